From an optimization exercise on the open Yosys and OpenROAD flow, aimed at small area; shortcuts taken in it are not production practice.
Only simulation tests tie the RTL to the original design; equivalence was not proved.
Runs are listed by start time; runs that overlapped did not see each other's results, and the first one shown may already differ from the original design.
Not every run is shown, and edits may drop behaviour that the tests do not exercise.
Power is estimated from default activity; no workload was simulated.

## design.v

```verilog
`default_nettype none
package snake_pkg;
    typedef struct packed {
        logic [7-1:0] x;     
        logic [7-1:0] y;     
    } cell_t;
    typedef enum logic [1:0] {
        HEAD_UP    = 2'd0,
        HEAD_DOWN  = 2'd1,
        HEAD_LEFT  = 2'd2,
        HEAD_RIGHT = 2'd3
    } heading_t;
    typedef enum logic [2:0] {
        IDLE         = 3'd0,
        WAIT         = 3'd1,
        COLLISION    = 3'd2,
        MOVING       = 3'd3,
        MOVE_DONE    = 3'd4,
        EATEN_FRUIT  = 3'd5,
        FRUIT_UPDATE = 3'd6,
        RESET_IDLE   = 3'd7
    } game_state_t;
    typedef struct packed {
        logic move;      
        logic grow;      
        logic place;     
        logic restart;   
    } game_ctrl_t;
    typedef struct packed {
        logic turn_right;
        logic turn_left;
    } turn_t;
endpackage
`default_nettype wire
`timescale 1ns/1ps
`default_nettype none
module button_sync (
    input  wire              clock_25,
    input  wire              reset,
    input  wire              turn_right_button,
    input  wire              turn_left_button,
    output snake_pkg::turn_t presses
);
    logic [1:0] raw_buttons;
    logic [1:0] stage_new;   
    logic [1:0] stage_old;   
    assign raw_buttons = {turn_right_button, turn_left_button};
    always_ff @(posedge clock_25 or negedge reset) begin
        if (!reset) begin
            stage_new <= '0;
            stage_old <= '0;
            presses   <= '0;
        end else begin
            stage_new <= raw_buttons;
            stage_old <= stage_new;
            presses.turn_right <= stage_new[1] & ~stage_old[1];
            presses.turn_left  <= stage_new[0] & ~stage_old[0];
        end
    end
endmodule
`default_nettype wire
`timescale 1ns/1ps
`default_nettype none
module snake_control (
    input  wire                   clock_25,
    input  wire                   reset,
    input  wire snake_pkg::turn_t presses,
    input  wire                   game_tick,
    input  wire                   head_crash,
    input  wire                   fruit_hit,
    input  wire                   fruit_bad,
    output snake_pkg::game_ctrl_t ctrl,
    output logic                  started,
    output logic                  game_over
);
    snake_pkg::game_state_t state;
    snake_pkg::game_state_t state_next;
    logic        any_press;
    assign any_press = presses.turn_right | presses.turn_left;   
    always_ff @(posedge clock_25 or negedge reset) begin
        if (!reset) state <= snake_pkg::RESET_IDLE;
        else        state <= state_next;
    end
    always_comb begin
        state_next = state;                              
        case (state)
            snake_pkg::RESET_IDLE:   state_next = snake_pkg::IDLE;
            snake_pkg::IDLE:         if (any_press) state_next = snake_pkg::WAIT;     
            snake_pkg::WAIT:         if (game_tick) state_next = snake_pkg::MOVING;
            snake_pkg::MOVING:       state_next = snake_pkg::MOVE_DONE;
            snake_pkg::MOVE_DONE: begin
                if (head_crash)     state_next = snake_pkg::COLLISION;
                else if (fruit_hit) state_next = snake_pkg::EATEN_FRUIT;
                else                state_next = snake_pkg::WAIT;
            end
            snake_pkg::EATEN_FRUIT:  state_next = snake_pkg::FRUIT_UPDATE;
            snake_pkg::FRUIT_UPDATE: if (!fruit_bad) state_next = snake_pkg::WAIT;    
            snake_pkg::COLLISION:    if (any_press) state_next = snake_pkg::RESET_IDLE;
            default:      state_next = snake_pkg::RESET_IDLE;
        endcase
    end
    always_comb begin
        ctrl         = '0;
        ctrl.move    = (state == snake_pkg::MOVING);
        ctrl.grow    = (state == snake_pkg::EATEN_FRUIT);
        ctrl.place   = (state == snake_pkg::FRUIT_UPDATE);
        ctrl.restart = (state == snake_pkg::RESET_IDLE);
    end
    assign started   = (state == snake_pkg::WAIT)      || (state == snake_pkg::MOVING) ||
                       (state == snake_pkg::MOVE_DONE) || (state == snake_pkg::EATEN_FRUIT) ||
                       (state == snake_pkg::FRUIT_UPDATE);
    assign game_over = (state == snake_pkg::COLLISION);
endmodule
`default_nettype wire
`timescale 1ns/1ps
`default_nettype none
module snake_steering (
    input  wire                        clock_25,
    input  wire                        reset,
    input  wire snake_pkg::turn_t      presses,
    input  wire snake_pkg::game_ctrl_t ctrl,
    input  wire                        started,
    input  wire snake_pkg::cell_t      head,
    input  wire snake_pkg::cell_t      neck,
    output snake_pkg::heading_t        heading
);
    snake_pkg::turn_t    turn_req;      
    snake_pkg::heading_t travel;        
    snake_pkg::heading_t turned;
    always_ff @(posedge clock_25 or negedge reset) begin
        if (!reset) begin
            turn_req <= '0;
        end else if (ctrl.restart) begin
            turn_req <= '0;
        end else if (started && (presses.turn_right || presses.turn_left)) begin
            if (presses.turn_right && presses.turn_left) turn_req <= '0;   
            else                                         turn_req <= presses;
        end else if (ctrl.move) begin
            turn_req <= '0;                              
        end
    end
    always_comb begin
        travel = heading;
        if (head.y == neck.y && head.x > neck.x)      travel = snake_pkg::HEAD_RIGHT;
        else if (head.y == neck.y && head.x < neck.x) travel = snake_pkg::HEAD_LEFT;
        else if (head.x == neck.x && head.y < neck.y) travel = snake_pkg::HEAD_UP;
        else if (head.x == neck.x && head.y > neck.y) travel = snake_pkg::HEAD_DOWN;
    end
    always_comb begin
        turned = travel;
        case (travel)
            snake_pkg::HEAD_UP:    turned = turn_req.turn_right ? snake_pkg::HEAD_RIGHT : snake_pkg::HEAD_LEFT;
            snake_pkg::HEAD_RIGHT: turned = turn_req.turn_right ? snake_pkg::HEAD_DOWN  : snake_pkg::HEAD_UP;
            snake_pkg::HEAD_DOWN:  turned = turn_req.turn_right ? snake_pkg::HEAD_LEFT  : snake_pkg::HEAD_RIGHT;
            snake_pkg::HEAD_LEFT:  turned = turn_req.turn_right ? snake_pkg::HEAD_UP    : snake_pkg::HEAD_DOWN;
            default:    turned = travel;
        endcase
    end
    always_ff @(posedge clock_25 or negedge reset) begin
        if (!reset)                                     heading <= snake_pkg::HEAD_RIGHT;
        else if (ctrl.restart)                          heading <= snake_pkg::HEAD_RIGHT;   
        else if (turn_req.turn_right || turn_req.turn_left) heading <= turned;
    end
endmodule
`default_nettype wire
`timescale 1ns/1ps
`default_nettype none
module snake_body (
    input  wire                        clock_25,
    input  wire                        reset,
    input  wire snake_pkg::game_ctrl_t ctrl,
    input  wire snake_pkg::heading_t   heading,
    output snake_pkg::cell_t           head,
    output snake_pkg::cell_t           neck,
    output logic [6-1:0] length,
    output logic                       head_crash,
    input  wire snake_pkg::cell_t      query,
    output logic                       occupied
);
    localparam int CB     = 7;
    localparam int SEGS   = 63 - 1;          
    localparam int X_LAST = 124 - 1;
    localparam int Y_LAST = 81 - 1;
    logic [SEGS-1:0][2*CB-1:0] segs;     
    snake_pkg::cell_t head_step;
    logic  self_hit;
    logic  wall_hit;
    always_comb begin
        head_step = head;
        case (heading)
            snake_pkg::HEAD_UP:    if (head.y != '0)         head_step.y = head.y - CB'(1);
            snake_pkg::HEAD_DOWN:  if (head.y != CB'(Y_LAST)) head_step.y = head.y + CB'(1);
            snake_pkg::HEAD_LEFT:  if (head.x != '0)         head_step.x = head.x - CB'(1);
            snake_pkg::HEAD_RIGHT: if (head.x != CB'(X_LAST)) head_step.x = head.x + CB'(1);
            default:    head_step = head;
        endcase
    end
    always_ff @(posedge clock_25 or negedge reset) begin
        if (!reset) begin
            head.x <= CB'(8);
            head.y <= CB'(40);
            length <= 6'(6);
        end else if (ctrl.restart) begin
            head.x <= CB'(8);               
            head.y <= CB'(40);
            length <= 6'(6);
        end else begin
            if (ctrl.move) head <= head_step;
            if (ctrl.grow && length != 6'(63))
                length <= length + 6'(1);  
        end
    end
    for (genvar g = 0; g < SEGS; g++) begin : g_seg
        always_ff @(posedge clock_25) begin
            if (ctrl.restart) begin
                if (g < 6 - 1)
                    segs[g] <= {CB'(8 - 1 - g),    
                                CB'(40)};
                else
                    segs[g] <= {(2*CB){1'b1}};           
            end else if (ctrl.move) begin
                if (g == 0)                        segs[g] <= head;
                else if (g < int'(length) - 1)     segs[g] <= segs[(g == 0) ? 0 : g-1];
            end
        end
    end
    always_comb begin
        self_hit = 1'b0;
        occupied = (query == head);
        for (int i = 0; i < SEGS; i++) begin
            if (i < int'(length) - 1) begin
                self_hit = self_hit | (segs[i] == head);
                occupied = occupied | (segs[i] == query);
            end
        end
    end
    assign wall_hit = (head.x == '0          && heading == snake_pkg::HEAD_LEFT)  ||
                      (head.x == CB'(X_LAST) && heading == snake_pkg::HEAD_RIGHT) ||
                      (head.y == '0          && heading == snake_pkg::HEAD_UP)    ||
                      (head.y == CB'(Y_LAST) && heading == snake_pkg::HEAD_DOWN);
    assign head_crash = self_hit | wall_hit;
    assign neck       = segs[0];
endmodule
`default_nettype wire
`timescale 1ns/1ps
`default_nettype none
module fruit_keeper (
    input  wire                        clock_25,
    input  wire                        reset,
    input  wire snake_pkg::game_ctrl_t ctrl,
    input  wire snake_pkg::cell_t      head,
    input  wire                        occupied,
    output snake_pkg::cell_t           query,
    output snake_pkg::cell_t           fruit,
    output logic                       fruit_hit,
    output logic                       fruit_bad,
    output logic [6:0]                 score
);
    localparam int CB = 7;
    logic [CB-1:0] lfsr_x;
    logic [CB-1:0] lfsr_y;
    snake_pkg::cell_t         candidate;
    always_ff @(posedge clock_25 or negedge reset) begin
        if (!reset) begin
            lfsr_x <= CB'(28);
            lfsr_y <= CB'(48);
        end else begin
            lfsr_x <= {lfsr_x[CB-2:0], lfsr_x[6] ^ lfsr_x[5]};
            lfsr_y <= {lfsr_y[CB-2:0], lfsr_y[6] ^ lfsr_y[5]};
        end
    end
    assign candidate = {lfsr_x, lfsr_y};
    always_ff @(posedge clock_25 or negedge reset) begin
        if (!reset) begin
            fruit.x <= CB'(9);
            fruit.y <= CB'(40);
            score   <= '0;
        end else if (ctrl.restart) begin
            fruit.x <= CB'(9);              
            fruit.y <= CB'(40);
            score   <= '0;
        end else if (ctrl.grow) begin
            fruit <= candidate;                          
            if (score == 7'(99)) score <= '0;
            else                          score <= score + 7'd1;
        end else if (ctrl.place && fruit_bad) begin
            fruit <= candidate;                          
        end
    end
    assign query = fruit;                                
    assign fruit_bad = occupied ||
                       (fruit.x >= CB'(124 - 1)) ||
                       (fruit.y >= CB'(81 - 1));
    assign fruit_hit = (fruit == head);
endmodule
`default_nettype wire
`timescale 1ns/1ps
`default_nettype none
module snake_game_top (
    input  wire                        clock_25,
    input  wire                        reset,
    input  wire                        turn_right_button,
    input  wire                        turn_left_button,
    input  wire                        game_tick,
    output snake_pkg::cell_t           head,
    output snake_pkg::cell_t           fruit,
    output logic [6-1:0] length,
    output logic [6:0]                 score,
    output logic                       started,
    output logic                       game_over
);
    snake_pkg::turn_t      presses;     
    snake_pkg::game_ctrl_t ctrl;        
    snake_pkg::heading_t   heading;
    snake_pkg::cell_t      neck;
    snake_pkg::cell_t      query;       
    logic       head_crash;
    logic       occupied;
    logic       fruit_hit;
    logic       fruit_bad;
    button_sync button_sync_i (
        .clock_25          (clock_25),
        .reset             (reset),
        .turn_right_button (turn_right_button),
        .turn_left_button  (turn_left_button),
        .presses           (presses)
    );
    snake_control snake_control_i (
        .clock_25   (clock_25),
        .reset      (reset),
        .presses    (presses),
        .game_tick  (game_tick),
        .head_crash (head_crash),
        .fruit_hit  (fruit_hit),
        .fruit_bad  (fruit_bad),
        .ctrl       (ctrl),
        .started    (started),
        .game_over  (game_over)
    );
    snake_steering snake_steering_i (
        .clock_25 (clock_25),
        .reset    (reset),
        .presses  (presses),
        .ctrl     (ctrl),
        .started  (started),
        .head     (head),
        .neck     (neck),
        .heading  (heading)
    );
    snake_body snake_body_i (
        .clock_25   (clock_25),
        .reset      (reset),
        .ctrl       (ctrl),
        .heading    (heading),
        .head       (head),
        .neck       (neck),
        .length     (length),
        .head_crash (head_crash),
        .query      (query),
        .occupied   (occupied)
    );
    fruit_keeper fruit_keeper_i (
        .clock_25  (clock_25),
        .reset     (reset),
        .ctrl      (ctrl),
        .head      (head),
        .occupied  (occupied),
        .query     (query),
        .fruit     (fruit),
        .fruit_hit (fruit_hit),
        .fruit_bad (fruit_bad),
        .score     (score)
    );
endmodule
`default_nettype wire
```

## run.sh

```bash
#!/bin/bash
# synth_recipe.tcl (not shown) runs the flow's synth.tcl, then flattens the netlist and writes it again
# the make line also repeats each setting of config.mk as NAME=value (left out here)
make -C /OpenROAD-flow-scripts/flow DESIGN_CONFIG=/design/flow/config.mk WORK_HOME=/design/flow/orfs CLKGATE_MAP_FILE= SYNTH_SCRIPT=/design/flow/synth_recipe.tcl finish
```

## constraint.sdc

```tcl
create_clock -name core_clock -period 10.0 [get_ports {clock_25}]
set_input_delay 2.0000 -clock core_clock [delete_from_list [all_inputs] [get_ports {clock_25}]]
set_output_delay 2.0000 -clock core_clock [all_outputs]
set_load 0.01 [all_outputs]
```

## config.mk

```make
export PLATFORM = sky130hd
export DESIGN_NAME = snake_game_top
export DESIGN_NICKNAME = snake_game_top
export VERILOG_FILES = /design/flow/design.v
export SDC_FILE = /design/flow/constraint.sdc
export NUM_CORES = 4
export LEC_CHECK = 0
export CAP_MARGIN = 20
export CORE_MARGIN = 2
export CORE_UTILIZATION = 40
export SLEW_MARGIN = 20
```

==> flow_metrics.tcl, run 1 <==
set metrics [dict create \
    pre_cts_slack_ns 4.44 \
    drt_iter0_markers 5927 \
    p_leak_uw 0.0244 \
    drtPass1Iterations 7 \
    hold_ws_ns 0.372 \
    pwr-share-seq_pct 40.2 \
    internal_power_uw 11800 \
    synth_top_cell_by_area "dfxtp_1" \
    rows 137 \
    vias 50900 \
    yosys_register_bits 936 \
    die_h_um 378 \
    synth.top_cell.area_share_pct 31.0 \
    die_w_um 378 \
    cts.path.max_buffers 3 \
    synth_common_cells "1,756 x nand2_1, 881 x xor2_1, 872 x xnor2_1" \
    dieArea_um2 143000 \
    reg2reg_depth 13 \
    synthArstFlopShare_pct 7.26 \
    p_per_area_nw_per_um2 343 \
    synth.distinct_cells 89 \
    globalplace.congestion 1.00 \
    endpoint "snake_control_i.state[0]" \
    core_um2 139000 \
    clk_pin_slew_worst_paths_ns 0.07 \
    end_kind "flip-flop" \
    synthFlopType "dfxtp_1" \
    r2r-end "snake_control_i.state[0]" \
    rsz0062_at_grt "no" \
    ios 48 \
    synth-edff-count 0 \
    finalCriticalPeriod_ns 5.64 \
    clock-sinks 936 \
    grt_pass1_wl_mm 326 \
    drv_cap 0 \
    critPathLaunch "snake_body_i.length[1]" \
    cts_tree "done" \
    avgSynthCellArea_um2 7.86 \
    critPathMaxFanout 24 \
    grt_pass1_vias 48300 \
    arrival_ns 6.30 \
    yosysSeqAreaShare_pct 34.1 \
    worst_slew_pin_slew_ns 1.32 \
    p_sw_share_pct 44.0 \
    io_buffer_count 47 \
    slew_violations 0 \
    yosys-top-cells-area "dfxtp_1 31%, xor2_1 14%, xnor2_1 14%" \
    worstReg2RegStart "snake_body_i.length[1]" \
    p_sw_uw 9300 \
    ir_drop_mv 0.207 \
    slew_headroom_pct 11.3 \
    ant_nets 0 \
    fin_ws_ns 4.36 \
    min_path_type "reg2reg" \
    drive_above_1_share_pct 5.35 \
    initial_utilization_pct 40.2 \
    fin_skew_ns 0.0348 \
    comb_power_share_pct 39.6 \
    dp.cells 8651 \
    r2r_slack_ns 4.36 \
    cp-start-kind "flip-flop" \
    grt.total_usage_pct 30.0 \
    synth_cells 7132 \
    drc 0 \
    cts_inserted_buffers 104 \
    antenna_found_initial 3 \
    tns_ns 0 \
    synth_most_common_cell "nand2_1" \
    grt-ovfl-total 0 \
    finalNetCount 6917 \
    finalNonFillerCells 8849 \
    setup_viol 0 \
    grt_start_max_net_pins 210 \
    finalWirelength_mm 220 \
    htreeDepth 3 \
    clkPwrFrac_pct 20.2 \
    holdBufCountCts 0 \
    routedWlPerCell_um 24.9 \
    post-route-util_pct 44.1 \
    critPathRequiredTime_ns 10.66 \
    synth_nets 7167 \
    insertion_delay_ns 0.75 \
    period_share_pct 56.4 \
    crit_type "reg2reg" \
    fmax_ghz 0.177 \
    dp_hpwl_mm 145 \
    syn_to_final_growth_pct 9.63 \
    cts_resized 0 \
    finalHoldViolations 0 \
    clock_tree.root_cell "clkbuf_16" \
    postCtsSetupBuffers 0 \
    synth_warnings 5 \
    via_per_inst 5.75 \
    outcome "complete, no violations" \
    netlist_area_um2 56100 \
]
-- placed cells by master, fill, tap and decap left out, drive strengths merged, types with 18 or more instances in the layout --
cell type,instances
nand2,1756
nor2,120
mux2i,86
dfrtp,49
a31oi,20
nor3,97
dfstp,19
nand3,850
nor2b,18
a21oi,101
dfxtp,868
buf,106
xnor2,872
o22ai,25
ha,28
bufinv,18
clkbuf,145
clkdlybuf4s50,46
o21ai,73
xor2,881
clkinv,24
nand4,227
inv,48
nor4,241
-- worst min-delay path by stage --
| stage | start | endpoint | slack [ns] | cells past startpoint |
|---|---|---|---|---|
| 2_1_floorplan | button_sync_i.stage_new[0] | button_sync_i.stage_old[0] | 0.35 | 0 |
| 3_3_place_gp | button_sync_i.stage_new[0] | button_sync_i.stage_old[0] | 0.35 | 0 |
| 3_5_place_dp | button_sync_i.stage_new[1] | button_sync_i.stage_old[1] | 0.36 | 0 |
| 4_1_cts | fruit_keeper_i.lfsr_y[4] | fruit_keeper_i.lfsr_y[5] | 0.37 | 0 |
| 5_1_grt | fruit_keeper_i.lfsr_y[4] | fruit_keeper_i.lfsr_y[5] | 0.38 | 0 |
| 6_report | button_sync_i.stage_new[1] | button_sync_i.stage_old[1] | 0.37 | 0 |
-- metal layers --
layer	GRT usage, %	routed length (um)
met5	0	26
met4	13.0	10500
met3	5.70	19300
met2	45.2	93900
met1	41.6	96100
-- critical path, stage by stage, from the launching register on --
cell and delay, ns:
dfstp_2 0.90, inv_1 0.17, ha_1 0.41, buf_4 0.30
nor2b_1 0.18, o31ai_2 0.63, nand2_1 0.26, o21ai_1 0.45
o22ai_1 0.21, a2111oi_0 0.90, nand4_1 0.21, or3_1 0.53
o32a_1 0.32, o311ai_1 0.07
-- layout make-up --
cell class	count	area (um^2)
Timing Repair Buffer	152	1350
Tap cell	1876	2350
Fill cell	13900	77900
Antenna cell	3	7.51
Clock buffer	145	3020
Sequential cell	936	19200
Inverter	48	180
Clock inverter	49	724
Multi-Input combinational cell	5640	34600
-- power groups by stage --
stage               logic [uW]  registers [uW]  clock network [uW]
finish                    8360            8490                4260
global route              9190            8650                4450
CTS                       8270            8370                4300
detailed placement        8220            8430                   0
global placement          8020            8420                   0
floorplan                 6730            7170                   0
-- flip-flops by register name, indices dropped and copies added, names as in the netlist --
register	count
button_sync_i.stage_old	2
snake_body_i.length	6
snake_steering_i.turn_req	2
button_sync_i.stage_new	2
fruit_keeper_i.score	7
snake_body_i.head	14
fruit_keeper_i.fruit	14
snake_control_i.state	3
snake_steering_i.heading	2
fruit_keeper_i.lfsr_y	7
button_sync_i.presses	2
snake_body_i.segs	868
fruit_keeper_i.lfsr_x	7
-- kinds of logic (layout without fill, tap and decap cells) --
| logic type | Yosys count | count (layout) | share of synthesized area, % |
|---|---|---|---|
| flops | 936 | 936 | 34.1 |
| buf+inv | 556 | 394 | 4.33 |
| mux | 96 | 96 | 1.74 |
| other cells | 0 | 3 | 0 |
| fa+ha+maj | 30 | 30 | 0.696 |
| compound gates | 362 | 362 | 4.18 |
| simple gates | 3399 | 3399 | 27.6 |
| xor+xnor | 1753 | 1753 | 27.4 |
-- metrics by stage --
step / power [uW] / area, um^2
2_1_floorplan: 13900 / 56100
3_3_place_gp: 16400 / 57700
3_5_place_dp: 16700 / 57700
4_1_cts: 20900 / 61400
5_1_grt: 22300 / 61500
6_report: 21100 / 61500
==> run 2, diff against run 1 <==
--- a/design.v
+++ b/design.v
@@ -70,6 +70,7 @@
     input  wire                   fruit_hit,
     input  wire                   fruit_bad,
     output snake_pkg::game_ctrl_t ctrl,
+    output logic                  check_head,
     output logic                  started,
     output logic                  game_over
 );
@@ -110,6 +111,7 @@
                        (state == snake_pkg::MOVE_DONE) || (state == snake_pkg::EATEN_FRUIT) ||
                        (state == snake_pkg::FRUIT_UPDATE);
     assign game_over = (state == snake_pkg::COLLISION);
+    assign check_head = (state == snake_pkg::MOVE_DONE);
 endmodule
 `default_nettype wire
 `timescale 1ns/1ps
@@ -175,6 +177,7 @@
     output logic [6-1:0] length,
     output logic                       head_crash,
     input  wire snake_pkg::cell_t      query,
+    input  wire                        check_head,  
     output logic                       occupied
 );
     localparam int CB     = 7;
@@ -212,28 +215,32 @@
     end
     for (genvar g = 0; g < SEGS; g++) begin : g_seg
         always_ff @(posedge clock_25) begin
-            if (ctrl.restart) begin
-                if (g < 6 - 1)
-                    segs[g] <= {CB'(8 - 1 - g),    
-                                CB'(40)};
-                else
-                    segs[g] <= {(2*CB){1'b1}};           
+            if (ctrl.restart && g < 6 - 1) begin
+                segs[g] <= {CB'(8 - 1 - g),    
+                            CB'(40)};
             end else if (ctrl.move) begin
-                if (g == 0)                        segs[g] <= head;
-                else if (g < int'(length) - 1)     segs[g] <= segs[(g == 0) ? 0 : g-1];
+                if (g == 0) segs[g] <= head;
+                else        segs[g] <= segs[(g == 0) ? 0 : g-1];
             end
         end
     end
+    logic fresh;
+    always_ff @(posedge clock_25) begin
+        if (ctrl.restart || ctrl.move) fresh <= 1'b0;
+        else if (ctrl.grow && length != 6'(63)) fresh <= 1'b1;
+    end
+    logic [6-1:0] nvalid;     
+    assign nvalid = length - 6'(1) - 6'(fresh);
+    snake_pkg::cell_t probe;
+    logic             body_hit;
+    assign probe = check_head ? head : query;
     always_comb begin
-        self_hit = 1'b0;
-        occupied = (query == head);
-        for (int i = 0; i < SEGS; i++) begin
-            if (i < int'(length) - 1) begin
-                self_hit = self_hit | (segs[i] == head);
-                occupied = occupied | (segs[i] == query);
-            end
-        end
+        body_hit = 1'b0;
+        for (int i = 0; i < SEGS; i++)
+            if (i < int'(nvalid)) body_hit = body_hit | (segs[i] == probe);
     end
+    assign self_hit = body_hit;
+    assign occupied = body_hit | (query == head);
     assign wall_hit = (head.x == '0          && heading == snake_pkg::HEAD_LEFT)  ||
                       (head.x == CB'(X_LAST) && heading == snake_pkg::HEAD_RIGHT) ||
                       (head.y == '0          && heading == snake_pkg::HEAD_UP)    ||
@@ -318,6 +325,7 @@
     logic       occupied;
     logic       fruit_hit;
     logic       fruit_bad;
+    logic       check_head;
     button_sync button_sync_i (
         .clock_25          (clock_25),
         .reset             (reset),
@@ -334,6 +342,7 @@
         .fruit_hit  (fruit_hit),
         .fruit_bad  (fruit_bad),
         .ctrl       (ctrl),
+        .check_head (check_head),
         .started    (started),
         .game_over  (game_over)
     );
@@ -357,6 +366,7 @@
         .length     (length),
         .head_crash (head_crash),
         .query      (query),
+        .check_head (check_head),
         .occupied   (occupied)
     );
     fruit_keeper fruit_keeper_i (
==> run 2 against run 1 <==
Net effect: worst hold slack worse by 0.0012 ns; global-route usage is 0.47 points higher; utilization is 0.92 points higher; clock power is 12% lower; synthesized cell count is 45% lower; sequential cell count is 1 higher; combinational power is 28% lower; cell area is 14% lower; largest power group unchanged; cell count is 37% lower; routed wire length is 14% lower; via count is 28% lower.
==> flow_metrics.tcl, run 2 <==
set metrics [dict create \
    largest_register_ffs 868 \
    initial_utilization_pct 40.3 \
    pwr-share-seq_pct 40.8 \
    cts.path.max_buffers 3 \
    critPathRequiredTime_ns 10.58 \
    rows 126 \
    hold_path_end "button_sync_i.stage_old[0]" \
    cts_resized 0 \
    die_h_um 349 \
    seq_area_um2 27100 \
    htreeDepth 3 \
    hold_depth 0 \
    slowest_delay_ns 1.02 \
    synth_most_common_cell "edfxtp_1" \
    synth.distinct_cells 92 \
    synthArstFlopShare_pct 7.26 \
    finalNonFillerCells 5544 \
    setup_viol 0 \
    crit_type "reg2reg" \
    cts_tree "done" \
    synthFlopType "edfxtp_1" \
    postCtsSetupBuffers 0 \
    ir_drop_mv 0.263 \
    reg.largest.list "snake_body_i.segs x868, fruit_keeper_i.fruit x14, snake_body_i.head x14" \
    synth_nets 3972 \
    post-route-util_pct 45.0 \
    holdBufCountCts 0 \
    p_per_area_nw_per_um2 313 \
    yosys_register_bits 937 \
    clkPwrFrac_pct 22.6 \
    grt_pass1_vias 34200 \
    via_per_inst 6.57 \
    drtPass1Iterations 7 \
    clock-sinks 937 \
    io_buffer_count 47 \
    clock_tree.root_cell "clkbuf_16" \
    cp_slowest_cell "dfstp_2" \
    synth_warnings 5 \
    avgSynthCellArea_um2 12.1 \
    synth_top_cell_by_area "edfxtp_1" \
    tns_ns 0 \
    end_kind "flip-flop" \
    p_sw_uw 6880 \
    fin_skew_ns 0.0300 \
    rsz0062_at_grt "no" \
    n_fill_cell 10700 \
    grt_pass1_wl_mm 264 \
    synth_common_cells "798 x edfxtp_1, 486 x xnor2_1, 380 x xor2_1" \
    finalNetCount 3963 \
    dieArea_um2 122000 \
    hold_path_startpoint "button_sync_i.stage_new[0]" \
    drc 0 \
    place_area_um2 49900 \
    final_common_cell "edfxtp_1" \
    yosys-top-cells-area "edfxtp_1 50%, xnor2_1 9.0%, xor2_1 7.0%" \
    grt-ovfl-total 0 \
    cts_inserted_buffers 101 \
    ios 48 \
    worst_slew_pin_slew_ns 1.24 \
    r2r_slack_ns 2.91 \
    globalplace.congestion 0.970 \
    grt_start_max_net_pins 188 \
    routedWlPerCell_um 34.2 \
    p_leak_uw 0.0173 \
    drive_above_1_share_pct 8.76 \
    dp.cells 5360 \
    netlist_area_um2 47500 \
    arrival_ns 7.67 \
    drv_cap 0 \
    min_path_type "reg2reg" \
    dp_hpwl_mm 118 \
    critPathTopFamily "simple AND/OR/NAND/NOR gates" \
    core_um2 118000 \
    grt.total_usage_pct 30.5 \
    cp-start-kind "flip-flop" \
    finalWirelength_mm 189 \
    reg2reg_depth 14 \
    p_sw_share_pct 41.4 \
    synth_cells 3936 \
    slew_headroom_pct 16.5 \
    finalCriticalPeriod_ns 7.09 \
    clk_pin_slew_worst_paths_ns 0.06 \
    finish.instance_area_um2 53100 \
    multiInputGateArea_um2 18900 \
    vias 36400 \
    worstReg2RegStart "snake_control_i.state[1]" \
    period_share_pct 70.9 \
    hold_ws_ns 0.371 \
    die_w_um 349 \
    finalHoldViolations 0 \
    insertion_delay_ns 0.70 \
    cp_cell_sequence "or3b_4 > buf_12 > mux2i_4 > buf_4 > buf_4 > a2111oi_0 > o2111ai_1 > or4_1 > nand4_1 > nor4_1 > nand4_1 > and4bb_4 > nor4b_1 > a211o_1" \
    r2r-end "fruit_keeper_i.fruit[13]" \
    path_buf_inv 3 \
    ant_nets 0 \
    yosysSeqAreaShare_pct 57.1 \
    outcome "complete, no violations" \
    comb_power_share_pct 36.5 \
    syn_to_final_growth_pct 11.8 \
    final_cell_mix "798 x edfxtp_1, 486 x xnor2_1, 380 x xor2_1" \
    synth-edff-count 798 \
    critPathMaxFanout 120 \
    top_register "snake_body_i.segs" \
    internal_power_uw 9720 \
    drt_iter0_markers 6338 \
    fmax_ghz 0.141 \
    slew_violations 0 \
    synth.top_cell.area_share_pct 50.4 \
    antenna_found_initial 4 \
]
run 2: cell types whose count changed after synthesis, sizes merged, moves of 128 or more:
cell,previous run,this run
edfxtp,0,798
xor2,881,380
nand3,850,69
nand2,1756,152
dfxtp,868,71
nand4,227,99
xnor2,872,486
run 2: cell families (layout without fill, tap and decap cells):
kind of cell	after synthesis	after routing	share of synthesized area, %
other cells	0	2	0
compound gates	837	837	12.7
mux	18	18	0.508
buf+inv	416	486	3.56
xor+xnor	866	866	16.0
flops	937	937	57.1
simple gates	831	831	9.36
fa+ha+maj	31	31	0.848
run 2: layout make-up:
type | instances | area share, %
tap | 1536 | 3.62
clock buffer | 127 | 5.10
clock inverter | 55 | 0.990
antenna | 2 | 0.00942
multi-input combinational | 2583 | 35.6
inverter | 140 | 0.990
sequential | 937 | 51.1
timing repair buffer | 164 | 2.65
run 2: worst max path at each step:
| stage | start | endpoint | cells after the start |
|---|---|---|---|
| after floorplan | snake_control_i.state[1] | snake_body_i.head[6] | 7 |
| after global placement | snake_control_i.state[1] | fruit_keeper_i.fruit[13] | 12 |
| after detailed placement | snake_control_i.state[1] | fruit_keeper_i.fruit[2] | 13 |
| after CTS | snake_control_i.state[1] | fruit_keeper_i.fruit[13] | 13 |
| after global routing | snake_control_i.state[1] | fruit_keeper_i.fruit[13] | 12 |
| final | snake_control_i.state[1] | fruit_keeper_i.fruit[13] | 14 |
run 2: power by group through the flow:
stage                     Combinational, uW  Sequential [uW]  Clock [uW]
after CTS                              5860             6710        3780
after global routing                   6350             6820        3930
final                                  6060             6780        3760
after global placement                 5820             6780           0
after detailed placement               5850             6770           0
after floorplan                        3840             6660           0
run 2: per-stage QoR:
step / power (uW) / worst slack (ns)
after CTS: 16300 / 3.22
after global routing: 17100 / 2.96
after global placement: 12600 / 3.34
final: 16600 / 2.91
after floorplan: 10500 / -4.88
after detailed placement: 12600 / 3.21
run 2: worst register-to-register path, cell delays in order (launching register included):
cell and delay, ns:
dfstp_2 1.02, or3b_4 0.61, buf_12 0.60, mux2i_4 0.59
buf_4 0.41, buf_4 0.58, a2111oi_0 0.27, o2111ai_1 0.19
or4_1 0.19, nand4_1 0.26, nor4_1 0.65, nand4_1 0.41
and4bb_4 0.76, nor4b_1 0.13, a211o_1 0.30
run 2: per-layer routing:
metal	track usage (%)	wire (um)	up-vias
li1	-	-	14800
met1	40.6	71000	18000
met2	45.0	80700	2941
met3	8.72	25600	653
met4	16.4	12200	2
met5	0	11	-
==> run 3, diff against run 2 <==
--- a/design.v
+++ b/design.v
@@ -122,12 +122,10 @@
     input  wire snake_pkg::turn_t      presses,
     input  wire snake_pkg::game_ctrl_t ctrl,
     input  wire                        started,
-    input  wire snake_pkg::cell_t      head,
-    input  wire snake_pkg::cell_t      neck,
+    input  wire snake_pkg::heading_t   travel,     
     output snake_pkg::heading_t        heading
 );
     snake_pkg::turn_t    turn_req;      
-    snake_pkg::heading_t travel;        
     snake_pkg::heading_t turned;
     always_ff @(posedge clock_25 or negedge reset) begin
         if (!reset) begin
@@ -142,13 +140,6 @@
         end
     end
     always_comb begin
-        travel = heading;
-        if (head.y == neck.y && head.x > neck.x)      travel = snake_pkg::HEAD_RIGHT;
-        else if (head.y == neck.y && head.x < neck.x) travel = snake_pkg::HEAD_LEFT;
-        else if (head.x == neck.x && head.y < neck.y) travel = snake_pkg::HEAD_UP;
-        else if (head.x == neck.x && head.y > neck.y) travel = snake_pkg::HEAD_DOWN;
-    end
-    always_comb begin
         turned = travel;
         case (travel)
             snake_pkg::HEAD_UP:    turned = turn_req.turn_right ? snake_pkg::HEAD_RIGHT : snake_pkg::HEAD_LEFT;
@@ -173,7 +164,7 @@
     input  wire snake_pkg::game_ctrl_t ctrl,
     input  wire snake_pkg::heading_t   heading,
     output snake_pkg::cell_t           head,
-    output snake_pkg::cell_t           neck,
+    output snake_pkg::heading_t        travel,      
     output logic [6-1:0] length,
     output logic                       head_crash,
     input  wire snake_pkg::cell_t      query,
@@ -184,10 +175,16 @@
     localparam int SEGS   = 63 - 1;          
     localparam int X_LAST = 124 - 1;
     localparam int Y_LAST = 81 - 1;
-    logic [SEGS-1:0][2*CB-1:0] segs;     
+    localparam int G      = 8;                           
+    localparam int NG     = (SEGS + G - 1) / G;
+    logic [SEGS-1:0] step_u;     
+    logic [SEGS-1:0] step_v;
     snake_pkg::cell_t head_step;
+    logic  clamped;              
+    logic  fresh;                
     logic  self_hit;
     logic  wall_hit;
+    logic  body_hit;
     always_comb begin
         head_step = head;
         case (heading)
@@ -213,40 +210,93 @@
                 length <= length + 6'(1);  
         end
     end
-    for (genvar g = 0; g < SEGS; g++) begin : g_seg
-        always_ff @(posedge clock_25) begin
-            if (ctrl.restart && g < 6 - 1) begin
-                segs[g] <= {CB'(8 - 1 - g),    
-                            CB'(40)};
-            end else if (ctrl.move) begin
-                if (g == 0) segs[g] <= head;
-                else        segs[g] <= segs[(g == 0) ? 0 : g-1];
-            end
+    always_ff @(posedge clock_25) begin
+        if (ctrl.restart) begin
+            step_u[6-2:0] <= '1;
+            step_v[6-2:0] <= '1;
+        end else if (ctrl.move) begin
+            step_u <= {step_u[SEGS-2:0], heading[0]};
+            step_v <= {step_v[SEGS-2:0], ~(heading[1] ^ heading[0])};
         end
     end
-    logic fresh;
     always_ff @(posedge clock_25) begin
-        if (ctrl.restart || ctrl.move) fresh <= 1'b0;
-        else if (ctrl.grow && length != 6'(63)) fresh <= 1'b1;
+        if (ctrl.move) begin
+            clamped <= (head_step == head);
+            fresh   <= 1'b0;
+        end else if (ctrl.grow && length != 6'(63)) begin
+            fresh   <= 1'b1;
+        end
     end
+    assign travel = snake_pkg::heading_t'({~(step_u[0] ^ step_v[0]), step_u[0]});
+    logic [7:0] dx, dy;                  
+    logic [8:0] du, dv, du1, dv1;
+    logic [7:0] ku, kv;                  
+    assign dx  = {1'b0, head.x} - {1'b0, query.x};
+    assign dy  = {1'b0, head.y} - {1'b0, query.y};
+    assign du  = check_head ? 9'd0 : ({dx[7], dx} + {dy[7], dy});
+    assign dv  = check_head ? 9'd0 : ({dx[7], dx} - {dy[7], dy});
+    assign du1 = du + 9'd1;
+    assign dv1 = dv + 9'd1;
+    assign ku  = du1[8:1];
+    assign kv  = dv1[8:1];
+    logic far;
+    assign far = (ku[7:5] != 3'b000 && ku[7:5] != 3'b111) ||
+                 (kv[7:5] != 3'b000 && kv[7:5] != 3'b111);
+    logic [SEGS-1:0] active;
     logic [6-1:0] nvalid;     
     assign nvalid = length - 6'(1) - 6'(fresh);
-    snake_pkg::cell_t probe;
-    logic             body_hit;
-    assign probe = check_head ? head : query;
-    always_comb begin
-        body_hit = 1'b0;
-        for (int i = 0; i < SEGS; i++)
-            if (i < int'(nvalid)) body_hit = body_hit | (segs[i] == probe);
+    for (genvar i = 0; i < SEGS; i++) begin : g_act
+        assign active[i] = (nvalid > 6'(i));
+    end
+    logic [6:0] tu [0:NG];
+    logic [6:0] tv [0:NG];
+    assign tu[0] = {ku[5], ku[5:0]};
+    assign tv[0] = {kv[5], kv[5:0]};
+    logic [SEGS-1:0] hit;
+    for (genvar k = 0; k < NG; k++) begin : g_grp
+        localparam int N = (SEGS - k*G < G) ? SEGS - k*G : G;
+        logic [3:0] pu, pv;
+        always_comb begin
+            pu = '0;
+            pv = '0;
+            for (int j = 0; j < N; j++) begin
+                pu = pu + 4'(step_u[k*G+j]);
+                pv = pv + 4'(step_v[k*G+j]);
+            end
+        end
+        assign tu[k+1] = tu[k] + 7'(G/2) - 7'(pu);
+        assign tv[k+1] = tv[k] + 7'(G/2) - 7'(pv);
+        logic in_u, in_v;
+        assign in_u = (tu[k][6:3] == 4'b0000) || (tu[k][6:3] == 4'b1111);
+        assign in_v = (tv[k][6:3] == 4'b0000) || (tv[k][6:3] == 4'b1111);
+        logic [3:0] ru [0:N];
+        logic [3:0] rv [0:N];
+        assign ru[0] = tu[k][3:0];
+        assign rv[0] = tv[k][3:0];
+        for (genvar j = 0; j < N; j++) begin : g_seg
+            if (j % 2 == 0) begin : g_even
+                assign ru[j+1] = ru[j] - 4'(step_u[k*G+j]);
+                assign rv[j+1] = rv[j] - 4'(step_v[k*G+j]);
+            end else begin : g_odd
+                assign ru[j+1] = ru[j] + 4'(!step_u[k*G+j]);
+                assign rv[j+1] = rv[j] + 4'(!step_v[k*G+j]);
+            end
+            assign hit[k*G+j] = in_u && in_v && (ru[j+1] == 4'd0) && (rv[j+1] == 4'd0) &&
+                                active[k*G+j];
+        end
+    end
+    logic [SEGS-1:0] odd_mask;
+    for (genvar i = 0; i < SEGS; i++) begin : g_par
+        assign odd_mask[i] = (i % 2 == 1);
     end
-    assign self_hit = body_hit;
+    assign body_hit = !far && (du[0] ? |(hit & ~odd_mask) : |(hit & odd_mask));
+    assign self_hit = body_hit | clamped;
     assign occupied = body_hit | (query == head);
     assign wall_hit = (head.x == '0          && heading == snake_pkg::HEAD_LEFT)  ||
                       (head.x == CB'(X_LAST) && heading == snake_pkg::HEAD_RIGHT) ||
                       (head.y == '0          && heading == snake_pkg::HEAD_UP)    ||
                       (head.y == CB'(Y_LAST) && heading == snake_pkg::HEAD_DOWN);
     assign head_crash = self_hit | wall_hit;
-    assign neck       = segs[0];
 endmodule
 `default_nettype wire
 `timescale 1ns/1ps
@@ -319,7 +369,7 @@
     snake_pkg::turn_t      presses;     
     snake_pkg::game_ctrl_t ctrl;        
     snake_pkg::heading_t   heading;
-    snake_pkg::cell_t      neck;
+    snake_pkg::heading_t   travel;      
     snake_pkg::cell_t      query;       
     logic       head_crash;
     logic       occupied;
@@ -352,8 +402,7 @@
         .presses  (presses),
         .ctrl     (ctrl),
         .started  (started),
-        .head     (head),
-        .neck     (neck),
+        .travel   (travel),
         .heading  (heading)
     );
     snake_body snake_body_i (
@@ -362,7 +411,7 @@
         .ctrl       (ctrl),
         .heading    (heading),
         .head       (head),
-        .neck       (neck),
+        .travel     (travel),
         .length     (length),
         .head_crash (head_crash),
         .query      (query),
==> run 3 against run 2 <==
Net effect: the layout now fails its checks (negative setup slack); critical path depth up 32; cell area decreased by 35%; routed wire length fell by 59%; via count down 35%; first-iteration DRC count is 77% lower; cell count shrank 17%.
==> flow_metrics.tcl, run 3 <==
set metrics [dict create \
    rows 96 \
    yosys-top-cells-area "ha_1 22%, edfxtp_1 12%, inv_1 7.9%" \
    reg2reg_depth 46 \
    n_fill_cell 6558 \
    grt.total_usage_pct 22.0 \
    ant_nets 0 \
    final_common_cell "inv_1" \
    dp_hpwl_mm 63.9 \
    hold_depth 0 \
    synth-edff-count 115 \
    avgSynthCellArea_um2 8.89 \
    arrival_ns 12.82 \
    end_kind "flip-flop" \
    tns_ns -40.40 \
    routedWlPerCell_um 16.7 \
    die_h_um 267 \
    netlist_area_um2 27700 \
    drv_cap 0 \
    insertion_delay_ns 0.52 \
    ios 48 \
    synth.distinct_cells 94 \
    via_per_inst 5.13 \
    slew_headroom_pct 17.5 \
    finalHoldViolations 0 \
    outcome "finished with violations" \
    core_um2 68600 \
    grt_start_max_net_pins 69 \
    yosysSeqAreaShare_pct 19.5 \
    synth_cells 3119 \
    die_w_um 267 \
    cts_tree "done" \
    clock-sinks 194 \
    clock_tree.root_cell "clkbuf_16" \
    synthFlopType "edfxtp_1" \
    critPathRequiredTime_ns 10.40 \
    finalCriticalPeriod_ns 12.42 \
    final_cell_mix "568 x inv_1, 545 x buf_4, 471 x ha_1" \
    htreeDepth 4 \
    io_buffer_count 47 \
    finalNetCount 4249 \
    cp_slowest_cell "fa_2" \
    num_antenna_cells 0 \
    min_path_type "reg2reg" \
    critPathMaxFanout 14 \
    r2r_slack_ns -2.42 \
    period_share_pct 124 \
    grt-ovfl-total 0 \
    so_faults "negative setup slack" \
    synth_warnings 23 \
    initial_utilization_pct 40.4 \
    post-route-util_pct 50.1 \
    grt_pass1_wl_mm 123 \
    drc 0 \
    finalWirelength_mm 77.4 \
    slew_violations 0 \
    setup_viol 17 \
    cts_inserted_buffers 17 \
    rsz0062_at_grt "yes" \
    drive_above_1_share_pct 19.8 \
    slowest_delay_ns 0.60 \
    cts.path.max_buffers 2 \
    reg.largest.list "snake_body_i.step_u x62, snake_body_i.step_v x62" \
    crit_type "reg2reg" \
    pre_cts_slack_ns -2.40 \
    fmax_ghz 0.0805 \
    antenna_found_initial 1 \
    synth_top_cell_by_area "ha_1" \
    vias 23700 \
    fin_skew_ns 0.0220 \
    clk_pin_slew_worst_paths_ns 0.09 \
    hold_ws_ns 0.378 \
    cpMostUsedCell "inv_2" \
    drt_iter0_markers 1476 \
    globalplace.congestion 0.878 \
    synth_most_common_cell "inv_1" \
    dieArea_um2 71500 \
    fin_ws_ns -2.42 \
    synthArstFlopShare_pct 35.1 \
    synth_nets 3686 \
    synth_common_cells "584 x inv_1, 488 x ha_1, 188 x xnor2_1" \
    grt_pass1_vias 23300 \
    syn_to_final_growth_pct 23.9 \
    drtPass1Iterations 5 \
    cp-start-kind "flip-flop" \
    synth.top_cell.area_share_pct 22.0 \
    yosys_register_bits 194 \
    worst_slew_pin_slew_ns 1.24 \
]
run 3: changes by cell type after synthesis, sizes merged, moves of 60 or more:
cell    previous run  this run
xor2             380       148
nor3b              4        67
edfxtp           798       115
fa                 2        74
xnor2            486       190
inv              131       585
buf              125         8
dfxtp             71        11
o22ai             95        15
nor4             117        47
clkbuf           151        46
ha                29       488
run 3: worst paths after layout:
| kind | to | from |
|---|---|---|
| max reg2reg | fruit_keeper_i.fruit[4] | snake_body_i.step_u[0] |
| min reg2reg | button_sync_i.stage_old[0] | button_sync_i.stage_new[0] |
| max in group asynchronous | snake_body_i.head[0] | reset |
| min in group asynchronous | snake_body_i.head[13] | reset |
| min | button_sync_i.stage_old[0] | button_sync_i.stage_new[0] |
| max | fruit_keeper_i.fruit[4] | snake_body_i.step_u[0] |
run 3: repair_timing:
action / 4_1_cts / 5_1_grt
setup buffers: 8 / 11
endpoints found under the setup margin: 17 / 17
resized for setup: 21 / 45
pin swaps: 11 / 39
hold buffers: 0 / 0
run 3: worst max-delay path: cells and delay by family, from the launching register on:
family	cells	cell delay, ns
adder cells (fa/ha/maj)	20	8.26
XOR/XNOR	4	1.06
AO/OA/AOI/OAI	4	0.92
AND/OR/NAND/NOR	4	0.87
buffers and inverters	14	0.83
flip-flops	1	0.34
run 3: cell type report:
cell class,count,area [um^2],share of cell area (%)
timing repair buffer,598,4630,13.5
inverter,585,2200,6.40
multi-input combinational,2286,20400,59.3
sequential,194,5410,15.7
clock inverter,14,175,0.510
tap,931,1160,3.39
clock buffer,18,429,1.25
run 3: per-layer routing:
metal | vias to the layer above | global-route usage, % | part of all wire, %
met1 | 11200 | 30.0 | 48
met3 | 81 | 3.88 | 4.8
met5 | - | 0 | 0.017
met2 | 444 | 35.6 | 45
met4 | 2 | 6.24 | 2.2
li1 | 12000 | - | -
run 3: metrics by stage:
step | cells | cell area, um^2
6_report | 4626 | 34400
5_1_grt | 4626 | 34400
4_1_cts | 4617 | 34100
3_5_place_dp | 4579 | 33400
3_3_place_gp | 4579 | 33400
2_1_floorplan | 3119 | 27900
run 3: cell families (layout without fill, tap and decap cells):
group / count (synthesis) / after routing / share of synthesized area (%)
buffers and inverters: 639 / 1215 / 8.72
AO/OA/AOI/OAI: 510 / 510 / 12.1
multiplexers: 28 / 28 / 1.03
flip-flops: 194 / 194 / 19.5
adder cells (fa/ha/maj): 562 / 562 / 27.4
XOR/XNOR: 399 / 399 / 15.8
AND/OR/NAND/NOR: 787 / 787 / 15.5
Power of run 3 is not shown: default switching activity piles up to over one toggle a cycle in this logic, so the estimate is an artifact.
==> run 4, diff against run 3 <==
==> flow/run.sh (new file) <==
#!/bin/bash
# Own layout flow: the standard flow (standard.sh), with one change to synthesis.
# Synthesis is synth_recipe.tcl unchanged except that the adder step is skipped
# (ADDER_MAP_FILE empty) and abc maps with its default script at the real clock
# period (10000 ps) instead of ORFS's speed script. Registers are the same as in
# the standard synthesis: same passes before and after, same flop mapping.
set -euo pipefail
cd "$(dirname "$0")/.."
bash flow/mk_synth.sh synth_recipe.tcl > my_synth.tcl
bash standard.sh SYNTH_SCRIPT="$PWD/my_synth.tcl" ADDER_MAP_FILE= ABC_CLOCK_PERIOD_IN_PS=10000 finish > standard.log 2>&1
==> flow/mk_synth.sh (new file) <==
#!/bin/bash
# Called by run.sh
# make my_synth.tcl from synth_recipe.tcl: same synthesis, abc run with its default script
# usage: mk_synth.sh synth_recipe.tcl > my_synth.tcl
head -1 "$1"
cat <<'T'
proc abc {args} {
  set keep {}
  set skip 0
  foreach a $args {
    if {$skip} { set skip 0; continue }
    if {$a eq "-script"} { set skip 1; continue }
    lappend keep $a
  }
  yosys abc {*}$keep
}
T
tail -n +2 "$1"
==> standard.sh (new file) <==
#!/bin/bash
# synth_recipe.tcl (not shown) runs the flow's synth.tcl, then flattens the netlist and writes it again
# the make line also repeats each setting of config.mk as NAME=value (left out here)
make -C /OpenROAD-flow-scripts/flow DESIGN_CONFIG=/design/flow/config.mk WORK_HOME=/design/flow/orfs CLKGATE_MAP_FILE= SYNTH_SCRIPT=/design/flow/synth_recipe.tcl "${@:-finish}"
removed: run.sh
==> run 4 against run 3 <==
Net effect: still fails the layout checks on negative setup slack; cell count fell by 15%; largest cell class unchanged; first-iteration DRC count fell by 31%; clock-buffer cell count rose by 1; sequential cell count did not move.
==> flow_metrics.tcl, run 4 <==
set metrics [dict create \
    hold_ws_ns 0.375 \
    synth.top_cell.area_share_pct 15.8 \
    dieArea_um2 56500 \
    cts_tree "done" \
    grt_pass1_wl_mm 105 \
    critPathRequiredTime_ns 10.39 \
    slowest_delay_ns 0.44 \
    clock-sinks 194 \
    finalWirelength_mm 65.7 \
    final_common_cell "buf_4" \
    grt.total_usage_pct 23.6 \
    finalHoldViolations 0 \
    avgSynthCellArea_um2 8.74 \
    arrival_ns 11.99 \
    worst_slew_pin_slew_ns 0.993 \
    synthArstFlopShare_pct 35.1 \
    drt_iter0_markers 1017 \
    synth_most_common_cell "xnor2_1" \
    rsz0062_at_grt "yes" \
    initial_utilization_pct 40.5 \
    io_buffer_count 47 \
    cp-start-kind "flip-flop" \
    end_kind "flip-flop" \
    yosys_register_bits 194 \
    core_um2 53900 \
    synthFlopType "edfxtp_1" \
    finalNetCount 3228 \
    cp_slowest_cell "xnor3_1" \
    synth_nets 2502 \
    crit_type "reg2reg" \
    via_per_inst 5.18 \
    cts_inserted_buffers 17 \
    drv_cap 0 \
    outcome "finished with violations" \
    drtPass1Iterations 8 \
    drive_above_1_share_pct 30.7 \
    critPathMaxFanout 7 \
    synth_common_cells "366 x xnor2_1, 295 x nand2_1, 291 x nor2_1" \
    slew_violations 0 \
    dp_hpwl_mm 52.2 \
    cpMostUsedCell "xnor3_1" \
    grt_start_max_net_pins 70 \
    clock_tree.root_cell "clkbuf_16" \
    ant_nets 0 \
    globalplace.congestion 0.937 \
    synth.distinct_cells 99 \
    period_share_pct 116 \
    clk_pin_slew_worst_paths_ns 0.09 \
    grt_pass1_vias 20800 \
    fmax_ghz 0.0862 \
    synth_warnings 23 \
    final_cell_mix "690 x buf_4, 326 x xnor2_1, 292 x nand2_1" \
    netlist_area_um2 21800 \
    routedWlPerCell_um 16.7 \
    yosys-top-cells-area "edfxtp_1 16%, xnor2_1 15%, xor2_1 9.5%" \
    syn_to_final_growth_pct 36.8 \
    vias 20400 \
    htreeDepth 4 \
    drc 0 \
    synth_cells 2497 \
    cts.path.max_buffers 2 \
    so_faults "negative setup slack" \
    rows 85 \
    die_h_um 238 \
    insertion_delay_ns 0.52 \
    antenna_found_initial 2 \
    die_w_um 238 \
    fin_skew_ns 0.0143 \
    synth-edff-count 115 \
    setup_viol 17 \
    grt-ovfl-total 0 \
    ios 48 \
    finalCriticalPeriod_ns 11.60 \
    min_path_type "reg2reg" \
    synth_top_cell_by_area "edfxtp_1" \
    fin_ws_ns -1.60 \
    reg.largest.list "snake_body_i.step_u x62, snake_body_i.step_v x62" \
    slew_headroom_pct 33.8 \
    yosysSeqAreaShare_pct 24.7 \
]
## run 4: changes by cell type after synthesis, moves of 45 or more
cell      change
fa_1         -74
ha_1        -488
inv_1       -509
maj3_1       +69
nand2_1     +164
nand2b_1     +45
nor2_1      +154
nor3b_1      -63
o21ai_0      -46
xnor2_1     +178
xor2_1       +92
## run 4: final cells by class
| type | instances | area (um^2) |
|---|---|---|
| clock inverters | 13 | 175 |
| diodes | 1 | 2.50 |
| well taps | 696 | 871 |
| multi-input cells | 2188 | 16900 |
| flip-flops and latches | 194 | 5400 |
| repair buffers | 747 | 5780 |
| clock buffers | 19 | 453 |
| inverters | 75 | 284 |
| fillers | 4859 | 24100 |
## run 4: worst max-delay path, delay by kind of cell, from the launching register on
family / cells / cell delay [ns]
xor+xnor: 24 / 6.52
mux: 4 / 0.76
compound gates: 7 / 1.35
fa+ha+maj: 1 / 0.30
buf+inv: 5 / 0.75
flops: 1 / 0.40
simple gates: 7 / 1.35
## run 4: cell families (layout without fill, tap and decap cells)
kind of cell	count (synthesis)	in the layout	share of synthesized area [%]
fa+ha+maj	69	69	3.16
xor+xnor	721	721	36.3
other cells	0	1	0
buf+inv	115	854	2.28
simple gates	1046	1046	22.9
compound gates	334	334	9.69
flops	194	194	24.7
mux	18	18	0.906
## run 4: per-layer routing
metal  part of all wire (%)  GRT usage (%)
met5                  0.020              0
met4                    3.9           10.5
met3                    3.7           3.65
met2                     50           41.6
met1                     43           28.3
## run 4: stage by stage
stage	utilization (%)	worst slack, ns	cells	instance area (um^2)	TNS [ns]
finish	55.4	-1.60	3933	29900	-26.66
global route	55.4	-2.16	3932	29900	-36.12
CTS	54.8	-1.62	3918	29500	-27.03
detailed placement	51.6	-2.26	3824	27800	-37.90
global placement	51.6	-2.19	3824	27800	-36.85
floorplan	-	-1.40	2497	22000	-21.90
## run 4: worst paths after layout
| path | from | endpoint | slack [ns] | depth (start not counted) |
|---|---|---|---|---|
| max | snake_body_i.head[0] | fruit_keeper_i.fruit[8] | -1.60 | 48 |
| min reg2reg | fruit_keeper_i.lfsr_x[2] | fruit_keeper_i.lfsr_x[3] | 0.38 | 0 |
| max in group asynchronous | reset | fruit_keeper_i.fruit[8] | 7.70 | 2 |
| min | fruit_keeper_i.lfsr_x[2] | fruit_keeper_i.lfsr_x[3] | 0.38 | 0 |
| max reg2reg | snake_body_i.head[0] | fruit_keeper_i.fruit[8] | -1.60 | 48 |
| min in group asynchronous | reset | snake_body_i.head[6] | 1.67 | 2 |
## run 4: repair_timing
action / in CTS / in global routing
gates cloned: 1 / 0
endpoints found under the setup margin: 17 / 17
pin swaps: 27 / 12
setup buffers: 63 / 15
hold endpoints to repair: 0 / 0
resized for setup: 129 / 43
hold buffers: 0 / 0
Power of run 4 is left out for the same reason.
==> run 5, diff against run 4 <==
--- a/design.v
+++ b/design.v
@@ -168,6 +168,7 @@
     output logic [6-1:0] length,
     output logic                       head_crash,
     input  wire snake_pkg::cell_t      query,
+    input  wire snake_pkg::cell_t      next_query,  
     input  wire                        check_head,  
     output logic                       occupied
 );
@@ -175,8 +176,9 @@
     localparam int SEGS   = 63 - 1;          
     localparam int X_LAST = 124 - 1;
     localparam int Y_LAST = 81 - 1;
-    localparam int G      = 8;                           
+    localparam int G      = 6;                           
     localparam int NG     = (SEGS + G - 1) / G;
+    localparam int RW     = 3;                           
     logic [SEGS-1:0] step_u;     
     logic [SEGS-1:0] step_v;
     snake_pkg::cell_t head_step;
@@ -231,17 +233,30 @@
     logic [7:0] dx, dy;                  
     logic [8:0] du, dv, du1, dv1;
     logic [7:0] ku, kv;                  
-    assign dx  = {1'b0, head.x} - {1'b0, query.x};
-    assign dy  = {1'b0, head.y} - {1'b0, query.y};
-    assign du  = check_head ? 9'd0 : ({dx[7], dx} + {dy[7], dy});
-    assign dv  = check_head ? 9'd0 : ({dx[7], dx} - {dy[7], dy});
+    assign dx  = {1'b0, head.x} - {1'b0, next_query.x};
+    assign dy  = {1'b0, head.y} - {1'b0, next_query.y};
+    assign du  = {dx[7], dx} + {dy[7], dy};
+    assign dv  = {dx[7], dx} - {dy[7], dy};
     assign du1 = du + 9'd1;
     assign dv1 = dv + 9'd1;
     assign ku  = du1[8:1];
     assign kv  = dv1[8:1];
-    logic far;
-    assign far = (ku[7:5] != 3'b000 && ku[7:5] != 3'b111) ||
+    logic [5:0] q_ku, q_kv;              
+    logic       q_far;
+    logic       q_odd;                   
+    always_ff @(posedge clock_25) begin
+        q_ku  <= ku[5:0];
+        q_kv  <= kv[5:0];
+        q_far <= (ku[7:5] != 3'b000 && ku[7:5] != 3'b111) ||
                  (kv[7:5] != 3'b000 && kv[7:5] != 3'b111);
+        q_odd <= du[0];
+    end
+    logic [5:0] pu, pv;
+    logic       far, odd;
+    assign pu  = check_head ? 6'd0 : q_ku;
+    assign pv  = check_head ? 6'd0 : q_kv;
+    assign far = !check_head && q_far;
+    assign odd = !check_head && q_odd;
     logic [SEGS-1:0] active;
     logic [6-1:0] nvalid;     
     assign nvalid = length - 6'(1) - 6'(fresh);
@@ -250,38 +265,38 @@
     end
     logic [6:0] tu [0:NG];
     logic [6:0] tv [0:NG];
-    assign tu[0] = {ku[5], ku[5:0]};
-    assign tv[0] = {kv[5], kv[5:0]};
+    assign tu[0] = {pu[5], pu};
+    assign tv[0] = {pv[5], pv};
     logic [SEGS-1:0] hit;
     for (genvar k = 0; k < NG; k++) begin : g_grp
         localparam int N = (SEGS - k*G < G) ? SEGS - k*G : G;
-        logic [3:0] pu, pv;
+        logic [3:0] cu, cv;
         always_comb begin
-            pu = '0;
-            pv = '0;
+            cu = '0;
+            cv = '0;
             for (int j = 0; j < N; j++) begin
-                pu = pu + 4'(step_u[k*G+j]);
-                pv = pv + 4'(step_v[k*G+j]);
+                cu = cu + 4'(step_u[k*G+j]);
+                cv = cv + 4'(step_v[k*G+j]);
             end
         end
-        assign tu[k+1] = tu[k] + 7'(G/2) - 7'(pu);
-        assign tv[k+1] = tv[k] + 7'(G/2) - 7'(pv);
+        assign tu[k+1] = tu[k] + 7'(G/2) - 7'(cu);
+        assign tv[k+1] = tv[k] + 7'(G/2) - 7'(cv);
         logic in_u, in_v;
-        assign in_u = (tu[k][6:3] == 4'b0000) || (tu[k][6:3] == 4'b1111);
-        assign in_v = (tv[k][6:3] == 4'b0000) || (tv[k][6:3] == 4'b1111);
-        logic [3:0] ru [0:N];
-        logic [3:0] rv [0:N];
-        assign ru[0] = tu[k][3:0];
-        assign rv[0] = tv[k][3:0];
+        assign in_u = (tu[k][6:RW-1] == '0) || (tu[k][6:RW-1] == '1);
+        assign in_v = (tv[k][6:RW-1] == '0) || (tv[k][6:RW-1] == '1);
+        logic [RW-1:0] ru [0:N];
+        logic [RW-1:0] rv [0:N];
+        assign ru[0] = tu[k][RW-1:0];
+        assign rv[0] = tv[k][RW-1:0];
         for (genvar j = 0; j < N; j++) begin : g_seg
             if (j % 2 == 0) begin : g_even
-                assign ru[j+1] = ru[j] - 4'(step_u[k*G+j]);
-                assign rv[j+1] = rv[j] - 4'(step_v[k*G+j]);
+                assign ru[j+1] = ru[j] - RW'(step_u[k*G+j]);
+                assign rv[j+1] = rv[j] - RW'(step_v[k*G+j]);
             end else begin : g_odd
-                assign ru[j+1] = ru[j] + 4'(!step_u[k*G+j]);
-                assign rv[j+1] = rv[j] + 4'(!step_v[k*G+j]);
+                assign ru[j+1] = ru[j] + RW'(!step_u[k*G+j]);
+                assign rv[j+1] = rv[j] + RW'(!step_v[k*G+j]);
             end
-            assign hit[k*G+j] = in_u && in_v && (ru[j+1] == 4'd0) && (rv[j+1] == 4'd0) &&
+            assign hit[k*G+j] = in_u && in_v && (ru[j+1] == '0) && (rv[j+1] == '0) &&
                                 active[k*G+j];
         end
     end
@@ -289,7 +304,7 @@
     for (genvar i = 0; i < SEGS; i++) begin : g_par
         assign odd_mask[i] = (i % 2 == 1);
     end
-    assign body_hit = !far && (du[0] ? |(hit & ~odd_mask) : |(hit & odd_mask));
+    assign body_hit = !far && (odd ? |(hit & ~odd_mask) : |(hit & odd_mask));
     assign self_hit = body_hit | clamped;
     assign occupied = body_hit | (query == head);
     assign wall_hit = (head.x == '0          && heading == snake_pkg::HEAD_LEFT)  ||
@@ -308,6 +323,7 @@
     input  wire snake_pkg::cell_t      head,
     input  wire                        occupied,
     output snake_pkg::cell_t           query,
+    output snake_pkg::cell_t           next_query,
     output snake_pkg::cell_t           fruit,
     output logic                       fruit_hit,
     output logic                       fruit_bad,
@@ -344,7 +360,8 @@
             fruit <= candidate;                          
         end
     end
-    assign query = fruit;                                
+    assign query      = fruit;                           
+    assign next_query = candidate;                       
     assign fruit_bad = occupied ||
                        (fruit.x >= CB'(124 - 1)) ||
                        (fruit.y >= CB'(81 - 1));
@@ -371,6 +388,7 @@
     snake_pkg::heading_t   heading;
     snake_pkg::heading_t   travel;      
     snake_pkg::cell_t      query;       
+    snake_pkg::cell_t      next_query;  
     logic       head_crash;
     logic       occupied;
     logic       fruit_hit;
@@ -415,6 +433,7 @@
         .length     (length),
         .head_crash (head_crash),
         .query      (query),
+        .next_query (next_query),
         .check_head (check_head),
         .occupied   (occupied)
     );
@@ -425,6 +444,7 @@
         .head      (head),
         .occupied  (occupied),
         .query     (query),
+        .next_query(next_query),
         .fruit     (fruit),
         .fruit_hit (fruit_hit),
         .fruit_bad (fruit_bad),
==> run 5 against run 4 <==
Net effect: now clean on timing, DRC and antenna; via count decreased by 17%; cell area decreased by 24%; area after synthesis fell by 10%; first-iteration DRC count shrank 1.6%; critical path type unchanged; highest routed layer is now met4.
==> flow_metrics.tcl, run 5 <==
set metrics [dict create \
    dp_hpwl_mm 42.3 \
    reg2reg_depth 35 \
    synth-edff-count 115 \
    finalNetCount 2477 \
    core_um2 48600 \
    yosys-top-cells-area "edfxtp_1 18%, xnor2_1 16%, xor2_1 11%" \
    final_cell_mix "331 x xnor2_1, 263 x nand2_1, 259 x nor2_1" \
    cts_tree "done" \
    hold_depth 0 \
    finalCriticalPeriod_ns 9.54 \
    cp_slowest_cell "xnor3_2" \
    avgSynthCellArea_um2 8.42 \
    fmax_ghz 0.105 \
    synth_most_common_cell "xnor2_1" \
    grt.total_usage_pct 21.2 \
    drtPass1Iterations 6 \
    pre_cts_slack_ns -0.372 \
    synth_cells 2329 \
    fin_skew_ns 0.0737 \
    synth_top_cell_by_area "edfxtp_1" \
    via_per_inst 5.40 \
    synth_nets 2334 \
    cp.depth 35 \
    synth_common_cells "347 x xnor2_1, 263 x nand2_1, 259 x nor2_1" \
    clock_tree.root_cell "clkbuf_16" \
    drv_cap 0 \
    cpMostUsedCell "xnor3_2" \
    critPathTopFamily "XOR/XNOR gates" \
    vias 16800 \
    worstReg2RegStart "snake_body_i.step_v[0]" \
    critPathRequiredTime_ns 10.50 \
    fin_ws_ns 0.456 \
    final_common_cell "xnor2_1" \
    grt_start_max_net_pins 69 \
    finalHoldViolations 0 \
    num_antenna_cells 0 \
    netlist_area_um2 19600 \
    htreeDepth 1 \
    r2r_slack_ns 0.46 \
    cts_inserted_buffers 28 \
    die_h_um 225 \
    arrival_ns 10.04 \
    synth.distinct_cells 69 \
    routedWlPerCell_um 17.4 \
    dp.cells 3055 \
    min_path_type "reg2reg" \
    slew_violations 0 \
    die_w_um 225 \
    antenna_found_initial 0 \
    syn_to_final_growth_pct 16.4 \
    synth.top_cell.area_share_pct 17.6 \
    worst_slew_pin_slew_ns 1.04 \
    slew_headroom_pct 30.2 \
    ant_nets 0 \
    r2r-end "fruit_keeper_i.fruit[12]" \
    critPathMaxFanout 9 \
    end_kind "flip-flop" \
    clk_pin_slew_worst_paths_ns 0.06 \
    drive_above_1_share_pct 9.98 \
    synth_warnings 29 \
    n_fill_cell 4677 \
    yosysSeqAreaShare_pct 29.0 \
    slowest_delay_ns 0.45 \
    finalWirelength_mm 54.2 \
    io_buffer_count 47 \
    yosys_register_bits 208 \
    hold_path_startpoint "button_sync_i.stage_new[0]" \
    synthArstFlopShare_pct 32.7 \
    dieArea_um2 50800 \
    synthFlopType "edfxtp_1" \
    post-route-util_pct 46.9 \
    outcome "complete, no violations" \
    period_share_pct 95.4 \
    cts.path.max_buffers 3 \
    ios 48 \
    globalplace.congestion 0.925 \
    drt_iter0_markers 1001 \
    grt_pass1_wl_mm 85.8 \
    setup_viol 0 \
    cp-start-kind "flip-flop" \
    insertion_delay_ns 0.62 \
    reg.largest.list "snake_body_i.step_u x62, snake_body_i.step_v x62" \
    path_buf_inv 1 \
    initial_utilization_pct 40.3 \
    grt_pass1_vias 16400 \
    grt-ovfl-total 0 \
    holdBufCountCts 0 \
    clock-sinks 208 \
    rows 81 \
    finalNonFillerCells 3116 \
    hold_path_end "button_sync_i.stage_old[0]" \
    crit_type "reg2reg" \
    drc 0 \
]
-- run 5: cell count changes after synthesis, moves of 15 or more --
cell / previous run / this run
o21ai_0: 92 / 111
inv_1: 75 / 91
nand2_1: 295 / 263
nor2_1: 291 / 259
xnor2_1: 366 / 347
o21ai_1: 15 / 0
xnor3_1: 71 / 29
-- run 5: how the worst max path moves through the flow --
stage / from / end / slack [ns]
floorplan: snake_body_i.step_v[1] / fruit_keeper_i.fruit[12] / 0.02
global placement: snake_body_i.step_v[0] / fruit_keeper_i.fruit[11] / -0.12
detailed placement: snake_body_i.step_v[0] / fruit_keeper_i.fruit[12] / -0.37
CTS: snake_body_i.step_v[0] / fruit_keeper_i.fruit[0] / 0.0006
global route: snake_body_i.step_v[6] / fruit_keeper_i.fruit[0] / -0.05
finish: snake_body_i.step_v[0] / fruit_keeper_i.fruit[12] / 0.46
-- run 5: layer usage --
layer,GRT usage (%),vias up,routed length (um)
li1,-,8341,-
met1,27.1,8059,24200
met2,36.4,323,25800
met3,2.88,96,2230
met4,7.67,0,1960
met5,0,-,0
-- run 5: logic make-up after synthesis --
group / Yosys count / synth area share (%)
compound gates: 346 / 11.0
xor+xnor: 627 / 30.6
fa+ha+maj: 71 / 3.63
buf+inv: 134 / 2.58
flops: 208 / 29.0
mux: 19 / 1.00
simple gates: 924 / 22.2
-- run 5: final cells by class --
cell class                      count  area (um^2)  share of cell area (%)
Timing Repair Buffer              156         1300                    5.68
Multi-Input combinational cell   1987        13700                    60.1
Inverter                           91          344                    1.51
Tap cell                          622          778                    3.41
Sequential cell                   208         5680                    24.9
Clock inverter                      8          103                   0.449
Clock buffer                       44          903                    3.96
-- run 5: through the flow --
step | hold slack (ns) | cell area (um^2) | TNS (ns)
2_1_floorplan | 0.347 | 19600 | 0
3_3_place_gp | 0.355 | 21500 | -0.489
3_5_place_dp | 0.361 | 21500 | -3.46
4_1_cts | 0.375 | 22500 | 0
5_1_grt | 0.389 | 22800 | -0.206
6_report | 0.373 | 22800 | 0
-- run 5: timing repair --
item	CTS	global route
resized for setup	3	42
setup endpoints to repair	14	17
setup buffers	3	6
pin swaps	0	9
Power of run 5 is left out for the same reason.
==> run 6, diff against run 5 <==
--- a/design.v
+++ b/design.v
@@ -70,7 +70,7 @@
     input  wire                   fruit_hit,
     input  wire                   fruit_bad,
     output snake_pkg::game_ctrl_t ctrl,
-    output logic                  check_head,
+    output logic                  check_move,
     output logic                  started,
     output logic                  game_over
 );
@@ -111,7 +111,7 @@
                        (state == snake_pkg::MOVE_DONE) || (state == snake_pkg::EATEN_FRUIT) ||
                        (state == snake_pkg::FRUIT_UPDATE);
     assign game_over = (state == snake_pkg::COLLISION);
-    assign check_head = (state == snake_pkg::MOVE_DONE);
+    assign check_move = (state == snake_pkg::MOVING);
 endmodule
 `default_nettype wire
 `timescale 1ns/1ps
@@ -166,23 +166,22 @@
     output snake_pkg::cell_t           head,
     output snake_pkg::heading_t        travel,      
     output logic [6-1:0] length,
-    output logic                       head_crash,
-    input  wire snake_pkg::cell_t      query,
-    input  wire snake_pkg::cell_t      next_query,  
-    input  wire                        check_head,  
-    output logic                       occupied
+    output logic                       head_crash,  
+    input  wire snake_pkg::cell_t      cand,        
+    input  wire snake_pkg::cell_t      cand_next,   
+    input  wire                        check_move,  
+    output logic                       fruit_bad    
 );
     localparam int CB     = 7;
     localparam int SEGS   = 63 - 1;          
     localparam int X_LAST = 124 - 1;
     localparam int Y_LAST = 81 - 1;
-    localparam int G      = 6;                           
+    localparam int G      = 7;                           
     localparam int NG     = (SEGS + G - 1) / G;
     localparam int RW     = 3;                           
     logic [SEGS-1:0] step_u;     
     logic [SEGS-1:0] step_v;
     snake_pkg::cell_t head_step;
-    logic  clamped;              
     logic  fresh;                
     logic  self_hit;
     logic  wall_hit;
@@ -223,7 +222,6 @@
     end
     always_ff @(posedge clock_25) begin
         if (ctrl.move) begin
-            clamped <= (head_step == head);
             fresh   <= 1'b0;
         end else if (ctrl.grow && length != 6'(63)) begin
             fresh   <= 1'b1;
@@ -233,8 +231,8 @@
     logic [7:0] dx, dy;                  
     logic [8:0] du, dv, du1, dv1;
     logic [7:0] ku, kv;                  
-    assign dx  = {1'b0, head.x} - {1'b0, next_query.x};
-    assign dy  = {1'b0, head.y} - {1'b0, next_query.y};
+    assign dx  = {1'b0, head.x} - {1'b0, cand_next.x};
+    assign dy  = {1'b0, head.y} - {1'b0, cand_next.y};
     assign du  = {dx[7], dx} + {dy[7], dy};
     assign dv  = {dx[7], dx} - {dy[7], dy};
     assign du1 = du + 9'd1;
@@ -253,13 +251,13 @@
     end
     logic [5:0] pu, pv;
     logic       far, odd;
-    assign pu  = check_head ? 6'd0 : q_ku;
-    assign pv  = check_head ? 6'd0 : q_kv;
-    assign far = !check_head && q_far;
-    assign odd = !check_head && q_odd;
+    assign pu  = check_move ? {5'd0, !heading[0]} : q_ku;
+    assign pv  = check_move ? {5'd0, heading[1] ^ heading[0]} : q_kv;
+    assign far = !check_move && q_far;
+    assign odd = check_move || q_odd;
     logic [SEGS-1:0] active;
     logic [6-1:0] nvalid;     
-    assign nvalid = length - 6'(1) - 6'(fresh);
+    assign nvalid = length - 6'(1) - 6'(fresh | check_move);
     for (genvar i = 0; i < SEGS; i++) begin : g_act
         assign active[i] = (nvalid > 6'(i));
     end
@@ -269,7 +267,8 @@
     assign tv[0] = {pv[5], pv};
     logic [SEGS-1:0] hit;
     for (genvar k = 0; k < NG; k++) begin : g_grp
-        localparam int N = (SEGS - k*G < G) ? SEGS - k*G : G;
+        localparam int N    = (SEGS - k*G < G) ? SEGS - k*G : G;
+        localparam int NODD = (k*G + N) / 2 - (k*G) / 2;     
         logic [3:0] cu, cv;
         always_comb begin
             cu = '0;
@@ -279,17 +278,20 @@
                 cv = cv + 4'(step_v[k*G+j]);
             end
         end
-        assign tu[k+1] = tu[k] + 7'(G/2) - 7'(cu);
-        assign tv[k+1] = tv[k] + 7'(G/2) - 7'(cv);
+        assign tu[k+1] = tu[k] + 7'(NODD) - 7'(cu);
+        assign tv[k+1] = tv[k] + 7'(NODD) - 7'(cv);
+        logic [6:0] ou, ov;
         logic in_u, in_v;
-        assign in_u = (tu[k][6:RW-1] == '0) || (tu[k][6:RW-1] == '1);
-        assign in_v = (tv[k][6:RW-1] == '0) || (tv[k][6:RW-1] == '1);
+        assign ou   = tu[k] + 7'(NODD);
+        assign ov   = tv[k] + 7'(NODD);
+        assign in_u = (ou <= 7'(N));
+        assign in_v = (ov <= 7'(N));
         logic [RW-1:0] ru [0:N];
         logic [RW-1:0] rv [0:N];
         assign ru[0] = tu[k][RW-1:0];
         assign rv[0] = tv[k][RW-1:0];
         for (genvar j = 0; j < N; j++) begin : g_seg
-            if (j % 2 == 0) begin : g_even
+            if ((k*G + j) % 2 == 0) begin : g_even
                 assign ru[j+1] = ru[j] - RW'(step_u[k*G+j]);
                 assign rv[j+1] = rv[j] - RW'(step_v[k*G+j]);
             end else begin : g_odd
@@ -305,12 +307,19 @@
         assign odd_mask[i] = (i % 2 == 1);
     end
     assign body_hit = !far && (odd ? |(hit & ~odd_mask) : |(hit & odd_mask));
-    assign self_hit = body_hit | clamped;
-    assign occupied = body_hit | (query == head);
     assign wall_hit = (head.x == '0          && heading == snake_pkg::HEAD_LEFT)  ||
                       (head.x == CB'(X_LAST) && heading == snake_pkg::HEAD_RIGHT) ||
                       (head.y == '0          && heading == snake_pkg::HEAD_UP)    ||
                       (head.y == CB'(Y_LAST) && heading == snake_pkg::HEAD_DOWN);
+    logic check_q;
+    always_ff @(posedge clock_25) begin
+        if (check_move) check_q <= wall_hit || body_hit;
+        else            check_q <= body_hit || (cand == head) ||
+                                   (cand.x >= CB'(124 - 1)) ||
+                                   (cand.y >= CB'(81 - 1));
+    end
+    assign self_hit  = check_q;
+    assign fruit_bad = check_q;
     assign head_crash = self_hit | wall_hit;
 endmodule
 `default_nettype wire
@@ -321,12 +330,11 @@
     input  wire                        reset,
     input  wire snake_pkg::game_ctrl_t ctrl,
     input  wire snake_pkg::cell_t      head,
-    input  wire                        occupied,
-    output snake_pkg::cell_t           query,
-    output snake_pkg::cell_t           next_query,
+    input  wire                        fruit_bad,   
+    output snake_pkg::cell_t           cand,        
+    output snake_pkg::cell_t           cand_next,   
     output snake_pkg::cell_t           fruit,
     output logic                       fruit_hit,
-    output logic                       fruit_bad,
     output logic [6:0]                 score
 );
     localparam int CB = 7;
@@ -360,11 +368,9 @@
             fruit <= candidate;                          
         end
     end
-    assign query      = fruit;                           
-    assign next_query = candidate;                       
-    assign fruit_bad = occupied ||
-                       (fruit.x >= CB'(124 - 1)) ||
-                       (fruit.y >= CB'(81 - 1));
+    assign cand      = candidate;
+    assign cand_next = {lfsr_x[CB-2:0], lfsr_x[6] ^ lfsr_x[5],
+                        lfsr_y[CB-2:0], lfsr_y[6] ^ lfsr_y[5]};
     assign fruit_hit = (fruit == head);
 endmodule
 `default_nettype wire
@@ -387,13 +393,12 @@
     snake_pkg::game_ctrl_t ctrl;        
     snake_pkg::heading_t   heading;
     snake_pkg::heading_t   travel;      
-    snake_pkg::cell_t      query;       
-    snake_pkg::cell_t      next_query;  
+    snake_pkg::cell_t      cand;        
+    snake_pkg::cell_t      cand_next;   
     logic       head_crash;
-    logic       occupied;
     logic       fruit_hit;
     logic       fruit_bad;
-    logic       check_head;
+    logic       check_move;
     button_sync button_sync_i (
         .clock_25          (clock_25),
         .reset             (reset),
@@ -410,7 +415,7 @@
         .fruit_hit  (fruit_hit),
         .fruit_bad  (fruit_bad),
         .ctrl       (ctrl),
-        .check_head (check_head),
+        .check_move (check_move),
         .started    (started),
         .game_over  (game_over)
     );
@@ -432,22 +437,21 @@
         .travel     (travel),
         .length     (length),
         .head_crash (head_crash),
-        .query      (query),
-        .next_query (next_query),
-        .check_head (check_head),
-        .occupied   (occupied)
+        .cand       (cand),
+        .cand_next  (cand_next),
+        .check_move (check_move),
+        .fruit_bad  (fruit_bad)
     );
     fruit_keeper fruit_keeper_i (
         .clock_25  (clock_25),
         .reset     (reset),
         .ctrl      (ctrl),
         .head      (head),
-        .occupied  (occupied),
-        .query     (query),
-        .next_query(next_query),
+        .fruit_bad (fruit_bad),
+        .cand      (cand),
+        .cand_next (cand_next),
         .fruit     (fruit),
         .fruit_hit (fruit_hit),
-        .fruit_bad (fruit_bad),
         .score     (score)
     );
 endmodule
--- a/flow/run.sh
+++ b/flow/run.sh
@@ -1,7 +1,7 @@
 #!/bin/bash
 # Own layout flow: the standard flow (standard.sh), with one change to synthesis.
 # Synthesis is synth_recipe.tcl unchanged except that the adder step is skipped
-# (ADDER_MAP_FILE empty) and abc maps with its default script at the real clock
+# (ADDER_MAP_FILE empty) and abc maps with the script in mk_synth.sh at the real clock
 # period (10000 ps) instead of ORFS's speed script. Registers are the same as in
 # the standard synthesis: same passes before and after, same flop mapping.
 set -euo pipefail
==> flow/mk_synth.sh (replaced) <==
#!/bin/bash
# Called by run.sh: writes my_synth.tcl from synth_recipe.tcl (argument 1).
# Same synthesis, except that the final abc mapping runs an area-oriented script:
# deep AIG resynthesis (&deepsyn, bounded in time), then delay-aware
# restructuring and mapping (&synch2, &nf at the clock period).
head -1 "$1"
cat <<'T'
proc abc {args} {
  set keep {}
  set skip 0
  foreach a $args {
    if {$skip} { set skip 0; continue }
    if {$a eq "-script"} { set skip 1; continue }
    lappend keep $a
  }
  lappend keep -script "+strash;&get -n;&deepsyn -T 150;&synch2;&nf {D};&put"
  yosys abc {*}$keep
}
T
tail -n +2 "$1"
==> run 6 against run 5 <==
Net effect: still clean; worst setup slack improved by 0.84 ns; via count decreased by 5.0%; clock skew is 0.047 ns lower; utilization down 0.80 points; die area down 7.5%; area after synthesis decreased by 7.7%; register-to-register slack improved by 0.84 ns; critical path depth shrank 11; critical path type unchanged.
==> flow_metrics.tcl, run 6 <==
set metrics [dict create \
    outcome "complete, no violations" \
    critPathTopFamily "XOR/XNOR gates" \
    cts_inserted_buffers 29 \
    tns_ns 0 \
    clk_pin_slew_worst_paths_ns 0.06 \
    finalNetCount 2146 \
    finish.instance_area_um2 20500 \
    drtPass1Iterations 7 \
    cts_resized 0 \
    path_buf_inv 2 \
    die_w_um 217 \
    netlist_area_um2 18100 \
    crit_type "reg2reg" \
    multiInputGateArea_um2 12200 \
    synth_top_cell_by_area "edfxtp_1" \
    finalCriticalPeriod_ns 8.71 \
    core_um2 44400 \
    globalplace.congestion 0.929 \
    synth_common_cells "294 x xnor2_1, 204 x nor2_1, 183 x nand2_1" \
    clock-sinks 208 \
    drive_above_1_share_pct 4.25 \
    holdBufCountCts 0 \
    post-route-util_pct 46.1 \
    insertion_delay_ns 0.59 \
    avgSynthCellArea_um2 8.85 \
    cts.path.max_buffers 3 \
    cp.depth 24 \
    reg2reg_depth 24 \
    cp_slowest_cell "dfstp_2" \
    synth.top_cell.area_share_pct 18.9 \
    synth-edff-count 114 \
    grt-ovfl-total 0 \
    final_cell_mix "294 x xnor2_1, 204 x nor2_1, 183 x nand2_1" \
    routedWlPerCell_um 19.3 \
    synthFlopType "edfxtp_1" \
    die_h_um 217 \
    clock_tree.root_cell "clkbuf_16" \
    seq_area_um2 5670 \
    hold_depth 0 \
    grt.total_usage_pct 22.4 \
    ios 48 \
    slew_violations 0 \
    slowest_delay_ns 0.76 \
    arrival_ns 9.22 \
    antenna_found_initial 1 \
    vias 16000 \
    finalHoldViolations 0 \
    fmax_ghz 0.115 \
    dieArea_um2 47000 \
    n_fill_cell 4234 \
    grt_pass1_vias 15000 \
    syn_to_final_growth_pct 13.2 \
    slew_headroom_pct 17.8 \
    place_area_um2 19400 \
    rows 77 \
    io_buffer_count 47 \
    synth_warnings 25 \
    cpMostUsedCell "xnor2_1" \
    period_share_pct 87.1 \
    final_common_cell "xnor2_1" \
    reg.largest.list "snake_body_i.step_u x62, snake_body_i.step_v x62" \
    cts_tree "done" \
    fin_skew_ns 0.0266 \
    dp_hpwl_mm 40.9 \
    via_per_inst 5.80 \
    synth.distinct_cells 67 \
    htreeDepth 1 \
    drv_cap 0 \
    cp-start-kind "flip-flop" \
    yosys_register_bits 208 \
    yosys-top-cells-area "edfxtp_1 19%, xnor2_1 14%, xor2_1 7.8%" \
    synth_nets 2050 \
    finalWirelength_mm 53.3 \
    synth_cells 2045 \
    grt_pass1_wl_mm 84.3 \
    end_kind "flip-flop" \
    num_antenna_cells 0 \
    synthArstFlopShare_pct 32.7 \
    yosysSeqAreaShare_pct 31.3 \
    drt_iter0_markers 1342 \
    critPathMaxFanout 14 \
    min_path_type "reg2reg" \
    initial_utilization_pct 40.8 \
    grt_start_max_net_pins 69 \
    drc 0 \
    cp_cell_sequence "clkinv_1 > mux2i_1 > xor2_1 > buf_4 > xnor3_1 > o21ai_0 > xnor2_1 > xnor3_1 > xnor2_1 > xor2_1 > nand2_1 > o32ai_1 > mux2i_1 > xor2_1 > xnor3_1 > xor2_1 > xnor2_1 > xnor2_1 > xnor2_1 > nand2_1 > nor4_1 > a31oi_1 > a211o_1 > a32oi_1" \
    synth_most_common_cell "xnor2_1" \
    postCtsSetupBuffers 0 \
    critPathRequiredTime_ns 10.52 \
    ant_nets 0 \
    setup_viol 0 \
    hold_ws_ns 0.381 \
    worst_slew_pin_slew_ns 1.23 \
    rsz0062_at_grt "no" \
]
run 6: final timing paths:
check / from / slack [ns] / to
worst min register to register: button_sync_i.stage_new[1] / 0.38 / button_sync_i.stage_old[1]
max in group asynchronous: reset / 7.81 / snake_body_i.length[4]
min in group asynchronous: reset / 1.60 / fruit_keeper_i.fruit[4]
worst max-delay path: snake_steering_i.heading[0] / 1.29 / snake_body_i.check_q
worst max register to register: snake_steering_i.heading[0] / 1.29 / snake_body_i.check_q
worst min-delay path: button_sync_i.stage_new[1] / 0.38 / button_sync_i.stage_old[1]
run 6: metal layers:
layer / up-vias / track usage, % / part of all wire [%]
li1: 7712 / - / -
met1: 7723 / 30.3 / 45
met2: 447 / 37.0 / 47
met3: 96 / 2.88 / 5.3
met4: 0 / 7.53 / 3.1
met5: - / 0 / 0
run 6: kinds of logic (layout without fill, tap and decap cells):
family / count (synthesis) / in the layout / share of synthesized area, %
DFF: 208 / 208 / 31.3
muxes: 27 / 27 / 1.54
adders and majority gates: 42 / 42 / 2.32
AOI/OAI and AO/OA: 496 / 496 / 18.0
and+or+nand+nor: 727 / 727 / 19.3
buffers and inverters: 56 / 175 / 1.16
xor gates and xnor gates: 489 / 489 / 26.3
run 6: cell type report:
cell class,count,area share [%]
inverter,56,1.04
clock buffer,39,4.39
sequential,208,27.7
tap,592,3.62
timing repair buffer,65,2.93
multi-input combinational,1781,59.7
clock inverter,15,0.678
run 6: per-stage QoR:
step | setup slack (ns) | cells
2_1_floorplan | 1.53 | 2045
3_3_place_gp | 1.65 | 2702
3_5_place_dp | 1.32 | 2702
4_1_cts | 1.31 | 2756
5_1_grt | 0.501 | 2756
6_report | 1.29 | 2756
Power of run 6 is left out for the same reason.
==> run 7, diff against run 6 <==
==> flow/run.sh (replaced) <==
#!/bin/bash
# Own layout flow: the standard flow (standard.sh) with these changes:
# - synthesis: synth_recipe.tcl unchanged except that the adder step is skipped
#   (ADDER_MAP_FILE empty) and abc maps with the script in mk_synth.sh at the real
#   clock period (10000 ps). Registers are the same as in the standard synthesis:
#   same passes before and after, same flop mapping.
# - every port still gets its buffer, but a buf_1 instead of a delay buffer;
# - clock tree synthesis without dummy loads.
set -euo pipefail
cd "$(dirname "$0")/.."
bash flow/mk_synth.sh synth_recipe.tcl > my_synth.tcl
bash standard.sh SYNTH_SCRIPT="$PWD/my_synth.tcl" ADDER_MAP_FILE= ABC_CLOCK_PERIOD_IN_PS=10000 \
    BUFFER_PORTS_ARGS="-buffer_cell sky130_fd_sc_hd__buf_1" \
    CTS_ARGS="-sink_clustering_enable -repair_clock_nets -dont_use_dummy_load" \
    finish > standard.log 2>&1
==> run 7 against run 6 <==
Net effect: still clean; sequential cell count stayed put; routed wire length is 0.89% lower; synthesized cell count stayed put; area after synthesis stayed put; worst setup slack worse by 0.13 ns.
==> flow_metrics.tcl, run 7 <==
set metrics [dict create \
    outcome "complete, no violations" \
    ant_nets 0 \
    final_common_cell "xnor2_1" \
    fin_skew_ns 0.0621 \
    slowest_delay_ns 0.70 \
    synth_compound_area_share_pct 18.0 \
    cts_resized 0 \
    critPathRequiredTime_ns 10.45 \
    slew_headroom_pct 30.1 \
    clk_pin_slew_worst_paths_ns 0.06 \
    finalCriticalPeriod_ns 8.84 \
    finalHoldViolations 0 \
    dp_hpwl_mm 40.8 \
    drtPass1Iterations 6 \
    synth_common_cells "294 x xnor2_1, 204 x nor2_1, 183 x nand2_1" \
    min_path_type "reg2reg" \
    drc 0 \
    cp_slowest_cell "mux2i_1" \
    post-route-util_pct 44.8 \
    yosys_register_bits 208 \
    cts.path.max_buffers 3 \
    cp-start-kind "flip-flop" \
    path_buf_inv 1 \
    antenna_found_initial 1 \
    netlist_area_um2 18100 \
    drv_cap 0 \
    synth.distinct_cells 67 \
    grt_pass1_vias 15100 \
    grt_start_max_net_pins 69 \
    synth-edff-count 114 \
    synth_nets 2050 \
    clock_tree.root_cell "clkbuf_16" \
    drt_iter0_markers 1185 \
    io_buffer_count 47 \
    yosysSeqAreaShare_pct 31.3 \
    dieArea_um2 47000 \
    worst_slew_pin_slew_ns 1.04 \
    die_h_um 217 \
    cpMostUsedCell "xnor2_1" \
    yosys.area_share.adder_pct 2.32 \
    insertion_delay_ns 0.59 \
    end_kind "flip-flop" \
    fmax_ghz 0.113 \
    rsz0062_at_grt "no" \
    initial_utilization_pct 40.8 \
    postCtsSetupBuffers 0 \
    clock-sinks 208 \
    synth_most_common_cell "xnor2_1" \
    holdBufCountCts 0 \
    finalWirelength_mm 52.8 \
    htreeDepth 1 \
    synthArstFlopShare_pct 32.7 \
    cp_cell_sequence "nand3b_1 > mux2i_1 > xor2_1 > buf_4 > xnor3_1 > o21ai_0 > xnor2_1 > xnor3_1 > xnor2_1 > xor2_1 > nand2_1 > o32ai_1 > mux2i_1 > xor2_1 > xnor3_1 > xor2_1 > xnor2_1 > xnor2_1 > xnor2_1 > nand2_1 > nor4_1 > a31oi_1 > a211o_1 > a32oi_1" \
    ios 48 \
    synth_xor_area_share_pct 26.3 \
    grt.total_usage_pct 22.2 \
    synth_top_cell_by_area "edfxtp_1" \
    rows 77 \
    tns_ns 0 \
    arrival_ns 9.30 \
    synthFlopType "edfxtp_1" \
    final_cell_mix "294 x xnor2_1, 204 x nor2_1, 183 x nand2_1" \
    period_share_pct 88.4 \
    yosys-top-cells-area "edfxtp_1 19%, xnor2_1 14%, xor2_1 7.8%" \
    core_um2 44400 \
    reg.largest.list "snake_body_i.step_u x62, snake_body_i.step_v x62" \
    grt_pass1_wl_mm 83.9 \
    drive_above_1_share_pct 3.22 \
    syn_to_final_growth_pct 9.80 \
    cts_inserted_buffers 28 \
    die_w_um 217 \
    synth_cells 2045 \
    finalNetCount 2147 \
    crit_type "reg2reg" \
    slew_violations 0 \
    routedWlPerCell_um 19.3 \
    synth.top_cell.area_share_pct 18.9 \
    synth.mux.area_fraction_pct 1.54 \
    critPathMaxFanout 13 \
    grt-ovfl-total 0 \
    avgSynthCellArea_um2 8.85 \
    yosys.area_share.simple_pct 19.3 \
    via_per_inst 5.82 \
    cts_tree "done" \
    synth_comb_area_leader "XOR/XNOR gates" \
    globalplace.congestion 0.919 \
    synth_warnings 25 \
    vias 15900 \
    critPathTopFamily "XOR/XNOR gates" \
    setup_viol 0 \
]
-- run 7: cell count changes in the layout (fill, tap and decap cells not counted), sizes merged --
| cell | before | now |
|---|---|---|
| clkdlybuf4s50 | 46 | 0 |
| inv | 6 | 1 |
| bufinv | 1 | 0 |
| clkbuf | 39 | 28 |
| clkinv | 64 | 55 |
| diode | 0 | 1 |
| buf | 19 | 67 |
-- run 7: kinds of logic after synthesis --
group / count (synthesis)
AND/OR/NAND/NOR: 727
AO/OA/AOI/OAI: 496
XOR/XNOR: 489
flip-flops: 208
buffers and inverters: 56
adder cells (fa/ha/maj): 42
multiplexers: 27
-- run 7: through the flow --
stage	hold WS (ns)	instances	worst slack (ns)	area, um^2
finish	0.375	2733	1.16	19900
global route	0.392	2732	0.424	19900
CTS	0.380	2732	1.26	19900
detailed placement	0.367	2704	1.35	19200
global placement	0.363	2704	1.49	19200
floorplan	0.347	2045	1.53	18100
-- run 7: cell type report --
cell class / instances / area [um^2]
Fill cell: 4356 / 24500
Inverter: 56 / 213
Sequential cell: 208 / 5670
Multi-Input combinational cell: 1781 / 12200
Timing Repair Buffer: 67 / 328
Tap cell: 592 / 741
Antenna cell: 1 / 2.50
Clock buffer: 28 / 701
-- run 7: worst paths after layout --
kind                            slack, ns                        from                          to  cells after the start
worst max-delay path                 1.16    snake_control_i.state[1]        snake_body_i.check_q                     24
worst min-delay path                 0.37  button_sync_i.stage_new[0]  button_sync_i.stage_old[0]                      0
worst max register to register       1.16    snake_control_i.state[1]        snake_body_i.check_q                     24
worst min register to register       0.37  button_sync_i.stage_new[0]  button_sync_i.stage_old[0]                      0
max in group asynchronous            7.84                       reset     fruit_keeper_i.score[4]                      2
min in group asynchronous            1.61                       reset     fruit_keeper_i.fruit[4]                      2
-- run 7: metal layers --
layer / GRT usage (%) / wire length, um
met1: 28.7 / 23100
met5: 0 / 0
met2: 37.0 / 24600
met3: 4.36 / 3240
met4: 7.88 / 1910
Power of run 7 is left out for the same reason.
==> run 8, diff against run 7 <==
--- a/flow/run.sh
+++ b/flow/run.sh
@@ -5,11 +5,11 @@
 #   clock period (10000 ps). Registers are the same as in the standard synthesis:
 #   same passes before and after, same flop mapping.
 # - every port still gets its buffer, but a buf_1 instead of a delay buffer;
-# - clock tree synthesis without dummy loads.
+# - clock tree synthesis with clkbuf_8 buffers and without dummy loads.
 set -euo pipefail
 cd "$(dirname "$0")/.."
 bash flow/mk_synth.sh synth_recipe.tcl > my_synth.tcl
 bash standard.sh SYNTH_SCRIPT="$PWD/my_synth.tcl" ADDER_MAP_FILE= ABC_CLOCK_PERIOD_IN_PS=10000 \
     BUFFER_PORTS_ARGS="-buffer_cell sky130_fd_sc_hd__buf_1" \
-    CTS_ARGS="-sink_clustering_enable -repair_clock_nets -dont_use_dummy_load" \
+    CTS_ARGS="-sink_clustering_enable -repair_clock_nets -dont_use_dummy_load -buf_list sky130_fd_sc_hd__clkbuf_8" \
     finish > standard.log 2>&1
--- a/flow/mk_synth.sh
+++ b/flow/mk_synth.sh
@@ -13,7 +13,7 @@
     if {$a eq "-script"} { set skip 1; continue }
     lappend keep $a
   }
-  lappend keep -script "+strash;&get -n;&deepsyn -T 150;&synch2;&nf {D};&put"
+  lappend keep -script "+strash;&get -n;&deepsyn -T 300;&synch2;&nf {D};&put"
   yosys abc {*}$keep
 }
 T
==> run 8 against run 7 <==
Net effect: still clean; via count grew 0.46%; synthesized cell count shrank 0.20%; maximum frequency shrank 6.6%; first-iteration DRC count grew 8.5%; global-route usage grew 0.53 points; non-clock buffer count grew 1; register-to-register slack lost 0.63 ns; cell count grew 0.33%; clock-buffer cell count grew 13; area after synthesis shrank 2.0%; utilization shrank 0.67 points; cell area shrank 2.3%.
==> flow_metrics.tcl, run 8 <==
set metrics [dict create \
    outcome "complete, no violations" \
    synth.mux.area_fraction_pct 1.52 \
    routedWlPerCell_um 19.4 \
    core_um2 44000 \
    final_common_cell "xnor2_1" \
    syn_to_final_growth_pct 9.38 \
    pre_cts_slack_ns 0.608 \
    synthFlopType "edfxtp_1" \
    final_cell_mix "294 x xnor2_1, 216 x nor2_1, 176 x nand2_1" \
    ant_nets 0 \
    synth_top_cell_by_area "edfxtp_1" \
    clk_pin_slew_worst_paths_ns 0.05 \
    reg.largest.list "snake_body_i.step_u x62, snake_body_i.step_v x62" \
    cp_slowest_cell "xnor2_1" \
    postCtsSetupBuffers 0 \
    reg2reg_depth 24 \
    critPathRequiredTime_ns 10.49 \
    vias 16000 \
    critPathMaxFanout 14 \
    critPathLaunch "snake_control_i.state[1]" \
    die_w_um 215 \
    yosysSeqAreaShare_pct 31.9 \
    dp.cells 2701 \
    fin_ws_ns 0.530 \
    insertion_delay_ns 0.62 \
    synth.top_cell.area_share_pct 19.3 \
    grt_start_max_net_pins 69 \
    yosys.area_share.simple_pct 20.2 \
    r2r_slack_ns 0.53 \
    seq_area_um2 5670 \
    cp-start-kind "flip-flop" \
    via_per_inst 5.82 \
    cts_inserted_buffers 41 \
    drtPass1Iterations 5 \
    ios 48 \
    synth_most_common_cell "xnor2_1" \
    io_buffer_count 47 \
    finalWirelength_mm 53.1 \
    synth_warnings 25 \
    synthArstFlopShare_pct 32.7 \
    cp_cell_sequence "nand3b_1 > a22oi_1 > xor2_1 > xor2_1 > xnor2_1 > xnor2_1 > xnor3_1 > xnor2_2 > xnor2_1 > xnor2_1 > xor2_1 > xnor2_1 > xor2_1 > xor2_1 > xnor2_1 > xnor2_1 > nand2b_1 > a32oi_1 > o21ai_0 > o21ai_0 > a2111oi_0 > o2111ai_1 > a41o_1 > a22oi_1" \
    antenna_found_initial 0 \
    finalCriticalPeriod_ns 9.47 \
    initial_utilization_pct 40.3 \
    cts.path.max_buffers 3 \
    worst_slew_pin_slew_ns 1.03 \
    slew_headroom_pct 31.4 \
    fin_skew_ns 0.0913 \
    netlist_area_um2 17700 \
    yosys.area_share.adder_pct 2.31 \
    multiInputGateArea_um2 11900 \
    avgSynthCellArea_um2 8.69 \
    fmax_ghz 0.106 \
    min_path_type "reg2reg" \
    slew_violations 0 \
    synth_cells 2041 \
    grt_pass1_wl_mm 84.2 \
    drt_iter0_markers 1286 \
    grt.total_usage_pct 22.7 \
    globalplace.congestion 0.946 \
    synth.distinct_cells 69 \
    cpMostUsedCell "xnor2_1" \
    endpoint "snake_body_i.check_q" \
    arrival_ns 9.96 \
    synth_comb_area_leader "XOR/XNOR gates" \
    setup_viol 0 \
    finalNonFillerCells 2742 \
    clock_tree.root_cell "clkbuf_8" \
    grt-ovfl-total 0 \
    drc 0 \
    period_share_pct 94.7 \
    cts_tree "done" \
    synth-edff-count 114 \
    n_fill_cell 4345 \
    yosys_register_bits 208 \
    rows 77 \
    yosys-top-cells-area "edfxtp_1 19%, xnor2_1 15%, dfrtp_1 6.9%" \
    cp.depth 24 \
    drive_above_1_share_pct 4.00 \
    htreeDepth 2 \
    num_antenna_cells 0 \
    finalHoldViolations 0 \
    post-route-util_pct 44.1 \
    synth_nets 2046 \
    clock-sinks 208 \
    slowest_delay_ns 0.79 \
    path_buf_inv 0 \
    finalNetCount 2157 \
    end_kind "flip-flop" \
    r2r-end "snake_body_i.check_q" \
    crit_type "reg2reg" \
    synth_xor_area_share_pct 24.5 \
    grt_pass1_vias 15000 \
    synth_common_cells "296 x xnor2_1, 216 x nor2_1, 176 x nand2_1" \
    critPathTopFamily "XOR/XNOR gates" \
    dp_hpwl_mm 40.4 \
    hold_depth 0 \
    die_h_um 215 \
    synth_compound_area_share_pct 18.5 \
    dieArea_um2 46100 \
    worstReg2RegStart "snake_control_i.state[1]" \
    drv_cap 0 \
]
==> run 8: cell count changes after synthesis, moves of 9 or more <==
cell | previous run | this run
a21oi_1 | 123 | 139
a22oi_1 | 6 | 16
nor2_1 | 204 | 216
o21ai_0 | 96 | 128
o21bai_1 | 12 | 3
or2_0 | 13 | 26
xnor3_1 | 26 | 17
xor2_1 | 161 | 140
==> run 8: layout make-up <==
cell class | instances | share of cell area, %
Sequential cell | 208 | 29.2
Timing Repair Buffer | 68 | 1.73
Multi-Input combinational cell | 1781 | 61.3
Tap cell | 592 | 3.82
Inverter | 52 | 1.02
Clock buffer | 41 | 2.91
==> run 8: how the worst min path moves through the flow <==
stage	startpoint	to	slack (ns)
after CTS	button_sync_i.stage_new[0]	button_sync_i.stage_old[0]	0.38
after floorplan	button_sync_i.stage_new[0]	button_sync_i.stage_old[0]	0.35
after detailed placement	button_sync_i.stage_new[0]	button_sync_i.stage_old[0]	0.37
after global placement	button_sync_i.stage_new[0]	button_sync_i.stage_old[0]	0.36
final	button_sync_i.stage_new[1]	button_sync_i.stage_old[1]	0.37
after global routing	button_sync_i.stage_new[1]	button_sync_i.stage_old[1]	0.39
==> run 8: repair_timing <==
item / CTS / global route
hold buffers: 0 / 0
hold endpoints to repair: 0 / 0
gates resized for setup: 0 / 2
endpoints found under the setup margin: 0 / 1
==> run 8: cell families (layout without fill, tap and decap cells) <==
logic type | Yosys count | after routing
buffers and inverters | 52 | 161
xor gates and xnor gates | 459 | 459
DFF | 208 | 208
adders and majority gates | 41 | 41
muxes | 26 | 26
AOI/OAI and AO/OA | 514 | 514
and+or+nand+nor | 741 | 741
==> run 8: metal layers <==
metal / share of wire [%] / GRT usage, % / vias to the layer above
met3: 6.1 / 3.59 / 95
met2: 46 / 37.1 / 446
li1: - / - / 7702
met1: 45 / 30.7 / 7726
met4: 2.8 / 7.66 / 0
met5: 0 / 0 / -
==> run 8: per-stage QoR <==
step                      instance area, um^2  TNS [ns]  hold slack (ns)
after floorplan                         17700         0            0.347
after global placement                  18800         0            0.355
after detailed placement                18800         0            0.366
after CTS                               19400         0            0.378
after global routing                    19400   -0.0130            0.387
final                                   19400         0            0.372
Power of run 8 is left out for the same reason.
==> run 9, diff against run 8 <==
--- a/design.v
+++ b/design.v
@@ -166,6 +166,7 @@
     output snake_pkg::cell_t           head,
     output snake_pkg::heading_t        travel,      
     output logic [6-1:0] length,
+    input  wire [6:0]                  score,       
     output logic                       head_crash,  
     input  wire snake_pkg::cell_t      cand,        
     input  wire snake_pkg::cell_t      cand_next,   
@@ -196,21 +197,24 @@
             default:    head_step = head;
         endcase
     end
+    logic len_full;                      
     always_ff @(posedge clock_25 or negedge reset) begin
         if (!reset) begin
-            head.x <= CB'(8);
-            head.y <= CB'(40);
-            length <= 6'(6);
+            head.x   <= CB'(8);
+            head.y   <= CB'(40);
+            len_full <= 1'b0;
         end else if (ctrl.restart) begin
-            head.x <= CB'(8);               
-            head.y <= CB'(40);
-            length <= 6'(6);
+            head.x   <= CB'(8);             
+            head.y   <= CB'(40);
+            len_full <= 1'b0;
         end else begin
             if (ctrl.move) head <= head_step;
-            if (ctrl.grow && length != 6'(63))
-                length <= length + 6'(1);  
+            if (ctrl.grow && length == 6'(63 - 1))
+                len_full <= 1'b1;
         end
     end
+    assign length = len_full ? 6'(63)
+                             : 6'(6) + score[6-1:0];
     always_ff @(posedge clock_25) begin
         if (ctrl.restart) begin
             step_u[6-2:0] <= '1;
@@ -436,6 +440,7 @@
         .head       (head),
         .travel     (travel),
         .length     (length),
+        .score      (score),
         .head_crash (head_crash),
         .cand       (cand),
         .cand_next  (cand_next),
--- a/flow/mk_synth.sh
+++ b/flow/mk_synth.sh
@@ -13,7 +13,7 @@
     if {$a eq "-script"} { set skip 1; continue }
     lappend keep $a
   }
-  lappend keep -script "+strash;&get -n;&deepsyn -T 300;&synch2;&nf {D};&put"
+  lappend keep -script "+strash;&get -n;&deepsyn -T 600;&synch2;&nf {D};&put"
   yosys abc {*}$keep
 }
 T
==> run 9 against run 8 <==
Net effect: synthesized cell count is 3.2% lower; sequential share of layout area is 0.054 points lower; critical path depth shrank 1; clock skew fell by 0.0098 ns; die area fell by 2.1%; worst setup slack gained 0.47 ns; largest cell class unchanged; cell area shrank 2.1%; worst hold slack lost 0.0074 ns.
==> flow_metrics.tcl, run 9 <==
set metrics [dict create \
    grt_pass1_wl_mm 81.0 \
    dp_hpwl_mm 38.2 \
    finalCriticalPeriod_ns 9.00 \
    drt_iter0_markers 1160 \
    io_buffer_count 47 \
    multiInputGateArea_um2 11600 \
    cts_tree "done" \
    r2r_slack_ns 1.0 \
    min_path_type "reg2reg" \
    tns_ns 0 \
    core_um2 43000 \
    yosys-top-cells-area "edfxtp_1 20%, xnor2_1 12%, xor2_1 7.7%" \
    yosys.area_share.adder_pct 2.19 \
    clk_pin_slew_worst_paths_ns 0.05 \
    die_h_um 212 \
    place_area_um2 18500 \
    hold_path_startpoint "button_sync_i.stage_new[1]" \
    clock-sinks 203 \
    path_buf_inv 0 \
    dieArea_um2 45100 \
    synth_warnings 25 \
    synthArstFlopShare_pct 31.0 \
    die_w_um 212 \
    vias 15400 \
    final_common_cell "xnor2_1" \
    outcome "complete, no violations" \
    fin_ws_ns 0.998 \
    ant_nets 0 \
    drive_above_1_share_pct 3.98 \
    grt_pass1_vias 14300 \
    clock_tree.root_cell "clkbuf_8" \
    worstReg2RegStart "snake_body_i.step_u[0]" \
    synthFlopType "edfxtp_1" \
    period_share_pct 90.0 \
    grt.total_usage_pct 22.8 \
    synth_xor_area_share_pct 24.5 \
    fin_skew_ns 0.0815 \
    drc 0 \
    yosys.area_share.simple_pct 20.1 \
    synth_top_cell_by_area "edfxtp_1" \
    syn_to_final_growth_pct 9.47 \
    synth.top_cell.area_share_pct 19.7 \
    synth_comb_area_leader "XOR/XNOR gates" \
    hold_depth 0 \
    drtPass1Iterations 5 \
    end_kind "flip-flop" \
    cts_inserted_buffers 40 \
    synth.distinct_cells 68 \
    slew_headroom_pct 24.1 \
    final_cell_mix "232 x xnor2_1, 215 x nor2_1, 195 x nand2_1" \
    htreeDepth 2 \
    n_fill_cell 4314 \
    synth_cells 1975 \
    cts.path.max_buffers 3 \
    via_per_inst 5.77 \
    slew_violations 0 \
    setup_viol 0 \
    initial_utilization_pct 40.4 \
    finalHoldViolations 0 \
    grt_start_max_net_pins 64 \
    reg.largest.list "snake_body_i.step_u x62, snake_body_i.step_v x62" \
    synth-edff-count 114 \
    synth_compound_area_share_pct 18.0 \
    synth_most_common_cell "xnor2_1" \
    drv_cap 0 \
    netlist_area_um2 17400 \
    globalplace.congestion 0.939 \
    finalNetCount 2092 \
    routedWlPerCell_um 19.3 \
    cp_slowest_cell "xor3_1" \
    pre_cts_slack_ns 1.09 \
    yosys_register_bits 203 \
    reg2reg_depth 23 \
    hold_path_end "button_sync_i.stage_old[1]" \
    finalWirelength_mm 51.4 \
    cts_resized 0 \
    cp-start-kind "flip-flop" \
    ios 48 \
    cp_cell_sequence "xor3_1 > xnor3_1 > xor2_1 > xnor2_1 > nor2_1 > xor2_1 > xnor3_1 > xor2_1 > xor3_1 > xnor2_1 > xor2_1 > xnor2_1 > nor3b_1 > xnor3_1 > xnor2_1 > xnor3_1 > mux2_1 > nor2_1 > o22ai_1 > a21oi_1 > nor3_1 > o31ai_1 > a21oi_1" \
    worst_slew_pin_slew_ns 1.13 \
    synth_common_cells "232 x xnor2_1, 215 x nor2_1, 195 x nand2_1" \
    critPathRequiredTime_ns 10.37 \
    synth_nets 1980 \
    synth.mux.area_fraction_pct 2.13 \
    postCtsSetupBuffers 0 \
    arrival_ns 9.37 \
    antenna_found_initial 0 \
    hold_ws_ns 0.365 \
    crit_type "reg2reg" \
    insertion_delay_ns 0.60 \
    holdBufCountCts 0 \
    critPathMaxFanout 14 \
    rows 76 \
    yosysSeqAreaShare_pct 31.9 \
    finish.instance_area_um2 19000 \
    critPathTopFamily "XOR/XNOR gates" \
    avgSynthCellArea_um2 8.79 \
    r2r-end "snake_body_i.check_q" \
    num_antenna_cells 0 \
    slowest_delay_ns 0.67 \
    grt-ovfl-total 0 \
    rsz0062_at_grt "no" \
    fmax_ghz 0.111 \
    seq_area_um2 5540 \
]
-- run 9: routing by layer --
| layer | routed length, um | GRT usage, % | vias up | part of all wire, % |
|---|---|---|---|---|
| li1 | - | - | 7468 | - |
| met1 | 24500 | 32.9 | 7351 | 48 |
| met2 | 22300 | 34.9 | 488 | 43 |
| met3 | 3190 | 3.44 | 90 | 6.2 |
| met4 | 1470 | 7.07 | 0 | 2.9 |
| met5 | 0 | 0 | - | 0 |
-- run 9: metrics by stage --
stage,util (%),cells
2_1_floorplan,-,1975
3_3_place_gp,42.9,2630
3_5_place_dp,42.9,2630
4_1_cts,44.2,2670
5_1_grt,44.2,2670
6_report,44.2,2670
-- run 9: worst max-delay path by stage --
| stage | startpoint | endpoint | slack, ns | depth (start not counted) |
|---|---|---|---|---|
| final | snake_body_i.step_u[0] | snake_body_i.check_q | 1.0 | 23 |
| after global routing | snake_body_i.step_u[0] | snake_body_i.check_q | 0.23 | 23 |
| after CTS | snake_body_i.step_u[0] | snake_body_i.check_q | 0.99 | 23 |
| after detailed placement | snake_body_i.step_u[0] | snake_body_i.check_q | 1.09 | 23 |
| after global placement | snake_body_i.step_u[0] | snake_body_i.check_q | 1.34 | 23 |
| after floorplan | snake_control_i.state[0] | snake_body_i.check_q | 1.98 | 23 |
-- run 9: worst reg2reg max path, cell delays in order (launching register included) --
cell and delay [ns]:
dfxtp_1 0.64, xor3_1 0.62, xnor3_1 0.48, xor2_1 0.56, xnor2_1 0.37, nor2_1 0.24, xor2_1 0.29, xnor3_1 0.51
xor2_1 0.41, xor3_1 0.67, xnor2_1 0.57, xor2_1 0.36, xnor2_1 0.19, nor3b_1 0.47, xnor3_1 0.42, xnor2_1 0.35
xnor3_1 0.57, mux2_1 0.36, nor2_1 0.11, o22ai_1 0.07, a21oi_1 0.16, nor3_1 0.07, o31ai_1 0.25, a21oi_1 0.09
-- run 9: cells by family after synthesis --
family,Yosys count
and+or+nand+nor,734
AOI/OAI and AO/OA,488
xor gates and xnor gates,423
DFF,203
buffers and inverters,53
adders and majority gates,38
muxes,36
-- run 9: layout make-up --
cell class	instances	share of cell area (%)
multi-input cells	1719	61.2
flip-flops and latches	203	29.2
well taps	585	3.85
clock buffers	40	2.90
repair buffers	70	1.84
inverters	53	1.06
Power of run 9 is left out for the same reason.
==> run 10, diff against run 9 <==
--- a/design.v
+++ b/design.v
@@ -315,10 +315,12 @@
                       (head.x == CB'(X_LAST) && heading == snake_pkg::HEAD_RIGHT) ||
                       (head.y == '0          && heading == snake_pkg::HEAD_UP)    ||
                       (head.y == CB'(Y_LAST) && heading == snake_pkg::HEAD_DOWN);
+    logic cand_on_head;
+    assign cand_on_head = (q_ku == 6'd0) && (q_kv == 6'd0) && !q_odd && !q_far;
     logic check_q;
     always_ff @(posedge clock_25) begin
         if (check_move) check_q <= wall_hit || body_hit;
-        else            check_q <= body_hit || (cand == head) ||
+        else            check_q <= body_hit || cand_on_head ||
                                    (cand.x >= CB'(124 - 1)) ||
                                    (cand.y >= CB'(81 - 1));
     end
==> flow/run.sh (replaced) <==
#!/bin/bash
# Own layout flow: the standard flow (standard.sh) with these changes:
# - synthesis: synth_recipe.tcl unchanged except that the adder step is skipped
#   (ADDER_MAP_FILE empty) and abc maps with the script in mk_synth.sh at the real
#   clock period (10000 ps). Registers are the same as in the standard synthesis:
#   same passes before and after, same flop mapping.
# - every port still gets its buffer, but a buf_1 instead of a delay buffer;
# - clock tree synthesis with clkbuf_4 buffers and without dummy loads.
set -euo pipefail
cd "$(dirname "$0")/.."
bash flow/mk_synth.sh synth_recipe.tcl > my_synth.tcl
bash standard.sh SYNTH_SCRIPT="$PWD/my_synth.tcl" ADDER_MAP_FILE= ABC_CLOCK_PERIOD_IN_PS=10000 \
    BUFFER_PORTS_ARGS="-buffer_cell sky130_fd_sc_hd__buf_1" \
    CTS_ARGS="-sink_clustering_enable -repair_clock_nets -dont_use_dummy_load -buf_list sky130_fd_sc_hd__clkbuf_4" \
    finish > standard.log 2>&1
==> run 10 against run 9 <==
Net effect: utilization is 0.11 points lower; cell count rose by 0.97%; worst hold slack worse by 0.0033 ns; sequential share of layout area fell by 0.12 points; global-route usage is 0.45 points higher; critical path depth fell by 1; first-iteration DRC count increased by 3.1%; critical path type unchanged; area after synthesis rose by 1.4%; die area up 1.3%; non-clock buffer count fell by 8; synthesized cell count is 0.66% higher.
==> flow_metrics.tcl, run 10 <==
set metrics [dict create \
    insertion_delay_ns 0.84 \
    syn_to_final_growth_pct 8.44 \
    fin_skew_ns 0.158 \
    vias 15900 \
    netlist_area_um2 17600 \
    outcome "complete, no violations" \
    clk_pin_slew_worst_paths_ns 0.05 \
    drv_cap 0 \
    final_common_cell "xnor2_1" \
    min_path_type "reg2reg" \
    synthFlopType "edfxtp_1" \
    yosys_register_bits 203 \
    critPathTopFamily "XOR/XNOR gates" \
    synth_most_common_cell "xnor2_1" \
    crit_type "reg2reg" \
    drc 0 \
    htreeDepth 2 \
    critPathRequiredTime_ns 10.72 \
    synth-edff-count 114 \
    final_cell_mix "260 x xnor2_1, 200 x nor2_1, 196 x nand2_1" \
    cp_slowest_cell "xnor2_1" \
    hold_ws_ns 0.362 \
    die_h_um 214 \
    globalplace.congestion 0.916 \
    tns_ns 0 \
    routedWlPerCell_um 19.5 \
    cts_inserted_buffers 60 \
    end_kind "flip-flop" \
    slowest_delay_ns 0.81 \
    clock-sinks 203 \
    synth.distinct_cells 71 \
    yosysSeqAreaShare_pct 31.5 \
    arrival_ns 9.77 \
    reg.largest.list "snake_body_i.step_u x62, snake_body_i.step_v x62" \
    drtPass1Iterations 8 \
    synth_common_cells "260 x xnor2_1, 200 x nor2_1, 196 x nand2_1" \
    drive_above_1_share_pct 4.50 \
    synth.top_cell.area_share_pct 19.4 \
    path_buf_inv 0 \
    holdBufCountCts 0 \
    grt_pass1_vias 14800 \
    cts_tree "done" \
    grt.total_usage_pct 23.2 \
    die_w_um 214 \
    drt_iter0_markers 1196 \
    synth_warnings 25 \
    cts.path.max_buffers 3 \
    grt_pass1_wl_mm 82.6 \
    synth_cells 1988 \
    finalNetCount 2117 \
    initial_utilization_pct 40.7 \
    finalHoldViolations 0 \
    critPathMaxFanout 12 \
    worst_slew_pin_slew_ns 1.17 \
    finalWirelength_mm 52.6 \
    grt_start_max_net_pins 64 \
    rsz0062_at_grt "no" \
    period_share_pct 90.5 \
    core_um2 43300 \
    slew_violations 0 \
    dieArea_um2 45700 \
    antenna_found_initial 1 \
    fmax_ghz 0.110 \
    cp_cell_sequence "xor3_1 > xnor3_1 > xnor3_1 > nand2_1 > a22oi_1 > o21ai_0 > xnor2_1 > nand3_1 > a31oi_1 > xor3_1 > xnor2_1 > xnor2_1 > xnor3_1 > xnor3_1 > xnor2_1 > xor2_1 > o2111a_1 > o311ai_0 > a221oi_1 > o21ai_0 > a31oi_1 > o21a_1" \
    cp-start-kind "flip-flop" \
    avgSynthCellArea_um2 8.85 \
    finalCriticalPeriod_ns 9.05 \
    setup_viol 0 \
    synthArstFlopShare_pct 31.0 \
    cts_resized 0 \
    synth_nets 1993 \
    grt-ovfl-total 0 \
    ant_nets 0 \
    postCtsSetupBuffers 0 \
    synth_top_cell_by_area "edfxtp_1" \
    rows 76 \
    io_buffer_count 47 \
    dp_hpwl_mm 40.2 \
    clock_tree.root_cell "clkbuf_4" \
    via_per_inst 5.88 \
    post-route-util_pct 44.1 \
    slew_headroom_pct 21.1 \
    yosys-top-cells-area "edfxtp_1 19%, xnor2_1 13%, dfrtp_1 6.5%" \
    ios 48 \
]
-- run 10: cell count changes after synthesis, sizes merged, moves of 8 or more --
cell    previous run  this run
a211oi            15        26
a22o              18        10
a31oi             29        17
and2              28        36
nand3             50        68
nor2             215       200
nor3              72        64
o211ai            10        34
o21ai            123       104
xnor2            232       260
xor2             152       114
-- run 10: metrics by stage --
stage	instances	instance area, um^2	setup slack [ns]
6_report	2696	19100	0.949
3_5_place_dp	2634	18600	0.940
2_1_floorplan	1988	17600	1.04
3_3_place_gp	2634	18600	1.12
4_1_cts	2694	19100	1.05
5_1_grt	2696	19100	0.234
-- run 10: layout make-up --
type,count,area [um^2]
repair buffers,62,290
inverters,50,190
flip-flops and latches,203,5540
multi-input cells,1735,11900
clock buffers,60,450
fillers,4295,24200
well taps,585,732
diodes,1,2.50
-- run 10: worst paths after layout --
path | to | cells past startpoint | from | slack [ns]
worst max-delay path | snake_body_i.check_q | 22 | snake_body_i.step_u[3] | 0.95
worst min-delay path | button_sync_i.stage_old[0] | 0 | button_sync_i.stage_new[0] | 0.36
worst max register to register | snake_body_i.check_q | 22 | snake_body_i.step_u[3] | 0.95
worst min register to register | button_sync_i.stage_old[0] | 0 | button_sync_i.stage_new[0] | 0.36
max in group asynchronous | button_sync_i.stage_old[0] | 2 | reset | 7.99
min in group asynchronous | fruit_keeper_i.fruit[9] | 2 | reset | 1.34
-- run 10: kinds of logic (layout without fill, tap and decap cells) --
| family | count (synthesis) | count (layout) | synth area share, % |
|---|---|---|---|
| AO/OA/AOI/OAI | 498 | 498 | 19.0 |
| flip-flops | 203 | 203 | 31.5 |
| other | 0 | 1 | 0 |
| adder cells (fa/ha/maj) | 37 | 37 | 2.10 |
| AND/OR/NAND/NOR | 749 | 749 | 20.4 |
| XOR/XNOR | 415 | 415 | 23.9 |
| multiplexers | 36 | 36 | 2.10 |
| buffers and inverters | 50 | 172 | 1.07 |
-- run 10: per-layer routing --
layer  GRT usage, %  part of all wire, %  vias to the layer above
met1           31.9                   46                     7617
li1               -                    -                     7644
met4           10.2                  3.8                        0
met2           35.9                   44                      477
met3           3.95                  5.9                      118
met5              0                    0                        -
-- run 10: worst register-to-register path, cell delays in order, from the launching register on --
cell      delay, ns
dfxtp_1        0.46
xor3_1         0.58
xnor3_1        0.47
xnor3_1        0.70
nand2_1        0.23
a22oi_1        0.19
o21ai_0        0.24
xnor2_1        0.81
nand3_1        0.15
a31oi_1        0.53
xor3_1         0.45
xnor2_1        0.61
xnor2_1        0.31
xnor3_1        0.71
xnor3_1        0.56
xnor2_1        0.56
xor2_1         0.22
o2111a_1       0.28
o311ai_0       0.40
a221oi_1       0.18
o21ai_0        0.18
a31oi_1        0.10
o21a_1         0.19
Power of run 10 is left out for the same reason.
==> run 11, diff against run 10 <==
==> flow/run.sh (replaced) <==
#!/bin/bash
# Own layout flow: the standard flow (standard.sh) with these changes:
# - synthesis: synth_recipe.tcl unchanged except that the adder step is skipped
#   (ADDER_MAP_FILE empty) and abc maps with the script in mk_synth.sh at the real
#   clock period (10000 ps). Registers are the same as in the standard synthesis:
#   same passes before and after, same flop mapping.
# - every port still gets its buffer, but a buf_1 instead of a delay buffer;
# - clock tree synthesis with clkbuf_4 buffers, clusters of at most 12 sinks within
#   40 um, and without dummy loads.
set -euo pipefail
cd "$(dirname "$0")/.."
bash flow/mk_synth.sh synth_recipe.tcl > my_synth.tcl
bash standard.sh SYNTH_SCRIPT="$PWD/my_synth.tcl" ADDER_MAP_FILE= ABC_CLOCK_PERIOD_IN_PS=10000 \
    BUFFER_PORTS_ARGS="-buffer_cell sky130_fd_sc_hd__buf_1" \
    CTS_ARGS="-sink_clustering_enable -repair_clock_nets -dont_use_dummy_load -buf_list sky130_fd_sc_hd__clkbuf_4 -sink_clustering_size 12 -sink_clustering_max_diameter 40" \
    finish > standard.log 2>&1
==> run 11 against run 10 <==
Net effect: still clean; global-route usage shrank 0.12 points; register-to-register slack lost 0.12 ns; critical endpoint unchanged; critical path depth is the same.
==> flow_metrics.tcl, run 11 <==
set metrics [dict create \
    worst_slew_pin_slew_ns 1.18 \
    synth.distinct_cells 71 \
    drv_cap 0 \
    cts_inserted_buffers 38 \
    worstReg2RegStart "snake_body_i.step_u[3]" \
    via_per_inst 5.87 \
    synth.top_cell.area_share_pct 19.4 \
    setup_viol 0 \
    synthArstFlopShare_pct 31.0 \
    netlist_area_um2 17600 \
    synth-edff-count 114 \
    drc 0 \
    synth_warnings 25 \
    clock-sinks 203 \
    slew_violations 0 \
    drtPass1Iterations 15 \
    final_common_cell "xnor2_1" \
    reg.largest.list "snake_body_i.step_u x62, snake_body_i.step_v x62" \
    clock_tree.root_cell "clkbuf_4" \
    finalNetCount 2095 \
    outcome "complete, no violations" \
    yosys_register_bits 203 \
    synth_nets 1993 \
    vias 15700 \
    synth_top_cell_by_area "edfxtp_1" \
    arrival_ns 9.83 \
    grt_pass1_wl_mm 82.2 \
    holdBufCountCts 0 \
    fmax_ghz 0.109 \
    crit_type "reg2reg" \
    ios 48 \
    final_cell_mix "260 x xnor2_1, 200 x nor2_1, 196 x nand2_1" \
    grt-ovfl-total 0 \
    syn_to_final_growth_pct 7.50 \
    postCtsSetupBuffers 0 \
    grt.total_usage_pct 23.1 \
    rsz0062_at_grt "no" \
    min_path_type "reg2reg" \
    synth_cells 1988 \
    synth_common_cells "260 x xnor2_1, 200 x nor2_1, 196 x nand2_1" \
    hold_ws_ns 0.376 \
    cts.path.max_buffers 3 \
    critPathLaunch "snake_body_i.step_u[3]" \
    cp-start-kind "flip-flop" \
    htreeDepth 2 \
    r2r_slack_ns 0.83 \
    reg2reg_depth 22 \
    drive_above_1_share_pct 3.50 \
    finalHoldViolations 0 \
    io_buffer_count 47 \
    dp_hpwl_mm 40.2 \
    cts_tree "done" \
    rows 76 \
    synth_most_common_cell "xnor2_1" \
    grt_start_max_net_pins 64 \
    routedWlPerCell_um 19.6 \
    critPathRequiredTime_ns 10.66 \
    dieArea_um2 45700 \
    cts_resized 0 \
    tns_ns 0 \
    clk_pin_slew_worst_paths_ns 0.10 \
    finalCriticalPeriod_ns 9.17 \
    fin_skew_ns 0.106 \
    insertion_delay_ns 0.79 \
    r2r-end "snake_body_i.check_q" \
    yosysSeqAreaShare_pct 31.5 \
    yosys-top-cells-area "edfxtp_1 19%, xnor2_1 13%, dfrtp_1 6.5%" \
    die_h_um 214 \
    grt_pass1_vias 14600 \
    drt_iter0_markers 1218 \
    endpoint "snake_body_i.check_q" \
    end_kind "flip-flop" \
    period_share_pct 91.7 \
    globalplace.congestion 0.916 \
    initial_utilization_pct 40.7 \
    critPathMaxFanout 12 \
    finalWirelength_mm 52.3 \
    avgSynthCellArea_um2 8.85 \
    synthFlopType "edfxtp_1" \
    ant_nets 0 \
    core_um2 43300 \
    die_w_um 214 \
    slew_headroom_pct 20.5 \
    antenna_found_initial 1 \
]
## run 11: worst max-delay path: stages (launching register included)
cell      delay, ns
dfxtp_1        0.47
xor3_1         0.58
xnor3_1        0.46
xnor3_1        0.72
nand2_1        0.22
a22oi_1        0.19
o21ai_0        0.24
xnor2_1        0.81
nand3_1        0.15
a31oi_1        0.54
xor3_1         0.45
xnor2_1        0.60
xnor2_1        0.30
xnor3_1        0.71
xnor3_1        0.55
xnor2_1        0.57
xor2_1         0.23
o2111a_1       0.28
o311ai_0       0.40
a221oi_1       0.17
o21ai_0        0.18
a31oi_1        0.10
o21a_1         0.19
## run 11: cell families after synthesis
family          share of synthesized area (%)
flops                                    31.5
simple gates                             20.4
fa+ha+maj                                2.10
buf+inv                                  1.07
xor+xnor                                 23.9
compound gates                           19.0
mux                                      2.10
## run 11: final cells by class
| class | instances | area (um^2) |
|---|---|---|
| fillers | 4308 | 24300 |
| multi-input cells | 1735 | 11900 |
| flip-flops and latches | 203 | 5540 |
| well taps | 585 | 732 |
| repair buffers | 62 | 290 |
| clock buffers | 38 | 285 |
| inverters | 50 | 190 |
| diodes | 1 | 2.50 |
## run 11: worst min-delay path by stage
stage | start | to | slack (ns) | cells past startpoint
floorplan | button_sync_i.stage_new[0] | button_sync_i.stage_old[0] | 0.35 | 0
global placement | button_sync_i.stage_new[0] | button_sync_i.stage_old[0] | 0.35 | 0
detailed placement | button_sync_i.stage_new[0] | button_sync_i.stage_old[0] | 0.36 | 0
CTS | button_sync_i.stage_new[0] | button_sync_i.stage_old[0] | 0.38 | 0
global route | button_sync_i.stage_new[0] | button_sync_i.stage_old[0] | 0.40 | 0
finish | button_sync_i.stage_new[0] | button_sync_i.stage_old[0] | 0.38 | 0
## run 11: metal layers
layer	part of all wire (%)	wire [um]	track usage, %
met5	0	0	0
met4	4.0	2110	10.2
met3	6.3	3300	3.84
met2	44	23000	35.5
met1	46	23900	31.9
## run 11: per-stage QoR
stage | util, % | cell area, um^2 | std cells | setup WS, ns
after global routing | 43.7 | 18900 | 2674 | 0.145
after floorplan | - | 17600 | 1988 | 1.04
after CTS | 43.7 | 18900 | 2672 | 0.961
after detailed placement | 43.1 | 18600 | 2634 | 0.940
final | 43.7 | 18900 | 2674 | 0.832
after global placement | 43.0 | 18600 | 2634 | 1.12
Power of run 11 is left out for the same reason.
==> run 12, diff against run 11 <==
--- a/design.v
+++ b/design.v
@@ -315,12 +315,10 @@
                       (head.x == CB'(X_LAST) && heading == snake_pkg::HEAD_RIGHT) ||
                       (head.y == '0          && heading == snake_pkg::HEAD_UP)    ||
                       (head.y == CB'(Y_LAST) && heading == snake_pkg::HEAD_DOWN);
-    logic cand_on_head;
-    assign cand_on_head = (q_ku == 6'd0) && (q_kv == 6'd0) && !q_odd && !q_far;
     logic check_q;
     always_ff @(posedge clock_25) begin
         if (check_move) check_q <= wall_hit || body_hit;
-        else            check_q <= body_hit || cand_on_head ||
+        else            check_q <= body_hit || (cand == head) ||
                                    (cand.x >= CB'(124 - 1)) ||
                                    (cand.y >= CB'(81 - 1));
     end
==> run 12 against run 11 <==
Net effect: still clean on timing, DRC and antenna; worst setup slack better by 0.26 ns; utilization shrank 0.062 points; critical path depth grew 1; routed wire length fell by 2.4%; clock skew increased by 0.015 ns; cell area shrank 0.80%; die area down 1.3%; clock-buffer cell count up 3; sequential share of layout area grew 0.24 points; cell count hardly changed; synthesized cell count decreased by 0.65%; highest routed layer unchanged.
==> flow_metrics.tcl, run 12 <==
set metrics [dict create \
    yosysSeqAreaShare_pct 31.9 \
    synth.mux.area_fraction_pct 2.13 \
    finalNetCount 2093 \
    yosys_register_bits 203 \
    finalHoldViolations 0 \
    synth_compound_area_share_pct 18.0 \
    slowest_delay_ns 0.68 \
    grt_pass1_wl_mm 80.7 \
    synth-edff-count 114 \
    critPathMaxFanout 14 \
    postCtsSetupBuffers 0 \
    dp_hpwl_mm 38.2 \
    drive_above_1_share_pct 4.03 \
    cp_cell_sequence "xor3_1 > xnor3_1 > xor2_1 > xnor2_1 > nor2_1 > xor2_1 > xnor3_1 > xor2_1 > xor3_1 > xnor2_1 > xor2_1 > xnor2_1 > nor3b_1 > xnor3_1 > xnor2_1 > xnor3_1 > mux2_1 > nor2_1 > o22ai_1 > a21oi_1 > nor3_1 > o31ai_1 > a21oi_1" \
    hold_ws_ns 0.368 \
    synth.distinct_cells 68 \
    grt.total_usage_pct 22.8 \
    fin_skew_ns 0.121 \
    yosys.area_share.adder_pct 2.19 \
    finalCriticalPeriod_ns 8.91 \
    htreeDepth 2 \
    seq_area_um2 5540 \
    multiInputGateArea_um2 11600 \
    die_w_um 212 \
    synthFlopType "edfxtp_1" \
    ios 48 \
    synth_comb_area_leader "XOR/XNOR gates" \
    drv_cap 0 \
    grt_start_max_net_pins 64 \
    synth_most_common_cell "xnor2_1" \
    reg.largest.list "snake_body_i.step_u x62, snake_body_i.step_v x62" \
    netlist_area_um2 17400 \
    final_common_cell "xnor2_1" \
    synth_warnings 25 \
    slew_violations 0 \
    critPathRequiredTime_ns 10.54 \
    holdBufCountCts 0 \
    cts.path.max_buffers 3 \
    cts_resized 0 \
    avgSynthCellArea_um2 8.79 \
    path_buf_inv 0 \
    globalplace.congestion 0.939 \
    clock_tree.root_cell "clkbuf_4" \
    antenna_found_initial 2 \
    final_cell_mix "232 x xnor2_1, 215 x nor2_1, 195 x nand2_1" \
    dieArea_um2 45100 \
    cp_slowest_cell "xor3_1" \
    synth_top_cell_by_area "edfxtp_1" \
    clk_pin_slew_worst_paths_ns 0.09 \
    grt-ovfl-total 0 \
    synthArstFlopShare_pct 31.0 \
    arrival_ns 9.45 \
    synth.top_cell.area_share_pct 19.7 \
    crit_type "reg2reg" \
    drt_iter0_markers 1378 \
    grt_pass1_vias 14300 \
    vias 15500 \
    insertion_delay_ns 0.78 \
    tns_ns 0 \
    core_um2 43000 \
    io_buffer_count 47 \
    yosys-top-cells-area "edfxtp_1 20%, xnor2_1 12%, xor2_1 7.7%" \
    n_fill_cell 4344 \
    worst_slew_pin_slew_ns 1.14 \
    cts_inserted_buffers 41 \
    rows 76 \
    setup_viol 0 \
    yosys.area_share.simple_pct 20.1 \
    fmax_ghz 0.112 \
    cp-start-kind "flip-flop" \
    synth_cells 1975 \
    synth_nets 1980 \
    initial_utilization_pct 40.4 \
    outcome "complete, no violations" \
    syn_to_final_growth_pct 8.10 \
    die_h_um 212 \
    routedWlPerCell_um 19.1 \
    drtPass1Iterations 6 \
    clock-sinks 203 \
    min_path_type "reg2reg" \
    synth_xor_area_share_pct 24.5 \
    cts_tree "done" \
    rsz0062_at_grt "no" \
    slew_headroom_pct 23.5 \
    period_share_pct 89.1 \
    via_per_inst 5.79 \
    finalWirelength_mm 51.1 \
    critPathTopFamily "XOR/XNOR gates" \
    synth_common_cells "232 x xnor2_1, 215 x nor2_1, 195 x nand2_1" \
    end_kind "flip-flop" \
    drc 0 \
    ant_nets 0 \
]
-- run 12: cell types whose count changed after synthesis, sizes merged, moves of 11 or more --
cell,before,now
a211oi,26,15
a31oi,17,29
nand3,68,50
nor2,200,215
o211ai,34,10
o21ai,104,123
xnor2,260,232
xor2,114,152
-- run 12: layout make-up --
type | instances | share of cell area [%]
Multi-Input combinational cell | 1719 | 62.0
Clock buffer | 41 | 1.64
Timing Repair Buffer | 70 | 1.87
Inverter | 53 | 1.07
Tap cell | 585 | 3.90
Sequential cell | 203 | 29.5
Antenna cell | 2 | 0.0267
-- run 12: through the flow --
step / setup WS [ns] / std cells / instance area (um^2) / util (%)
after CTS: 1.08 / 2671 / 18800 / 43.7
final: 1.09 / 2673 / 18800 / 43.7
after global routing: 0.312 / 2673 / 18800 / 43.7
after global placement: 1.34 / 2630 / 18500 / 42.9
after floorplan: 1.98 / 1975 / 17400 / -
after detailed placement: 1.09 / 2630 / 18500 / 42.9
-- run 12: worst register-to-register path, delay by kind of cell (launching register included) --
family          cells  cell delay, ns
flops               1            0.61
xor+xnor           14            6.38
compound gates      4            0.56
mux                 1            0.36
simple gates        4            0.88
-- run 12: cells by family (layout without fill, tap and decap cells) --
logic type | count (synthesis) | after routing
AO/OA/AOI/OAI | 488 | 488
XOR/XNOR | 423 | 423
flip-flops | 203 | 203
adder cells (fa/ha/maj) | 38 | 38
AND/OR/NAND/NOR | 734 | 734
buffers and inverters | 53 | 164
other | 0 | 2
multiplexers | 36 | 36
-- run 12: worst paths after layout --
path / start / end / slack, ns / cells past startpoint
setup reg to reg: snake_body_i.step_u[0] / snake_body_i.check_q / 1.09 / 23
max in group asynchronous: reset / button_sync_i.presses[0] / 8.05 / 2
min in group asynchronous: reset / fruit_keeper_i.score[6] / 1.38 / 2
hold / removal: button_sync_i.stage_new[0] / button_sync_i.stage_old[0] / 0.37 / 0
setup / recovery: snake_body_i.step_u[0] / snake_body_i.check_q / 1.09 / 23
hold reg to reg: button_sync_i.stage_new[0] / button_sync_i.stage_old[0] / 0.37 / 0
-- run 12: layer usage --
metal | vias up | share of wire, % | routed length (um) | track usage, %
li1 | 7466 | - | - | -
met1 | 7424 | 47 | 24200 | 32.8
met2 | 491 | 43 | 22200 | 34.6
met3 | 98 | 6.4 | 3270 | 4.05
met4 | 0 | 2.8 | 1430 | 7.07
met5 | - | 0 | 0 | 0
Power of run 12 is left out for the same reason.
==> run 13, diff against run 12 <==
--- a/flow/mk_synth.sh
+++ b/flow/mk_synth.sh
@@ -13,7 +13,7 @@
     if {$a eq "-script"} { set skip 1; continue }
     lappend keep $a
   }
-  lappend keep -script "+strash;&get -n;&deepsyn -T 600;&synch2;&nf {D};&put"
+  lappend keep -script "+strash;&get -n;&deepsyn -T 900;&synch2;&nf {D};&put"
   yosys abc {*}$keep
 }
 T
==> run 13 against run 12 <==
Net effect: routed wire length down 0.17%; global-route usage rose by 0.15 points; first-iteration DRC count is 12% lower; critical endpoint unchanged.
==> flow_metrics.tcl, run 13 <==
set metrics [dict create \
    end_kind "flip-flop" \
    reg.largest.list "snake_body_i.step_u x62, snake_body_i.step_v x62" \
    pre_cts_slack_ns 1.14 \
    yosys.area_share.simple_pct 20.2 \
    critPathRequiredTime_ns 10.58 \
    yosys_register_bits 203 \
    cp-start-kind "flip-flop" \
    yosys.area_share.adder_pct 2.11 \
    rsz0062_at_grt "no" \
    antenna_found_initial 1 \
    crit_type "reg2reg" \
    yosysSeqAreaShare_pct 32.5 \
    via_per_inst 5.91 \
    synth_comb_area_leader "XOR/XNOR gates" \
    slew_headroom_pct 40.2 \
    synth_warnings 25 \
    grt-ovfl-total 0 \
    post-route-util_pct 43.6 \
    clock-sinks 203 \
    drive_above_1_share_pct 3.57 \
    finalHoldViolations 0 \
    slew_violations 0 \
    initial_utilization_pct 40.6 \
    vias 15300 \
    clock_tree.root_cell "clkbuf_4" \
    path_buf_inv 1 \
    worst_slew_pin_slew_ns 0.874 \
    synth-edff-count 114 \
    tns_ns 0 \
    rows 75 \
    final_common_cell "xnor2_1" \
    clk_pin_slew_worst_paths_ns 0.11 \
    io_buffer_count 47 \
    setup_viol 0 \
    synth_nets 1950 \
    synth_compound_area_share_pct 19.9 \
    critPathMaxFanout 11 \
    period_share_pct 90.2 \
    cts_inserted_buffers 39 \
    ant_nets 0 \
    avgSynthCellArea_um2 8.77 \
    arrival_ns 9.60 \
    dieArea_um2 44300 \
    grt_pass1_vias 14500 \
    synth.distinct_cells 73 \
    die_h_um 211 \
    grt.total_usage_pct 22.9 \
    drv_cap 0 \
    fmax_ghz 0.111 \
    core_um2 42000 \
    dp.cells 2545 \
    drtPass1Iterations 7 \
    grt_start_max_net_pins 67 \
    ios 48 \
    slowest_delay_ns 0.59 \
    synth.mux.area_fraction_pct 1.33 \
    dp_hpwl_mm 39.3 \
    synthFlopType "edfxtp_1" \
    finalWirelength_mm 51.0 \
    grt_pass1_wl_mm 80.3 \
    netlist_area_um2 17100 \
    fin_skew_ns 0.156 \
    synth.top_cell.area_share_pct 20.1 \
    cp_slowest_cell "xnor3_1" \
    critPathTopFamily "XOR/XNOR gates" \
    cts.path.max_buffers 3 \
    globalplace.congestion 0.938 \
    final_cell_mix "239 x xnor2_1, 203 x nand2_1, 186 x nor2_1" \
    yosys-top-cells-area "edfxtp_1 20%, xnor2_1 12%, dfrtp_1 6.7%" \
    synth_xor_area_share_pct 22.8 \
    cpMostUsedCell "xnor3_1" \
    finalNonFillerCells 2585 \
    fin_ws_ns 0.978 \
    finalCriticalPeriod_ns 9.02 \
    die_w_um 211 \
    drt_iter0_markers 1207 \
    htreeDepth 2 \
    synth_cells 1945 \
    finalNetCount 2052 \
    synth_common_cells "239 x xnor2_1, 203 x nand2_1, 186 x nor2_1" \
    routedWlPerCell_um 19.7 \
    synth_most_common_cell "xnor2_1" \
    drc 0 \
    syn_to_final_growth_pct 7.40 \
    min_path_type "reg2reg" \
    synth_top_cell_by_area "edfxtp_1" \
    insertion_delay_ns 0.78 \
    synthArstFlopShare_pct 31.0 \
    cts_tree "done" \
    outcome "complete, no violations" \
]
## run 13: metrics by stage
stage	hold WS [ns]	cell area, um^2
finish	0.382	18300
global route	0.374	18300
CTS	0.384	18300
detailed placement	0.360	18000
global placement	0.353	18000
floorplan	0.347	17100
## run 13: what timing repair did
item | in CTS | in global routing
setup endpoints to repair | 0 | 1
gates resized for setup | 0 | 1
setup buffers | 0 | 0
hold buffers | 0 | 0
## run 13: cell type report
cell class / count / area, um^2
sequential: 203 / 5540
fill: 4194 / 23700
clock buffer: 39 / 293
antenna: 1 / 2.50
multi-input combinational: 1688 / 11300
timing repair buffer: 61 / 283
tap: 539 / 674
inverter: 54 / 205
## run 13: per-layer routing
metal | vias to the layer above | GRT usage, % | part of all wire, %
met5 | - | 0 | 0
met4 | 0 | 10.2 | 4.1
met3 | 110 | 3.62 | 5.6
met2 | 494 | 37.5 | 46
met1 | 7293 | 29.9 | 44
li1 | 7371 | - | -
## run 13: cell families (layout without fill, tap and decap cells)
kind of cell / after synthesis / after routing
AOI/OAI and AO/OA: 519 / 519
xor gates and xnor gates: 393 / 393
adders and majority gates: 36 / 36
buffers and inverters: 54 / 154
DFF: 203 / 203
muxes: 22 / 22
other: 0 / 1
and+or+nand+nor: 718 / 718
## run 13: worst paths after layout
| path | start | end | slack (ns) | depth (start not counted) |
|---|---|---|---|---|
| setup / recovery | snake_body_i.step_v[0] | snake_body_i.check_q | 0.98 | 25 |
| hold / removal | button_sync_i.stage_new[0] | button_sync_i.stage_old[0] | 0.38 | 0 |
| setup reg to reg | snake_body_i.step_v[0] | snake_body_i.check_q | 0.98 | 25 |
| hold reg to reg | button_sync_i.stage_new[0] | button_sync_i.stage_old[0] | 0.38 | 0 |
| max in group asynchronous | reset | fruit_keeper_i.score[3] | 8.01 | 2 |
| min in group asynchronous | reset | snake_body_i.head[0] | 1.40 | 2 |
Power of run 13 is left out for the same reason.
==> run 14, diff against run 13 <==
==> flow/run.sh (replaced) <==
#!/bin/bash
# Own layout flow: the standard flow (standard.sh) with these changes:
# - synthesis: synth_recipe.tcl unchanged except that the adder step is skipped
#   (ADDER_MAP_FILE empty) and abc maps with the script in mk_synth.sh at the real
#   clock period (10000 ps). Registers are the same as in the standard synthesis:
#   same passes before and after, same flop mapping.
# - every port still gets its buffer, but a buf_1 instead of a delay buffer;
# - clock tree synthesis with clkbuf_4 buffers and without dummy loads.
set -euo pipefail
cd "$(dirname "$0")/.."
bash flow/mk_synth.sh synth_recipe.tcl > my_synth.tcl
bash standard.sh SYNTH_SCRIPT="$PWD/my_synth.tcl" ADDER_MAP_FILE= ABC_CLOCK_PERIOD_IN_PS=10000 \
    BUFFER_PORTS_ARGS="-buffer_cell sky130_fd_sc_hd__buf_1" \
    CTS_ARGS="-sink_clustering_enable -repair_clock_nets -dont_use_dummy_load -buf_list sky130_fd_sc_hd__clkbuf_4" \
    finish > standard.log 2>&1
==> run 14 against run 13 <==
Net effect: area after synthesis unchanged; critical endpoint unchanged; sequential share of layout area decreased by 0.21 points; first-iteration DRC count decreased by 4.8%; largest cell class unchanged; maximum frequency increased by 0.88%; register-to-register slack improved by 0.08 ns; highest routed layer unchanged; global-route usage increased by 0.10 points; routed wire length increased by 0.62%.
==> flow_metrics.tcl, run 14 <==
set metrics [dict create \
    outcome "complete, no violations" \
    synth_most_common_cell "xnor2_1" \
    place_area_um2 18000 \
    antenna_found_initial 1 \
    finalNonFillerCells 2603 \
    tns_ns 0 \
    fmax_ghz 0.112 \
    dp.cells 2545 \
    hold_depth 0 \
    grt_pass1_vias 14700 \
    htreeDepth 2 \
    yosysSeqAreaShare_pct 32.5 \
    r2r_slack_ns 1.06 \
    worstReg2RegStart "snake_body_i.step_v[0]" \
    rsz0062_at_grt "no" \
    synth_common_cells "239 x xnor2_1, 203 x nand2_1, 186 x nor2_1" \
    grt.total_usage_pct 23.0 \
    drc 0 \
    critPathMaxFanout 11 \
    cts_tree "done" \
    netlist_area_um2 17100 \
    path_buf_inv 1 \
    core_um2 42000 \
    dieArea_um2 44300 \
    synth-edff-count 114 \
    postCtsSetupBuffers 0 \
    slowest_delay_ns 0.59 \
    finalCriticalPeriod_ns 8.94 \
    yosys_register_bits 203 \
    period_share_pct 89.4 \
    end_kind "flip-flop" \
    worst_slew_pin_slew_ns 0.908 \
    synthFlopType "edfxtp_1" \
    cpMostUsedCell "xnor3_1" \
    clock-sinks 203 \
    grt-ovfl-total 0 \
    ant_nets 0 \
    reg2reg_depth 25 \
    clk_pin_slew_worst_paths_ns 0.06 \
    cts_inserted_buffers 57 \
    synth_cells 1945 \
    hold_path_startpoint "button_sync_i.stage_new[0]" \
    critPathTopFamily "XOR/XNOR gates" \
    slew_headroom_pct 37.9 \
    avgSynthCellArea_um2 8.77 \
    routedWlPerCell_um 19.7 \
    final_common_cell "xnor2_1" \
    io_buffer_count 47 \
    dp_hpwl_mm 39.3 \
    vias 15400 \
    syn_to_final_growth_pct 8.15 \
    crit_type "reg2reg" \
    reg.largest.list "snake_body_i.step_u x62, snake_body_i.step_v x62" \
    cts.path.max_buffers 3 \
    die_w_um 211 \
    die_h_um 211 \
    finalNetCount 2070 \
    critPathRequiredTime_ns 10.67 \
    clock_tree.root_cell "clkbuf_4" \
    synth.top_cell.area_share_pct 20.1 \
    final_cell_mix "239 x xnor2_1, 203 x nand2_1, 186 x nor2_1" \
    finalHoldViolations 0 \
    drtPass1Iterations 7 \
    synthArstFlopShare_pct 31.0 \
    synth.distinct_cells 73 \
    slew_violations 0 \
    setup_viol 0 \
    rows 75 \
    synth_warnings 25 \
    synth_nets 1950 \
    drive_above_1_share_pct 4.36 \
    yosys-top-cells-area "edfxtp_1 20%, xnor2_1 12%, dfrtp_1 6.7%" \
    cp-start-kind "flip-flop" \
    synth_top_cell_by_area "edfxtp_1" \
    drv_cap 0 \
    grt_start_max_net_pins 67 \
    drt_iter0_markers 1149 \
    holdBufCountCts 0 \
    globalplace.congestion 0.938 \
    ios 48 \
    grt_pass1_wl_mm 80.8 \
    arrival_ns 9.61 \
    min_path_type "reg2reg" \
    hold_path_end "button_sync_i.stage_old[0]" \
    finalWirelength_mm 51.3 \
    finish.instance_area_um2 18500 \
    insertion_delay_ns 0.78 \
    fin_skew_ns 0.105 \
    cp_slowest_cell "xnor3_1" \
    r2r-end "snake_body_i.check_q" \
    cts_resized 0 \
    initial_utilization_pct 40.6 \
    via_per_inst 5.91 \
]
[run 14: cell counts after synthesis]
Identical to the previous run, type by type.
[run 14: how the worst max path moves through the flow]
| stage | startpoint | to | slack (ns) | cells after the start |
|---|---|---|---|---|
| 6_report | snake_body_i.step_v[0] | snake_body_i.check_q | 1.06 | 25 |
| 5_1_grt | snake_control_i.state[1] | snake_body_i.check_q | 0.12 | 27 |
| 4_1_cts | snake_control_i.state[1] | snake_body_i.check_q | 1.07 | 27 |
| 3_5_place_dp | snake_control_i.state[1] | snake_body_i.check_q | 1.14 | 27 |
| 3_3_place_gp | snake_control_i.state[1] | snake_body_i.check_q | 1.39 | 27 |
| 2_1_floorplan | snake_control_i.state[1] | snake_body_i.check_q | 1.54 | 24 |
[run 14: layout make-up]
class	count	area [um^2]
Fill cell	4182	23600
Clock buffer	57	428
Multi-Input combinational cell	1688	11300
Tap cell	539	674
Antenna cell	1	2.50
Inverter	54	205
Timing Repair Buffer	61	283
Sequential cell	203	5540
[run 14: cell families after synthesis]
kind of cell / after synthesis / share of synthesized area (%)
mux: 22 / 1.33
flops: 203 / 32.5
fa+ha+maj: 36 / 2.11
buf+inv: 54 / 1.19
compound gates: 519 / 19.9
xor+xnor: 393 / 22.8
simple gates: 718 / 20.2
[run 14: worst reg2reg max path: stages, from the launching register on]
cell and delay (ns):
dfxtp_1 0.51, xnor3_1 0.58, xnor3_1 0.42, xnor2_1 0.18, buf_4 0.20, xnor3_1 0.59
xor2_1 0.59, xnor2_1 0.30, nand2_1 0.13, xnor3_1 0.56, xnor3_1 0.59, xnor3_1 0.56
xor2_1 0.40, xnor2_1 0.30, mux2i_1 0.34, xnor3_1 0.41, xnor2_1 0.40, xnor2_1 0.27
or4b_1 0.47, nand2_1 0.09, a22oi_1 0.09, o32ai_1 0.16, o311ai_0 0.24, a31oi_1 0.20
o21bai_1 0.08, a22oi_1 0.18
[run 14: stage by stage]
step	utilization, %	hold slack (ns)	setup slack (ns)
6_report	43.9	0.368	1.06
5_1_grt	43.9	0.388	0.120
4_1_cts	43.9	0.374	1.07
3_5_place_dp	42.9	0.360	1.14
3_3_place_gp	42.9	0.353	1.39
2_1_floorplan	-	0.347	1.54
[run 14: layer usage]
metal / vias up / part of all wire, % / global-route usage [%]
met4: 0 / 4.4 / 11.2
li1: 7407 / - / -
met3: 109 / 5.8 / 3.75
met5: - / 0 / 0
met2: 505 / 46 / 37.3
met1: 7364 / 44 / 29.9
Power of run 14 is left out for the same reason.

==> what the ideal ports hide <==
The results above use ideal ports. As a check the final layouts listed here were re-extracted and re-timed, cells and wires unchanged. Step 1 (the two cells are an assumption about what drives the block):
set clk [get_ports {clock_25}]
set_driving_cell -lib_cell sky130_fd_sc_hd__clkbuf_16 $clk
set_driving_cell -lib_cell sky130_fd_sc_hd__buf_2 [delete_from_list [all_inputs] $clk]
Step 2 times the ports against the registers' clock, not the clock port: input delays grow and output delays shrink by t, the midpoint of the rising clock arrivals with the driver on. Three values: ideal, step 1, step 2; two values: the first two.
run	shift t [ns]	setup slack, ns	hold WS [ns]	clock arrival spread, ns	cell pins on the clock port's net
run 1	0.809	4.357 / 4.357 / 4.357	0.372 / 0.372 / 0.372	0.035 / 0.035	1
run 2	0.760	2.911 / 2.911 / 2.911	0.371 / 0.371 / 0.371	0.036 / 0.035	1
run 3	0.566	-2.417 / -2.417 / -2.417	0.378 / 0.378 / 0.378	0.024 / 0.023	1
run 4	0.563	-1.598 / -1.598 / -1.598	0.375 / 0.375 / 0.375	0.020 / 0.020	1
run 5	0.637	0.456 / 0.456 / 0.456	0.373 / 0.373 / 0.373	0.080 / 0.081	1
run 6	0.642	1.292 / 1.292 / 1.292	0.381 / 0.381 / 0.381	0.030 / 0.030	1
run 7	0.619	1.157 / 1.157 / 1.157	0.375 / 0.375 / 0.375	0.065 / 0.065	1
run 8	0.625	0.530 / 0.530 / 0.530	0.372 / 0.372 / 0.372	0.099 / 0.099	1
run 9	0.606	0.998 / 0.998 / 0.998	0.365 / 0.365 / 0.365	0.084 / 0.084	1
run 10	0.804	0.949 / 0.949 / 0.949	0.362 / 0.362 / 0.362	0.164 / 0.164	1
run 11	0.782	0.832 / 0.832 / 0.832	0.376 / 0.376 / 0.376	0.121 / 0.121	1
run 12	0.766	1.092 / 1.092 / 1.092	0.368 / 0.368 / 0.368	0.122 / 0.122	1
run 13	0.755	0.978 / 0.978 / 0.978	0.382 / 0.382 / 0.382	0.157 / 0.156	1
run 14	0.802	1.056 / 1.056 / 1.056	0.368 / 0.368 / 0.368	0.150 / 0.149	1
